Background: an optimization exercise with open tools, aiming at small area. Do not read the settings as production practice.
Where RTL was checked, it was by simulation tests only, not by an equivalence proof against the original.
Order is by start time. A run may have started before the one above it ended, and the first run may already hold edits.
Not every run is shown, and edits may drop behaviour that the tests do not exercise.
No functional check of the RTL was part of run 22.

`config.mk`:
```
export PLATFORM = sky130hd
export DESIGN_NAME = dcache_top
export DESIGN_NICKNAME = dcache_top
export VERILOG_FILES = /design/flow/design.v
export SDC_FILE = /design/flow/constraint.sdc
export NUM_CORES = 4
export LEC_CHECK = 0
export CAP_MARGIN = 20
export CORE_MARGIN = 2
export CORE_UTILIZATION = 40
export PLACE_DENSITY = 0.6
export SETUP_SLACK_MARGIN = 0.4
export SLEW_MARGIN = 20
```
`constraint.sdc`:
```
create_clock -name core_clock -period 7.0 [get_ports {CLK}]
set_input_delay 1.4000 -clock core_clock [delete_from_list [all_inputs] [get_ports {CLK}]]
set_output_delay 1.4000 -clock core_clock [all_outputs]
set_load 0.01 [all_outputs]
```
`design.v`:
```
`timescale 1ns/10ps
module dcache_top (
    input  logic        CLK,
    input  logic        nRST,
    input  logic        halt_i,
    input  logic        dp_ren_i,
    input  logic        dp_wen_i,
    input  logic [31:0] dp_addr_i,
    input  logic [31:0] dp_store_i,
    output logic        dp_hit_o,
    output logic [31:0] dp_load_o,
    output logic        dp_flushed_o,
    output logic        mem_ren_o,
    output logic        mem_wen_o,
    output logic [31:0] mem_addr_o,
    output logic [31:0] mem_store_o,
    input  logic        mem_dwait_i,
    input  logic [31:0] mem_load_i
);
    localparam logic [2:0] S_LOOK = 3'd0;   
    localparam logic [2:0] S_CHK  = 3'd1;   
    localparam logic [2:0] S_WBX  = 3'd2;   
    localparam logic [2:0] S_FX   = 3'd3;   
    localparam logic [2:0] S_FWR  = 3'd4;   
    localparam logic [2:0] S_DONE = 3'd5;   
    logic [32*32-1:0] dring;
    logic [16*26-1:0] tring;
    logic [15:0]      vring;
    logic [15:0]      xring;   
    logic [7:0]       mring;   
    logic [4:0]  pos;
    logic        sweep;    
    logic [2:0]  st;
    logic        fl;       
    logic        wd;       
    logic [3:0]  frm;      
    logic        p1;       
    logic [31:0] buf_q;    
    logic [25:0] tag_q;    
    logic [31:0] dh;
    logic [25:0] th;
    logic        vh, xh, mh;
    logic        req, pt_req, match, hit, pt_frm, cap, fill_wr, fill_tag, dwr;
    logic        last;
    assign dh = dring[31:0];
    assign th = tring[25:0];
    assign vh = vring[0];
    assign xh = xring[0];
    assign mh = mring[0];
    assign req    = (dp_ren_i || dp_wen_i) && !sweep;
    assign pt_req = (pos[4] == dp_addr_i[2]) && (pos[2:0] == dp_addr_i[5:3]);
    assign match  = vh && (th == dp_addr_i[31:6]);
    assign hit    = (st == S_LOOK) && req && pt_req && match;
    assign pt_frm = (pos[4] == wd) && (pos[3:0] == frm);
    assign cap    = (st == S_CHK) && pt_frm && (wd || (vh && xh));
    assign fill_wr  = (st == S_FWR) && pt_frm;
    assign fill_tag = fill_wr && wd;
    assign dwr    = (hit && dp_wen_i) || fill_wr;
    assign last   = (frm == 4'd15);
    always_ff @(posedge CLK) begin
        dring <= {(dwr ? ((st == S_LOOK) ? dp_store_i : buf_q) : dh), dring[32*32-1:32]};
        tring <= {(fill_tag ? dp_addr_i[31:6] : th), tring[16*26-1:26]};
        vring <= {(fill_tag || (vh && !sweep)), vring[15:1]};
        xring <= {(fill_tag ? 1'b0 : ((hit && dp_wen_i) ? 1'b1 : xh)), xring[15:1]};
        mring <= {(hit ? pos[3] : (mh && !sweep)), mring[7:1]};
    end
    always_ff @(posedge CLK) begin
        if (cap || ((st == S_FX) && !mem_dwait_i)) begin
            buf_q <= (st == S_FX) ? mem_load_i : dh;
        end
        if (cap) begin
            tag_q <= th;
        end
    end
    always_ff @(posedge CLK, negedge nRST) begin
        if (!nRST) begin
            pos   <= '0;
            sweep <= 1'b1;
            st    <= S_LOOK;
            fl    <= 1'b0;
            wd    <= 1'b0;
            frm   <= '0;
            p1    <= 1'b0;
        end else begin
            pos <= pos + 5'd1;
            if (pos == 5'd15) sweep <= 1'b0;
            case (st)
                S_LOOK: begin
                    if (!sweep) begin
                        if (halt_i) begin
                            st  <= S_CHK;
                            fl  <= 1'b1;
                            frm <= '0;
                            wd  <= 1'b0;
                        end else if (req && pt_req) begin
                            if (match) begin
                                p1 <= 1'b0;
                            end else if (p1) begin
                                p1  <= 1'b0;
                                frm <= {!mh, dp_addr_i[5:3]};
                                wd  <= 1'b0;
                                st  <= S_CHK;
                            end else begin
                                p1 <= 1'b1;
                            end
                        end else if (!req) begin
                            p1 <= 1'b0;
                        end
                    end
                end
                S_CHK: begin
                    if (pt_frm) begin
                        if (wd || (vh && xh)) begin
                            st <= S_WBX;
                        end else if (fl) begin
                            if (last) st <= S_DONE;
                            else      frm <= frm + 4'd1;
                        end else begin
                            st <= S_FX;
                        end
                    end
                end
                S_WBX: begin
                    if (!mem_dwait_i) begin
                        if (!wd) begin
                            wd <= 1'b1;
                            st <= S_CHK;
                        end else begin
                            wd <= 1'b0;
                            if (fl) begin
                                if (last) begin
                                    st <= S_DONE;
                                end else begin
                                    frm <= frm + 4'd1;
                                    st  <= S_CHK;
                                end
                            end else begin
                                st <= S_FX;
                            end
                        end
                    end
                end
                S_FX: begin
                    if (!mem_dwait_i) st <= S_FWR;
                end
                S_FWR: begin
                    if (pt_frm) begin
                        if (wd) begin
                            wd <= 1'b0;
                            st <= S_LOOK;
                        end else begin
                            wd <= 1'b1;
                            st <= S_FX;
                        end
                    end
                end
                default: begin
                end
            endcase
        end
    end
    assign dp_hit_o     = hit;
    assign dp_load_o    = dh;
    assign dp_flushed_o = (st == S_DONE);
    assign mem_wen_o    = (st == S_WBX);
    assign mem_ren_o    = (st == S_FX);
    assign mem_addr_o   = {((st == S_FX) ? dp_addr_i[31:6] : tag_q), frm[2:0], wd, 2'b00};
    assign mem_store_o  = buf_q;
endmodule
```
`run.sh`:
```
#!/bin/bash
# synth_recipe.tcl (not shown) runs the flow's synth.tcl, then flattens the netlist and writes it again
# the make line also repeats each setting of config.mk as NAME=value (left out here)
make -C /OpenROAD-flow-scripts/flow DESIGN_CONFIG=/design/flow/config.mk WORK_HOME=/design/flow/orfs CLKGATE_MAP_FILE= SYNTH_SCRIPT=/design/flow/synth_recipe.tcl finish
```
==> results of run 1 <==
-- how the worst min path moves through the flow --
stage               cells past startpoint       start    endpoint
global placement                        0   dring[44]   dring[12]
detailed placement                      0  dring[246]  dring[214]
CTS                                     0  dring[428]  dring[396]
global route                            0  dring[994]  dring[962]
finish                                  0  dring[994]  dring[962]
floorplan                               0   dring[32]    dring[0]
-- logic make-up (layout without fill, tap and decap cells) --
family,Yosys count,after routing,synth area share (%)
buffers and inverters,76,477,1.43
other,1,6,0.0106
adder cells (fa/ha/maj),3,3,0.107
flip-flops,1554,1554,90.2
XOR/XNOR,37,37,0.920
AND/OR/NAND/NOR,260,260,3.25
AO/OA/AOI/OAI,39,39,0.764
multiplexers,87,87,3.30
-- state kept, by name (all words and copies together) (netlist names), 5 cells and up --
signal / count
tag_q: 26
xring: 16
vring: 16
dring: 1024
tring: 416
buf_q: 32
mring: 8
pos: 5
-- routing by layer --
layer | track usage, % | vias up
met1 | 15.9 | 6892
met5 | 0 | -
met3 | 4.05 | 129
li1 | - | 7094
met2 | 16.1 | 350
met4 | 5.67 | 2
-- through the flow --
stage,instances,utilization [%],setup slack (ns)
floorplan,2058,-,1.80
global placement,3350,44.0,1.69
detailed placement,3350,44.0,1.58
CTS,3613,49.5,1.58
global route,3614,49.5,1.51
finish,3618,49.5,1.61
-- critical path, stage by stage --
cell,delay (ns)
clkdlybuf4s50_1,0.53
xnor2_1,0.15
nand3_1,0.20
nor3_1,0.63
and4_4,0.42
clkdlybuf4s50_1,0.67
-- synthesized netlist by cell type (2+ instances only) --
library cell     n
and3_1           2
nand4_1         10
nand2b_1         3
nor4_1           2
nand2_1        205
o21bai_1         2
inv_1           10
dfxtp_1       1480
a2bb2oi_1        2
o21a_1           2
buf_2            3
buf_6            3
o21ai_0          6
nor2_1          12
xor2_1          10
a31oi_1          4
buf_1            4
buf_12           3
dfrtp_1         15
o22ai_1          2
ha_1             3
nand4b_1         2
clkbuf_1        14
a21oi_1          7
xnor2_1         27
nor4_2           2
mux2_4          49
nand3_1          8
nor3_1           3
mux2_2          36
mux2_1           2
a21o_1           2
a211oi_1         2
buf_4           38
edfxtp_1        58
-- layout make-up --
class / count / area, um^2
inverters: 11 / 41.3
clock inverters: 47 / 579
well taps: 1155 / 1450
diodes: 4 / 10.0
repair buffers: 203 / 2030
multi-input cells: 428 / 2980
flip-flops and latches: 1554 / 31800
fillers: 7232 / 43900
clock buffers: 216 / 4240
==> summary.md, run 1 <==
| Metric | Value |
|---|---|
| Synth top area cells | dfxtp_1, edfxtp_1, nand2_1 |
| Slew HR | 37.1% |
| Seq cells post-synth | 1554 |
| Post-synth top flop | dfxtp_1 |
| Crit path launch | dp_addr_i[16] |
| Critical path type | in -> out |
| Hold Path Class | reg -> reg |
| First-pass GRT wire length | 80.6 mm |
| DRC viols | 0 |
| Synth Warn # | 1 |
| Worst reg2reg path endpoint | dring[992] |
| CTS Buf Count | 143 |
| Startpoint type of the worst setup path | primary input |
| I/O pins | 202 |
| Port bufs | 197 |
| CTS Root Cell | clkbuf_16 |
| Final Skew | 0.0255 ns |
| Die H | 301 um |
| Post-synth cell types | 59 |
| Worst-path clk slew | 0.06 ns |
| Share of cells above drive strength 1 | 13.5% |
| H-tree depth | 4 |
| Cell area after synthesis | 35200 um^2 |
| Max Used Layer | met5 |
| Largest net degree at the start of global routing | 61 |
| Final cycle utilization of the critical path | 77.1% |
| Wire per inst | 14.2 um |
| Final wirelength | 51.2 mm |
| Routability Congestion | 0.801 |
| TritonRoute pass-1 iters | 6 |
| DRT iter0 DRCs | 791 |
| Final Cell Area | 43100 um^2 |
| CP Capture Type | output port |
| Max Slew Vio Count | 0 |
| Layout Nets | 2446 |
| Dpl hpwl | 29.3 mm |
| Yosys top cell by area | dfxtp_1 |
| Initial Util | 40.5% |
| Core Rows | 108 |
| Status | timing/DRC/antenna clean |
| Routed vias | 14500 |
| Final hold vios | 0 |
| Total grt overflow | 0 |
| Post-synth EDFFs | 58 |
| RSZ-0062 raised after global routing | no |
| Post_cts resized | 0 |
| Worst hold slack | 0.305 ns |
| CTS Hold Bufs | 0 |
| Crit Path Max Fanout | 5 |
| Met3 WL post-DR | 3.11 mm |
| Worst EP arrival | 3.99 ns |
| GR Util All Layers | 11.5% |
| Number of max-cap violations | 0 |
| Post-synth ARST share | 1.03% |
| CTS Buffer Depth | 3 |
| Minimum clock period | 5.39 ns |
| Post-synthesis sequential area ratio | 90.2% |
| Worst r2r path cells | 6 |
| Synthesized instance count | 2057 |
| Metal-1 WL | 25.1 mm |
| Die width | 301 um |
| Most frequent cells in the layout | dfxtp_1, nand2_1, clkdlybuf4s50_1 |
| Vias in the first global route | 14600 |
| Area Growth Syn to Fin | 22.4% |
| Reg-to-reg slack, setup | 3.55 ns |
| Post-DRT Antenna Nets | 0 |
| Fmax | 0.185 GHz |
| Reg-to-reg startpoint | st[0] |
| Die footprint | 90400 um^2 |
| CORE AREA | 87000 um^2 |
| Syn avg cell area | 17.1 um^2 |
| Wire length on met2 | 21.4 mm |
| Setup_tns | 0 ns |
| Share of the synthesized area in the top cell type | 84.1% |
| Initial antenna violation count | 4 |
| Commonest non-fill, non-tap cell in the layout | dfxtp_1 |
| Placed cell area | 38300 um^2 |
| Clk sink count | 1554 |
| Critical path required time | 5.60 ns |
| Vias/cell | 4.00 |
| Critical Path End | dp_hit_o |
| CTS tree | done |
| Setup-failing EPs final | 0 |
| Setup Buffers After CTS | 0 |
| Least-Margin Pin Slew | 0.941 ns |
| Worst-Skew Late Latency | 0.73 ns |
Power of run 1 is not shown: the default activity estimate is doubtful for this run.
==> run 2: changes to the inputs <==
--- a/config.mk
+++ b/config.mk
@@ -7,6 +7,10 @@
 export LEC_CHECK = 0
+export ABC_AREA = 1
 export CAP_MARGIN = 20
 export CORE_MARGIN = 2
-export CORE_UTILIZATION = 40
-export PLACE_DENSITY = 0.6
+export CORE_UTILIZATION = 60
+export CTS_BUF_LIST = sky130_fd_sc_hd__clkbuf_4
+export CTS_CLUSTER_DIAMETER = 30
+export CTS_CLUSTER_SIZE = 10
+export PLACE_DENSITY = 0.75
 export SETUP_SLACK_MARGIN = 0.4
==> summary.md, run 2 <==
| Metric | Value |
|---|---|
| Reg-to-reg startpoint | st[2] |
| Metal-1 WL | 24.9 mm |
| Worst EP arrival | 3.69 ns |
| Synth top area cells | dfxtp_1, edfxtp_1, nand2_1 |
| Clk sink count | 1554 |
| Final cycle utilization of the critical path | 72.7% |
| Post-synthesis simple-gate area fraction | 6.16% |
| Number of max-cap violations | 0 |
| Cell area after synthesis | 35200 um^2 |
| Total grt overflow | 0 |
| CTS tree | done |
| Layout Nets | 2765 |
| Yosys top cell by area | dfxtp_1 |
| Die footprint | 60700 um^2 |
| CTS Buf Count | 193 |
| Crit Path Max Fanout | 3 |
| Worst-path clk slew | 0.10 ns |
| Register Area | 31800 um^2 |
| Fmax | 0.197 GHz |
| Synthesized instance count | 2335 |
| Startpoint type of the worst setup path | primary input |
| Status | timing/DRC/antenna clean |
| Setup Buffers After CTS | 0 |
| Post-DRT Antenna Nets | 0 |
| Final hold vios | 0 |
| Worst reg2reg path endpoint | dring[1007] |
| Wire length on met2 | 23.7 mm |
| Area of the multi-input gates | 2710 um^2 |
| Share of cells above drive strength 1 | 11.0% |
| CP Capture Type | output port |
| Compound-Gate Fraction of Synth Area | 1.05% |
| Minimum clock period | 5.09 ns |
| First-pass GRT wire length | 83.4 mm |
| DRC viols | 0 |
| RSZ-0062 raised after global routing | no |
| Largest net degree at the start of global routing | 77 |
| Final wirelength | 53.5 mm |
| Max Used Layer | met5 |
| Most frequent cells in the layout | dfxtp_1, nand2_1, clkbuf_4 |
| Reg-to-reg slack, setup | 3.80 ns |
| Top flop regs | dring: 1024 flops, tring: 416 flops, buf_q: 32 flops |
| Met3 WL post-DR | 2.91 mm |
| XOR/XNOR Fraction of Synth Area | 0.298% |
| I/O pins | 202 |
| CORE AREA | 57900 um^2 |
| CTS Hold Bufs | 0 |
| CTS Buffer Depth | 3 |
| Dpl hpwl | 33.4 mm |
| Share of the synthesized area in the top cell type | 84.1% |
| Top reg by flops | dring |
| GR Util All Layers | 18.0% |
| Top cells by count, synth | dfxtp_1, nand2_1, inv_1, edfxtp_1, nand3_1 |
| Seq cells post-synth | 1554 |
| Fillers | 3819 |
| Setup-failing EPs final | 0 |
| Worst-Skew Late Latency | 1.00 ns |
| Vias in the first global route | 16400 |
| Post-synth ARST share | 1.03% |
| Main combinational cell family by area after synthesis | simple AND/OR/NAND/NOR gates |
| Hold Crit Depth | 0 |
| TritonRoute pass-1 iters | 5 |
| Port bufs | 197 |
| Core Rows | 88 |
| Least-Margin Pin Slew | 0.972 ns |
| Setup_tns | 0 ns |
| Adder-cell share of the synthesized area | 0.107% |
| Initial Util | 60.8% |
| CTS Root Cell | clkbuf_4 |
| Post-synthesis sequential area ratio | 90.2% |
| Commonest non-fill, non-tap cell in the layout | dfxtp_1 |
| Wire per inst | 15.2 um |
| DRT iter0 DRCs | 830 |
| Syn avg cell area | 15.1 um^2 |
| Routability Congestion | 0.863 |
| Die H | 246 um |
| Post_cts resized | 0 |
| Area Growth Syn to Fin | 13.7% |
| Slew HR | 35.0% |
| Critical path type | in -> out |
| Routed vias | 15900 |
| Hold path startpoint | tring[104] |
| Initial antenna violation count | 7 |
| Hold Path Class | reg -> reg |
| Vias/cell | 4.52 |
| Worst r2r path cells | 7 |
| Post-synth EDFFs | 58 |
| Final Skew | 0.0673 ns |
| Post-synth top flop | dfxtp_1 |
| Die width | 246 um |
| Post-synth cell types | 35 |
| Post-synthesis mux area share | 0% |
| Max Slew Vio Count | 0 |
| Count leader, synth | dfxtp_1 |
| Flip-flop count of the largest register after layout | 1024 |
| End of the worst hold path | tring[78] |
| Synth Warn # | 1 |
| H-tree depth | 4 |
| Critical path required time | 5.60 ns |
-- run 2: critical path, stage by stage --
cell	delay (ns)
clkdlybuf4s50_1	0.52
inv_1	0.07
nand2_1	0.15
nand2_1	0.07
nor2_1	0.08
nand2_1	0.06
nor2_1	0.17
nand2_1	0.13
nor2_2	0.16
nand2_1	0.14
inv_1	0.14
clkdlybuf4s50_1	0.57
-- run 2: per-stage QoR --
| stage | util (%) | worst slack [ns] | instances | cell area (um^2) | hold slack, ns |
|---|---|---|---|---|---|
| floorplan | - | 3.46 | 2336 | 35200 | 0.310 |
| global placement | 65.2 | 1.98 | 3230 | 37800 | 0.310 |
| detailed placement | 65.2 | 1.95 | 3230 | 37800 | 0.312 |
| CTS | 69.1 | 1.91 | 3513 | 40000 | 0.294 |
| global route | 69.2 | 1.77 | 3519 | 40100 | 0.298 |
| finish | 69.2 | 1.91 | 3521 | 40100 | 0.293 |
-- run 2: kinds of logic after synthesis --
logic type	count (synthesis)
XOR/XNOR	12
AND/OR/NAND/NOR	539
other	1
adder cells (fa/ha/maj)	3
flip-flops	1554
buffers and inverters	154
AO/OA/AOI/OAI	72
-- run 2: final cells by class --
type / instances / area share [%]
Clock buffer: 224 / 4.20
Inverter: 81 / 0.762
Clock inverter: 59 / 1.50
Tap cell: 765 / 2.39
Timing Repair Buffer: 202 / 5.02
Sequential cell: 1554 / 79.3
Multi-Input combinational cell: 628 / 6.77
Antenna cell: 8 / 0.0500
-- run 2: worst max path at each step --
| stage | depth (start not counted) | slack (ns) | start | endpoint |
|---|---|---|---|---|
| 2_1_floorplan | 6 | 3.46 | dp_addr_i[2] | dp_hit_o |
| 3_3_place_gp | 12 | 1.98 | dp_addr_i[6] | dp_hit_o |
| 3_5_place_dp | 12 | 1.95 | dp_addr_i[6] | dp_hit_o |
| 4_1_cts | 5 | 1.91 | st[2] | mem_addr_o[6] |
| 5_1_grt | 12 | 1.77 | dp_addr_i[6] | dp_hit_o |
| 6_report | 12 | 1.91 | dp_addr_i[6] | dp_hit_o |
-- run 2: routing by layer --
layer	vias to the layer above	track usage, %
met4	6	10.0
met5	-	0
met2	429	26.7
met1	7431	24.0
met3	151	5.28
li1	7906	-
Power of run 2 is not shown: the default activity estimate is doubtful for this run.
==> run 3: changes to the inputs <==
--- a/config.mk
+++ b/config.mk
@@ -11,5 +11,5 @@
 export CORE_UTILIZATION = 60
-export CTS_BUF_LIST = sky130_fd_sc_hd__clkbuf_4
-export CTS_CLUSTER_DIAMETER = 30
-export CTS_CLUSTER_SIZE = 10
+export CTS_BUF_LIST = sky130_fd_sc_hd__clkbuf_8
+export CTS_CLUSTER_DIAMETER = 50
+export CTS_CLUSTER_SIZE = 16
 export PLACE_DENSITY = 0.75
==> summary.md, run 3 <==
| Metric | Value |
|---|---|
| RSZ-0062 raised after global routing | no |
| Final WS setup | 1.91 ns |
| Initial Util | 60.8% |
| CTS Root Cell | clkbuf_8 |
| Setup Buffers After CTS | 0 |
| XOR/XNOR Fraction of Synth Area | 0.298% |
| Die footprint | 60700 um^2 |
| Fmax | 0.196 GHz |
| Fin util | 68.5% |
| I/O pins | 202 |
| Wire per inst | 15.5 um |
| Core Rows | 88 |
| Register Area | 31800 um^2 |
| Least-Margin Pin Slew | 0.948 ns |
| Crit path launch | dp_addr_i[6] |
| CP Capture Type | output port |
| Seq cells post-synth | 1554 |
| TritonRoute pass-1 iters | 5 |
| Hold Path Class | reg -> reg |
| Port bufs | 197 |
| Clk sink count | 1554 |
| Setup-failing EPs final | 0 |
| Worst hold slack | 0.295 ns |
| Most frequent cells in the layout | dfxtp_1, nand2_1, clkdlybuf4s50_1 |
| Commonest non-fill, non-tap cell in the layout | dfxtp_1 |
| Final Skew | 0.0392 ns |
| Flip-flop count of the largest register after layout | 1024 |
| Yosys top cell by area | dfxtp_1 |
| Worst-path clk slew | 0.11 ns |
| Critical path required time | 5.60 ns |
| Post-synth top flop | dfxtp_1 |
| Die width | 246 um |
| Post-synth cell types | 35 |
| Compound-Gate Fraction of Synth Area | 1.05% |
| Status | timing/DRC/antenna clean |
| Die H | 246 um |
| Critical path cell sequence | clkdlybuf4s50_1 -> inv_1 -> nand2_1 -> nand2_1 -> nor2_1 -> nand2_1 -> nor2_1 -> nand2_1 -> nor2_2 -> nand2_1 -> inv_1 -> clkdlybuf4s50_1 |
| Max Slew Vio Count | 0 |
| Adder-cell share of the synthesized area | 0.107% |
| Share of the synthesized area in the top cell type | 84.1% |
| Post-synth EDFFs | 58 |
| Post-synthesis simple-gate area fraction | 6.16% |
| Post-synth ARST share | 1.03% |
| Worst-Skew Late Latency | 0.73 ns |
| Startpoint type of the worst setup path | primary input |
| Top flop regs | dring: 1024 flops, tring: 416 flops, buf_q: 32 flops |
| Synth top area cells | dfxtp_1, edfxtp_1, nand2_1 |
| Top reg by flops | dring |
| Setup_tns | 0 ns |
| Post-synthesis sequential area ratio | 90.2% |
| Layout Nets | 2684 |
| Vias/cell | 4.54 |
| H-tree depth | 3 |
| Post-synthesis mux area share | 0% |
| Synthesized instance count | 2335 |
| Total grt overflow | 0 |
| Minimum clock period | 5.09 ns |
| Crit Path Max Fanout | 3 |
| Top cells by count, synth | dfxtp_1, nand2_1, inv_1, edfxtp_1, nand3_1 |
| Final wirelength | 52.7 mm |
| Post_cts resized | 0 |
| Syn avg cell area | 15.1 um^2 |
| CTS Buf Count | 112 |
| Final hold vios | 0 |
| CORE AREA | 57900 um^2 |
| Area of the multi-input gates | 2710 um^2 |
| Largest net degree at the start of global routing | 77 |
| Reg-to-reg startpoint | st[2] |
| DRC viols | 0 |
| Vias in the first global route | 15600 |
| Main combinational cell family by area after synthesis | simple AND/OR/NAND/NOR gates |
| DRT iter0 DRCs | 877 |
| CP most frequent cell | nand2_1 |
| Slew HR | 36.6% |
| Critical path's slowest cell | clkdlybuf4s50_1 |
| Initial antenna violation count | 6 |
| Area Growth Syn to Fin | 12.6% |
| Post-DRT Antenna Nets | 0 |
| CTS tree | done |
| Cell area after synthesis | 35200 um^2 |
| Routability Congestion | 0.863 |
| GR Util All Layers | 17.5% |
| Final cycle utilization of the critical path | 72.7% |
| CP max stage delay | 0.57 ns |
| Number of max-cap violations | 0 |
| CTS Buffer Depth | 3 |
| Fillers | 3790 |
| Hold path startpoint | dring[877] |
| Synth Warn # | 1 |
| Worst EP arrival | 3.69 ns |
| Pre-CTS WS | 1.95 ns |
| Dpl hpwl | 33.4 mm |
| CTS Hold Bufs | 0 |
| Share of cells above drive strength 1 | 6.29% |
| Critical path type | in -> out |
| Routed vias | 15400 |
| Count leader, synth | dfxtp_1 |
| First-pass GRT wire length | 81.7 mm |
run 3: cell counts after synthesis:
Identical to the previous run, type by type.
run 3: final timing paths:
check,endpoint,slack [ns],cells past startpoint
worst max-delay path,dp_hit_o,1.91,12
worst min-delay path,dring[845],0.29,0
worst max register to register,dring[1014],3.81,7
worst min register to register,dring[845],0.29,0
max in group asynchronous,pos[0],5.38,1
min in group asynchronous,pos[3],1.12,1
run 3: cell families (layout without fill, tap and decap cells):
kind of cell | Yosys count | in the layout
AOI/OAI and AO/OA | 72 | 72
xor gates and xnor gates | 12 | 12
buffers and inverters | 154 | 442
and+or+nand+nor | 539 | 539
DFF | 1554 | 1554
other | 1 | 7
adders and majority gates | 3 | 3
run 3: worst max-delay path, delay by kind of cell:
family	cells	cell delay (ns)
buf+inv	4	1.30
simple gates	8	0.99
run 3: cell type report:
class	instances	share of cell area [%]
sequential	1554	80.1
multi-input combinational	628	6.83
timing repair buffer	202	5.07
clock buffer	116	4.02
tap	765	2.41
clock inverter	43	0.776
inverter	81	0.770
antenna	5	0.0315
run 3: metrics by stage:
step	std cells	area [um^2]
2_1_floorplan	2336	35200
3_3_place_gp	3230	37800
3_5_place_dp	3230	37800
4_1_cts	3389	39700
5_1_grt	3391	39700
6_report	3394	39700
run 3: metal layers:
metal | GRT usage (%) | wire, um
met1 | 23.9 | 24400
met2 | 26.5 | 23300
met3 | 4.25 | 3060
met4 | 8.43 | 1880
met5 | 0 | 34
Power of run 3 is not shown: the default activity estimate is doubtful for this run.
==> run 4: changes to the inputs <==
--- a/design.v
+++ b/design.v
@@ -22,5 +22,6 @@
     localparam logic [2:0] S_WBX  = 3'd2;   
-    localparam logic [2:0] S_FX   = 3'd3;   
-    localparam logic [2:0] S_FWR  = 3'd4;   
-    localparam logic [2:0] S_DONE = 3'd5;   
+    localparam logic [2:0] S_TW   = 3'd3;   
+    localparam logic [2:0] S_FX   = 3'd4;   
+    localparam logic [2:0] S_FWR  = 3'd5;   
+    localparam logic [2:0] S_DONE = 3'd6;   
     logic [32*32-1:0] dring;
@@ -42,4 +43,4 @@
     logic        vh, xh, mh;
-    logic        req, pt_req, match, hit, pt_frm, cap, fill_wr, fill_tag, dwr;
-    logic        last;
+    logic        req, pt_req, match, hit, pt_frm, pt_tag, last;
+    logic        cap, cap_tag, swap, ld, hold, ws, fw, keep, fill_v;
     assign dh = dring[31:0];
@@ -53,20 +54,25 @@
     assign hit    = (st == S_LOOK) && req && pt_req && match;
-    assign pt_frm = (pos[4] == wd) && (pos[3:0] == frm);
-    assign cap    = (st == S_CHK) && pt_frm && (wd || (vh && xh));
-    assign fill_wr  = (st == S_FWR) && pt_frm;
-    assign fill_tag = fill_wr && wd;
-    assign dwr    = (hit && dp_wen_i) || fill_wr;
+    assign pt_tag = (pos[3:0] == frm);
+    assign pt_frm = (pos[4] == wd) && pt_tag;
     assign last   = (frm == 4'd15);
+    assign cap     = (st == S_CHK) && pt_frm;             
+    assign cap_tag = (cap && !wd) || ((st == S_TW) && pt_tag);
+    assign swap    = cap && !wd && !fl;                   
+    assign ld      = (st == S_FX) && !mem_dwait_i;        
+    assign hold    = !(cap || ld);
+    assign ws      = hit && dp_wen_i;                     
+    assign fw      = (st == S_FWR) && pt_frm;             
+    assign keep    = !(ws || fw);
+    assign fill_v  = fw && wd;
     always_ff @(posedge CLK) begin
-        dring <= {(dwr ? ((st == S_LOOK) ? dp_store_i : buf_q) : dh), dring[32*32-1:32]};
-        tring <= {(fill_tag ? dp_addr_i[31:6] : th), tring[16*26-1:26]};
-        vring <= {(fill_tag || (vh && !sweep)), vring[15:1]};
-        xring <= {(fill_tag ? 1'b0 : ((hit && dp_wen_i) ? 1'b1 : xh)), xring[15:1]};
+        dring <= {((dh & {32{keep}}) | (dp_store_i & {32{ws}}) | (buf_q & {32{fw}})),
+                  dring[32*32-1:32]};
+        tring <= {((th & {26{!swap}}) | (dp_addr_i[31:6] & {26{swap}})), tring[16*26-1:26]};
+        vring <= {(fill_v || (vh && !sweep)), vring[15:1]};
+        xring <= {(!fill_v && (ws || xh)), xring[15:1]};
         mring <= {(hit ? pos[3] : (mh && !sweep)), mring[7:1]};
+        buf_q <= (mem_load_i & {32{ld}}) | (dh & {32{cap}}) | (buf_q & {32{hold}});
     end
     always_ff @(posedge CLK) begin
-        if (cap || ((st == S_FX) && !mem_dwait_i)) begin
-            buf_q <= (st == S_FX) ? mem_load_i : dh;
-        end
-        if (cap) begin
+        if (cap_tag) begin
             tag_q <= th;
@@ -118,3 +124,3 @@
                         end else begin
-                            st <= S_FX;
+                            st <= S_TW;
                         end
@@ -137,3 +143,3 @@
                             end else begin
-                                st <= S_FX;
+                                st <= S_TW;
                             end
@@ -141,2 +147,5 @@
                     end
+                end
+                S_TW: begin
+                    if (pt_tag) st <= S_FX;
                 end
@@ -166,3 +175,3 @@
     assign mem_ren_o    = (st == S_FX);
-    assign mem_addr_o   = {((st == S_FX) ? dp_addr_i[31:6] : tag_q), frm[2:0], wd, 2'b00};
+    assign mem_addr_o   = {tag_q, frm[2:0], wd, 2'b00};
     assign mem_store_o  = buf_q;
--- a/config.mk
+++ b/config.mk
@@ -8,3 +8,3 @@
 export ABC_AREA = 1
-export CAP_MARGIN = 20
+export CAP_MARGIN = 0
 export CORE_MARGIN = 2
@@ -16,2 +16,2 @@
 export SETUP_SLACK_MARGIN = 0.4
-export SLEW_MARGIN = 20
+export SLEW_MARGIN = 0
==> summary.md, run 4 <==
| Metric | Value |
|---|---|
| TritonRoute pass-1 iters | 5 |
| Vias/cell | 4.51 |
| Area Growth Syn to Fin | 12.9% |
| Top reg by flops | dring |
| Worst r2r path cells | 8 |
| Pre-CTS WS | 1.86 ns |
| DRC viols | 0 |
| CP max stage delay | 0.56 ns |
| Critical path type | in -> out |
| Final WS setup | 1.83 ns |
| Commonest non-fill, non-tap cell in the layout | dfxtp_1 |
| Critical path cell sequence | clkdlybuf4s50_1 -> xor2_1 -> nor2_1 -> nand2_1 -> nor3_4 -> buf_4 -> nand2_1 -> inv_1 -> clkdlybuf4s50_1 |
| RSZ-0062 raised after global routing | no |
| Final wirelength | 52.0 mm |
| Fillers | 3705 |
| Clk sink count | 1554 |
| Total grt overflow | 0 |
| Critical path required time | 5.60 ns |
| Routed vias | 14800 |
| Worst-path clk slew | 0.09 ns |
| Die H | 244 um |
| Share of cells above drive strength 1 | 6.26% |
| Worst-Skew Late Latency | 0.72 ns |
| Synthesized instance count | 2246 |
| DRT iter0 DRCs | 826 |
| Dpl hpwl | 32.8 mm |
| Max Slew Vio Count | 0 |
| Status | timing/DRC/antenna clean |
| Synth Warn # | 1 |
| Cell area after synthesis | 34700 um^2 |
| CTS Buffer Depth | 3 |
| Post-DRT Antenna Nets | 0 |
| Initial antenna violation count | 1 |
| Post-synthesis sequential area ratio | 90.7% |
| Vias in the first global route | 14900 |
| Critical path's slowest cell | clkdlybuf4s50_1 |
| Crit Path Max Fanout | 34 |
| Seq cells post-synth | 1554 |
| Count leader, synth | dfxtp_1 |
| Synth top area cells | dfxtp_1, nand2_1, edfxtp_1 |
| Minimum clock period | 5.17 ns |
| Slew HR | 21.1% |
| Top cells by count, synth | dfxtp_1, nand2_1, nand3_1, inv_1, buf_4 |
| Flip-flop count of the largest register after layout | 1024 |
| CORE AREA | 57400 um^2 |
| Post_cts resized | 0 |
| Worst EP arrival | 3.77 ns |
| Post-synth EDFFs | 26 |
| Startpoint type of the worst setup path | primary input |
| CP Capture Type | output port |
| Least-Margin Pin Slew | 1.18 ns |
| Routability Congestion | 0.879 |
| Final Skew | 0.0362 ns |
| Setup_tns | 0 ns |
| GR Util All Layers | 17.7% |
| Port bufs | 197 |
| CTS tree | done |
| Hold Path Class | reg -> reg |
| Top flop regs | dring: 1024 flops, tring: 416 flops, buf_q: 32 flops |
| Setup-failing EPs final | 0 |
| Layout Nets | 2598 |
| Most frequent cells in the layout | dfxtp_1, nand2_1, clkdlybuf4s50_1 |
| Final hold vios | 0 |
| I/O pins | 202 |
| Post-synth cell types | 34 |
| Share of the synthesized area in the top cell type | 87.3% |
| Number of max-cap violations | 0 |
| CTS Buf Count | 113 |
| Inserted Diodes | 0 |
| Die footprint | 59700 um^2 |
| Yosys top cell by area | dfxtp_1 |
| Hold Crit Depth | 0 |
| Largest net degree at the start of global routing | 53 |
| Initial Util | 60.4% |
| Core Rows | 88 |
| Post-synth ARST share | 1.03% |
| First-pass GRT wire length | 81.0 mm |
| H-tree depth | 3 |
| Post-synth top flop | dfxtp_1 |
| Syn avg cell area | 15.4 um^2 |
| Die width | 244 um |
| Setup Buffers After CTS | 0 |
| Final cycle utilization of the critical path | 73.8% |
| Wire per inst | 15.8 um |
| CTS Root Cell | clkbuf_8 |
| CTS Hold Bufs | 0 |
| Fmax | 0.193 GHz |
run 4: changes by cell type in the layout (fill, tap and decap cells not counted), sizes merged, moves of 3 or more:
| cell | delta |
|---|---|
| nand2 | -167 |
| nand3 | +65 |
| dfxtp | +32 |
| edfxtp | -32 |
| nand4 | +31 |
| o21ai | -26 |
| inv | -12 |
| diode | -5 |
| a21oi | -3 |
| buf | +3 |
run 4: worst max-delay path: cells and delay by family:
kind                      cells  cell delay, ns
xor gates and xnor gates      1            0.17
buffers and inverters         4            1.62
and+or+nand+nor               4            0.56
run 4: logic make-up (layout without fill, tap and decap cells):
kind of cell | after synthesis | in the layout | share of synthesized area (%)
flip-flops | 1554 | 1554 | 90.7
AND/OR/NAND/NOR | 466 | 466 | 5.85
buffers and inverters | 159 | 434 | 2.20
AO/OA/AOI/OAI | 48 | 48 | 0.754
XOR/XNOR | 15 | 15 | 0.379
adder cells (fa/ha/maj) | 3 | 3 | 0.108
other | 1 | 2 | 0.0108
run 4: layout make-up:
cell class | instances | area (um^2) | share of cell area (%)
Tap cell | 765 | 957 | 2.45
Clock inverter | 26 | 288 | 0.735
Sequential cell | 1554 | 31500 | 80.4
Inverter | 86 | 323 | 0.825
Multi-Input combinational cell | 534 | 2480 | 6.34
Clock buffer | 118 | 1620 | 4.15
Timing Repair Buffer | 204 | 2020 | 5.16
run 4: metal layers:
layer,wire length [um],track usage [%]
met3,2440,3.76
met2,22900,26.7
met1,25400,25.3
met5,10,0
met4,1240,6.46
run 4: path summary, 6_finish.rpt:
kind                         startpoint          to  slack (ns)
max                        dp_addr_i[5]    dp_hit_o        1.83
min                           xring[10]    xring[9]        0.30
max reg2reg                      frm[1]  tring[397]        3.06
min reg2reg                   xring[10]    xring[9]        0.30
max in group asynchronous          nRST          wd        5.35
min in group asynchronous          nRST      pos[2]        1.14
run 4: per-stage QoR:
step,hold WS (ns),cells,util (%),instance area (um^2)
after detailed placement,0.312,3143,64.9,37200
final,0.301,3287,68.2,39100
after CTS,0.295,3287,68.2,39100
after floorplan,0.310,2247,-,34700
after global routing,0.303,3287,68.2,39100
after global placement,0.310,3143,64.9,37200
Power of run 4 is not shown: the default activity estimate is doubtful for this run.
==> run 5: changes to the inputs <==
==> flow/run.sh (new file) <==
#!/bin/bash
# Standard layout, but the port buffers are the smallest buffer (buf_1) rather than the
# cell buffer_ports picks on its own; repair_design still resizes them where timing needs it.
set -euo pipefail
export BUFFER_PORTS_ARGS="-buffer_cell sky130_fd_sc_hd__buf_1"
bash standard.sh > standard_make.log 2>&1
==> standard.sh (new file) <==
#!/bin/bash
# synth_recipe.tcl (not shown) runs the flow's synth.tcl, then flattens the netlist and writes it again
# the make line also repeats each setting of config.mk as NAME=value (left out here)
make -C /OpenROAD-flow-scripts/flow DESIGN_CONFIG=/design/flow/config.mk WORK_HOME=/design/flow/orfs CLKGATE_MAP_FILE= SYNTH_SCRIPT=/design/flow/synth_recipe.tcl "${@:-finish}"
--- a/config.mk
+++ b/config.mk
@@ -8,3 +8,3 @@
 export ABC_AREA = 1
-export CAP_MARGIN = 0
+export CAP_MARGIN = 20
 export CORE_MARGIN = 2
@@ -16,2 +16,2 @@
 export SETUP_SLACK_MARGIN = 0.4
-export SLEW_MARGIN = 0
+export SLEW_MARGIN = 20
removed: run.sh
==> summary.md, run 5 <==
| Metric | Value |
|---|---|
| Core Rows | 88 |
| Initial antenna violation count | 5 |
| Count leader, synth | dfxtp_1 |
| Fillers | 3927 |
| Total grt overflow | 0 |
| Critical path cell sequence | clkbuf_2 -> buf_4 -> o21ai_0 -> nor3_4 -> buf_4 -> nand2_1 -> inv_1 -> buf_1 |
| Post-synth ARST share | 1.03% |
| Cell area after synthesis | 34700 um^2 |
| Port bufs | 197 |
| Crit Path Max Fanout | 35 |
| Die footprint | 59700 um^2 |
| Worst EP arrival | 3.45 ns |
| Commonest non-fill, non-tap cell in the layout | dfxtp_1 |
| Die H | 244 um |
| CTS Root Cell | clkbuf_8 |
| Worst-Skew Late Latency | 0.73 ns |
| Post-synth EDFFs | 26 |
| Top flop regs | dring: 1024 flops, tring: 416 flops, buf_q: 32 flops |
| Final cycle utilization of the critical path | 69.3% |
| Post-synthesis sequential area ratio | 90.7% |
| Fmax | 0.206 GHz |
| Worst-path clk slew | 0.10 ns |
| Max Slew Vio Count | 0 |
| I/O pins | 202 |
| Least-Margin Pin Slew | 1.00 ns |
| Wire per inst | 16.0 um |
| Post_cts resized | 0 |
| Synth top area cells | dfxtp_1, nand2_1, edfxtp_1 |
| CTS Hold Bufs | 0 |
| Flip-flop count of the largest register after layout | 1024 |
| Critical path required time | 5.60 ns |
| Vias/cell | 4.51 |
| Critical path's slowest cell | buf_4 |
| Most frequent cells in the layout | dfxtp_1, nand2_1, buf_1 |
| Top reg by flops | dring |
| Hold Path Class | reg -> reg |
| Share of the synthesized area in the top cell type | 87.3% |
| Reg-to-reg slack, setup | 3.47 ns |
| Top cells by count, synth | dfxtp_1, nand2_1, nand3_1, inv_1, buf_4 |
| DRC viols | 0 |
| GR Util All Layers | 17.9% |
| Fin util | 66.1% |
| First-pass GRT wire length | 81.3 mm |
| CTS Buf Count | 114 |
| Critical path type | in -> out |
| DRT iter0 DRCs | 737 |
| Routability Congestion | 0.878 |
| Die width | 244 um |
| Delay-heaviest family, CP | buffers and inverters |
| Crit path buf inv count | 5 |
| Cell Count, Final, Fillers Out | 3299 |
| Number of max-cap violations | 0 |
| Setup-failing EPs final | 0 |
| Share of cells above drive strength 1 | 6.37% |
| Largest net degree at the start of global routing | 53 |
| Layout Nets | 2599 |
| Vias in the first global route | 14900 |
| H-tree depth | 3 |
| Dpl hpwl | 32.7 mm |
| Post-synth cell types | 34 |
| Slew HR | 33.3% |
| CTS Buffer Depth | 3 |
| Area Growth Syn to Fin | 9.38% |
| Setup Buffers After CTS | 0 |
| Synth Warn # | 1 |
| Syn avg cell area | 15.4 um^2 |
| Synthesized instance count | 2246 |
| Setup_tns | 0 ns |
| CP most frequent cell | buf_4 |
| Initial Util | 60.4% |
| Post-synth top flop | dfxtp_1 |
| Seq cells post-synth | 1554 |
| Yosys top cell by area | dfxtp_1 |
| Final Skew | 0.0587 ns |
| CP max stage delay | 0.46 ns |
| CORE AREA | 57400 um^2 |
| Startpoint type of the worst setup path | primary input |
| Final wirelength | 52.7 mm |
| Final hold vios | 0 |
| Status | timing/DRC/antenna clean |
| Routed vias | 14900 |
| Clk sink count | 1554 |
| CP Capture Type | output port |
| Post-DRT Antenna Nets | 0 |
| RSZ-0062 raised after global routing | no |
| Placed Instances | 3142 |
| CTS tree | done |
| Minimum clock period | 4.85 ns |
| TritonRoute pass-1 iters | 5 |
## run 5: changes by cell type in the layout (fill, tap and decap cells not counted), sizes merged, moves of 2 or more
cell           before  now
clkdlybuf4s50     196    0
buf                 8  203
diode               0    7
inv               101  106
clkinv              6   10
bufinv              3    1
## run 5: logic make-up after synthesis
group / share of synthesized area, %
AO/OA/AOI/OAI: 0.754
XOR/XNOR: 0.379
adder cells (fa/ha/maj): 0.108
buffers and inverters: 2.20
flip-flops: 90.7
other: 0.0108
AND/OR/NAND/NOR: 5.85
## run 5: final timing paths
check | start | to | depth (start not counted)
setup / recovery | dp_wen_i | dp_hit_o | 8
hold / removal | tring[46] | tring[20] | 0
setup reg to reg | tring[19] | dring[1000] | 11
hold reg to reg | tring[46] | tring[20] | 0
max in group asynchronous | nRST | frm[3] | 1
min in group asynchronous | nRST | st[0] | 1
## run 5: per-stage QoR
step,hold WS (ns),setup slack [ns],area [um^2]
finish,0.293,2.15,37900
global route,0.284,1.92,37900
CTS,0.286,2.10,37900
detailed placement,0.312,2.11,36000
global placement,0.310,2.11,36000
floorplan,0.310,3.42,34700
## run 5: layout make-up
class | count | area, um^2 | share of cell area (%)
clock buffer | 116 | 1600 | 4.21
multi-input combinational | 534 | 2480 | 6.54
clock inverter | 33 | 293 | 0.772
timing repair buffer | 204 | 813 | 2.14
sequential | 1554 | 31500 | 82.9
antenna | 7 | 17.5 | 0.0462
tap | 765 | 957 | 2.52
inverter | 86 | 323 | 0.851
## run 5: layer usage
layer / GRT usage [%] / wire length, um / vias up
li1: - / - / 7427
met1: 25.3 / 25500 / 7052
met2: 27.0 / 23500 / 298
met3: 3.65 / 2210 / 90
met4: 7.73 / 1360 / 2
met5: 0 / 13 / -
Power of run 5 is not shown: the default activity estimate is doubtful for this run.
==> run 6: changes to the inputs <==
--- a/config.mk
+++ b/config.mk
@@ -8,3 +8,3 @@
 export ABC_AREA = 1
-export CAP_MARGIN = 20
+export CAP_MARGIN = 0
 export CORE_MARGIN = 2
@@ -16,2 +16,2 @@
 export SETUP_SLACK_MARGIN = 0.4
-export SLEW_MARGIN = 20
+export SLEW_MARGIN = 0
==> summary.md, run 6 <==
| Metric | Value |
|---|---|
| Die footprint | 59700 um^2 |
| Worst reg2reg path endpoint | tring[403] |
| Setup_tns | 0 ns |
| Least-Margin Pin Slew | 1.19 ns |
| Post_cts resized | 0 |
| CTS tree | done |
| Vias/cell | 4.51 |
| Worst-Skew Late Latency | 0.73 ns |
| Routability Congestion | 0.878 |
| Final wirelength | 52.7 mm |
| Post-DRT Antenna Nets | 0 |
| Top cells by count, synth | dfxtp_1, nand2_1, nand3_1, inv_1, buf_4 |
| Cell area after synthesis | 34700 um^2 |
| Crit path launch | dp_addr_i[12] |
| Post-synth cell types | 34 |
| Count leader, synth | dfxtp_1 |
| Slew HR | 20.2% |
| Fillers | 3929 |
| DRT iter0 DRCs | 696 |
| Die width | 244 um |
| Port bufs | 197 |
| Number of max-cap violations | 0 |
| Core Rows | 88 |
| Dpl hpwl | 32.7 mm |
| Initial Util | 60.4% |
| Reg-to-reg slack, setup | 2.94 ns |
| Critical path required time | 5.60 ns |
| Startpoint type of the worst setup path | primary input |
| Clk sink count | 1554 |
| Initial antenna violation count | 5 |
| Setup Buffers After CTS | 0 |
| Final Cell Area | 37900 um^2 |
| Layout Nets | 2598 |
| Worst EP arrival | 3.46 ns |
| Yosys top cell by area | dfxtp_1 |
| TritonRoute pass-1 iters | 5 |
| CTS Buf Count | 114 |
| Post-synth top flop | dfxtp_1 |
| Post-synth ARST share | 1.03% |
| Largest net degree at the start of global routing | 53 |
| Final hold vios | 0 |
| Max Slew Vio Count | 0 |
| Synth top area cells | dfxtp_1, nand2_1, edfxtp_1 |
| Share of cells above drive strength 1 | 6.33% |
| Die H | 244 um |
| Share of the synthesized area in the top cell type | 87.3% |
| Reg-to-reg startpoint | frm[1] |
| Post-synth EDFFs | 26 |
| Area Growth Syn to Fin | 9.31% |
| Worst r2r path cells | 8 |
| End of the worst hold path | tring[20] |
| Final cycle utilization of the critical path | 69.5% |
| Top reg by flops | dring |
| Worst-path clk slew | 0.10 ns |
| Placed cell area | 36000 um^2 |
| Routed vias | 14900 |
| Most frequent cells in the layout | dfxtp_1, nand2_1, buf_1 |
| RSZ-0062 raised after global routing | no |
| Final Skew | 0.0516 ns |
| Total grt overflow | 0 |
| Syn avg cell area | 15.4 um^2 |
| First-pass GRT wire length | 81.3 mm |
| Critical path type | in -> out |
| Hold Crit Depth | 0 |
| Worst hold slack | 0.293 ns |
| CP Capture Type | output port |
| Crit Path Max Fanout | 34 |
| CTS Hold Bufs | 0 |
| Hold path startpoint | tring[46] |
| DRC viols | 0 |
| CORE AREA | 57400 um^2 |
| Setup-failing EPs final | 0 |
| Flip-flop count of the largest register after layout | 1024 |
| Fin util | 66.1% |
| CTS Buffer Depth | 3 |
| Minimum clock period | 4.86 ns |
| Post-synthesis sequential area ratio | 90.7% |
| Status | timing/DRC/antenna clean |
| Vias in the first global route | 14900 |
| H-tree depth | 3 |
| Fmax | 0.206 GHz |
| Commonest non-fill, non-tap cell in the layout | dfxtp_1 |
| Seq cells post-synth | 1554 |
| Top flop regs | dring: 1024 flops, tring: 416 flops, buf_q: 32 flops |
| I/O pins | 202 |
| GR Util All Layers | 17.9% |
| CTS Root Cell | clkbuf_8 |
| Wire per inst | 16.0 um |
| Synthesized instance count | 2246 |
| Synth Warn # | 1 |
| Hold Path Class | reg -> reg |
==> run 6: worst max-delay path, cell delays in order <==
cell,delay [ns]
buf_1,0.12
inv_1,0.09
nand2_1,0.06
nand2_1,0.05
inv_1,0.04
nand2_1,0.04
nor2_1,0.14
nand2_1,0.06
nor2_1,0.11
nand2_1,0.15
inv_2,0.63
nand2_1,0.22
inv_1,0.19
buf_1,0.17
==> run 6: layout make-up <==
| cell class | count | area (um^2) | area share [%] |
|---|---|---|---|
| well taps | 765 | 957 | 2.53 |
| repair buffers | 203 | 786 | 2.07 |
| flip-flops and latches | 1554 | 31500 | 83.0 |
| multi-input cells | 534 | 2480 | 6.54 |
| clock inverters | 33 | 293 | 0.772 |
| clock buffers | 116 | 1600 | 4.21 |
| diodes | 7 | 17.5 | 0.0462 |
| inverters | 86 | 323 | 0.852 |
==> run 6: stage by stage <==
step	setup slack (ns)	std cells
2_1_floorplan	3.42	2247
3_3_place_gp	2.11	3142
3_5_place_dp	2.11	3142
4_1_cts	2.10	3291
5_1_grt	1.92	3295
6_report	2.14	3298
==> run 6: worst max path at each step <==
stage / endpoint / depth (start not counted) / slack (ns)
final: dp_hit_o / 14 / 2.14
after global routing: dp_hit_o / 14 / 1.92
after floorplan: dp_hit_o / 11 / 3.42
after global placement: dp_hit_o / 14 / 2.11
after CTS: dp_hit_o / 14 / 2.10
after detailed placement: dp_hit_o / 14 / 2.11
==> run 6: layer usage <==
metal / global-route usage, % / up-vias / routed length, um
met3: 3.65 / 86 / 2140
met5: 0 / - / 13
met4: 7.73 / 2 / 1320
met2: 27.0 / 300 / 23500
li1: - / 7424 / -
met1: 25.3 / 7055 / 25700
==> run 6: kinds of logic (layout without fill, tap and decap cells) <==
logic type,Yosys count,after routing,share of synthesized area (%)
flip-flops,1554,1554,90.7
AND/OR/NAND/NOR,466,466,5.85
buffers and inverters,159,438,2.20
AO/OA/AOI/OAI,48,48,0.754
XOR/XNOR,15,15,0.379
adder cells (fa/ha/maj),3,3,0.108
other,1,9,0.0108
Power of run 6 is not shown: the default activity estimate is doubtful for this run.
==> run 7: changes to the inputs <==
==> flow/run.sh (replaced) <==
#!/bin/bash
# Standard layout with two changes:
#  - the port buffers are the smallest buffer (buf_1) rather than the cell buffer_ports picks
#    on its own; repair_design still resizes them where timing needs it;
#  - clock tree synthesis adds no dummy loads (the clock tree is balanced by its buffers only).
set -euo pipefail
export BUFFER_PORTS_ARGS="-buffer_cell sky130_fd_sc_hd__buf_1"
export CTS_ARGS="-sink_clustering_enable -repair_clock_nets -dont_use_dummy_load -sink_clustering_size 16 -sink_clustering_max_diameter 50 -buf_list sky130_fd_sc_hd__clkbuf_8"
bash standard.sh > standard_make.log 2>&1
==> summary.md, run 7 <==
| Metric | Value |
|---|---|
| Die width | 244 um |
| Flip-flop count of the largest register after layout | 1024 |
| Status | timing/DRC/antenna clean |
| TritonRoute pass-1 iters | 5 |
| Die H | 244 um |
| Hold Path Class | reg -> reg |
| Most frequent cells in the layout | dfxtp_1, nand2_1, buf_1 |
| CTS Root Cell | clkbuf_8 |
| Final cycle utilization of the critical path | 69.4% |
| CTS tree | done |
| Fillers | 3943 |
| Cell area after synthesis | 34700 um^2 |
| Yosys top cell by area | dfxtp_1 |
| Critical path required time | 5.60 ns |
| Dpl hpwl | 32.7 mm |
| Post-synth cell types | 34 |
| Setup_tns | 0 ns |
| Post_cts resized | 0 |
| H-tree depth | 3 |
| Port bufs | 197 |
| Commonest non-fill, non-tap cell in the layout | dfxtp_1 |
| Max Slew Vio Count | 0 |
| Total grt overflow | 0 |
| Synthesized instance count | 2246 |
| Die footprint | 59700 um^2 |
| Top cells by count, synth | dfxtp_1, nand2_1, nand3_1, inv_1, buf_4 |
| First-pass GRT wire length | 80.8 mm |
| I/O pins | 202 |
| Post-synth ARST share | 1.03% |
| CTS Hold Bufs | 0 |
| Syn avg cell area | 15.4 um^2 |
| Least-Margin Pin Slew | 1.18 ns |
| Share of cells above drive strength 1 | 5.46% |
| Top flop regs | dring: 1024 flops, tring: 416 flops, buf_q: 32 flops |
| Routed vias | 14800 |
| Worst EP arrival | 3.46 ns |
| Final wirelength | 52.4 mm |
| Initial Util | 60.4% |
| Number of max-cap violations | 0 |
| Final hold vios | 0 |
| DRC viols | 0 |
| Area of the multi-input gates | 2480 um^2 |
| Largest net degree at the start of global routing | 53 |
| Crit Path Max Fanout | 35 |
| Vias/cell | 4.53 |
| CTS Buf Count | 114 |
| Synth Warn # | 1 |
| Synth top area cells | dfxtp_1, nand2_1, edfxtp_1 |
| Setup-failing EPs final | 0 |
| Post-DRT Antenna Nets | 0 |
| Seq cells post-synth | 1554 |
| Post-synth EDFFs | 26 |
| CORE AREA | 57400 um^2 |
| Initial antenna violation count | 5 |
| Wire per inst | 16.1 um |
| Post-synthesis sequential area ratio | 90.7% |
| Area Growth Syn to Fin | 8.38% |
| Critical path type | in -> out |
| Top reg by flops | dring |
| GR Util All Layers | 17.8% |
| Core Rows | 88 |
| Minimum clock period | 4.86 ns |
| Register Area | 31500 um^2 |
| Vias in the first global route | 14800 |
| Post-synth top flop | dfxtp_1 |
| Worst-path clk slew | 0.09 ns |
| Setup Buffers After CTS | 0 |
| CTS Buffer Depth | 3 |
| Worst-Skew Late Latency | 0.72 ns |
| Layout Nets | 2598 |
| Final Skew | 0.118 ns |
| CP Capture Type | output port |
| Clk sink count | 1554 |
| Slew HR | 21.4% |
| Share of the synthesized area in the top cell type | 87.3% |
| Startpoint type of the worst setup path | primary input |
| RSZ-0062 raised after global routing | no |
| Count leader, synth | dfxtp_1 |
| DRT iter0 DRCs | 686 |
| Fmax | 0.206 GHz |
| Routability Congestion | 0.878 |
==> run 7: cell counts after synthesis <==
No cell type changed its count.
==> run 7: worst max-delay path, cell delays in order <==
cell and delay, ns:
clkbuf_2 0.08, buf_4 0.44, o21ai_0 0.28, nor3_4 0.22, buf_4 0.45, nand2_1 0.19
inv_1 0.19, buf_1 0.17
==> run 7: final timing paths <==
path                            start         end  slack, ns  cells after the start
max reg2reg                    frm[1]  tring[403]       2.97                      8
min                        dring[160]  dring[128]       0.27                      0
max                          dp_wen_i    dp_hit_o       2.14                      8
max in group asynchronous        nRST      frm[3]       5.50                      1
min in group asynchronous        nRST       st[0]       0.86                      1
min reg2reg                dring[160]  dring[128]       0.27                      0
==> run 7: cell families (layout without fill, tap and decap cells) <==
| family | Yosys count | after routing | share of synthesized area, % |
|---|---|---|---|
| flops | 1554 | 1554 | 90.7 |
| simple gates | 466 | 466 | 5.85 |
| buf+inv | 159 | 403 | 2.20 |
| compound gates | 48 | 48 | 0.754 |
| xor+xnor | 15 | 15 | 0.379 |
| fa+ha+maj | 3 | 3 | 0.108 |
| other cells | 1 | 9 | 0.0108 |
==> run 7: final cells by class <==
type                       count  area share [%]
tap                          765            2.55
timing repair buffer         203            2.09
sequential                  1554            83.7
inverter                      86           0.859
clock buffer                 114            4.17
multi-input combinational    534            6.60
antenna                        7          0.0466
==> run 7: metal layers <==
metal / part of all wire [%] / GRT usage (%) / wire (um)
met1: 48 / 25.2 / 25400
met2: 44 / 26.9 / 23300
met3: 4.3 / 3.62 / 2240
met4: 2.9 / 7.77 / 1510
met5: 0.025 / 0 / 13
==> run 7: stage by stage <==
step           area [um^2]  util [%]  setup WS, ns  hold slack (ns)  cells
2_1_floorplan        34700         -          3.42            0.310   2247
3_3_place_gp         36000      62.8          2.11            0.310   3142
3_5_place_dp         36000      62.8          2.11            0.312   3142
4_1_cts              37600      65.5          2.10            0.262   3256
5_1_grt              37600      65.5          1.92            0.259   3260
6_report             37600      65.5          2.14            0.267   3263
Power of run 7 is not shown: the default activity estimate is doubtful for this run.
==> run 8: changes to the inputs <==
--- a/flow/run.sh
+++ b/flow/run.sh
@@ -7,3 +7,3 @@
 export BUFFER_PORTS_ARGS="-buffer_cell sky130_fd_sc_hd__buf_1"
-export CTS_ARGS="-sink_clustering_enable -repair_clock_nets -dont_use_dummy_load -sink_clustering_size 16 -sink_clustering_max_diameter 50 -buf_list sky130_fd_sc_hd__clkbuf_8"
+export CTS_ARGS="-sink_clustering_enable -repair_clock_nets -dont_use_dummy_load -sink_clustering_size 28 -sink_clustering_max_diameter 60 -buf_list sky130_fd_sc_hd__clkbuf_16"
 bash standard.sh > standard_make.log 2>&1
==> summary.md, run 8 <==
| Metric | Value |
|---|---|
| Crit Path Max Fanout | 34 |
| Vias in the first global route | 14400 |
| Worst-Skew Late Latency | 0.63 ns |
| CORE AREA | 57400 um^2 |
| Clk sink count | 1554 |
| Reg-to-reg slack, setup | 3.00 ns |
| Fmax | 0.206 GHz |
| Met3 WL post-DR | 2.35 mm |
| Layout Nets | 2554 |
| Compound-Gate Fraction of Synth Area | 0.754% |
| Routability Congestion | 0.878 |
| Dpl hpwl | 32.7 mm |
| Die width | 244 um |
| Hold path startpoint | xring[10] |
| Yosys top cell by area | dfxtp_1 |
| CTS Hold Bufs | 0 |
| Worst r2r path cells | 8 |
| I/O pins | 202 |
| Most frequent cells in the layout | dfxtp_1, nand2_1, buf_1 |
| Cell Count, Final, Fillers Out | 3218 |
| Initial Util | 60.4% |
| Top flop regs | dring: 1024 flops, tring: 416 flops, buf_q: 32 flops |
| H-tree depth | 3 |
| Hold Crit Depth | 0 |
| Worst reg2reg path endpoint | tring[403] |
| Number of max-cap violations | 0 |
| Commonest non-fill, non-tap cell in the layout | dfxtp_1 |
| Post-synth cell types | 34 |
| Crit path buf inv count | 6 |
| Hold Path Class | reg -> reg |
| Final wirelength | 53.0 mm |
| CTS tree | done |
| Syn avg cell area | 15.4 um^2 |
| Port bufs | 197 |
| Post-synthesis mux area share | 0% |
| Delay-heaviest family, CP | buffers and inverters |
| Vias/cell | 4.56 |
| Synth top area cells | dfxtp_1, nand2_1, edfxtp_1 |
| CTS Buffer Depth | 3 |
| Critical path required time | 5.60 ns |
| Largest net degree at the start of global routing | 53 |
| Die footprint | 59700 um^2 |
| Placed Instances | 3142 |
| Routed vias | 14700 |
| Minimum clock period | 4.85 ns |
| Final Skew | 0.100 ns |
| Main combinational cell family by area after synthesis | simple AND/OR/NAND/NOR gates |
| DRC viols | 0 |
| Worst EP arrival | 3.45 ns |
| Status | timing/DRC/antenna clean |
| Post-DRT Antenna Nets | 0 |
| Post-synth top flop | dfxtp_1 |
| Metal-1 WL | 25.6 mm |
| XOR/XNOR Fraction of Synth Area | 0.379% |
| CP max stage delay | 0.62 ns |
| CP most frequent cell | nand2_1 |
| Startpoint type of the worst setup path | primary input |
| Slew HR | 23.3% |
| Initial antenna violation count | 6 |
| Die H | 244 um |
| End of the worst hold path | xring[9] |
| Post-synthesis simple-gate area fraction | 5.85% |
| Final hold vios | 0 |
| Post_cts resized | 0 |
| Cell area after synthesis | 34700 um^2 |
| DRT iter0 DRCs | 773 |
| Wire per inst | 16.5 um |
| TritonRoute pass-1 iters | 5 |
| CP Capture Type | output port |
| Total grt overflow | 0 |
| Post-synth ARST share | 1.03% |
| Worst-path clk slew | 0.09 ns |
| Max Used Layer | met5 |
| Area Growth Syn to Fin | 8.90% |
| Seq cells post-synth | 1554 |
| Setup_tns | 0 ns |
| Synthesized instance count | 2246 |
| Least-Margin Pin Slew | 1.15 ns |
| Share of the synthesized area in the top cell type | 87.3% |
| Wire length on met2 | 23.6 mm |
| Max Slew Vio Count | 0 |
| Post-synthesis sequential area ratio | 90.7% |
| First-pass GRT wire length | 81.0 mm |
| Share of cells above drive strength 1 | 3.76% |
| Synth Warn # | 1 |
| Top reg by flops | dring |
| Final cycle utilization of the critical path | 69.3% |
| CTS Buf Count | 70 |
| Critical path's slowest cell | inv_2 |
| Critical path cell sequence | buf_1 -> inv_1 -> nand2_1 -> nand2_1 -> inv_1 -> nand2_1 -> nor2_1 -> nand2_1 -> nor2_1 -> nand2_1 -> inv_2 -> nand2_1 -> inv_1 -> buf_1 |
| CTS Root Cell | clkbuf_16 |
| Crit path launch | dp_addr_i[12] |
| Fillers | 3896 |
| Post-synth EDFFs | 26 |
| Critical path type | in -> out |
| Reg-to-reg startpoint | frm[1] |
| Adder-cell share of the synthesized area | 0.108% |
| Core Rows | 88 |
| Count leader, synth | dfxtp_1 |
| Setup-failing EPs final | 0 |
| RSZ-0062 raised after global routing | no |
| Setup Buffers After CTS | 0 |
| Flip-flop count of the largest register after layout | 1024 |
| GR Util All Layers | 17.9% |
| Top cells by count, synth | dfxtp_1, nand2_1, nand3_1, inv_1, buf_4 |
[run 8: changes by cell type in the layout (fill, tap and decap cells not counted)]
cell	delta
clkbuf_8	-114
diode_2	-1
clkbuf_16	+70
[run 8: worst max-delay path by stage]
| stage | endpoint | slack (ns) | cells past startpoint |
|---|---|---|---|
| finish | dp_hit_o | 2.15 | 14 |
| global route | dp_hit_o | 1.92 | 14 |
| CTS | dp_hit_o | 2.09 | 14 |
| detailed placement | dp_hit_o | 2.11 | 14 |
| global placement | dp_hit_o | 2.11 | 14 |
| floorplan | dp_hit_o | 3.42 | 11 |
[run 8: area by class of cell]
type | instances | area [um^2] | share of cell area, %
flip-flops and latches | 1554 | 31500 | 83.3
multi-input cells | 534 | 2480 | 6.57
clock buffers | 70 | 1750 | 4.64
well taps | 765 | 957 | 2.53
repair buffers | 203 | 786 | 2.08
inverters | 86 | 323 | 0.855
diodes | 6 | 15.0 | 0.0398
[run 8: logic make-up after synthesis]
kind of cell,Yosys count
other,1
adders and majority gates,3
xor gates and xnor gates,15
and+or+nand+nor,466
buffers and inverters,159
AOI/OAI and AO/OA,48
DFF,1554
[run 8: layer usage]
layer	global-route usage (%)	vias up
li1	-	7329
met4	6.37	2
met3	4.02	104
met1	25.4	6972
met5	0	-
met2	27.3	269
[run 8: stage by stage]
step                      area, um^2  setup slack (ns)  hold WS [ns]  utilization, %
final                          37800              2.15         0.261            65.8
after global routing           37800              1.92         0.262            65.8
after CTS                      37700              2.09         0.265            65.8
after detailed placement       36000              2.11         0.312            62.8
after global placement         36000              2.11         0.310            62.8
after floorplan                34700              3.42         0.310               -
Power of run 8 is not shown: the default activity estimate is doubtful for this run.
==> run 9: changes to the inputs <==
--- a/flow/run.sh
+++ b/flow/run.sh
@@ -7,3 +7,3 @@
 export BUFFER_PORTS_ARGS="-buffer_cell sky130_fd_sc_hd__buf_1"
-export CTS_ARGS="-sink_clustering_enable -repair_clock_nets -dont_use_dummy_load -sink_clustering_size 28 -sink_clustering_max_diameter 60 -buf_list sky130_fd_sc_hd__clkbuf_16"
+export CTS_ARGS="-sink_clustering_enable -repair_clock_nets -dont_use_dummy_load -sink_clustering_size 20 -sink_clustering_max_diameter 40 -buf_list sky130_fd_sc_hd__clkbuf_8"
 bash standard.sh > standard_make.log 2>&1
--- a/config.mk
+++ b/config.mk
@@ -10,3 +10,3 @@
 export CORE_MARGIN = 2
-export CORE_UTILIZATION = 60
+export CORE_UTILIZATION = 70
 export CTS_BUF_LIST = sky130_fd_sc_hd__clkbuf_8
@@ -14,3 +14,3 @@
 export CTS_CLUSTER_SIZE = 16
-export PLACE_DENSITY = 0.75
+export PLACE_DENSITY = 0.85
 export SETUP_SLACK_MARGIN = 0.4
==> summary.md, run 9 <==
| Metric | Value |
|---|---|
| Crit path buf inv count | 4 |
| Cell area after synthesis | 34700 um^2 |
| Hold Path Class | reg -> reg |
| Commonest non-fill, non-tap cell in the layout | dfxtp_1 |
| Total grt overflow | 0 |
| Share of cells above drive strength 1 | 5.53% |
| Crit Path Max Fanout | 35 |
| Largest net degree at the start of global routing | 53 |
| Setup Buffers After CTS | 0 |
| Post-synth ARST share | 1.03% |
| Post-synthesis sequential area ratio | 90.7% |
| Die width | 227 um |
| Post_cts resized | 0 |
| Synth Warn # | 1 |
| DRT iter0 DRCs | 855 |
| Dpl hpwl | 36.4 mm |
| Flip-flop count of the largest register after layout | 1024 |
| CTS Buffer Depth | 3 |
| Synth top area cells | dfxtp_1, nand2_1, edfxtp_1 |
| CP Capture Type | output port |
| Port bufs | 197 |
| DRC viols | 0 |
| First-pass GRT wire length | 82.4 mm |
| Vias in the first global route | 15400 |
| Delay-heaviest family, CP | buffers and inverters |
| Layout Nets | 2601 |
| Critical path's slowest cell | clkbuf_2 |
| GR Util All Layers | 21.7% |
| Initial antenna violation count | 1 |
| CTS Root Cell | clkbuf_8 |
| Worst EP arrival | 3.75 ns |
| Seq cells post-synth | 1554 |
| CTS Buf Count | 119 |
| Routability Congestion | 0.855 |
| Core Rows | 81 |
| Top cells by count, synth | dfxtp_1, nand2_1, nand3_1, inv_1, buf_4 |
| Setup-failing EPs final | 0 |
| TritonRoute pass-1 iters | 7 |
| Setup_tns | 0 ns |
| Final hold vios | 0 |
| CORE AREA | 49000 um^2 |
| Post-synth cell types | 34 |
| Critical path required time | 5.60 ns |
| H-tree depth | 3 |
| I/O pins | 202 |
| Final wirelength | 55.2 mm |
| Yosys top cell by area | dfxtp_1 |
| Vias/cell | 4.74 |
| Most frequent cells in the layout | dfxtp_1, nand2_1, buf_1 |
| Wire per inst | 17.5 um |
| Critical path type | in -> out |
| Initial Util | 70.8% |
| Status | timing/DRC/antenna clean |
| Share of the synthesized area in the top cell type | 87.3% |
| Startpoint type of the worst setup path | primary input |
| Minimum clock period | 5.15 ns |
| Post-DRT Antenna Nets | 0 |
| RSZ-0062 raised after global routing | no |
| Least-Margin Pin Slew | 1.13 ns |
| CP max stage delay | 0.74 ns |
| Syn avg cell area | 15.4 um^2 |
| Final Skew | 0.0893 ns |
| CTS tree | done |
| Routed vias | 15000 |
| Worst-Skew Late Latency | 0.72 ns |
| Fmax | 0.194 GHz |
| Slew HR | 24.8% |
| Top flop regs | dring: 1024 flops, tring: 416 flops, buf_q: 32 flops |
| Top reg by flops | dring |
| Synthesized instance count | 2246 |
| Critical path cell sequence | clkbuf_2 -> o21ai_0 -> nor3_4 -> buf_4 -> nand2_1 -> inv_1 -> buf_1 |
| Die footprint | 51300 um^2 |
| Clk sink count | 1554 |
| CTS Hold Bufs | 0 |
| Area Growth Syn to Fin | 8.11% |
| Final cycle utilization of the critical path | 73.6% |
| Count leader, synth | dfxtp_1 |
| Post-synth EDFFs | 26 |
| Die H | 227 um |
| Post-synth top flop | dfxtp_1 |
| Number of max-cap violations | 0 |
| Max Slew Vio Count | 0 |
| Worst-path clk slew | 0.11 ns |
-- run 9: worst paths after layout --
path / start / endpoint / slack, ns / depth (start not counted)
min reg2reg: tring[413] / tring[387] / 0.24 / 0
max in group asynchronous: nRST / st[0] / 5.56 / 1
max: dp_wen_i / dp_hit_o / 1.85 / 7
max reg2reg: frm[1] / tring[410] / 3.00 / 8
min in group asynchronous: nRST / fl / 0.79 / 1
min: tring[413] / tring[387] / 0.24 / 0
-- run 9: routing by layer --
| metal | GRT usage [%] | up-vias | part of all wire [%] |
|---|---|---|---|
| li1 | - | 7385 | - |
| met1 | 28.1 | 7037 | 44 |
| met2 | 35.7 | 404 | 48 |
| met3 | 4.78 | 145 | 4.5 |
| met4 | 9.10 | 2 | 3.5 |
| met5 | 0 | - | 0.013 |
-- run 9: worst reg2reg max path, delay by kind of cell (launching register included) --
kind / cells / cell delay (ns)
AOI/OAI and AO/OA: 2 / 0.91
buffers and inverters: 1 / 0.09
DFF: 1 / 0.45
and+or+nand+nor: 5 / 2.41
-- run 9: area by class of cell --
type                            instances  area [um^2]
Timing Repair Buffer                  201          771
Clock buffer                          119         1640
Tap cell                              664          831
Multi-Input combinational cell        534         2470
Inverter                               86          323
Sequential cell                      1554        31500
Antenna cell                            1         2.50
Fill cell                            2656        11500
-- run 9: stage by stage --
| step | instances | util, % | hold slack (ns) | cell area [um^2] | setup WS, ns |
|---|---|---|---|---|---|
| 6_report | 3159 | 76.6 | 0.242 | 37500 | 1.85 |
| 5_1_grt | 3158 | 76.6 | 0.226 | 37500 | 1.78 |
| 4_1_cts | 3158 | 76.6 | 0.231 | 37500 | 1.89 |
| 3_5_place_dp | 3039 | 73.2 | 0.312 | 35900 | 1.90 |
| 3_3_place_gp | 3039 | 73.2 | 0.310 | 35900 | 1.97 |
| 2_1_floorplan | 2247 | - | 0.310 | 34700 | 3.42 |
-- run 9: kinds of logic (layout without fill, tap and decap cells) --
kind of cell | Yosys count | after routing | share of synthesized area, %
xor gates and xnor gates | 15 | 15 | 0.379
buffers and inverters | 159 | 406 | 2.20
DFF | 1554 | 1554 | 90.7
adders and majority gates | 3 | 3 | 0.108
and+or+nand+nor | 466 | 466 | 5.85
AOI/OAI and AO/OA | 48 | 48 | 0.754
other | 1 | 3 | 0.0108
Power of run 9 is not shown: the default activity estimate is doubtful for this run.
==> run 10: changes to the inputs <==
--- a/design.v
+++ b/design.v
@@ -28,5 +28,5 @@
     logic [16*26-1:0] tring;
-    logic [15:0]      vring;
     logic [15:0]      xring;   
     logic [7:0]       mring;   
+    logic [7:0]       fring;   
     logic [4:0]  pos;
@@ -42,3 +42,3 @@
     logic [25:0] th;
-    logic        vh, xh, mh;
+    logic        vh, xh, mh, fh;
     logic        req, pt_req, match, hit, pt_frm, pt_tag, last;
@@ -47,5 +47,6 @@
     assign th = tring[25:0];
-    assign vh = vring[0];
     assign xh = xring[0];
     assign mh = mring[0];
+    assign fh = fring[0];
+    assign vh = fh || (pos[3] && mh);
     assign req    = (dp_ren_i || dp_wen_i) && !sweep;
@@ -70,5 +71,5 @@
         tring <= {((th & {26{!swap}}) | (dp_addr_i[31:6] & {26{swap}})), tring[16*26-1:26]};
-        vring <= {(fill_v || (vh && !sweep)), vring[15:1]};
         xring <= {(!fill_v && (ws || xh)), xring[15:1]};
-        mring <= {(hit ? pos[3] : (mh && !sweep)), mring[7:1]};
+        mring <= {((hit || fill_v) ? pos[3] : (mh && !sweep)), mring[7:1]};
+        fring <= {((fill_v && !pos[3]) || (fh && !sweep)), fring[7:1]};
         buf_q <= (mem_load_i & {32{ld}}) | (dh & {32{cap}}) | (buf_q & {32{hold}});
--- a/flow/run.sh
+++ b/flow/run.sh
@@ -7,3 +7,3 @@
 export BUFFER_PORTS_ARGS="-buffer_cell sky130_fd_sc_hd__buf_1"
-export CTS_ARGS="-sink_clustering_enable -repair_clock_nets -dont_use_dummy_load -sink_clustering_size 20 -sink_clustering_max_diameter 40 -buf_list sky130_fd_sc_hd__clkbuf_8"
+export CTS_ARGS="-sink_clustering_enable -repair_clock_nets -dont_use_dummy_load -sink_clustering_size 16 -sink_clustering_max_diameter 50 -buf_list sky130_fd_sc_hd__clkbuf_8"
 bash standard.sh > standard_make.log 2>&1
--- a/config.mk
+++ b/config.mk
@@ -10,3 +10,3 @@
 export CORE_MARGIN = 2
-export CORE_UTILIZATION = 70
+export CORE_UTILIZATION = 60
 export CTS_BUF_LIST = sky130_fd_sc_hd__clkbuf_8
@@ -14,3 +14,3 @@
 export CTS_CLUSTER_SIZE = 16
-export PLACE_DENSITY = 0.85
+export PLACE_DENSITY = 0.75
 export SETUP_SLACK_MARGIN = 0.4
==> summary.md, run 10 <==
| Metric | Value |
|---|---|
| Top reg by flops | dring |
| Final Skew | 0.108 ns |
| Max Slew Vio Count | 0 |
| Worst EP arrival | 3.37 ns |
| Post-DRT Antenna Nets | 0 |
| Share of the synthesized area in the top cell type | 86.8% |
| CP Capture Type | output port |
| Fillers | 4031 |
| Post-synth cell types | 39 |
| Post-synth top flop | dfxtp_1 |
| CTS Buf Count | 113 |
| Largest net degree at the start of global routing | 53 |
| Die H | 244 um |
| Synthesized instance count | 2249 |
| Die footprint | 59800 um^2 |
| Top flop regs | dring: 1024 flops, tring: 416 flops, buf_q: 32 flops |
| Setup Buffers After CTS | 0 |
| Post_cts resized | 0 |
| Layout Nets | 2596 |
| CTS Hold Bufs | 0 |
| Final wirelength | 50.5 mm |
| Slew HR | 28.5% |
| Initial Util | 60.4% |
| Cell area after synthesis | 34700 um^2 |
| Startpoint type of the worst setup path | primary input |
| CORE AREA | 57500 um^2 |
| CTS tree | done |
| Setup_tns | 0 ns |
| Flip-flop count of the largest register after layout | 1024 |
| Reg-to-reg startpoint | pos[1] |
| Synth top area cells | dfxtp_1, nand2_1, edfxtp_1 |
| Count leader, synth | dfxtp_1 |
| Least-Margin Pin Slew | 1.07 ns |
| Yosys top cell by area | dfxtp_1 |
| Die width | 244 um |
| Initial antenna violation count | 5 |
| Share of cells above drive strength 1 | 5.58% |
| Status | timing/DRC/antenna clean |
| Hold path startpoint | tring[343] |
| DRT iter0 DRCs | 797 |
| Area Growth Syn to Fin | 8.21% |
| TritonRoute pass-1 iters | 5 |
| RSZ-0062 raised after global routing | no |
| Critical path type | in -> out |
| Final hold vios | 0 |
| Setup-failing EPs final | 0 |
| Minimum clock period | 4.77 ns |
| Port bufs | 197 |
| Post-synthesis sequential area ratio | 90.2% |
| Commonest non-fill, non-tap cell in the layout | dfxtp_1 |
| Worst-Skew Late Latency | 0.71 ns |
| Syn avg cell area | 15.4 um^2 |
| Routed vias | 15000 |
| Synth Warn # | 1 |
| Top cells by count, synth | dfxtp_1, nand2_1, nand3_1, inv_1, nor2_1 |
| Vias/cell | 4.59 |
| GR Util All Layers | 17.0% |
| Hold Path Class | reg -> reg |
| Crit path launch | dp_addr_i[5] |
| Final cycle utilization of the critical path | 68.2% |
| Seq cells post-synth | 1546 |
| Reg-to-reg slack, setup | 3.82 ns |
| Fmax | 0.210 GHz |
| CTS Root Cell | clkbuf_8 |
| First-pass GRT wire length | 78.3 mm |
| H-tree depth | 3 |
| Wire per inst | 15.5 um |
| Core Rows | 88 |
| CTS Buffer Depth | 3 |
| I/O pins | 202 |
| DRC viols | 0 |
| Post-synth ARST share | 1.03% |
| Critical path required time | 5.60 ns |
| Vias in the first global route | 15000 |
| Most frequent cells in the layout | dfxtp_1, nand2_1, buf_1 |
| Number of max-cap violations | 0 |
| Dpl hpwl | 31.5 mm |
| Clk sink count | 1546 |
| Worst-path clk slew | 0.07 ns |
| Crit Path Max Fanout | 35 |
| Routability Congestion | 0.851 |
| Total grt overflow | 0 |
| Post-synth EDFFs | 26 |
-- run 10: area by class of cell --
cell class / instances / area (um^2) / area share (%)
Antenna cell: 2 / 5.00 / 0.0133
Clock buffer: 113 / 1560 / 4.14
Inverter: 67 / 251 / 0.670
Multi-Input combinational cell: 562 / 2710 / 7.22
Sequential cell: 1546 / 31300 / 83.3
Tap cell: 765 / 957 / 2.55
Timing Repair Buffer: 201 / 771 / 2.05
-- run 10: cells by family after synthesis --
logic type	synth area share, %
other cells	0.0108
buf+inv	2.06
simple gates	6.21
xor+xnor	0.631
compound gates	0.790
flops	90.2
fa+ha+maj	0.108
-- run 10: critical path: stages --
cell and delay (ns):
buf_1 0.10, inv_1 0.07, nand2_1 0.06, nand2_1 0.06
nor2_2 0.19, nand3_2 0.12, nor2_4 0.81, and3_1 0.36
buf_1 0.19
-- run 10: routing by layer --
metal / routed length, um / GRT usage (%) / part of all wire (%)
met5: 34 / 0 / 0.067
met4: 1220 / 6.60 / 2.4
met3: 2790 / 3.88 / 5.5
met2: 22300 / 25.7 / 44
met1: 24200 / 23.9 / 48
-- run 10: final timing paths --
path                       cells past startpoint     endpoint
max reg2reg                                    7  dring[1007]
min in group asynchronous                      1       pos[3]
min                                            0   tring[317]
max                                            9     dp_hit_o
max in group asynchronous                      1       frm[2]
min reg2reg                                    0   tring[317]
-- run 10: per-stage QoR --
step                      hold slack [ns]  area, um^2  worst slack (ns)  utilization (%)  cells
after detailed placement            0.312       36000              2.22             62.6   3141
final                               0.253       37500              2.23             65.3   3256
after global routing                0.249       37500              2.05             65.3   3255
after global placement              0.310       36000              2.26             62.6   3141
after floorplan                     0.310       34700              3.42                -   2250
after CTS                           0.249       37500              2.21             65.3   3254
Power of run 10 is not shown: the default activity estimate is doubtful for this run.
==> run 11: changes to the inputs <==
--- a/design.v
+++ b/design.v
@@ -28,5 +28,5 @@
     logic [16*26-1:0] tring;
+    logic [15:0]      vring;
     logic [15:0]      xring;   
     logic [7:0]       mring;   
-    logic [7:0]       fring;   
     logic [4:0]  pos;
@@ -42,3 +42,3 @@
     logic [25:0] th;
-    logic        vh, xh, mh, fh;
+    logic        vh, xh, mh;
     logic        req, pt_req, match, hit, pt_frm, pt_tag, last;
@@ -47,6 +47,5 @@
     assign th = tring[25:0];
+    assign vh = vring[0];
     assign xh = xring[0];
     assign mh = mring[0];
-    assign fh = fring[0];
-    assign vh = fh || (pos[3] && mh);
     assign req    = (dp_ren_i || dp_wen_i) && !sweep;
@@ -71,5 +70,5 @@
         tring <= {((th & {26{!swap}}) | (dp_addr_i[31:6] & {26{swap}})), tring[16*26-1:26]};
+        vring <= {(fill_v || (vh && !sweep)), vring[15:1]};
         xring <= {(!fill_v && (ws || xh)), xring[15:1]};
-        mring <= {((hit || fill_v) ? pos[3] : (mh && !sweep)), mring[7:1]};
-        fring <= {((fill_v && !pos[3]) || (fh && !sweep)), fring[7:1]};
+        mring <= {(hit ? pos[3] : (mh && !sweep)), mring[7:1]};
         buf_q <= (mem_load_i & {32{ld}}) | (dh & {32{cap}}) | (buf_q & {32{hold}});
--- a/flow/run.sh
+++ b/flow/run.sh
@@ -7,3 +7,3 @@
 export BUFFER_PORTS_ARGS="-buffer_cell sky130_fd_sc_hd__buf_1"
-export CTS_ARGS="-sink_clustering_enable -repair_clock_nets -dont_use_dummy_load -sink_clustering_size 16 -sink_clustering_max_diameter 50 -buf_list sky130_fd_sc_hd__clkbuf_8"
+export CTS_ARGS="-sink_clustering_enable -repair_clock_nets -dont_use_dummy_load -sink_clustering_size 10 -sink_clustering_max_diameter 30 -buf_list sky130_fd_sc_hd__clkbuf_4"
 bash standard.sh > standard_make.log 2>&1
==> summary.md, run 11 <==
| Metric | Value |
|---|---|
| Final Skew | 0.126 ns |
| Register Area | 31500 um^2 |
| Critical path type | in -> out |
| Initial antenna violation count | 7 |
| Post-synth EDFFs | 26 |
| Post-synth cell types | 34 |
| Final WS setup | 2.14 ns |
| CTS Buf Count | 195 |
| Post_cts resized | 0 |
| Setup-failing EPs final | 0 |
| Most frequent cells in the layout | dfxtp_1, nand2_1, buf_1 |
| Initial Util | 60.4% |
| Setup Buffers After CTS | 0 |
| Count leader, synth | dfxtp_1 |
| Worst-path clk slew | 0.09 ns |
| CTS tree | done |
| Routed vias | 15200 |
| Number of max-cap violations | 0 |
| Seq cells post-synth | 1554 |
| Syn avg cell area | 15.4 um^2 |
| Worst reg2reg path endpoint | tring[403] |
| Post-DRT Antenna Nets | 0 |
| Flip-flop count of the largest register after layout | 1024 |
| Post-synth top flop | dfxtp_1 |
| Share of the synthesized area in the top cell type | 87.3% |
| CP Capture Type | output port |
| Crit Path Max Fanout | 34 |
| Fmax | 0.206 GHz |
| Port bufs | 197 |
| Share of cells above drive strength 1 | 8.44% |
| Worst-Skew Late Latency | 1.01 ns |
| CTS Hold Bufs | 0 |
| RSZ-0062 raised after global routing | no |
| Setup_tns | 0 ns |
| Wire per inst | 15.5 um |
| GR Util All Layers | 17.9% |
| CTS Root Cell | clkbuf_4 |
| TritonRoute pass-1 iters | 5 |
| Top cells by count, synth | dfxtp_1, nand2_1, nand3_1, inv_1, buf_4 |
| Slew HR | 22.3% |
| Post-synth ARST share | 1.03% |
| Hold Crit Depth | 0 |
| Critical path required time | 5.60 ns |
| Reg-to-reg slack, setup | 2.97 ns |
| Routability Congestion | 0.878 |
| Final wirelength | 51.8 mm |
| Final hold vios | 0 |
| CORE AREA | 57400 um^2 |
| First-pass GRT wire length | 80.4 mm |
| Synth Warn # | 1 |
| Vias in the first global route | 15300 |
| Core Rows | 88 |
| End of the worst hold path | tring[225] |
| Minimum clock period | 4.86 ns |
| Die H | 244 um |
| Hold path startpoint | tring[251] |
| Reg-to-reg startpoint | pos[1] |
| Max Slew Vio Count | 0 |
| Status | timing/DRC/antenna clean |
| Startpoint type of the worst setup path | primary input |
| Die width | 244 um |
| Layout Nets | 2679 |
| Worst hold slack | 0.230 ns |
| Pre-CTS WS | 2.11 ns |
| Hold Path Class | reg -> reg |
| Top flop regs | dring: 1024 flops, tring: 416 flops, buf_q: 32 flops |
| Fillers | 4013 |
| Vias/cell | 4.54 |
| Clk sink count | 1554 |
| Synth top area cells | dfxtp_1, nand2_1, edfxtp_1 |
| Least-Margin Pin Slew | 1.16 ns |
| Top reg by flops | dring |
| CTS Buffer Depth | 3 |
| Area Growth Syn to Fin | 8.11% |
| Cell area after synthesis | 34700 um^2 |
| H-tree depth | 4 |
| Post-synthesis sequential area ratio | 90.7% |
| Final cycle utilization of the critical path | 69.4% |
| Area of the multi-input gates | 2480 um^2 |
| Yosys top cell by area | dfxtp_1 |
| Final Cell Area | 37500 um^2 |
| DRC viols | 0 |
| DRT iter0 DRCs | 630 |
| Commonest non-fill, non-tap cell in the layout | dfxtp_1 |
| Worst r2r path cells | 8 |
| Placed cell area | 36000 um^2 |
| Synthesized instance count | 2246 |
| Largest net degree at the start of global routing | 53 |
| Total grt overflow | 0 |
| Die footprint | 59700 um^2 |
| Dpl hpwl | 32.7 mm |
| I/O pins | 202 |
| Worst EP arrival | 3.46 ns |
[run 11: cell count changes after synthesis, sizes merged, moves of 2 or more]
cell    delta
a22oi      +2
buf       -13
clkbuf    +11
dfxtp      +8
inv       +19
nand4      -6
nor2      -16
o31ai      -2
xnor2     -12
xor2       +2
[run 11: layout make-up]
class / instances / share of cell area, %
Sequential cell: 1554 / 83.9
Multi-Input combinational cell: 534 / 6.62
Clock buffer: 195 / 3.90
Tap cell: 765 / 2.55
Timing Repair Buffer: 203 / 2.10
Inverter: 86 / 0.861
Antenna cell: 11 / 0.0734
[run 11: worst max-delay path by stage]
stage                   from       end
6_report       dp_addr_i[12]  dp_hit_o
5_1_grt            tring[19]  dp_hit_o
4_1_cts            tring[19]  dp_hit_o
3_5_place_dp   dp_addr_i[12]  dp_hit_o
3_3_place_gp   dp_addr_i[12]  dp_hit_o
2_1_floorplan  dp_addr_i[12]  dp_hit_o
[run 11: stage by stage]
step                util [%]  instances
global placement        62.8       3142
global route            65.3       3343
finish                  65.4       3348
floorplan                  -       2247
detailed placement      62.8       3142
CTS                     65.3       3337
[run 11: metal layers]
layer | wire length (um) | vias up | track usage, %
li1 | - | 7628 | -
met1 | 24800 | 7112 | 24.4
met2 | 22600 | 354 | 25.7
met3 | 2840 | 112 | 5.52
met4 | 1580 | 2 | 9.56
met5 | 13 | - | 0
[run 11: worst max-delay path: stages]
cell and delay (ns):
buf_1 0.13, inv_1 0.09, nand2_1 0.06, nand2_1 0.05, inv_1 0.04, nand2_1 0.04
nor2_1 0.13, nand2_1 0.06, nor2_1 0.11, nand2_1 0.15, inv_2 0.64, nand2_1 0.22
inv_1 0.17, buf_1 0.16
[run 11: cells by family (layout without fill, tap and decap cells)]
| kind of cell | Yosys count | count (layout) | share of synthesized area (%) |
|---|---|---|---|
| AND/OR/NAND/NOR | 466 | 466 | 5.85 |
| AO/OA/AOI/OAI | 48 | 48 | 0.754 |
| XOR/XNOR | 15 | 15 | 0.379 |
| other | 1 | 13 | 0.0108 |
| buffers and inverters | 159 | 484 | 2.20 |
| flip-flops | 1554 | 1554 | 90.7 |
| adder cells (fa/ha/maj) | 3 | 3 | 0.108 |
Power of run 11 is not shown: the default activity estimate is doubtful for this run.
==> run 12: changes to the inputs <==
--- a/design.v
+++ b/design.v
@@ -28,5 +28,5 @@
     logic [16*26-1:0] tring;
-    logic [15:0]      vring;
     logic [15:0]      xring;   
     logic [7:0]       mring;   
+    logic [7:0]       fring;   
     logic [4:0]  pos;
@@ -42,3 +42,3 @@
     logic [25:0] th;
-    logic        vh, xh, mh;
+    logic        vh, xh, mh, fh;
     logic        req, pt_req, match, hit, pt_frm, pt_tag, last;
@@ -47,5 +47,6 @@
     assign th = tring[25:0];
-    assign vh = vring[0];
     assign xh = xring[0];
     assign mh = mring[0];
+    assign fh = fring[0];
+    assign vh = fh || (pos[3] && mh);
     assign req    = (dp_ren_i || dp_wen_i) && !sweep;
@@ -70,5 +71,5 @@
         tring <= {((th & {26{!swap}}) | (dp_addr_i[31:6] & {26{swap}})), tring[16*26-1:26]};
-        vring <= {(fill_v || (vh && !sweep)), vring[15:1]};
         xring <= {(!fill_v && (ws || xh)), xring[15:1]};
-        mring <= {(hit ? pos[3] : (mh && !sweep)), mring[7:1]};
+        mring <= {((hit || fill_v) ? pos[3] : (mh && !sweep)), mring[7:1]};
+        fring <= {((fill_v && !pos[3]) || (fh && !sweep)), fring[7:1]};
         buf_q <= (mem_load_i & {32{ld}}) | (dh & {32{cap}}) | (buf_q & {32{hold}});
--- a/flow/run.sh
+++ b/flow/run.sh
@@ -7,3 +7,3 @@
 export BUFFER_PORTS_ARGS="-buffer_cell sky130_fd_sc_hd__buf_1"
-export CTS_ARGS="-sink_clustering_enable -repair_clock_nets -dont_use_dummy_load -sink_clustering_size 10 -sink_clustering_max_diameter 30 -buf_list sky130_fd_sc_hd__clkbuf_4"
+export CTS_ARGS="-sink_clustering_enable -repair_clock_nets -dont_use_dummy_load -sink_clustering_size 12 -sink_clustering_max_diameter 35 -buf_list sky130_fd_sc_hd__clkbuf_4"
 bash standard.sh > standard_make.log 2>&1
==> summary.md, run 12 <==
| Metric | Value |
|---|---|
| Status | timing/DRC/antenna clean |
| Post-synth EDFFs | 26 |
| Port bufs | 197 |
| Die width | 244 um |
| Synth top area cells | dfxtp_1, nand2_1, edfxtp_1 |
| Setup_tns | 0 ns |
| Seq cells post-synth | 1546 |
| Worst hold slack | 0.254 ns |
| Count leader, synth | dfxtp_1 |
| Fmax | 0.210 GHz |
| Initial antenna violation count | 6 |
| Final Skew | 0.122 ns |
| Vias/cell | 4.59 |
| I/O pins | 202 |
| Post-synthesis sequential area ratio | 90.2% |
| Share of cells above drive strength 1 | 7.41% |
| Hold Crit Depth | 0 |
| Clk sink count | 1546 |
| Compound-Gate Fraction of Synth Area | 0.790% |
| H-tree depth | 4 |
| Startpoint type of the worst setup path | primary input |
| Post_cts resized | 0 |
| Worst reg2reg path endpoint | dring[1007] |
| Adder-cell share of the synthesized area | 0.108% |
| End of the worst hold path | dring[384] |
| DRT iter0 DRCs | 759 |
| RSZ-0062 raised after global routing | no |
| CTS Buf Count | 162 |
| Crit Path Max Fanout | 35 |
| Post-DRT Antenna Nets | 0 |
| Syn avg cell area | 15.4 um^2 |
| Synth Warn # | 1 |
| Worst EP arrival | 3.36 ns |
| Top flop regs | dring: 1024 flops, tring: 416 flops, buf_q: 32 flops |
| Reg-to-reg slack, setup | 3.83 ns |
| Flip-flop count of the largest register after layout | 1024 |
| Share of the synthesized area in the top cell type | 86.8% |
| Worst r2r path cells | 7 |
| Vias in the first global route | 15100 |
| Post-synth ARST share | 1.03% |
| Die footprint | 59800 um^2 |
| Top cells by count, synth | dfxtp_1, nand2_1, nand3_1, inv_1, nor2_1 |
| Critical path type | in -> out |
| Post-synthesis mux area share | 0% |
| Critical path required time | 5.60 ns |
| GR Util All Layers | 17.1% |
| Final cycle utilization of the critical path | 68.1% |
| Wire per inst | 15.1 um |
| Worst-path clk slew | 0.11 ns |
| Hold Path Class | reg -> reg |
| Worst-Skew Late Latency | 0.97 ns |
| Cell Count, Final, Fillers Out | 3306 |
| TritonRoute pass-1 iters | 6 |
| Final hold vios | 0 |
| Slew HR | 28.4% |
| Top reg by flops | dring |
| CTS Hold Bufs | 0 |
| Die H | 244 um |
| CTS Buffer Depth | 3 |
| Initial Util | 60.4% |
| CORE AREA | 57500 um^2 |
| Minimum clock period | 4.76 ns |
| Pre-CTS WS | 2.22 ns |
| Routability Congestion | 0.851 |
| CTS Root Cell | clkbuf_4 |
| Post-synthesis simple-gate area fraction | 6.21% |
| Core Rows | 88 |
| Hold path startpoint | dring[416] |
| Synthesized instance count | 2249 |
| Placed Instances | 3141 |
| XOR/XNOR Fraction of Synth Area | 0.631% |
| Post-synth cell types | 39 |
| Yosys top cell by area | dfxtp_1 |
| Least-Margin Pin Slew | 1.07 ns |
| Final wirelength | 50.0 mm |
| Total grt overflow | 0 |
| Final WS setup | 2.24 ns |
| First-pass GRT wire length | 78.1 mm |
| Reg-to-reg startpoint | frm[1] |
| Most frequent cells in the layout | dfxtp_1, nand2_1, buf_1 |
| Max Slew Vio Count | 0 |
| CP Capture Type | output port |
| Setup Buffers After CTS | 0 |
| Number of max-cap violations | 0 |
| Layout Nets | 2645 |
| Dpl hpwl | 31.5 mm |
| Largest net degree at the start of global routing | 53 |
| Cell area after synthesis | 34700 um^2 |
| CTS tree | done |
| Main combinational cell family by area after synthesis | simple AND/OR/NAND/NOR gates |
| Setup-failing EPs final | 0 |
| Post-synth top flop | dfxtp_1 |
| Commonest non-fill, non-tap cell in the layout | dfxtp_1 |
| Routed vias | 15200 |
| Area Growth Syn to Fin | 7.24% |
| DRC viols | 0 |
==> run 12: cell types whose count changed after synthesis, moves of 8 or more <==
cell | previous run | this run
nor2_1 | 28 | 40
inv_1 | 82 | 64
clkbuf_1 | 17 | 6
buf_2 | 17 | 27
xnor2_1 | 5 | 17
dfxtp_1 | 1512 | 1504
==> run 12: routing by layer <==
layer	wire [um]	GRT usage, %	part of all wire, %	vias up
met5	34	0	0.068	-
met2	21800	25.3	44	419
met1	24000	23.3	48	7040
met4	1590	8.81	3.2	6
met3	2640	4.81	5.3	141
li1	-	-	-	7568
==> run 12: cell type report <==
class                      count  area [um^2]
sequential                  1546        31300
antenna                        3         7.51
timing repair buffer         201          771
tap                          765          957
inverter                      67          251
fill                        4142        20300
clock buffer                 162         1220
multi-input combinational    562         2710
==> run 12: cells by family (layout without fill, tap and decap cells) <==
logic type               count (synthesis)  after routing
AND/OR/NAND/NOR                        485            485
AO/OA/AOI/OAI                           47             47
XOR/XNOR                                25             25
buffers and inverters                  142            430
other                                    1              5
adder cells (fa/ha/maj)                  3              3
flip-flops                            1546           1546
==> run 12: critical path, cell delays in order <==
cell and delay, ns:
buf_1 0.10, inv_1 0.07, nand2_1 0.06, nand2_1 0.06, nor2_2 0.19, nand3_2 0.12, nor2_4 0.81, and3_1 0.36
buf_1 0.19
==> run 12: through the flow <==
step / utilization, % / cell area, um^2
floorplan: - / 34700
global placement: 62.6 / 36000
detailed placement: 62.6 / 36000
CTS: 64.7 / 37200
global route: 64.7 / 37200
finish: 64.7 / 37200
==> run 12: worst max path at each step <==
| stage | to | start |
|---|---|---|
| final | dp_hit_o | dp_addr_i[5] |
| after CTS | dp_hit_o | pos[2] |
| after floorplan | dp_hit_o | dp_wen_i |
| after global placement | dp_hit_o | dp_addr_i[5] |
| after detailed placement | dp_hit_o | dp_addr_i[5] |
| after global routing | dp_hit_o | pos[2] |
Power of run 12 is not shown: the default activity estimate is doubtful for this run.
==> run 13: changes to the inputs <==
--- a/flow/run.sh
+++ b/flow/run.sh
@@ -7,3 +7,3 @@
 export BUFFER_PORTS_ARGS="-buffer_cell sky130_fd_sc_hd__buf_1"
-export CTS_ARGS="-sink_clustering_enable -repair_clock_nets -dont_use_dummy_load -sink_clustering_size 12 -sink_clustering_max_diameter 35 -buf_list sky130_fd_sc_hd__clkbuf_4"
+export CTS_ARGS="-sink_clustering_enable -repair_clock_nets -dont_use_dummy_load -sink_clustering_size 10 -sink_clustering_max_diameter 30 -buf_list sky130_fd_sc_hd__clkbuf_4"
 bash standard.sh > standard_make.log 2>&1
==> summary.md, run 13 <==
| Metric | Value |
|---|---|
| Post-synthesis sequential area ratio | 90.2% |
| CTS Buf Count | 193 |
| Synthesized instance count | 2249 |
| Critical path required time | 5.60 ns |
| Vias/cell | 4.60 |
| Crit Path Max Fanout | 35 |
| Critical Path End | dp_hit_o |
| Worst r2r path cells | 7 |
| Setup_tns | 0 ns |
| Post_cts resized | 0 |
| Cell Count, Final, Fillers Out | 3346 |
| Area Growth Syn to Fin | 7.97% |
| Initial antenna violation count | 8 |
| Setup-failing EPs final | 0 |
| Placed Instances | 3141 |
| Post-synth EDFFs | 26 |
| CTS Root Cell | clkbuf_4 |
| Reg-to-reg startpoint | pos[1] |
| Final hold vios | 0 |
| CP Capture Type | output port |
| Syn avg cell area | 15.4 um^2 |
| RSZ-0062 raised after global routing | no |
| Port bufs | 197 |
| Minimum clock period | 4.80 ns |
| Vias in the first global route | 15500 |
| CTS Buffer Depth | 3 |
| CTS tree | done |
| Routed vias | 15400 |
| Top reg by flops | dring |
| Hold Path Class | reg -> reg |
| DRC viols | 0 |
| Slew HR | 27.3% |
| First-pass GRT wire length | 79.4 mm |
| Status | timing/DRC/antenna clean |
| TritonRoute pass-1 iters | 5 |
| CORE AREA | 57500 um^2 |
| Share of cells above drive strength 1 | 8.52% |
| Die width | 244 um |
| Synth top area cells | dfxtp_1, nand2_1, edfxtp_1 |
| Dpl hpwl | 31.5 mm |
| Layout Nets | 2676 |
| Cell area after synthesis | 34700 um^2 |
| Clk sink count | 1546 |
| Post-DRT Antenna Nets | 0 |
| Total grt overflow | 0 |
| Commonest non-fill, non-tap cell in the layout | dfxtp_1 |
| Final cycle utilization of the critical path | 68.5% |
| Fillers | 4108 |
| Startpoint type of the worst setup path | primary input |
| Worst EP arrival | 3.40 ns |
| Seq cells post-synth | 1546 |
| Post-synth cell types | 39 |
| Synth Warn # | 1 |
| Least-Margin Pin Slew | 1.09 ns |
| Top cells by count, synth | dfxtp_1, nand2_1, nand3_1, inv_1, nor2_1 |
| Critical path type | in -> out |
| Die footprint | 59800 um^2 |
| Most frequent cells in the layout | dfxtp_1, nand2_1, buf_1 |
| Share of the synthesized area in the top cell type | 86.8% |
| Wire per inst | 15.1 um |
| Flip-flop count of the largest register after layout | 1024 |
| Yosys top cell by area | dfxtp_1 |
| Post-synth ARST share | 1.03% |
| Final Skew | 0.134 ns |
| Number of max-cap violations | 0 |
| Worst hold slack | 0.257 ns |
| Fmax | 0.208 GHz |
| Initial Util | 60.4% |
| Worst reg2reg path endpoint | dring[1007] |
| Worst-Skew Late Latency | 1.01 ns |
| Post-synth top flop | dfxtp_1 |
| H-tree depth | 4 |
| Setup Buffers After CTS | 0 |
| Crit path launch | dp_addr_i[5] |
| Hold Crit Depth | 0 |
| I/O pins | 202 |
| DRT iter0 DRCs | 701 |
| Count leader, synth | dfxtp_1 |
| Die H | 244 um |
| Worst-path clk slew | 0.10 ns |
| Top flop regs | dring: 1024 flops, tring: 416 flops, buf_q: 32 flops |
| Largest net degree at the start of global routing | 53 |
| Reg-to-reg slack, setup | 3.89 ns |
| Routability Congestion | 0.851 |
| Core Rows | 88 |
| CTS Hold Bufs | 0 |
| GR Util All Layers | 17.4% |
| Max Slew Vio Count | 0 |
| Final wirelength | 50.4 mm |
-- run 13: cell types whose count changed in the layout (fill, tap and decap cells not counted), sizes merged --
cell / change
diode: +9
clkbuf: +31
-- run 13: how the worst min path moves through the flow --
stage	endpoint	slack [ns]	start
floorplan	dring[0]	0.31	dring[32]
global placement	tring[345]	0.31	tring[371]
detailed placement	dring[267]	0.31	dring[299]
CTS	tring[368]	0.25	tring[394]
global route	tring[368]	0.24	tring[394]
finish	tring[368]	0.26	tring[394]
-- run 13: cells by family after synthesis --
logic type	after synthesis	share of synthesized area [%]
other cells	1	0.0108
fa+ha+maj	3	0.108
flops	1546	90.2
simple gates	485	6.21
buf+inv	142	2.06
xor+xnor	25	0.631
compound gates	47	0.790
-- run 13: worst max-delay path, cell delays in order --
cell and delay, ns:
buf_1 0.10, inv_1 0.07, nand2_1 0.05, nand2_1 0.06
nor2_2 0.19, nand3_2 0.12, nor2_4 0.83, and3_1 0.37
buf_1 0.19
-- run 13: cell type report --
| cell class | count | area (um^2) | area share, % |
|---|---|---|---|
| Antenna cell | 12 | 30.0 | 0.0802 |
| Tap cell | 765 | 957 | 2.56 |
| Timing Repair Buffer | 201 | 771 | 2.06 |
| Inverter | 67 | 251 | 0.671 |
| Clock buffer | 193 | 1450 | 3.87 |
| Multi-Input combinational cell | 562 | 2710 | 7.24 |
| Sequential cell | 1546 | 31300 | 83.5 |
-- run 13: through the flow --
step	utilization (%)	setup WS [ns]	instance area, um^2
final	65.2	2.20	37500
after global routing	65.2	1.97	37500
after CTS	65.1	2.16	37400
after detailed placement	62.6	2.22	36000
after global placement	62.6	2.26	36000
after floorplan	-	3.42	34700
-- run 13: per-layer routing --
metal / GRT usage, % / part of all wire [%] / vias to the layer above
li1: - / - / 7633
met1: 23.6 / 47 / 7156
met2: 25.3 / 44 / 448
met3: 5.70 / 6.1 / 133
met4: 8.41 / 2.7 / 6
met5: 0 / 0.069 / -
Power of run 13 is not shown: the default activity estimate is doubtful for this run.
==> run 14: changes to the inputs <==
==> flow/run.sh (replaced) <==
#!/bin/bash
# Standard layout with three changes:
#  - after the standard synthesis, its combinational logic is mapped again with Yosys's default
#    (area-oriented) ABC script; the registers are left as they are (same instances, names and
#    cell types), see remap.tcl;
#  - the port buffers are the smallest buffer (buf_1) rather than the cell buffer_ports picks
#    on its own; repair_design still resizes them where timing needs it;
#  - clock tree synthesis adds no dummy loads and uses small leaf clusters of clkbuf_4.
# Each tool's output goes to a log file of its own in this folder.
set -euo pipefail
here=$(pwd)
R=$here/orfs/results/sky130hd/dcache_top/base
export BUFFER_PORTS_ARGS="-buffer_cell sky130_fd_sc_hd__buf_1"
export CTS_ARGS="-sink_clustering_enable -repair_clock_nets -dont_use_dummy_load -sink_clustering_size 10 -sink_clustering_max_diameter 30 -buf_list sky130_fd_sc_hd__clkbuf_4"

bash standard.sh synth > make_synth.log 2>&1

export REMAP_LIB=$FLOW_HOME/platforms/sky130hd/lib/sky130_fd_sc_hd__tt_025C_1v80.lib
export REMAP_DONT_USE="$(make -s -C "$FLOW_HOME" DESIGN_CONFIG="$here/config.mk" WORK_HOME="$here/orfs" print-DONT_USE_CELLS 2> make_print.log | sed -n 's/^DONT_USE_CELLS: //p')"
export REMAP_IN=$here/synth_standard.v
export REMAP_OUT=$R/1_2_yosys.v
export REMAP_MODELS=$here/cell_models.v
cp "$R/1_2_yosys.v" "$REMAP_IN"
python3 flow/genmodels.py "$REMAP_LIB" "$REMAP_MODELS" "$REMAP_IN" > genmodels.log 2>&1
yosys -c flow/remap.tcl > yosys_remap.log 2>&1
rm -f "$R/1_synth.odb" "$R/1_synth.sdc"

bash standard.sh > make_finish.log 2>&1
==> flow/genmodels.py (new file) <==
# Writes Verilog models of the sky130hd cells: combinational cells as assigns from their liberty
# functions, sequential cells as blackboxes (so their instances, the registers, stay untouched).
import re, sys
lib = open(sys.argv[1]).read()
out = []
pos = 0
cells = [(m.start(), m.group(1)) for m in re.finditer(r'\n\s*cell\s*\(\s*"?(sky130_fd_sc_hd__\w+)"?\s*\)', lib)]
cells.append((len(lib), None))
def conv(f):
    f = f.replace('!', '~').replace('+', '|').replace('*', '&')
    f = re.sub(r'\)\s*\(', ') & (', f)
    f = re.sub(r'(\w)\s+(?=[\w(~])', r'\1 & ', f)   # implicit AND by space
    return f
want = set(re.findall(r'sky130_fd_sc_hd__\w+', open(sys.argv[3]).read())) if len(sys.argv) > 3 else None
for (s, name), (e, _) in zip(cells, cells[1:]):
    if want is not None and name not in want: continue
    body = lib[s:e]
    pins = []
    for m in re.finditer(r'\n\s*pin\s*\(\s*"?(\w+)"?\s*\)\s*\{', body):
        # pin body up to the matching brace
        i = m.end(); depth = 1
        while depth:
            c = body[i]
            depth += (c == '{') - (c == '}')
            i += 1
        pb = body[m.end():i]
        d = re.search(r'direction\s*:\s*"?(\w+)"?', pb)
        f = re.search(r'\n\s*function\s*:\s*"([^"]*)"', pb)
        pins.append((m.group(1), d.group(1) if d else 'input', f.group(1) if f else None))
    seq = re.search(r'\n\s*(ff|latch|statetable)\s*\(', body) is not None
    ports = ", ".join(p for p, _, _ in pins)
    decl = "".join(f"  {'output' if d=='output' else 'input'} {p};\n" for p, d, _ in pins if d in ('input','output'))
    if seq or any(d == 'output' and f is None for p, d, f in pins) or not any(d=='output' for _,d,_ in pins):
        out.append(f"(* blackbox *)\nmodule {name}({ports});\n{decl}endmodule\n")
    else:
        asg = "".join(f"  assign {p} = {conv(f)};\n" for p, d, f in pins if d == 'output')
        out.append(f"module {name}({ports});\n{decl}{asg}endmodule\n")
open(sys.argv[2], 'w').write("".join(out))
==> flow/remap.tcl (new file) <==
# Re-maps the combinational logic of the standard synthesis with Yosys's default ABC script for
# liberty mapping (area oriented). Registers are library-cell instances kept as black boxes, so
# they keep their names and cell types. Reads REMAP_IN, REMAP_MODELS, REMAP_LIB, REMAP_DONT_USE
# and writes REMAP_OUT.
yosys read_verilog $::env(REMAP_MODELS)
yosys read_verilog $::env(REMAP_IN)
yosys hierarchy -top $::env(FLOW_TOP)
yosys flatten -noscopeinfo
yosys hierarchy -top $::env(FLOW_TOP)
yosys read_liberty -lib -ignore_redef $::env(REMAP_LIB)
yosys proc
yosys techmap
yosys opt -fast
set du {}
foreach c $::env(REMAP_DONT_USE) { lappend du -dont_use $c }
yosys abc -liberty $::env(REMAP_LIB) {*}$du
yosys opt_clean -purge
yosys hilomap -singleton -hicell sky130_fd_sc_hd__conb_1 HI -locell sky130_fd_sc_hd__conb_1 LO
yosys splitnets
yosys opt_clean -purge
yosys stat -liberty $::env(REMAP_LIB)
yosys check -assert -mapped
yosys write_verilog -noattr -nohex -nodec $::env(REMAP_OUT)
==> summary.md, run 14 <==
| Metric | Value |
|---|---|
| Setup Buffers After CTS | 0 |
| CTS Hold Bufs | 0 |
| Worst EP arrival | 3.22 ns |
| Total grt overflow | 0 |
| Hold Path Class | reg -> reg |
| Synth Warn # | 1 |
| GRT met3 Usage | 5.07% |
| Minimum clock period | 4.62 ns |
| Dpl hpwl | 26.5 mm |
| Die footprint | 57900 um^2 |
| I/O pins | 202 |
| Commonest non-fill, non-tap cell in the layout | dfxtp_1 |
| GR Util All Layers | 16.1% |
| Synthesized instance count | 1935 |
| Cell area after synthesis | 33600 um^2 |
| Delay-heaviest family, CP | simple AND/OR/NAND/NOR gates |
| CTS Root Cell | clkbuf_4 |
| Post_cts resized | 0 |
| CP most frequent cell | buf_1 |
| Critical path required time | 5.60 ns |
| Routed vias | 14200 |
| Cell Count, Final, Fillers Out | 3086 |
| Placed cell area | 35400 um^2 |
| Placed Instances | 2888 |
| Crit path buf inv count | 2 |
| Final Skew | 0.0914 ns |
| CTS Buf Count | 194 |
| Most frequent cells in the layout | dfxtp_1, buf_1, clkbuf_4 |
| First-pass GRT wire length | 71.1 mm |
| Top reg by flops | dring |
| Clk sink count | 1546 |
| Status | timing/DRC/antenna clean |
| RSZ-0062 raised after global routing | no |
| Layout Nets | 2438 |
| CP max stage delay | 0.63 ns |
| Die width | 241 um |
| Critical path's slowest cell | a2111oi_0 |
| Wire per inst | 14.6 um |
| CP Capture Type | output port |
| Startpoint type of the worst setup path | primary input |
| Vias/cell | 4.60 |
| Largest net degree at the start of global routing | 37 |
| Worst reg2reg path endpoint | dring[1002] |
| Syn avg cell area | 17.4 um^2 |
| Die H | 241 um |
| Initial antenna violation count | 4 |
| Critical path type | in -> out |
| Port bufs | 197 |
| Critical path cell sequence | buf_1 -> nor2b_1 -> a2111oi_0 -> nand4_1 -> nor4_1 -> buf_1 |
| Setup-failing EPs final | 0 |
| Initial Util | 60.9% |
| CTS Buffer Depth | 3 |
| Met2 Use GR | 23.0% |
| Hold Crit Depth | 0 |
| Most Used Layer, Global Route | met2 |
| TritonRoute pass-1 iters | 5 |
| H-tree depth | 4 |
| Final wirelength | 45.0 mm |
| DRT iter0 DRCs | 753 |
| Top flop regs | dring: 1024 flops, tring: 416 flops, buf_q: 32 flops |
| Crit Path Max Fanout | 3 |
| Max Slew Vio Count | 0 |
| CTS tree | done |
| Least-Margin Pin Slew | 1.02 ns |
| Core Rows | 86 |
| Reg-to-reg startpoint | tring[4] |
| Final Cell Area | 36800 um^2 |
| Worst r2r path cells | 8 |
| Number of max-cap violations | 0 |
| End of the worst hold path | dring[603] |
| Final hold vios | 0 |
| Worst-path clk slew | 0.09 ns |
| Reg-to-reg slack, setup | 3.53 ns |
| DRC viols | 0 |
| Flip-flop count of the largest register after layout | 1024 |
| Area Growth Syn to Fin | 9.65% |
| Final cycle utilization of the critical path | 65.9% |
| Share of cells above drive strength 1 | 9.00% |
| Post-DRT Antenna Nets | 0 |
| Met1 usage | 21.9% |
| Hold path startpoint | dring[635] |
| Fmax | 0.217 GHz |
| Vias in the first global route | 14500 |
| Slew HR | 31.9% |
| Routability Congestion | 0.847 |
| Setup_tns | 0 ns |
| CORE AREA | 55200 um^2 |
| Worst-Skew Late Latency | 0.98 ns |
[run 14: worst max path at each step]
stage	depth (start not counted)	endpoint	startpoint	slack (ns)
final	6	dp_hit_o	dp_addr_i[25]	2.38
after global routing	5	dp_hit_o	tring[4]	2.25
after CTS	5	dp_hit_o	tring[4]	2.30
after detailed placement	6	dp_hit_o	dp_addr_i[25]	2.36
after global placement	6	dp_hit_o	dp_addr_i[25]	2.36
after floorplan	4	buf_q[0]	mem_dwait_i	1.75
[run 14: final cells by class]
type                            instances  area [um^2]
Clock buffer                          194         1460
Sequential cell                      1546        31300
Timing Repair Buffer                  204          792
Antenna cell                            4         10.0
Multi-Input combinational cell        374         2290
Inverter                               16         60.1
Tap cell                              748          936
Fill cell                            3767        18400
[run 14: per-stage QoR]
stage | setup WS (ns) | hold slack (ns) | utilization (%)
final | 2.38 | 0.255 | 66.7
after global routing | 2.25 | 0.243 | 66.7
after CTS | 2.30 | 0.247 | 66.7
after detailed placement | 2.36 | 0.312 | 64.1
after global placement | 2.36 | 0.310 | 64.1
after floorplan | 1.75 | 0.310 | -
[run 14: per-layer routing]
layer	wire [um]	part of all wire, %
met5	12	0.027
met4	1240	2.7
met3	2810	6.2
met2	19200	43
met1	21800	48
Power of run 14 is not shown: the default activity estimate is doubtful for this run.
==> run 15: changes to the inputs <==
--- a/flow/run.sh
+++ b/flow/run.sh
@@ -13,3 +13,3 @@
 export BUFFER_PORTS_ARGS="-buffer_cell sky130_fd_sc_hd__buf_1"
-export CTS_ARGS="-sink_clustering_enable -repair_clock_nets -dont_use_dummy_load -sink_clustering_size 10 -sink_clustering_max_diameter 30 -buf_list sky130_fd_sc_hd__clkbuf_4"
+export CTS_ARGS="-sink_clustering_enable -repair_clock_nets -dont_use_dummy_load -sink_clustering_size 12 -sink_clustering_max_diameter 35 -buf_list sky130_fd_sc_hd__clkbuf_4"
 
==> summary.md, run 15 <==
| Metric | Value |
|---|---|
| Minimum clock period | 4.60 ns |
| Final Skew | 0.117 ns |
| Vias/cell | 4.59 |
| Total grt overflow | 0 |
| Most frequent cells in the layout | dfxtp_1, buf_1, clkbuf_4 |
| CP Capture Type | output port |
| Worst EP arrival | 3.20 ns |
| Startpoint type of the worst setup path | primary input |
| Reg-to-reg startpoint | tring[4] |
| Worst reg2reg path endpoint | dring[1012] |
| Setup-failing EPs final | 0 |
| Hold path startpoint | dring[609] |
| Initial antenna violation count | 1 |
| Area Growth Syn to Fin | 8.91% |
| DRC viols | 0 |
| First-pass GRT wire length | 70.5 mm |
| Final hold vios | 0 |
| Worst r2r path cells | 8 |
| Top flop regs | dring: 1024 flops, tring: 416 flops, buf_q: 32 flops |
| Worst-Skew Late Latency | 0.95 ns |
| Syn avg cell area | 17.4 um^2 |
| Least-Margin Pin Slew | 1.03 ns |
| Crit path buf inv count | 2 |
| I/O pins | 202 |
| Commonest non-fill, non-tap cell in the layout | dfxtp_1 |
| Flip-flop count of the largest register after layout | 1024 |
| Hold Crit Depth | 0 |
| Routed vias | 14000 |
| TritonRoute pass-1 iters | 7 |
| CP max stage delay | 0.62 ns |
| Worst hold slack | 0.230 ns |
| CTS Buf Count | 162 |
| Die width | 241 um |
| Critical path cell sequence | buf_1 -> nor2b_1 -> a2111oi_0 -> nand4_1 -> nor4_1 -> buf_1 |
| Post-DRT Antenna Nets | 0 |
| Delay-heaviest family, CP | simple AND/OR/NAND/NOR gates |
| Final cycle utilization of the critical path | 65.7% |
| Max Slew Vio Count | 0 |
| Routability Congestion | 0.847 |
| CTS tree | done |
| Post_cts resized | 0 |
| Top reg by flops | dring |
| CTS Root Cell | clkbuf_4 |
| Critical path type | in -> out |
| Hold Path Class | reg -> reg |
| GR Util All Layers | 15.9% |
| Reg-to-reg slack, setup | 3.54 ns |
| CTS Buffer Depth | 3 |
| Synthesized instance count | 1935 |
| RSZ-0062 raised after global routing | no |
| H-tree depth | 4 |
| Crit Path Max Fanout | 3 |
| Dpl hpwl | 26.5 mm |
| Synth Warn # | 1 |
| Critical path required time | 5.60 ns |
| Initial Util | 60.9% |
| Fin util | 66.3% |
| Port bufs | 197 |
| CTS Hold Bufs | 0 |
| End of the worst hold path | dring[577] |
| Vias in the first global route | 14200 |
| Fillers | 3800 |
| Share of cells above drive strength 1 | 7.73% |
| Critical path's slowest cell | a2111oi_0 |
| Fmax | 0.217 GHz |
| CORE AREA | 55200 um^2 |
| Number of max-cap violations | 0 |
| Core Rows | 86 |
| Die H | 241 um |
| Setup Buffers After CTS | 0 |
| DRT iter0 DRCs | 634 |
| Worst-path clk slew | 0.11 ns |
| Die footprint | 57900 um^2 |
| CP most frequent cell | buf_1 |
| Largest net degree at the start of global routing | 37 |
| Status | timing/DRC/antenna clean |
| Cell area after synthesis | 33600 um^2 |
| Wire per inst | 14.7 um |
| Setup_tns | 0 ns |
| Clk sink count | 1546 |
| Slew HR | 31.6% |
| Final wirelength | 44.9 mm |
| Layout Nets | 2406 |
## run 15: metrics by stage
stage	std cells	instance area [um^2]	setup slack (ns)
CTS	3050	36600	2.31
finish	3051	36600	2.40
global route	3051	36600	2.25
floorplan	1936	33600	1.75
global placement	2888	35400	2.36
detailed placement	2888	35400	2.36
## run 15: area by class of cell
cell class	count	area, um^2	share of cell area (%)
antenna	1	2.50	0.00684
timing repair buffer	204	792	2.16
clock buffer	162	1220	3.32
inverter	16	60.1	0.164
tap	748	936	2.56
multi-input combinational	374	2290	6.25
sequential	1546	31300	85.5
## run 15: worst max path at each step
stage / from / to / slack (ns) / depth (start not counted)
after CTS: tring[4] / dp_hit_o / 2.31 / 5
after global routing: dp_addr_i[12] / dp_hit_o / 2.25 / 6
after floorplan: mem_dwait_i / buf_q[0] / 1.75 / 4
final: dp_addr_i[25] / dp_hit_o / 2.40 / 6
after detailed placement: dp_addr_i[25] / dp_hit_o / 2.36 / 6
after global placement: dp_addr_i[25] / dp_hit_o / 2.36 / 6
## run 15: per-layer routing
metal | track usage (%) | share of wire, % | wire [um] | vias to the layer above
met5 | 0 | 0 | 0 | -
met4 | 7.68 | 2.4 | 1070 | 0
met3 | 5.03 | 5.7 | 2560 | 90
met2 | 22.9 | 43 | 19100 | 383
met1 | 22.1 | 49 | 22200 | 6588
li1 | - | - | - | 6946
Power of run 15 is not shown: the default activity estimate is doubtful for this run.
==> run 16: changes to the inputs <==
--- a/flow/run.sh
+++ b/flow/run.sh
@@ -2,4 +2,4 @@
 # Standard layout with three changes:
-#  - after the standard synthesis, its combinational logic is mapped again with Yosys's default
-#    (area-oriented) ABC script; the registers are left as they are (same instances, names and
+#  - after the standard synthesis, its combinational logic is mapped again with an
+#    area-oriented ABC script; the registers are left as they are (same instances, names and
 #    cell types), see remap.tcl;
@@ -13,3 +13,3 @@
 export BUFFER_PORTS_ARGS="-buffer_cell sky130_fd_sc_hd__buf_1"
-export CTS_ARGS="-sink_clustering_enable -repair_clock_nets -dont_use_dummy_load -sink_clustering_size 12 -sink_clustering_max_diameter 35 -buf_list sky130_fd_sc_hd__clkbuf_4"
+export CTS_ARGS="-sink_clustering_enable -repair_clock_nets -dont_use_dummy_load -sink_clustering_size 12 -sink_clustering_max_diameter 25 -buf_list sky130_fd_sc_hd__clkbuf_4"
 
--- a/flow/remap.tcl
+++ b/flow/remap.tcl
@@ -1,3 +1,3 @@
-# Re-maps the combinational logic of the standard synthesis with Yosys's default ABC script for
-# liberty mapping (area oriented). Registers are library-cell instances kept as black boxes, so
+# Re-maps the combinational logic of the standard synthesis with an area-oriented ABC script
+# (two rounds of dc2 rewriting, choice computation, then area mapping with amap). Registers are library-cell instances kept as black boxes, so
 # they keep their names and cell types. Reads REMAP_IN, REMAP_MODELS, REMAP_LIB, REMAP_DONT_USE
@@ -15,3 +15,3 @@
 foreach c $::env(REMAP_DONT_USE) { lappend du -dont_use $c }
-yosys abc -liberty $::env(REMAP_LIB) {*}$du
+yosys abc -liberty $::env(REMAP_LIB) {*}$du -script {+strash;dc2;dc2;dch,-f;amap}
 yosys opt_clean -purge
==> summary.md, run 16 <==
| Metric | Value |
|---|---|
| Most frequent cells in the layout | dfxtp_1, clkbuf_4, buf_1 |
| H-tree depth | 4 |
| CTS Buf Count | 223 |
| Total grt overflow | 0 |
| Number of max-cap violations | 0 |
| CORE AREA | 55100 um^2 |
| Slew HR | 24.2% |
| Critical path type | in -> out |
| First-pass GRT wire length | 72.6 mm |
| Clk sink count | 1546 |
| Vias/cell | 4.63 |
| RSZ-0062 raised after global routing | no |
| TritonRoute pass-1 iters | 6 |
| Share of cells above drive strength 1 | 10.2% |
| Cell area after synthesis | 33500 um^2 |
| Worst-Skew Late Latency | 1.02 ns |
| GR Util All Layers | 16.3% |
| Die footprint | 57700 um^2 |
| CTS Root Cell | clkbuf_4 |
| CTS tree | done |
| Setup-failing EPs final | 0 |
| Post_cts resized | 0 |
| I/O pins | 202 |
| DRT iter0 DRCs | 1121 |
| Top flop regs | dring: 1024 flops, tring: 416 flops, buf_q: 32 flops |
| Synthesized instance count | 1916 |
| Max Slew Vio Count | 0 |
| CTS Hold Bufs | 0 |
| Vias in the first global route | 14700 |
| Status | timing/DRC/antenna clean |
| Critical path required time | 5.60 ns |
| Setup_tns | 0 ns |
| Worst-path clk slew | 0.10 ns |
| Port bufs | 197 |
| Core Rows | 86 |
| Crit Path Max Fanout | 3 |
| Final hold vios | 0 |
| Dpl hpwl | 26.3 mm |
| Syn avg cell area | 17.5 um^2 |
| Initial antenna violation count | 3 |
| DRC viols | 0 |
| Routed vias | 14300 |
| Startpoint type of the worst setup path | primary input |
| Worst EP arrival | 4.30 ns |
| CTS Buffer Depth | 3 |
| Commonest non-fill, non-tap cell in the layout | dfxtp_1 |
| Least-Margin Pin Slew | 1.13 ns |
| Die width | 240 um |
| Setup Buffers After CTS | 0 |
| Area Growth Syn to Fin | 10.3% |
| Fmax | 0.176 GHz |
| Largest net degree at the start of global routing | 52 |
| Hold Path Class | reg -> reg |
| Final cycle utilization of the critical path | 81.4% |
| Routability Congestion | 0.836 |
| Final WS setup | 1.30 ns |
| Synth Warn # | 1 |
| CP Capture Type | output port |
| Top reg by flops | dring |
| Initial Util | 60.7% |
| Final wirelength | 45.6 mm |
| Fillers | 3768 |
| Minimum clock period | 5.70 ns |
| Pre-CTS WS | 1.26 ns |
| Layout Nets | 2448 |
| Die H | 240 um |
| Post-DRT Antenna Nets | 0 |
| Final Skew | 0.104 ns |
| Flip-flop count of the largest register after layout | 1024 |
| Wire per inst | 14.7 um |
[run 16: final timing paths]
kind | depth (start not counted) | slack [ns] | from | end
setup / recovery | 8 | 1.30 | dp_addr_i[24] | dp_hit_o
hold / removal | 0 | 0.23 | dring[526] | dring[494]
setup reg to reg | 11 | 2.60 | tring[18] | dring[1005]
hold reg to reg | 0 | 0.23 | dring[526] | dring[494]
max in group asynchronous | 1 | 5.84 | nRST | p1
min in group asynchronous | 1 | 0.53 | nRST | frm[2]
[run 16: critical path, stage by stage]
cell,delay [ns]
buf_1,0.11
xor2_1,0.16
or4_1,0.56
or4b_1,0.51
or4_1,0.39
or4_1,0.53
nor3_1,0.35
buf_1,0.28
[run 16: metrics by stage]
stage          std cells  utilization [%]  hold slack, ns  area [um^2]
6_report            3094             67.0           0.228        36900
2_1_floorplan       1917                -           0.310        33500
4_1_cts             3092             67.0           0.241        36900
3_3_place_gp        2869             64.0           0.310        35200
5_1_grt             3093             67.0           0.238        36900
3_5_place_dp        2869             64.0           0.312        35200
[run 16: routing by layer]
layer	global-route usage, %	part of all wire (%)	vias up
li1	-	-	7085
met4	8.83	2.7	2
met1	22.4	48	6701
met3	5.36	5.8	122
met2	23.1	43	426
met5	0	0.033	-
[run 16: final cells by class]
type	instances	area (um^2)	area share (%)
Sequential cell	1546	31300	84.8
Tap cell	748	936	2.54
Antenna cell	2	5.00	0.0136
Timing Repair Buffer	204	792	2.15
Clock buffer	223	1670	4.53
Inverter	64	240	0.651
Multi-Input combinational cell	307	1980	5.36
Power of run 16 is not shown: the default activity estimate is doubtful for this run.
==> run 17: changes to the inputs <==
--- a/flow/run.sh
+++ b/flow/run.sh
@@ -13,3 +13,3 @@
 export BUFFER_PORTS_ARGS="-buffer_cell sky130_fd_sc_hd__buf_1"
-export CTS_ARGS="-sink_clustering_enable -repair_clock_nets -dont_use_dummy_load -sink_clustering_size 12 -sink_clustering_max_diameter 25 -buf_list sky130_fd_sc_hd__clkbuf_4"
+export CTS_ARGS="-sink_clustering_enable -repair_clock_nets -dont_use_dummy_load -sink_clustering_size 11 -sink_clustering_max_diameter 35 -buf_list sky130_fd_sc_hd__clkbuf_4"
 
==> summary.md, run 17 <==
| Metric | Value |
|---|---|
| Worst hold slack | 0.244 ns |
| CTS tree | done |
| Vias in the first global route | 14400 |
| Status | timing/DRC/antenna clean |
| Initial Util | 60.7% |
| Core Rows | 86 |
| Setup Buffers After CTS | 0 |
| Final cycle utilization of the critical path | 81.6% |
| Number of max-cap violations | 0 |
| CTS Root Cell | clkbuf_4 |
| Commonest non-fill, non-tap cell in the layout | dfxtp_1 |
| CORE AREA | 55100 um^2 |
| Slew HR | 23.9% |
| Minimum clock period | 5.71 ns |
| Hold Path Class | reg -> reg |
| GR Util All Layers | 16.2% |
| Post_cts resized | 0 |
| Worst-Skew Late Latency | 0.97 ns |
| Final Skew | 0.102 ns |
| Largest net degree at the start of global routing | 52 |
| Clk sink count | 1546 |
| Final hold vios | 0 |
| H-tree depth | 4 |
| TritonRoute pass-1 iters | 6 |
| Area Growth Syn to Fin | 9.20% |
| Placed Instances | 2869 |
| Synth Warn # | 1 |
| Initial antenna violation count | 4 |
| Most frequent cells in the layout | dfxtp_1, buf_1, clkbuf_4 |
| Fin util | 66.3% |
| Reg-to-reg startpoint | tring[18] |
| Setup_tns | 0 ns |
| Final wirelength | 45.2 mm |
| Hold path startpoint | tring[238] |
| DRC viols | 0 |
| CP Capture Type | output port |
| Die footprint | 57700 um^2 |
| Startpoint type of the worst setup path | primary input |
| Setup-failing EPs final | 0 |
| Port bufs | 197 |
| I/O pins | 202 |
| Post-DRT Antenna Nets | 0 |
| CTS Hold Bufs | 0 |
| Die H | 240 um |
| Worst EP arrival | 4.31 ns |
| Max Slew Vio Count | 0 |
| Fmax | 0.175 GHz |
| Dpl hpwl | 26.3 mm |
| Cell area after synthesis | 33500 um^2 |
| CTS Buffer Depth | 3 |
| Routed vias | 14200 |
| Total grt overflow | 0 |
| Flip-flop count of the largest register after layout | 1024 |
| Layout Nets | 2396 |
| Top flop regs | dring: 1024 flops, tring: 416 flops, buf_q: 32 flops |
| CTS Buf Count | 171 |
| Cell Count, Final, Fillers Out | 3046 |
| Top reg by flops | dring |
| Fillers | 3832 |
| Crit path launch | dp_addr_i[24] |
| Synthesized instance count | 1916 |
| RSZ-0062 raised after global routing | no |
| DRT iter0 DRCs | 1060 |
| Least-Margin Pin Slew | 1.14 ns |
| Critical path type | in -> out |
| Vias/cell | 4.65 |
| First-pass GRT wire length | 71.6 mm |
| Wire per inst | 14.8 um |
| Critical path required time | 5.60 ns |
| Worst-path clk slew | 0.10 ns |
| Share of cells above drive strength 1 | 8.12% |
| Syn avg cell area | 17.5 um^2 |
| Routability Congestion | 0.836 |
| Crit Path Max Fanout | 3 |
| Die width | 240 um |
[run 17: final cells by class]
class	instances	area (um^2)	area share (%)
diodes	6	15.0	0.0411
clock buffers	171	1280	3.51
inverters	64	240	0.658
multi-input cells	307	1980	5.41
flip-flops and latches	1546	31300	85.6
well taps	748	936	2.56
repair buffers	204	792	2.17
[run 17: per-stage QoR]
step | area, um^2 | setup WS (ns)
floorplan | 33500 | 1.33
global placement | 35200 | 1.29
detailed placement | 35200 | 1.26
CTS | 36500 | 1.26
global route | 36500 | 1.19
finish | 36500 | 1.29
[run 17: path summary, 6_finish.rpt]
path,end,slack (ns),cells past startpoint
setup / recovery,dp_hit_o,1.29,8
hold / removal,tring[212],0.24,0
setup reg to reg,dring[1005],2.54,11
hold reg to reg,tring[212],0.24,0
max in group asynchronous,st[0],5.80,1
min in group asynchronous,frm[0],0.57,1
[run 17: worst max-delay path, cell delays in order]
cell and delay (ns):
buf_1 0.11, xor2_1 0.16, or4_1 0.56, or4b_1 0.51
or4_1 0.39, or4_1 0.54, nor3_1 0.36, buf_1 0.28
[run 17: metal layers]
metal	GRT usage [%]	wire (um)	up-vias
li1	-	-	6962
met1	22.7	22000	6618
met2	22.8	19300	432
met3	4.28	2560	143
met4	9.35	1350	2
met5	0	13	-
Power of run 17 is not shown: the default activity estimate is doubtful for this run.
==> run 18: changes to the inputs <==
--- a/flow/run.sh
+++ b/flow/run.sh
@@ -13,3 +13,3 @@
 export BUFFER_PORTS_ARGS="-buffer_cell sky130_fd_sc_hd__buf_1"
-export CTS_ARGS="-sink_clustering_enable -repair_clock_nets -dont_use_dummy_load -sink_clustering_size 11 -sink_clustering_max_diameter 35 -buf_list sky130_fd_sc_hd__clkbuf_4"
+export CTS_ARGS="-sink_clustering_enable -repair_clock_nets -dont_use_dummy_load -sink_clustering_size 12 -sink_clustering_max_diameter 35 -buf_list sky130_fd_sc_hd__clkbuf_4"
 
--- a/config.mk
+++ b/config.mk
@@ -10,3 +10,3 @@
 export CORE_MARGIN = 2
-export CORE_UTILIZATION = 60
+export CORE_UTILIZATION = 70
 export CTS_BUF_LIST = sky130_fd_sc_hd__clkbuf_8
@@ -14,3 +14,3 @@
 export CTS_CLUSTER_SIZE = 16
-export PLACE_DENSITY = 0.75
+export PLACE_DENSITY = 0.85
 export SETUP_SLACK_MARGIN = 0.4
==> summary.md, run 18 <==
| Metric | Value |
|---|---|
| Status | timing/DRC/antenna clean |
| Area Growth Syn to Fin | 8.24% |
| Synth Warn # | 1 |
| Top flop regs | dring: 1024 flops, tring: 416 flops, buf_q: 32 flops |
| Fillers | 2621 |
| Hold Path Class | reg -> reg |
| Number of max-cap violations | 0 |
| Dpl hpwl | 30.2 mm |
| Initial antenna violation count | 3 |
| Vias/cell | 4.97 |
| Final wirelength | 49.4 mm |
| Most frequent cells in the layout | dfxtp_1, buf_1, clkbuf_4 |
| CP max stage delay | 0.54 ns |
| Wire per inst | 17.1 um |
| Port bufs | 197 |
| Critical path cell sequence | buf_1 -> xor2_1 -> or4_1 -> or4b_1 -> or4_1 -> or4_1 -> nor3_1 -> buf_1 |
| Register Area | 31300 um^2 |
| Minimum clock period | 5.66 ns |
| Clk sink count | 1546 |
| CTS Hold Bufs | 0 |
| Final hold vios | 0 |
| Largest net degree at the start of global routing | 54 |
| CTS tree | done |
| DRC viols | 0 |
| Routed vias | 14400 |
| Worst EP arrival | 4.26 ns |
| Die width | 223 um |
| Worst-path clk slew | 0.11 ns |
| Post_cts resized | 0 |
| CTS Root Cell | clkbuf_4 |
| CP Capture Type | output port |
| Crit path buf inv count | 2 |
| Delay-heaviest family, CP | simple AND/OR/NAND/NOR gates |
| Die footprint | 49600 um^2 |
| Max Slew Vio Count | 0 |
| Share of cells above drive strength 1 | 7.35% |
| Critical path's slowest cell | or4_1 |
| Setup-failing EPs final | 0 |
| Synthesized instance count | 1916 |
| Routability Congestion | 0.838 |
| Area of the multi-input gates | 1980 um^2 |
| Core Rows | 80 |
| Vias in the first global route | 14800 |
| Cell area after synthesis | 33500 um^2 |
| Flip-flop count of the largest register after layout | 1024 |
| Total grt overflow | 0 |
| Setup_tns | 0 ns |
| Worst-Skew Late Latency | 1.01 ns |
| RSZ-0062 raised after global routing | no |
| Post-DRT Antenna Nets | 0 |
| CTS Buffer Depth | 3 |
| Layout Nets | 2377 |
| Fmax | 0.177 GHz |
| First-pass GRT wire length | 76.3 mm |
| Syn avg cell area | 17.5 um^2 |
| CTS Buf Count | 154 |
| GR Util All Layers | 20.4% |
| Least-Margin Pin Slew | 1.30 ns |
| Startpoint type of the worst setup path | primary input |
| Top reg by flops | dring |
| Crit Path Max Fanout | 3 |
| DRT iter0 DRCs | 780 |
| Critical path type | in -> out |
| I/O pins | 202 |
| Final cycle utilization of the critical path | 80.8% |
| H-tree depth | 4 |
| CP most frequent cell | or4_1 |
| Setup Buffers After CTS | 0 |
| Final Skew | 0.0762 ns |
| TritonRoute pass-1 iters | 5 |
| CORE AREA | 47400 um^2 |
| Slew HR | 13.2% |
| Critical path required time | 5.60 ns |
| Commonest non-fill, non-tap cell in the layout | dfxtp_1 |
| Die H | 223 um |
| Initial Util | 70.5% |
-- run 18: through the flow --
step | cells | utilization (%) | hold slack (ns) | area [um^2] | setup slack [ns]
after CTS | 2888 | 76.3 | 0.271 | 36200 | 1.38
after global routing | 2889 | 76.3 | 0.270 | 36200 | 1.24
after floorplan | 1917 | - | 0.310 | 33500 | 1.33
final | 2890 | 76.3 | 0.260 | 36200 | 1.34
after detailed placement | 2734 | 73.9 | 0.312 | 35100 | 1.41
after global placement | 2734 | 73.9 | 0.310 | 35100 | 1.48
-- run 18: final timing paths --
check / startpoint / endpoint / slack (ns) / depth (start not counted)
setup / recovery: dp_addr_i[24] / dp_hit_o / 1.34 / 8
hold / removal: dring[34] / dring[2] / 0.26 / 0
max in group asynchronous: nRST / pos[0] / 5.85 / 1
min in group asynchronous: nRST / st[0] / 0.52 / 1
hold reg to reg: dring[34] / dring[2] / 0.26 / 0
setup reg to reg: pos[3] / tring[394] / 2.00 / 11
-- run 18: layout make-up --
cell class	instances	area share, %
flip-flops and latches	1546	86.4
repair buffers	202	2.15
multi-input cells	307	5.46
well taps	615	2.12
diodes	2	0.0138
inverters	64	0.663
clock buffers	154	3.19
-- run 18: worst register-to-register path, stage by stage, from the launching register on --
cell      delay [ns]
dfrtp_1         0.44
clkinv_1        0.10
o22ai_1         0.09
or4_1           0.63
or3_1           0.44
nor2_2          0.11
buf_4           0.33
clkinv_1        0.74
nor3_2          0.41
buf_4           0.37
clkinv_1        0.74
o22a_1          0.49
-- run 18: per-layer routing --
metal  up-vias  part of all wire (%)  global-route usage, %
li1       6918                     -                      -
met1      6784                    44                   26.5
met2       535                    47                   31.7
met3       126                   5.7                   5.21
met4         2                   3.1                   11.2
met5         -                 0.020                      0
Power of run 18 is not shown: the default activity estimate is doubtful for this run.
==> run 19: changes to the inputs <==
--- a/flow/run.sh
+++ b/flow/run.sh
@@ -13,3 +13,3 @@
 export BUFFER_PORTS_ARGS="-buffer_cell sky130_fd_sc_hd__buf_1"
-export CTS_ARGS="-sink_clustering_enable -repair_clock_nets -dont_use_dummy_load -sink_clustering_size 12 -sink_clustering_max_diameter 35 -buf_list sky130_fd_sc_hd__clkbuf_4"
+export CTS_ARGS="-sink_clustering_enable -repair_clock_nets -dont_use_dummy_load -sink_clustering_size 12 -sink_clustering_max_diameter 35 -buf_list \"sky130_fd_sc_hd__clkbuf_2 sky130_fd_sc_hd__clkbuf_4\""
 
--- a/config.mk
+++ b/config.mk
@@ -10,3 +10,3 @@
 export CORE_MARGIN = 2
-export CORE_UTILIZATION = 70
+export CORE_UTILIZATION = 60
 export CTS_BUF_LIST = sky130_fd_sc_hd__clkbuf_8
@@ -14,3 +14,3 @@
 export CTS_CLUSTER_SIZE = 16
-export PLACE_DENSITY = 0.85
+export PLACE_DENSITY = 0.75
 export SETUP_SLACK_MARGIN = 0.4
==> summary.md, run 19 <==
| Metric | Value |
|---|---|
| Status | timing/DRC/antenna clean |
| Worst-Skew Late Latency | 0.99 ns |
| Hold Path Class | reg -> reg |
| Max Slew Vio Count | 0 |
| Dpl hpwl | 26.3 mm |
| Port bufs | 197 |
| CTS Hold Bufs | 0 |
| Cell area after synthesis | 33500 um^2 |
| Commonest non-fill, non-tap cell in the layout | dfxtp_1 |
| Post_cts resized | 0 |
| Final Skew | 0.117 ns |
| Most frequent cells in the layout | dfxtp_1, buf_1, clkbuf_4 |
| Number of max-cap violations | 0 |
| CORE AREA | 55100 um^2 |
| Initial Util | 60.7% |
| CTS Root Cell | clkbuf_4 |
| Critical path type | in -> out |
| Crit path launch | dp_addr_i[24] |
| Reg-to-reg startpoint | tring[18] |
| Top reg by flops | dring |
| Wire per inst | 14.8 um |
| Share of cells above drive strength 1 | 7.67% |
| Post-DRT Antenna Nets | 0 |
| Startpoint type of the worst setup path | primary input |
| Fillers | 3830 |
| Least-Margin Pin Slew | 1.11 ns |
| Vias in the first global route | 14100 |
| CTS Buffer Depth | 3 |
| H-tree depth | 4 |
| Routed vias | 14100 |
| Syn avg cell area | 17.5 um^2 |
| Crit Path Max Fanout | 3 |
| Final cycle utilization of the critical path | 81.3% |
| Layout Nets | 2385 |
| Register Area | 31300 um^2 |
| I/O pins | 202 |
| Final hold vios | 0 |
| Total grt overflow | 0 |
| Fin util | 66.2% |
| Top flop regs | dring: 1024 flops, tring: 416 flops, buf_q: 32 flops |
| Final wirelength | 45.0 mm |
| Vias/cell | 4.65 |
| Die footprint | 57700 um^2 |
| GR Util All Layers | 16.1% |
| Worst EP arrival | 4.29 ns |
| RSZ-0062 raised after global routing | no |
| DRC viols | 0 |
| Setup_tns | 0 ns |
| Die H | 240 um |
| Synth Warn # | 1 |
| Setup Buffers After CTS | 0 |
| Critical path required time | 5.60 ns |
| Area of the multi-input gates | 1980 um^2 |
| Synthesized instance count | 1916 |
| Routability Congestion | 0.836 |
| Flip-flop count of the largest register after layout | 1024 |
| CTS Buf Count | 160 |
| TritonRoute pass-1 iters | 5 |
| Largest net degree at the start of global routing | 52 |
| Setup-failing EPs final | 0 |
| Worst-path clk slew | 0.10 ns |
| Initial antenna violation count | 5 |
| Clk sink count | 1546 |
| CTS tree | done |
| Slew HR | 25.6% |
| Hold path startpoint | tring[238] |
| DRT iter0 DRCs | 1158 |
| Minimum clock period | 5.69 ns |
| First-pass GRT wire length | 71.4 mm |
| Die width | 240 um |
| Area Growth Syn to Fin | 8.95% |
| Fmax | 0.176 GHz |
| Core Rows | 86 |
| CP Capture Type | output port |
run 19: cell count changes in the layout (fill, tap and decap cells not counted):
cell      change
buf_4         +2
diode_2       +4
clkbuf_4      +6
run 19: worst paths after layout:
check	end	slack, ns	cells past startpoint
max reg2reg	dring[1005]	2.60	11
min reg2reg	tring[212]	0.21	0
min in group asynchronous	pos[3]	0.55	1
max	dp_hit_o	1.31	8
min	tring[212]	0.21	0
max in group asynchronous	st[0]	5.79	1
run 19: final cells by class:
type	instances	share of cell area, %
Clock buffer	160	3.30
Multi-Input combinational cell	307	5.43
Sequential cell	1546	85.8
Tap cell	748	2.57
Antenna cell	6	0.0412
Inverter	64	0.659
Timing Repair Buffer	204	2.17
run 19: worst max-delay path, stage by stage:
cell and delay (ns):
buf_1 0.11, xor2_1 0.16, or4_1 0.56, or4b_1 0.51, or4_1 0.39, or4_1 0.54
nor3_1 0.35, buf_1 0.28
run 19: per-stage QoR:
step | setup slack, ns | hold WS, ns | area [um^2] | cells
6_report | 1.31 | 0.208 | 36500 | 3035
5_1_grt | 1.19 | 0.213 | 36500 | 3035
4_1_cts | 1.26 | 0.211 | 36400 | 3029
3_5_place_dp | 1.26 | 0.312 | 35200 | 2869
3_3_place_gp | 1.29 | 0.310 | 35200 | 2869
2_1_floorplan | 1.33 | 0.310 | 33500 | 1917
run 19: routing by layer:
metal	global-route usage (%)	share of wire [%]	vias to the layer above
met5	0	0.029	-
met2	22.8	43	424
met4	8.45	2.8	2
met1	22.6	48	6607
met3	4.54	6.3	121
li1	-	-	6952
Power of run 19 is not shown: the default activity estimate is doubtful for this run.
==> run 20: changes to the inputs <==
--- a/flow/run.sh
+++ b/flow/run.sh
@@ -13,3 +13,3 @@
 export BUFFER_PORTS_ARGS="-buffer_cell sky130_fd_sc_hd__buf_1"
-export CTS_ARGS="-sink_clustering_enable -repair_clock_nets -dont_use_dummy_load -sink_clustering_size 12 -sink_clustering_max_diameter 35 -buf_list \"sky130_fd_sc_hd__clkbuf_2 sky130_fd_sc_hd__clkbuf_4\""
+export CTS_ARGS="-sink_clustering_enable -repair_clock_nets -dont_use_dummy_load -sink_clustering_size 12 -sink_clustering_max_diameter 35 -buf_list sky130_fd_sc_hd__clkbuf_4"
 
==> summary.md, run 20 <==
| Metric | Value |
|---|---|
| Worst-path clk slew | 0.10 ns |
| First-pass GRT wire length | 71.4 mm |
| Setup Buffers After CTS | 0 |
| Vias in the first global route | 14100 |
| Die width | 240 um |
| Post_cts resized | 0 |
| Critical path type | in -> out |
| RSZ-0062 raised after global routing | no |
| CTS Buf Count | 160 |
| Wire per inst | 14.8 um |
| CTS Buffer Depth | 3 |
| Dpl hpwl | 26.3 mm |
| Max Slew Vio Count | 0 |
| Die H | 240 um |
| Flip-flop count of the largest register after layout | 1024 |
| Worst EP arrival | 4.29 ns |
| Cell area after synthesis | 33500 um^2 |
| Share of cells above drive strength 1 | 7.67% |
| CTS Root Cell | clkbuf_4 |
| Largest net degree at the start of global routing | 52 |
| Final Cell Area | 36500 um^2 |
| Final hold vios | 0 |
| GR Util All Layers | 16.1% |
| Critical path cell sequence | buf_1 -> xor2_1 -> or4_1 -> or4b_1 -> or4_1 -> or4_1 -> nor3_1 -> buf_1 |
| Final Skew | 0.117 ns |
| Final wirelength | 45.0 mm |
| Least-Margin Pin Slew | 1.11 ns |
| Delay-heaviest family, CP | simple AND/OR/NAND/NOR gates |
| Routability Congestion | 0.836 |
| Placed cell area | 35200 um^2 |
| Crit path launch | dp_addr_i[24] |
| Startpoint type of the worst setup path | primary input |
| DRT iter0 DRCs | 1158 |
| Core Rows | 86 |
| Port bufs | 197 |
| Synth Warn # | 1 |
| Setup_tns | 0 ns |
| CP max stage delay | 0.56 ns |
| TritonRoute pass-1 iters | 5 |
| DRC viols | 0 |
| Synthesized instance count | 1916 |
| Number of max-cap violations | 0 |
| Clk sink count | 1546 |
| Syn avg cell area | 17.5 um^2 |
| CTS tree | done |
| Commonest non-fill, non-tap cell in the layout | dfxtp_1 |
| Layout Nets | 2385 |
| CP most frequent cell | or4_1 |
| Post-DRT Antenna Nets | 0 |
| CTS Hold Bufs | 0 |
| Most frequent cells in the layout | dfxtp_1, buf_1, clkbuf_4 |
| Initial Util | 60.7% |
| Routed vias | 14100 |
| Critical path's slowest cell | or4_1 |
| Worst-Skew Late Latency | 0.99 ns |
| CP Capture Type | output port |
| I/O pins | 202 |
| Crit path buf inv count | 2 |
| Vias/cell | 4.65 |
| Status | timing/DRC/antenna clean |
| Initial antenna violation count | 5 |
| Top reg by flops | dring |
| Hold path startpoint | tring[238] |
| Setup-failing EPs final | 0 |
| Fmax | 0.176 GHz |
| Top flop regs | dring: 1024 flops, tring: 416 flops, buf_q: 32 flops |
| Slew HR | 25.6% |
| Fillers | 3830 |
| Total grt overflow | 0 |
| Crit Path Max Fanout | 3 |
| H-tree depth | 4 |
| Reg-to-reg startpoint | tring[18] |
| Area Growth Syn to Fin | 8.95% |
| Final cycle utilization of the critical path | 81.3% |
| Critical path required time | 5.60 ns |
| CORE AREA | 55100 um^2 |
| Die footprint | 57700 um^2 |
| Minimum clock period | 5.69 ns |
| Hold Path Class | reg -> reg |
-- run 20: final cells by class --
class / count / area (um^2) / share of cell area (%)
timing repair buffer: 204 / 792 / 2.17
tap: 748 / 936 / 2.57
clock buffer: 160 / 1200 / 3.30
sequential: 1546 / 31300 / 85.8
inverter: 64 / 240 / 0.659
multi-input combinational: 307 / 1980 / 5.43
antenna: 6 / 15.0 / 0.0412
-- run 20: metrics by stage --
| stage | utilization (%) | setup slack, ns | cells | hold slack [ns] |
|---|---|---|---|---|
| after detailed placement | 64.0 | 1.26 | 2869 | 0.312 |
| after floorplan | - | 1.33 | 1917 | 0.310 |
| after global routing | 66.2 | 1.19 | 3035 | 0.213 |
| after CTS | 66.1 | 1.26 | 3029 | 0.211 |
| final | 66.2 | 1.31 | 3035 | 0.208 |
| after global placement | 64.0 | 1.29 | 2869 | 0.310 |
-- run 20: worst paths after layout --
path                                     to  cells after the start  slack, ns
min in group asynchronous            pos[3]                      1       0.55
worst min-delay path             tring[212]                      0       0.21
worst max register to register  dring[1005]                     11       2.60
worst min register to register   tring[212]                      0       0.21
worst max-delay path               dp_hit_o                      8       1.31
max in group asynchronous             st[0]                      1       5.79
-- run 20: metal layers --
layer  routed length [um]  part of all wire (%)  global-route usage, %
met5                   13                 0.029                      0
met4                 1280                   2.8                   8.45
met3                 2820                   6.3                   4.54
met2                19300                    43                   22.8
met1                21600                    48                   22.6
Power of run 20 is not shown: the default activity estimate is doubtful for this run.
==> run 21: changes to the inputs <==
--- a/flow/run.sh
+++ b/flow/run.sh
@@ -13,3 +13,3 @@
 export BUFFER_PORTS_ARGS="-buffer_cell sky130_fd_sc_hd__buf_1"
-export CTS_ARGS="-sink_clustering_enable -repair_clock_nets -dont_use_dummy_load -sink_clustering_size 12 -sink_clustering_max_diameter 35 -buf_list sky130_fd_sc_hd__clkbuf_4"
+export CTS_ARGS="-sink_clustering_enable -repair_clock_nets -dont_use_dummy_load -sink_clustering_size 11 -sink_clustering_max_diameter 35 -buf_list sky130_fd_sc_hd__clkbuf_4"
 
--- a/config.mk
+++ b/config.mk
@@ -10,3 +10,3 @@
 export CORE_MARGIN = 2
-export CORE_UTILIZATION = 60
+export CORE_UTILIZATION = 70
 export CTS_BUF_LIST = sky130_fd_sc_hd__clkbuf_8
@@ -14,3 +14,3 @@
 export CTS_CLUSTER_SIZE = 16
-export PLACE_DENSITY = 0.75
+export PLACE_DENSITY = 0.85
 export SETUP_SLACK_MARGIN = 0.4
==> summary.md, run 21 <==
| Metric | Value |
|---|---|
| CTS Root Cell | clkbuf_4 |
| Crit Path Max Fanout | 3 |
| Area Growth Syn to Fin | 8.49% |
| Final cycle utilization of the critical path | 80.3% |
| Final wirelength | 50.3 mm |
| Fmax | 0.178 GHz |
| Routed vias | 14500 |
| CTS Hold Bufs | 0 |
| Synthesized instance count | 1916 |
| Total grt overflow | 0 |
| Critical path required time | 5.60 ns |
| CP Capture Type | output port |
| End of the worst hold path | dring[532] |
| Commonest non-fill, non-tap cell in the layout | dfxtp_1 |
| Clk sink count | 1546 |
| Max Slew Vio Count | 0 |
| Metal-1 WL | 22.3 mm |
| Largest net degree at the start of global routing | 54 |
| Die H | 223 um |
| Syn avg cell area | 17.5 um^2 |
| Port bufs | 197 |
| Hold Path Class | reg -> reg |
| Dpl hpwl | 30.2 mm |
| Routability Congestion | 0.838 |
| Crit path launch | dp_addr_i[24] |
| Setup_tns | 0 ns |
| Vias in the first global route | 15100 |
| Setup Buffers After CTS | 0 |
| Synth Warn # | 1 |
| GR Util All Layers | 20.7% |
| Slew HR | 11.9% |
| Final Skew | 0.104 ns |
| Setup-failing EPs final | 0 |
| CTS Buf Count | 164 |
| Core Rows | 80 |
| Initial Util | 70.5% |
| Post-DRT Antenna Nets | 0 |
| Final hold vios | 0 |
| Wire length on met2 | 23.5 mm |
| Status | timing/DRC/antenna clean |
| Reg-to-reg slack, setup | 1.92 ns |
| Worst-path clk slew | 0.10 ns |
| CTS Buffer Depth | 3 |
| Critical path type | in -> out |
| Worst EP arrival | 4.22 ns |
| DRT iter0 DRCs | 824 |
| Area of the multi-input gates | 1980 um^2 |
| Wire per inst | 17.3 um |
| CTS tree | done |
| Reg-to-reg startpoint | pos[3] |
| Startpoint type of the worst setup path | primary input |
| Met3 WL post-DR | 2.84 mm |
| Worst-Skew Late Latency | 0.98 ns |
| TritonRoute pass-1 iters | 5 |
| Initial antenna violation count | 4 |
| Die footprint | 49600 um^2 |
| Share of cells above drive strength 1 | 7.75% |
| H-tree depth | 4 |
| Flip-flop count of the largest register after layout | 1024 |
| Top flop regs | dring: 1024 flops, tring: 416 flops, buf_q: 32 flops |
| Layout Nets | 2387 |
| CORE AREA | 47400 um^2 |
| Most frequent cells in the layout | dfxtp_1, buf_1, clkbuf_4 |
| Top reg by flops | dring |
| I/O pins | 202 |
| Register Area | 31300 um^2 |
| Post_cts resized | 0 |
| Fillers | 2575 |
| RSZ-0062 raised after global routing | no |
| Cell area after synthesis | 33500 um^2 |
| Max Used Layer | met4 |
| Hold path startpoint | dring[564] |
| Minimum clock period | 5.62 ns |
| Worst reg2reg path endpoint | tring[407] |
| Worst r2r path cells | 11 |
| First-pass GRT wire length | 77.7 mm |
| Die width | 223 um |
| Vias/cell | 4.98 |
| DRC viols | 0 |
| Least-Margin Pin Slew | 1.32 ns |
| Number of max-cap violations | 0 |
| Hold Crit Depth | 0 |
[run 21: layout make-up]
cell class | count | share of cell area [%]
Sequential cell | 1546 | 86.2
Multi-Input combinational cell | 307 | 5.45
Clock buffer | 164 | 3.39
Timing Repair Buffer | 202 | 2.14
Tap cell | 615 | 2.12
Inverter | 64 | 0.662
Antenna cell | 5 | 0.0345
[run 21: worst max path at each step]
stage	endpoint	slack, ns	cells past startpoint
after floorplan	tring[390]	1.33	9
final	dp_hit_o	1.38	8
after CTS	dp_hit_o	1.41	8
after detailed placement	dp_hit_o	1.41	8
after global routing	dp_hit_o	1.28	8
after global placement	dp_hit_o	1.48	8
[run 21: layer usage]
metal | up-vias | global-route usage (%)
li1 | 6949 | -
met1 | 6869 | 26.9
met2 | 501 | 32.6
met3 | 132 | 5.86
met4 | 0 | 10.1
met5 | - | 0
[run 21: worst max-delay path, stage by stage]
cell and delay, ns:
buf_1 0.11, xor2_1 0.16, or4_1 0.54, or4b_1 0.51, or4_1 0.41, or4_1 0.49
nor3_1 0.33, buf_1 0.27
[run 21: metrics by stage]
| stage | hold WS, ns | std cells | setup WS, ns | area [um^2] | util (%) |
|---|---|---|---|---|---|
| after global placement | 0.310 | 2734 | 1.48 | 35100 | 73.9 |
| after global routing | 0.232 | 2901 | 1.28 | 36300 | 76.5 |
| after detailed placement | 0.312 | 2734 | 1.41 | 35100 | 73.9 |
| after CTS | 0.226 | 2898 | 1.41 | 36300 | 76.5 |
| after floorplan | 0.310 | 1917 | 1.33 | 33500 | - |
| final | 0.214 | 2903 | 1.38 | 36300 | 76.5 |
Power of run 21 is not shown: the default activity estimate is doubtful for this run.
==> run 22: changes to the inputs <==
--- a/design.v
+++ b/design.v
@@ -38,2 +38,3 @@
     logic        p1;       
+    logic        r1;       
     logic [31:0] buf_q;    
@@ -43,3 +44,3 @@
     logic        vh, xh, mh, fh;
-    logic        req, pt_req, match, hit, pt_frm, pt_tag, last;
+    logic        req, lk, pt_req, match, hit, pt_frm, pt_tag, last;
     logic        cap, cap_tag, swap, ld, hold, ws, fw, keep, fill_v;
@@ -51,6 +52,7 @@
     assign vh = fh || (pos[3] && mh);
-    assign req    = (dp_ren_i || dp_wen_i) && !sweep;
+    assign req    = (dp_ren_i || dp_wen_i) && !sweep && r1;
     assign pt_req = (pos[4] == dp_addr_i[2]) && (pos[2:0] == dp_addr_i[5:3]);
     assign match  = vh && (th == dp_addr_i[31:6]);
-    assign hit    = (st == S_LOOK) && req && pt_req && match;
+    assign lk     = (st == S_LOOK);
+    assign hit    = lk && req && pt_req && match;
     assign pt_tag = (pos[3:0] == frm);
@@ -62,3 +64,3 @@
     assign ld      = (st == S_FX) && !mem_dwait_i;        
-    assign hold    = !(cap || ld);
+    assign hold    = !(cap || ld || lk);
     assign ws      = hit && dp_wen_i;                     
@@ -68,3 +70,3 @@
     always_ff @(posedge CLK) begin
-        dring <= {((dh & {32{keep}}) | (dp_store_i & {32{ws}}) | (buf_q & {32{fw}})),
+        dring <= {((dh & {32{keep}}) | (buf_q & {32{!keep}})),
                   dring[32*32-1:32]};
@@ -74,3 +76,3 @@
         fring <= {((fill_v && !pos[3]) || (fh && !sweep)), fring[7:1]};
-        buf_q <= (mem_load_i & {32{ld}}) | (dh & {32{cap}}) | (buf_q & {32{hold}});
+        buf_q <= (dp_store_i & {32{lk}}) | (mem_load_i & {32{ld}}) | (dh & {32{cap}}) | (buf_q & {32{hold}});
     end
@@ -84,2 +86,3 @@
             pos   <= '0;
+            r1    <= 1'b0;
             sweep <= 1'b1;
@@ -92,2 +95,3 @@
             pos <= pos + 5'd1;
+            r1  <= lk && (dp_ren_i || dp_wen_i) && !sweep && !hit;
             if (pos == 5'd15) sweep <= 1'b0;
--- a/flow/run.sh
+++ b/flow/run.sh
@@ -13,3 +13,3 @@
 export BUFFER_PORTS_ARGS="-buffer_cell sky130_fd_sc_hd__buf_1"
-export CTS_ARGS="-sink_clustering_enable -repair_clock_nets -dont_use_dummy_load -sink_clustering_size 11 -sink_clustering_max_diameter 35 -buf_list sky130_fd_sc_hd__clkbuf_4"
+export CTS_ARGS="-sink_clustering_enable -repair_clock_nets -dont_use_dummy_load -sink_clustering_size 12 -sink_clustering_max_diameter 35 -buf_list sky130_fd_sc_hd__clkbuf_4"
 
--- a/config.mk
+++ b/config.mk
@@ -10,3 +10,3 @@
 export CORE_MARGIN = 2
-export CORE_UTILIZATION = 70
+export CORE_UTILIZATION = 60
 export CTS_BUF_LIST = sky130_fd_sc_hd__clkbuf_8
@@ -14,3 +14,3 @@
 export CTS_CLUSTER_SIZE = 16
-export PLACE_DENSITY = 0.85
+export PLACE_DENSITY = 0.75
 export SETUP_SLACK_MARGIN = 0.4
==> summary.md, run 22 <==
| Metric | Value |
|---|---|
| TritonRoute pass-1 iters | 6 |
| Final cycle utilization of the critical path | 81.1% |
| Dpl hpwl | 28.4 mm |
| Largest net degree at the start of global routing | 36 |
| Top reg by flops | dring |
| Final Skew | 0.115 ns |
| Final hold vios | 0 |
| GR Util All Layers | 16.6% |
| Synthesized instance count | 1939 |
| DRC viols | 0 |
| Post_cts resized | 0 |
| CTS Buf Count | 161 |
| Synth Warn # | 1 |
| Worst-Skew Late Latency | 0.97 ns |
| Post-DRT Antenna Nets | 0 |
| Die width | 240 um |
| RSZ-0062 raised after global routing | no |
| Max Slew Vio Count | 0 |
| DRT iter0 DRCs | 875 |
| Cell Count, Final, Fillers Out | 3058 |
| Port bufs | 197 |
| Least-Margin Pin Slew | 1.11 ns |
| Minimum clock period | 5.68 ns |
| H-tree depth | 4 |
| Initial Util | 60.7% |
| CORE AREA | 55200 um^2 |
| I/O pins | 202 |
| Worst EP arrival | 4.28 ns |
| Wire per inst | 15.3 um |
| CTS Hold Bufs | 0 |
| CTS Buffer Depth | 3 |
| CTS tree | done |
| Hold Path Class | reg -> reg |
| Die H | 240 um |
| Vias in the first global route | 14300 |
| Critical path type | in -> out |
| Top flop regs | dring: 1024 flops, tring: 416 flops, buf_q: 32 flops |
| Slew HR | 25.9% |
| Cell area after synthesis | 33500 um^2 |
| Crit Path Max Fanout | 3 |
| Total grt overflow | 0 |
| Core Rows | 86 |
| Share of cells above drive strength 1 | 7.59% |
| Layout Nets | 2410 |
| First-pass GRT wire length | 72.6 mm |
| Startpoint type of the worst setup path | primary input |
| Flip-flop count of the largest register after layout | 1024 |
| Area Growth Syn to Fin | 8.90% |
| Placed Instances | 2893 |
| Most frequent cells in the layout | dfxtp_1, buf_1, clkbuf_4 |
| CP Capture Type | output port |
| Setup_tns | 0 ns |
| Die footprint | 57800 um^2 |
| Final wirelength | 46.7 mm |
| Setup Buffers After CTS | 0 |
| Fmax | 0.176 GHz |
| Commonest non-fill, non-tap cell in the layout | dfxtp_1 |
| CTS Root Cell | clkbuf_4 |
| Syn avg cell area | 17.3 um^2 |
| Number of max-cap violations | 0 |
| Vias/cell | 4.64 |
| Clk sink count | 1547 |
| Status | timing/DRC/antenna clean |
| Worst-path clk slew | 0.10 ns |
| Routability Congestion | 0.819 |
| Initial antenna violation count | 2 |
| Routed vias | 14200 |
| Critical path required time | 5.60 ns |
| Setup-failing EPs final | 0 |
## run 22: final cells by class
type                    count  area, um^2
repair buffers            205         800
diodes                      4        10.0
well taps                 748         936
clock buffers             161        1210
fillers                  3795       18700
inverters                  62         233
flip-flops and latches   1547       31300
multi-input cells         331        2010
## run 22: per-stage QoR
stage	worst slack, ns	utilization, %	hold slack, ns	instance area [um^2]
2_1_floorplan	2.04	-	0.310	33500
5_1_grt	1.25	66.1	0.238	36500
3_3_place_gp	1.40	63.9	0.310	35300
6_report	1.32	66.1	0.239	36500
4_1_cts	1.36	66.1	0.246	36500
3_5_place_dp	1.36	63.9	0.312	35300
## run 22: worst max-delay path, stage by stage
cell	delay (ns)
buf_1	0.10
nor2_1	0.10
a21oi_1	0.10
or4_1	0.54
or4_1	0.40
or4_1	0.41
or4_1	0.55
nor3_1	0.35
buf_1	0.32
## run 22: final timing paths
path	from	endpoint	slack, ns	depth (start not counted)
max in group asynchronous	nRST	frm[3]	5.60	1
hold reg to reg	dring[666]	dring[634]	0.24	0
hold / removal	dring[666]	dring[634]	0.24	0
setup / recovery	dp_addr_i[22]	dp_hit_o	1.32	9
setup reg to reg	tring[20]	frm[0]	3.15	13
min in group asynchronous	nRST	r1	0.61	1
## run 22: layer usage
metal / GRT usage [%] / vias to the layer above / routed length [um] / part of all wire [%]
met4: 7.74 / 2 / 1210 / 2.6
met3: 5.37 / 89 / 2930 / 6.3
met5: 0 / - / 10 / 0.021
met1: 23.1 / 6695 / 22800 / 49
li1: - / 7037 / - / -
met2: 23.8 / 380 / 19700 / 42
Power of run 22 is not shown: the default activity estimate is doubtful for this run.

port drivers added, routing unchanged:
In the flow no input, the clock included, has a driving cell. The finished layouts below were timed again as built, in two steps.
Step 1, drivers: a clkbuf_16 drives CLK and a buf_2 each remaining input, both assumed.
Step 2 also shifts input and output timing later by t, the mid clock arrival at the registers, as if the neighbouring blocks saw the same clock.
a / b / c = ideal / step 1 / step 2; a / b = the first two.
run | t (ns) | setup slack, ns | worst register clock-pin slew, ns
run 1 | 0.775 | 1.605 / 1.580 / 1.580 | 0.07 / 0.07
run 2 | 1.024 | 1.914 / 1.875 / 1.875 | 0.10 / 0.10
run 3 | 0.766 | 1.908 / 1.870 / 1.870 | 0.11 / 0.11
run 4 | 0.762 | 1.831 / 1.778 / 1.778 | 0.10 / 0.10
run 5 | 0.771 | 2.149 / 2.128 / 2.128 | 0.10 / 0.10
run 6 | 0.768 | 2.138 / 2.115 / 2.115 | 0.10 / 0.10
run 7 | 0.727 | 2.141 / 2.120 / 2.120 | 0.10 / 0.10
run 8 | 0.649 | 2.152 / 2.129 / 2.129 | 0.11 / 0.11
run 9 | 0.735 | 1.846 / 1.821 / 1.821 | 0.11 / 0.11
run 10 | 0.715 | 2.227 / 2.150 / 2.150 | 0.10 / 0.10
run 11 | 1.009 | 2.139 / 2.116 / 2.116 | 0.10 / 0.10
run 12 | 0.968 | 2.236 / 2.161 / 2.161 | 0.12 / 0.12
run 13 | 0.999 | 2.204 / 2.112 / 2.112 | 0.10 / 0.10
run 14 | 0.985 | 2.384 / 2.351 / 2.351 | 0.10 / 0.10
run 15 | 0.952 | 2.399 / 2.368 / 2.368 | 0.12 / 0.12
run 16 | 1.000 | 1.304 / 1.280 / 1.280 | 0.12 / 0.12
run 17 | 0.974 | 1.291 / 1.267 / 1.267 | 0.11 / 0.11
run 18 | 1.013 | 1.342 / 1.315 / 1.315 | 0.12 / 0.12
run 19 | 0.977 | 1.308 / 1.285 / 1.285 | 0.12 / 0.12
run 20 | 0.977 | 1.308 / 1.285 / 1.285 | 0.12 / 0.12
run 21 | 0.987 | 1.380 / 1.352 / 1.352 | 0.12 / 0.12
run 22 | 0.974 | 1.325 / 1.284 / 1.284 | 0.12 / 0.12
After both steps every run listed still meets setup and hold. For run 13, which loses most, drivers alone change the setup slack by -0.092 ns; drivers and shift together by -0.092 ns.
